From an optimization exercise on the open Yosys and OpenROAD flow, aimed at small area and a short achievable clock period; shortcuts taken in it are not production practice. The RTL was checked by simulation tests, not by an equivalence proof against the original design. Order is by start time. A run may have started before the one above it ended, and the first run may already hold edits. The series may have gaps, and a smaller design here may also do less where the tests do not look. Power is estimated from default activity; no workload was simulated.

`config.mk`:
```
export PLATFORM = sky130hd
export DESIGN_NAME = rv_core
export DESIGN_NICKNAME = rv_core
export VERILOG_FILES = /design/flow/design.v
export SDC_FILE = /design/flow/constraint.sdc
export NUM_CORES = 4
export LEC_CHECK = 0
export ABC_CLOCK_PERIOD_IN_PS = 9000
export CAP_MARGIN = 20
export CORE_MARGIN = 2
export CORE_UTILIZATION = 40
export PLACE_DENSITY = 0.6
export SETUP_SLACK_MARGIN = 0.2
export SLEW_MARGIN = 20
```
`constraint.sdc`:
```
create_clock -name core_clock -period 12.0 [get_ports {clk}]
set_input_delay 2.4000 -clock core_clock [delete_from_list [all_inputs] [get_ports {clk}]]
set_output_delay 2.4000 -clock core_clock [all_outputs]
set_load 0.01 [all_outputs]
```
`design.v`:
```
`default_nettype none
package rv_isa_pkg;
    typedef logic [4:0] reg_idx_t;
    typedef logic [2:0] funct3_t;
    typedef logic [32-1:0] word_t;
    typedef enum logic [6:0] {
        opc_op     = 7'b0110011,
        opc_op_imm = 7'b0010011,
        opc_lui    = 7'b0110111,
        opc_auipc  = 7'b0010111,
        opc_branch = 7'b1100011,
        opc_jal    = 7'b1101111,
        opc_jalr   = 7'b1100111,
        opc_load   = 7'b0000011,
        opc_store  = 7'b0100011
    } opcode_t;
    parameter funct3_t f3_add_sub = 3'b000;
    parameter funct3_t f3_sll     = 3'b001;
    parameter funct3_t f3_slt     = 3'b010;
    parameter funct3_t f3_sltu    = 3'b011;
    parameter funct3_t f3_xor     = 3'b100;
    parameter funct3_t f3_srl_sra = 3'b101;
    parameter funct3_t f3_or      = 3'b110;
    parameter funct3_t f3_and     = 3'b111;
    parameter funct3_t f3_beq  = 3'b000;
    parameter funct3_t f3_bne  = 3'b001;
    parameter funct3_t f3_blt  = 3'b100;
    parameter funct3_t f3_bge  = 3'b101;
    parameter funct3_t f3_bltu = 3'b110;
    parameter funct3_t f3_bgeu = 3'b111;
    parameter funct3_t f3_word = 3'b010;  
endpackage
`default_nettype wire
`default_nettype none
package rv_ctrl_pkg;
    typedef enum logic [3:0] {
        alu_add, alu_sub, alu_sll, alu_slt, alu_sltu,
        alu_xor, alu_srl, alu_sra, alu_or, alu_and
    } alu_op_t;
    typedef enum logic [3:0] {
        br_none, br_eq, br_ne, br_lt, br_ge,
        br_ltu, br_geu, br_jump, br_jump_reg
    } br_kind_t;
    typedef enum logic [1:0] {
        wb_alu, wb_mem, wb_link
    } wb_sel_t;
    typedef struct packed {
        logic [4:0]           rs1;
        logic [4:0]           rs2;
        logic [4:0]           rd;
        logic [32-1:0] imm;
        alu_op_t              alu_op;
        logic                 src0_is_pc;
        logic                 src1_is_imm;
        br_kind_t             br_kind;
        wb_sel_t              wb_sel;
        logic                 rf_we;
        logic                 mem_we;
    } decode_t;
    typedef struct packed {
        logic [32-1:0] pc;
        logic [32-1:0] inst;
        logic                 halt;
        logic                 reg_we;
        logic [4:0]           reg_wa;
        logic [32-1:0] reg_wd;
        logic                 dmem_we;
        logic [32-1:0] dmem_wa;
        logic [32-1:0] dmem_wd;
    } commit_t;
endpackage
`default_nettype wire
`timescale 1ns/1ps
`default_nettype none
import rv_isa_pkg::*;
module rv_fetch (
    input  logic              clk,
    input  logic              rst,
    input  logic              global_en,
    input  logic              take_branch,
    input  logic              jump_reg,
    input  rv_isa_pkg::word_t target,
    output rv_isa_pkg::word_t pc
);
    rv_isa_pkg::word_t pc_q;
    rv_isa_pkg::word_t next_pc;
    always_comb begin
        if (!take_branch) begin
            next_pc = pc_q + rv_isa_pkg::word_t'(4);
        end else if (jump_reg) begin
            next_pc = target & ~rv_isa_pkg::word_t'(1);  
        end else begin
            next_pc = target;
        end
    end
    always_ff @(posedge clk) begin
        if (rst) begin
            pc_q <= 32'h0040_0000;
        end else if (global_en) begin
            pc_q <= next_pc;
        end
    end
    assign pc = pc_q;
endmodule
`default_nettype wire
`timescale 1ns/1ps
`default_nettype none
import rv_isa_pkg::*;
import rv_ctrl_pkg::*;
module rv_decoder (
    input  rv_isa_pkg::word_t    inst,
    output rv_ctrl_pkg::decode_t dec
);
    rv_isa_pkg::opcode_t  opc;
    rv_isa_pkg::funct3_t  f3;
    rv_isa_pkg::word_t    imm_i;
    rv_isa_pkg::word_t    imm_s;
    rv_isa_pkg::word_t    imm_b;
    rv_isa_pkg::word_t    imm_u;
    rv_isa_pkg::word_t    imm_j;
    rv_isa_pkg::word_t    imm_sh;
    logic     shamt_form;
    rv_ctrl_pkg::alu_op_t  arith_op;
    rv_ctrl_pkg::br_kind_t branch_kind;
    assign opc = rv_isa_pkg::opcode_t'(inst[6:0]);
    assign f3  = inst[14:12];
    assign imm_i  = {{20{inst[31]}}, inst[31:20]};
    assign imm_s  = {{20{inst[31]}}, inst[31:25], inst[11:7]};
    assign imm_b  = {{20{inst[31]}}, inst[7], inst[30:25], inst[11:8], 1'b0};
    assign imm_u  = {inst[31:12], 12'h000};
    assign imm_j  = {{12{inst[31]}}, inst[19:12], inst[20], inst[30:21], 1'b0};
    assign imm_sh = {27'b0, inst[24:20]};  
    assign shamt_form = (f3 == f3_sll) || (f3 == f3_srl_sra);
    always_comb begin
        case (f3)
            f3_add_sub: arith_op = (opc == opc_op && inst[30]) ? alu_sub : alu_add;
            f3_sll:     arith_op = alu_sll;
            f3_slt:     arith_op = alu_slt;
            f3_sltu:    arith_op = alu_sltu;
            f3_xor:     arith_op = alu_xor;
            f3_srl_sra: arith_op = inst[30] ? alu_sra : alu_srl;
            f3_or:      arith_op = alu_or;
            default:    arith_op = alu_and;
        endcase
    end
    always_comb begin
        case (f3)
            f3_beq:  branch_kind = br_eq;
            f3_bne:  branch_kind = br_ne;
            f3_blt:  branch_kind = br_lt;
            f3_bge:  branch_kind = br_ge;
            f3_bltu: branch_kind = br_ltu;
            f3_bgeu: branch_kind = br_geu;
            default: branch_kind = br_none;
        endcase
    end
    always_comb begin
        dec         = '0;
        dec.rs1     = inst[19:15];
        dec.rs2     = inst[24:20];
        dec.rd      = inst[11:7];
        dec.alu_op  = alu_add;
        dec.br_kind = br_none;
        dec.wb_sel  = wb_alu;
        case (opc)
            opc_op: begin
                dec.alu_op = arith_op;
                dec.rf_we  = 1'b1;
            end
            opc_op_imm: begin
                dec.alu_op      = arith_op;
                dec.src1_is_imm = 1'b1;
                dec.imm         = shamt_form ? imm_sh : imm_i;
                dec.rf_we       = 1'b1;
            end
            opc_lui: begin
                dec.rs1         = '0;  
                dec.src1_is_imm = 1'b1;
                dec.imm         = imm_u;
                dec.rf_we       = 1'b1;
            end
            opc_auipc: begin
                dec.src0_is_pc  = 1'b1;
                dec.src1_is_imm = 1'b1;
                dec.imm         = imm_u;
                dec.rf_we       = 1'b1;
            end
            opc_branch: begin
                dec.src0_is_pc  = 1'b1;  
                dec.src1_is_imm = 1'b1;
                dec.imm         = imm_b;
                dec.br_kind     = branch_kind;
            end
            opc_jal: begin
                dec.src0_is_pc  = 1'b1;
                dec.src1_is_imm = 1'b1;
                dec.imm         = imm_j;
                dec.br_kind     = br_jump;
                dec.wb_sel      = wb_link;
                dec.rf_we       = 1'b1;
            end
            opc_jalr: begin
                dec.src1_is_imm = 1'b1;
                dec.imm         = imm_i;
                dec.br_kind     = br_jump_reg;
                dec.wb_sel      = wb_link;
                dec.rf_we       = 1'b1;
            end
            opc_load: begin
                if (f3 == f3_word) begin  
                    dec.src1_is_imm = 1'b1;
                    dec.imm         = imm_i;
                    dec.wb_sel      = wb_mem;
                    dec.rf_we       = 1'b1;
                end
            end
            opc_store: begin
                if (f3 == f3_word) begin  
                    dec.src1_is_imm = 1'b1;
                    dec.imm         = imm_s;
                    dec.mem_we      = 1'b1;
                end
            end
            default: begin
            end
        endcase
    end
endmodule
`default_nettype wire
`timescale 1ns/1ps
`default_nettype none
import rv_isa_pkg::*;
module rv_reg_file (
    input  logic                 clk,
    input  rv_isa_pkg::reg_idx_t ra0,
    input  rv_isa_pkg::reg_idx_t ra1,
    input  rv_isa_pkg::reg_idx_t wa,
    input  logic                 we,
    input  rv_isa_pkg::word_t    wd,
    output rv_isa_pkg::word_t    rd0,
    output rv_isa_pkg::word_t    rd1
);
    rv_isa_pkg::word_t regs [32];  
    always_ff @(posedge clk) begin
        if (we && wa != '0) begin  
            regs[wa] <= wd;
        end
    end
    assign rd0 = (ra0 == '0) ? '0 : regs[ra0];
    assign rd1 = (ra1 == '0) ? '0 : regs[ra1];
endmodule
`default_nettype wire
`timescale 1ns/1ps
`default_nettype none
import rv_isa_pkg::*;
import rv_ctrl_pkg::*;
module rv_execute (
    input  rv_isa_pkg::word_t    pc,
    input  rv_ctrl_pkg::decode_t dec,
    input  rv_isa_pkg::word_t    rs1_val,
    input  rv_isa_pkg::word_t    rs2_val,
    output rv_isa_pkg::word_t    alu_res,
    output logic                 take_branch,
    output logic                 jump_reg
);
    rv_isa_pkg::word_t src0;
    rv_isa_pkg::word_t src1;
    assign src0 = dec.src0_is_pc ? pc : rs1_val;
    assign src1 = dec.src1_is_imm ? dec.imm : rs2_val;
    always_comb begin
        case (dec.alu_op)
            alu_add:  alu_res = src0 + src1;
            alu_sub:  alu_res = src0 - src1;
            alu_sll:  alu_res = src0 << src1[4:0];
            alu_slt:  alu_res = rv_isa_pkg::word_t'($signed(src0) < $signed(src1));
            alu_sltu: alu_res = rv_isa_pkg::word_t'(src0 < src1);
            alu_xor:  alu_res = src0 ^ src1;
            alu_srl:  alu_res = src0 >> src1[4:0];
            alu_sra:  alu_res = rv_isa_pkg::word_t'($signed(src0) >>> src1[4:0]);
            alu_or:   alu_res = src0 | src1;
            alu_and:  alu_res = src0 & src1;
            default:  alu_res = '0;
        endcase
    end
    always_comb begin
        case (dec.br_kind)
            br_eq:       take_branch = (rs1_val == rs2_val);
            br_ne:       take_branch = (rs1_val != rs2_val);
            br_lt:       take_branch = ($signed(rs1_val) < $signed(rs2_val));
            br_ge:       take_branch = ($signed(rs1_val) >= $signed(rs2_val));
            br_ltu:      take_branch = (rs1_val < rs2_val);
            br_geu:      take_branch = (rs1_val >= rs2_val);
            br_jump:     take_branch = 1'b1;
            br_jump_reg: take_branch = 1'b1;
            default:     take_branch = 1'b0;
        endcase
    end
    assign jump_reg = (dec.br_kind == br_jump_reg);
endmodule
`default_nettype wire
`timescale 1ns/1ps
`default_nettype none
import rv_isa_pkg::*;
import rv_ctrl_pkg::*;
module rv_commit (
    input  logic                 clk,
    input  logic                 rst,
    input  logic                 global_en,
    input  rv_isa_pkg::word_t    pc,
    input  rv_isa_pkg::word_t    inst,
    input  rv_ctrl_pkg::decode_t dec,
    input  rv_isa_pkg::word_t    alu_res,
    input  rv_isa_pkg::word_t    rs2_val,
    input  rv_isa_pkg::word_t    dmem_rdata,
    output rv_isa_pkg::word_t    dmem_addr,
    output rv_isa_pkg::word_t    dmem_wdata,
    output logic                 dmem_we,
    output rv_isa_pkg::word_t    rf_wd,
    output rv_ctrl_pkg::commit_t rec,
    output logic                 commit
);
    rv_ctrl_pkg::commit_t rec_d;
    assign dmem_addr  = alu_res;
    assign dmem_wdata = rs2_val;
    assign dmem_we    = dec.mem_we && global_en && !rst;  
    always_comb begin
        case (dec.wb_sel)
            wb_mem:  rf_wd = dmem_rdata;
            wb_link: rf_wd = pc + rv_isa_pkg::word_t'(4);
            default: rf_wd = alu_res;
        endcase
    end
    always_comb begin
        rec_d.pc      = pc;
        rec_d.inst    = inst;
        rec_d.halt    = (inst == 32'h0010_0073);
        rec_d.reg_we  = dec.rf_we;
        rec_d.reg_wa  = dec.rd;
        rec_d.reg_wd  = rf_wd;  
        rec_d.dmem_we = dec.mem_we;
        rec_d.dmem_wa = dmem_addr;
        rec_d.dmem_wd = dmem_wdata;
    end
    always_ff @(posedge clk) begin
        if (rst) begin
            commit       <= 1'b0;
            rec.halt     <= 1'b0;
            rec.reg_we   <= 1'b0;
            rec.dmem_we  <= 1'b0;
        end else if (global_en) begin
            commit <= 1'b1;  
            rec    <= rec_d;
        end
    end
endmodule
`default_nettype wire
`timescale 1ns/1ps
`default_nettype none
import rv_isa_pkg::*;
import rv_ctrl_pkg::*;
module rv_core (
    input  logic                 clk,
    input  logic                 rst,
    input  logic                 global_en,
    output rv_isa_pkg::word_t    imem_raddr,
    input  rv_isa_pkg::word_t    imem_rdata,
    input  rv_isa_pkg::word_t    dmem_rdata,
    output logic                 dmem_we,
    output rv_isa_pkg::word_t    dmem_addr,
    output rv_isa_pkg::word_t    dmem_wdata,
    output logic                 commit,
    output rv_isa_pkg::word_t    commit_pc,
    output rv_isa_pkg::word_t    commit_inst,
    output logic                 commit_halt,
    output logic                 commit_reg_we,
    output rv_isa_pkg::reg_idx_t commit_reg_wa,
    output rv_isa_pkg::word_t    commit_reg_wd,
    output logic                 commit_dmem_we,
    output rv_isa_pkg::word_t    commit_dmem_wa,
    output rv_isa_pkg::word_t    commit_dmem_wd
);
    rv_isa_pkg::word_t   pc;
    rv_ctrl_pkg::decode_t dec;
    rv_isa_pkg::word_t   rs1_val;
    rv_isa_pkg::word_t   rs2_val;
    rv_isa_pkg::word_t   alu_res;
    rv_isa_pkg::word_t   rf_wd;
    logic    rf_we;
    logic    take_branch;
    logic    jump_reg;
    rv_ctrl_pkg::commit_t rec;
    assign imem_raddr = pc;
    assign rf_we      = dec.rf_we && global_en && !rst;  
    rv_fetch u_fetch (
        .clk         (clk),
        .rst         (rst),
        .global_en   (global_en),
        .take_branch (take_branch),
        .jump_reg    (jump_reg),
        .target      (alu_res),
        .pc          (pc)
    );
    rv_decoder u_decoder (
        .inst (imem_rdata),
        .dec  (dec)
    );
    rv_reg_file u_reg_file (
        .clk (clk),
        .ra0 (dec.rs1),
        .ra1 (dec.rs2),
        .wa  (dec.rd),
        .we  (rf_we),
        .wd  (rf_wd),
        .rd0 (rs1_val),
        .rd1 (rs2_val)
    );
    rv_execute u_execute (
        .pc          (pc),
        .dec         (dec),
        .rs1_val     (rs1_val),
        .rs2_val     (rs2_val),
        .alu_res     (alu_res),
        .take_branch (take_branch),
        .jump_reg    (jump_reg)
    );
    rv_commit u_commit (
        .clk        (clk),
        .rst        (rst),
        .global_en  (global_en),
        .pc         (pc),
        .inst       (imem_rdata),
        .dec        (dec),
        .alu_res    (alu_res),
        .rs2_val    (rs2_val),
        .dmem_rdata (dmem_rdata),
        .dmem_addr  (dmem_addr),
        .dmem_wdata (dmem_wdata),
        .dmem_we    (dmem_we),
        .rf_wd      (rf_wd),
        .rec        (rec),
        .commit     (commit)
    );
    assign commit_pc      = rec.pc;
    assign commit_inst    = rec.inst;
    assign commit_halt    = rec.halt;
    assign commit_reg_we  = rec.reg_we;
    assign commit_reg_wa  = rec.reg_wa;
    assign commit_reg_wd  = rec.reg_wd;
    assign commit_dmem_we = rec.dmem_we;
    assign commit_dmem_wa = rec.dmem_wa;
    assign commit_dmem_wd = rec.dmem_wd;
endmodule
`default_nettype wire
```
`run.sh`:
```
#!/bin/bash
# synth_recipe.tcl (not shown) runs the flow's synth.tcl, then flattens the netlist and writes it again
# the make line also repeats each setting of config.mk as NAME=value (left out here)
make -C /OpenROAD-flow-scripts/flow DESIGN_CONFIG=/design/flow/config.mk WORK_HOME=/design/flow/orfs CLKGATE_MAP_FILE= SYNTH_SCRIPT=/design/flow/synth_recipe.tcl finish
```
==> flow_metrics.env, run 1 <==
export IMPL_grt_overflow=0
export IMPL_synth_area_leader_cell="edfxtp_1"
export IMPL_synth_compound_area_share_pct=13.2
export IMPL_vias_per_cell=6.68
export IMPL_hold_violations=0
export IMPL_status="finished clean"
export IMPL_rows=149
export IMPL_hpwl_mm=206
export IMPL_final_core_util_pct=48.4
export IMPL_synthesis_area_sq_um=66700
export IMPL_synth_edf_count=1184
export IMPL_yosys_warnings=5
export IMPL_fin_cells=7905
export IMPL_pwr_density_cell_nw_per_um2=165
export IMPL_final_cell_mix="edfxtp_1 (1184), buf_4 (500), mux4_2 (374)"
export IMPL_grt_max_degree=105
export IMPL_place_congestion=1.03
export IMPL_synth_fa_ha_area_share_pct=2.55
export IMPL_die_area_sq_um=170000
export IMPL_total_power_mw=13.2
export IMPL_r2r_setup_slack_ns=5.35
export IMPL_relSlewSlack_pct=20.4
export IMPL_netlist_area_leader_share_pct=53.3
export IMPL_leakage_nw=28.0
export IMPL_synth_area_top_cells="edfxtp_1 (53%), mux4_2 (13%), mux2i_1 (3.9%)"
export IMPL_final_max_slew_viol_count=0
export IMPL_syn_avg_cell_area_sq_um=13.2
export IMPL_core_sq_um=165000
export IMPL_syn_inst=5053
export IMPL_drive_above_1_share_pct=22.4
export IMPL_drt_iter0_drc=7956
export IMPL_synthMuxAreaShare_pct=17.2
export IMPL_drcViolationCount=0
export IMPL_synth_comb_area_leader="multiplexers"
export IMPL_grt_use_total_pct=34.5
export IMPL_rsz0062_at_grt="false"
export IMPL_synth_ff_type="edfxtp_1"
export IMPL_synthArstFlopShare_pct=0
export IMPL_cts_root_buf="clkbuf_16"
export IMPL_fin_crit_ns=11.68
export IMPL_setup_viol=0
export IMPL_ant_nets=0
export IMPL_route_detailed_wl_per_inst_um=37.8
export IMPL_hold_start="u_commit.rec[102]$_SDFFE_PP0P_"
export IMPL_area_delta_synth_final_pct=20.1
export IMPL_vias=52800
export IMPL_antenna_found_initial=6
export IMPL_insertion_delay_ns=0.80
export IMPL_final_common_cell="edfxtp_1"
export IMPL_synth_seq_cells=1220
export IMPL_num_fill_cells=14500
export IMPL_wirelength_mm=298
export IMPL_min_to="u_commit.rec[102]$_SDFFE_PP0P_"
export IMPL_worstSetupPathType="input port to primary output"
export IMPL_fp_dieH_um=412
export IMPL_r2r_end="u_reg_file.regs[27][29]$_DFFE_PP_"
export IMPL_clk_pin_slew_worst_paths_ns=0.06
export IMPL_holdPathStages=1
export IMPL_required_ns=9.60
export IMPL_arrival_ns=9.28
export IMPL_hold_class="flop to flop"
export IMPL_max_cap_violations=0
export IMPL_place_inst=7646
export IMPL_grt_pass1_wl_mm=408
export IMPL_synthSimpleGateAreaFrac_pct=7.47
export IMPL_post_dp_cell_area_sq_um=75300
export IMPL_max_freq_ghz=0.0856
export IMPL_yosys_cell_types_count=97
export IMPL_seqCellArea_sq_um=36300
export IMPL_crit_fanout=10
export IMPL_clockBufferDepth=3
export IMPL_multiInputGateArea_sq_um=28300
export IMPL_place_ws_ns=-0.0418
export IMPL_synthXorXnorAreaFrac_pct=0.630
export IMPL_die_w_um=412
export IMPL_critPathCaptureType="primary output"
export IMPL_cp_start_kind="input port"
export IMPL_start_util_pct=40.3
export IMPL_peakVddDrop_uv=142
export IMPL_ios=333
export IMPL_ys_seq_area_share_pct=54.4
export IMPL_portBuffers=332
export IMPL_htree_levels=4
export IMPL_fin_area_sq_um=80100
export IMPL_cts_sinks=1220
export IMPL_r2r_worst_path_cells=24
export IMPL_finalCritPeriodShare_pct=97.3
export IMPL_cts_tree="built"
export IMPL_worst_slew_pin_transition_ns=1.19
export IMPL_layout_nets=5809
export IMPL_regToRegStartpoint="u_reg_file.regs[15][1]$_DFFE_PP_"
export IMPL_finClkSkew_ns=0.0327
export IMPL_drtPass1Iterations=6
export IMPL_grt_pass1_vias=50400
export IMPL_cts_buffers=134
export IMPL_setup_ws_ns=0.324
==> Yosys cell counts, drive strengths merged, types with 60 or more instances <==
cell type,n
a22oi,60
edfxtp,1184
nand3,123
o21ai,200
buf,284
a21oi,266
nor2b,74
clkbuf,192
mux2i,259
a211oi,98
a221oi,102
inv,180
nor2,339
nand2,272
o22ai,81
ha,133
mux4,374
==> power by group <==
part | switching (mW) | leakage, nW | internal (mW)
clock network | 1.77 | 2.13 | 2.44
logic | 2.45 | 14.9 | 1.28
registers | 0.0382 | 11.0 | 5.27
==> per-layer routing <==
metal	vias to the layer above	part of all wire (%)	track usage, %
met5	-	0.014	0
met4	2	7.3	21.4
met3	793	10	7.78
met2	3748	46	53.7
met1	27000	37	43.7
li1	21300	-	-
==> cell type report <==
type,count,area share [%]
Sequential cell,1220,45.3
Multi-Input combinational cell,3207,35.3
Timing Repair Buffer,863,9.66
Clock buffer,166,4.51
Tap cell,2189,3.42
Clock inverter,73,0.965
Inverter,181,0.861
Antenna cell,6,0.0187
==> registers in the layout, summed over array words and instances, names as in the netlist <==
name and flops:
u_commit.commit 1, u_commit.rec 163, u_fetch.pc_q 32, u_reg_file.regs 1024
==> worst max-delay path, cell delays in order <==
cell and delay [ns]:
clkdlybuf4s50_1 0.69, or3b_4 0.25, buf_4 0.21, nor2_4 0.07, buf_4 0.21, nor2_1 0.81
o2111ai_1 0.27, o2111ai_1 0.31, o211ai_1 0.25, buf_4 0.24, buf_4 0.16, ha_1 0.22
a2111oi_0 0.42, a41o_1 0.33, o31ai_1 0.09, buf_4 0.14, a211oi_1 0.44, o311a_1 0.33
or4_1 0.14, a21oi_1 0.08, a2111oi_2 0.31, nand3_1 0.29, clkdlybuf4s50_1 0.56
==> through the flow <==
step / hold slack (ns) / TNS, ns
global route: 0.476 / 0
global placement: 0.438 / -0.0686
finish: 0.456 / 0
CTS: 0.457 / 0
floorplan: 0.430 / 0
detailed placement: 0.448 / -0.0418
==> kinds of logic after synthesis <==
family / count (synthesis)
DFF: 1220
xor gates and xnor gates: 48
AOI/OAI and AO/OA: 1257
and+or+nand+nor: 1061
muxes: 674
adders and majority gates: 135
other: 1
buffers and inverters: 657
==> worst max-delay path by stage <==
stage,start,to,slack [ns]
2_1_floorplan,imem_rdata[20],dmem_addr[30],0.78
3_3_place_gp,imem_rdata[2],dmem_addr[27],-0.07
3_5_place_dp,imem_rdata[4],dmem_addr[27],-0.04
4_1_cts,imem_rdata[3],dmem_addr[11],0.20
5_1_grt,imem_rdata[4],dmem_addr[28],0.20
6_report,imem_rdata[3],dmem_addr[29],0.32
==> what timing repair did <==
action	CTS	global route
gates resized for setup	7	27
pin swaps	1	6
endpoints found under the hold margin	0	0
setup buffers	4	5
cloned	0	1
hold buffers	0	0
setup endpoints to repair	11	16
==> run 2, diff against run 1 <==
==> design.v (replaced) <==
`default_nettype none
module rv_addr_add (
    input  wire [31:0] a_n,
    input  wire [31:0] b,
    input  wire [31:0] b_n,
    output wire [31:0] s
);
    wire p0_0;
    wire g0_0;
    wire p0_1;
    wire g0_1;
    wire p0_2;
    wire g0_2;
    wire p0_3;
    wire g0_3;
    wire p0_4;
    wire g0_4;
    wire p0_5;
    wire g0_5;
    wire p0_6;
    wire g0_6;
    wire p0_7;
    wire g0_7;
    wire p0_8;
    wire g0_8;
    wire p0_9;
    wire g0_9;
    wire p0_10;
    wire g0_10;
    wire p0_11;
    wire g0_11;
    wire p0_12;
    wire g0_12;
    wire p0_13;
    wire g0_13;
    wire p0_14;
    wire g0_14;
    wire p0_15;
    wire g0_15;
    wire p0_16;
    wire g0_16;
    wire p0_17;
    wire g0_17;
    wire p0_18;
    wire g0_18;
    wire p0_19;
    wire g0_19;
    wire p0_20;
    wire g0_20;
    wire p0_21;
    wire g0_21;
    wire p0_22;
    wire g0_22;
    wire p0_23;
    wire g0_23;
    wire p0_24;
    wire g0_24;
    wire p0_25;
    wire g0_25;
    wire p0_26;
    wire g0_26;
    wire p0_27;
    wire g0_27;
    wire p0_28;
    wire g0_28;
    wire p0_29;
    wire g0_29;
    wire p0_30;
    wire g0_30;
    wire p0_31;
    wire g0_31;
    wire g1_1;
    wire g1_2;
    wire pp1_2;
    wire g1_3;
    wire pp1_3;
    wire g1_4;
    wire pp1_4;
    wire g1_5;
    wire pp1_5;
    wire g1_6;
    wire pp1_6;
    wire g1_7;
    wire pp1_7;
    wire g1_8;
    wire pp1_8;
    wire g1_9;
    wire pp1_9;
    wire g1_10;
    wire pp1_10;
    wire g1_11;
    wire pp1_11;
    wire g1_12;
    wire pp1_12;
    wire g1_13;
    wire pp1_13;
    wire g1_14;
    wire pp1_14;
    wire g1_15;
    wire pp1_15;
    wire g1_16;
    wire pp1_16;
    wire g1_17;
    wire pp1_17;
    wire g1_18;
    wire pp1_18;
    wire g1_19;
    wire pp1_19;
    wire g1_20;
    wire pp1_20;
    wire g1_21;
    wire pp1_21;
    wire g1_22;
    wire pp1_22;
    wire g1_23;
    wire pp1_23;
    wire g1_24;
    wire pp1_24;
    wire g1_25;
    wire pp1_25;
    wire g1_26;
    wire pp1_26;
    wire g1_27;
    wire pp1_27;
    wire g1_28;
    wire pp1_28;
    wire g1_29;
    wire pp1_29;
    wire g1_30;
    wire pp1_30;
    wire g0_0_i;
    wire g2_2;
    wire g2_3;
    wire g2_4;
    wire pp2_4;
    wire g2_5;
    wire pp2_5;
    wire g2_6;
    wire pp2_6;
    wire g2_7;
    wire pp2_7;
    wire g2_8;
    wire pp2_8;
    wire g2_9;
    wire pp2_9;
    wire g2_10;
    wire pp2_10;
    wire g2_11;
    wire pp2_11;
    wire g2_12;
    wire pp2_12;
    wire g2_13;
    wire pp2_13;
    wire g2_14;
    wire pp2_14;
    wire g2_15;
    wire pp2_15;
    wire g2_16;
    wire pp2_16;
    wire g2_17;
    wire pp2_17;
    wire g2_18;
    wire pp2_18;
    wire g2_19;
    wire pp2_19;
    wire g2_20;
    wire pp2_20;
    wire g2_21;
    wire pp2_21;
    wire g2_22;
    wire pp2_22;
    wire g2_23;
    wire pp2_23;
    wire g2_24;
    wire pp2_24;
    wire g2_25;
    wire pp2_25;
    wire g2_26;
    wire pp2_26;
    wire g2_27;
    wire pp2_27;
    wire g2_28;
    wire pp2_28;
    wire g2_29;
    wire pp2_29;
    wire g2_30;
    wire pp2_30;
    wire g3_4;
    wire g1_1_i;
    wire g3_5;
    wire g3_6;
    wire g3_7;
    wire g3_8;
    wire pp3_8;
    wire g3_9;
    wire pp3_9;
    wire g3_10;
    wire pp3_10;
    wire g3_11;
    wire pp3_11;
    wire g3_12;
    wire pp3_12;
    wire g3_13;
    wire pp3_13;
    wire g3_14;
    wire pp3_14;
    wire g3_15;
    wire pp3_15;
    wire g3_16;
    wire pp3_16;
    wire g3_17;
    wire pp3_17;
    wire g3_18;
    wire pp3_18;
    wire g3_19;
    wire pp3_19;
    wire g3_20;
    wire pp3_20;
    wire g3_21;
    wire pp3_21;
    wire g3_22;
    wire pp3_22;
    wire g3_23;
    wire pp3_23;
    wire g3_24;
    wire pp3_24;
    wire g3_25;
    wire pp3_25;
    wire g3_26;
    wire pp3_26;
    wire g3_27;
    wire pp3_27;
    wire g3_28;
    wire pp3_28;
    wire g3_29;
    wire pp3_29;
    wire g3_30;
    wire pp3_30;
    wire g4_8;
    wire g4_9;
    wire g2_2_i;
    wire g4_10;
    wire g2_3_i;
    wire g4_11;
    wire g4_12;
    wire g4_13;
    wire g4_14;
    wire g4_15;
    wire g4_16;
    wire pp4_16;
    wire g4_17;
    wire pp4_17;
    wire g4_18;
    wire pp4_18;
    wire g4_19;
    wire pp4_19;
    wire g4_20;
    wire pp4_20;
    wire g4_21;
    wire pp4_21;
    wire g4_22;
    wire pp4_22;
    wire g4_23;
    wire pp4_23;
    wire g4_24;
    wire pp4_24;
    wire g4_25;
    wire pp4_25;
    wire g4_26;
    wire pp4_26;
    wire g4_27;
    wire pp4_27;
    wire g4_28;
    wire pp4_28;
    wire g4_29;
    wire pp4_29;
    wire g4_30;
    wire pp4_30;
    wire g5_16;
    wire g5_17;
    wire g5_18;
    wire g5_19;
    wire g3_4_i;
    wire g5_20;
    wire g3_5_i;
    wire g5_21;
    wire g3_6_i;
    wire g5_22;
    wire g3_7_i;
    wire g5_23;
    wire g5_24;
    wire g5_25;
    wire g5_26;
    wire g5_27;
    wire g5_28;
    wire g5_29;
    wire g5_30;
    rv_c_xnor2 u1 (.a(a_n[0]), .b(b[0]), .y(p0_0));
    rv_c_nor2 u2 (.a(a_n[0]), .b(b_n[0]), .y(g0_0));
    rv_c_xnor2 u3 (.a(a_n[1]), .b(b[1]), .y(p0_1));
    rv_c_nor2 u4 (.a(a_n[1]), .b(b_n[1]), .y(g0_1));
    rv_c_xnor2 u5 (.a(a_n[2]), .b(b[2]), .y(p0_2));
    rv_c_nor2 u6 (.a(a_n[2]), .b(b_n[2]), .y(g0_2));
    rv_c_xnor2 u7 (.a(a_n[3]), .b(b[3]), .y(p0_3));
    rv_c_nor2 u8 (.a(a_n[3]), .b(b_n[3]), .y(g0_3));
    rv_c_xnor2 u9 (.a(a_n[4]), .b(b[4]), .y(p0_4));
    rv_c_nor2 u10 (.a(a_n[4]), .b(b_n[4]), .y(g0_4));
    rv_c_xnor2 u11 (.a(a_n[5]), .b(b[5]), .y(p0_5));
    rv_c_nor2 u12 (.a(a_n[5]), .b(b_n[5]), .y(g0_5));
    rv_c_xnor2 u13 (.a(a_n[6]), .b(b[6]), .y(p0_6));
    rv_c_nor2 u14 (.a(a_n[6]), .b(b_n[6]), .y(g0_6));
    rv_c_xnor2 u15 (.a(a_n[7]), .b(b[7]), .y(p0_7));
    rv_c_nor2 u16 (.a(a_n[7]), .b(b_n[7]), .y(g0_7));
    rv_c_xnor2 u17 (.a(a_n[8]), .b(b[8]), .y(p0_8));
    rv_c_nor2 u18 (.a(a_n[8]), .b(b_n[8]), .y(g0_8));
    rv_c_xnor2 u19 (.a(a_n[9]), .b(b[9]), .y(p0_9));
    rv_c_nor2 u20 (.a(a_n[9]), .b(b_n[9]), .y(g0_9));
    rv_c_xnor2 u21 (.a(a_n[10]), .b(b[10]), .y(p0_10));
    rv_c_nor2 u22 (.a(a_n[10]), .b(b_n[10]), .y(g0_10));
    rv_c_xnor2 u23 (.a(a_n[11]), .b(b[11]), .y(p0_11));
    rv_c_nor2 u24 (.a(a_n[11]), .b(b_n[11]), .y(g0_11));
    rv_c_xnor2 u25 (.a(a_n[12]), .b(b[12]), .y(p0_12));
    rv_c_nor2 u26 (.a(a_n[12]), .b(b_n[12]), .y(g0_12));
    rv_c_xnor2 u27 (.a(a_n[13]), .b(b[13]), .y(p0_13));
    rv_c_nor2 u28 (.a(a_n[13]), .b(b_n[13]), .y(g0_13));
    rv_c_xnor2 u29 (.a(a_n[14]), .b(b[14]), .y(p0_14));
    rv_c_nor2 u30 (.a(a_n[14]), .b(b_n[14]), .y(g0_14));
    rv_c_xnor2 u31 (.a(a_n[15]), .b(b[15]), .y(p0_15));
    rv_c_nor2 u32 (.a(a_n[15]), .b(b_n[15]), .y(g0_15));
    rv_c_xnor2 u33 (.a(a_n[16]), .b(b[16]), .y(p0_16));
    rv_c_nor2 u34 (.a(a_n[16]), .b(b_n[16]), .y(g0_16));
    rv_c_xnor2 u35 (.a(a_n[17]), .b(b[17]), .y(p0_17));
    rv_c_nor2 u36 (.a(a_n[17]), .b(b_n[17]), .y(g0_17));
    rv_c_xnor2 u37 (.a(a_n[18]), .b(b[18]), .y(p0_18));
    rv_c_nor2 u38 (.a(a_n[18]), .b(b_n[18]), .y(g0_18));
    rv_c_xnor2 u39 (.a(a_n[19]), .b(b[19]), .y(p0_19));
    rv_c_nor2 u40 (.a(a_n[19]), .b(b_n[19]), .y(g0_19));
    rv_c_xnor2 u41 (.a(a_n[20]), .b(b[20]), .y(p0_20));
    rv_c_nor2 u42 (.a(a_n[20]), .b(b_n[20]), .y(g0_20));
    rv_c_xnor2 u43 (.a(a_n[21]), .b(b[21]), .y(p0_21));
    rv_c_nor2 u44 (.a(a_n[21]), .b(b_n[21]), .y(g0_21));
    rv_c_xnor2 u45 (.a(a_n[22]), .b(b[22]), .y(p0_22));
    rv_c_nor2 u46 (.a(a_n[22]), .b(b_n[22]), .y(g0_22));
    rv_c_xnor2 u47 (.a(a_n[23]), .b(b[23]), .y(p0_23));
    rv_c_nor2 u48 (.a(a_n[23]), .b(b_n[23]), .y(g0_23));
    rv_c_xnor2 u49 (.a(a_n[24]), .b(b[24]), .y(p0_24));
    rv_c_nor2 u50 (.a(a_n[24]), .b(b_n[24]), .y(g0_24));
    rv_c_xnor2 u51 (.a(a_n[25]), .b(b[25]), .y(p0_25));
    rv_c_nor2 u52 (.a(a_n[25]), .b(b_n[25]), .y(g0_25));
    rv_c_xnor2 u53 (.a(a_n[26]), .b(b[26]), .y(p0_26));
    rv_c_nor2 u54 (.a(a_n[26]), .b(b_n[26]), .y(g0_26));
    rv_c_xnor2 u55 (.a(a_n[27]), .b(b[27]), .y(p0_27));
    rv_c_nor2 u56 (.a(a_n[27]), .b(b_n[27]), .y(g0_27));
    rv_c_xnor2 u57 (.a(a_n[28]), .b(b[28]), .y(p0_28));
    rv_c_nor2 u58 (.a(a_n[28]), .b(b_n[28]), .y(g0_28));
    rv_c_xnor2 u59 (.a(a_n[29]), .b(b[29]), .y(p0_29));
    rv_c_nor2 u60 (.a(a_n[29]), .b(b_n[29]), .y(g0_29));
    rv_c_xnor2 u61 (.a(a_n[30]), .b(b[30]), .y(p0_30));
    rv_c_nor2 u62 (.a(a_n[30]), .b(b_n[30]), .y(g0_30));
    rv_c_xnor2 u63 (.a(a_n[31]), .b(b[31]), .y(p0_31));
    rv_c_nor2 u64 (.a(a_n[31]), .b(b_n[31]), .y(g0_31));
    rv_c_a21oi u65 (.a1(p0_1), .a2(g0_0), .b1(g0_1), .y(g1_1));
    rv_c_a21oi u66 (.a1(p0_2), .a2(g0_1), .b1(g0_2), .y(g1_2));
    rv_c_nand2 u67 (.a(p0_2), .b(p0_1), .y(pp1_2));
    rv_c_a21oi u68 (.a1(p0_3), .a2(g0_2), .b1(g0_3), .y(g1_3));
    rv_c_nand2 u69 (.a(p0_3), .b(p0_2), .y(pp1_3));
    rv_c_a21oi u70 (.a1(p0_4), .a2(g0_3), .b1(g0_4), .y(g1_4));
    rv_c_nand2 u71 (.a(p0_4), .b(p0_3), .y(pp1_4));
    rv_c_a21oi u72 (.a1(p0_5), .a2(g0_4), .b1(g0_5), .y(g1_5));
    rv_c_nand2 u73 (.a(p0_5), .b(p0_4), .y(pp1_5));
    rv_c_a21oi u74 (.a1(p0_6), .a2(g0_5), .b1(g0_6), .y(g1_6));
    rv_c_nand2 u75 (.a(p0_6), .b(p0_5), .y(pp1_6));
    rv_c_a21oi u76 (.a1(p0_7), .a2(g0_6), .b1(g0_7), .y(g1_7));
    rv_c_nand2 u77 (.a(p0_7), .b(p0_6), .y(pp1_7));
    rv_c_a21oi u78 (.a1(p0_8), .a2(g0_7), .b1(g0_8), .y(g1_8));
    rv_c_nand2 u79 (.a(p0_8), .b(p0_7), .y(pp1_8));
    rv_c_a21oi u80 (.a1(p0_9), .a2(g0_8), .b1(g0_9), .y(g1_9));
    rv_c_nand2 u81 (.a(p0_9), .b(p0_8), .y(pp1_9));
    rv_c_a21oi u82 (.a1(p0_10), .a2(g0_9), .b1(g0_10), .y(g1_10));
    rv_c_nand2 u83 (.a(p0_10), .b(p0_9), .y(pp1_10));
    rv_c_a21oi u84 (.a1(p0_11), .a2(g0_10), .b1(g0_11), .y(g1_11));
    rv_c_nand2 u85 (.a(p0_11), .b(p0_10), .y(pp1_11));
    rv_c_a21oi u86 (.a1(p0_12), .a2(g0_11), .b1(g0_12), .y(g1_12));
    rv_c_nand2 u87 (.a(p0_12), .b(p0_11), .y(pp1_12));
    rv_c_a21oi u88 (.a1(p0_13), .a2(g0_12), .b1(g0_13), .y(g1_13));
    rv_c_nand2 u89 (.a(p0_13), .b(p0_12), .y(pp1_13));
    rv_c_a21oi u90 (.a1(p0_14), .a2(g0_13), .b1(g0_14), .y(g1_14));
    rv_c_nand2 u91 (.a(p0_14), .b(p0_13), .y(pp1_14));
    rv_c_a21oi u92 (.a1(p0_15), .a2(g0_14), .b1(g0_15), .y(g1_15));
    rv_c_nand2 u93 (.a(p0_15), .b(p0_14), .y(pp1_15));
    rv_c_a21oi u94 (.a1(p0_16), .a2(g0_15), .b1(g0_16), .y(g1_16));
    rv_c_nand2 u95 (.a(p0_16), .b(p0_15), .y(pp1_16));
    rv_c_a21oi u96 (.a1(p0_17), .a2(g0_16), .b1(g0_17), .y(g1_17));
    rv_c_nand2 u97 (.a(p0_17), .b(p0_16), .y(pp1_17));
    rv_c_a21oi u98 (.a1(p0_18), .a2(g0_17), .b1(g0_18), .y(g1_18));
    rv_c_nand2 u99 (.a(p0_18), .b(p0_17), .y(pp1_18));
    rv_c_a21oi u100 (.a1(p0_19), .a2(g0_18), .b1(g0_19), .y(g1_19));
    rv_c_nand2 u101 (.a(p0_19), .b(p0_18), .y(pp1_19));
    rv_c_a21oi u102 (.a1(p0_20), .a2(g0_19), .b1(g0_20), .y(g1_20));
    rv_c_nand2 u103 (.a(p0_20), .b(p0_19), .y(pp1_20));
    rv_c_a21oi u104 (.a1(p0_21), .a2(g0_20), .b1(g0_21), .y(g1_21));
    rv_c_nand2 u105 (.a(p0_21), .b(p0_20), .y(pp1_21));
    rv_c_a21oi u106 (.a1(p0_22), .a2(g0_21), .b1(g0_22), .y(g1_22));
    rv_c_nand2 u107 (.a(p0_22), .b(p0_21), .y(pp1_22));
    rv_c_a21oi u108 (.a1(p0_23), .a2(g0_22), .b1(g0_23), .y(g1_23));
    rv_c_nand2 u109 (.a(p0_23), .b(p0_22), .y(pp1_23));
    rv_c_a21oi u110 (.a1(p0_24), .a2(g0_23), .b1(g0_24), .y(g1_24));
    rv_c_nand2 u111 (.a(p0_24), .b(p0_23), .y(pp1_24));
    rv_c_a21oi u112 (.a1(p0_25), .a2(g0_24), .b1(g0_25), .y(g1_25));
    rv_c_nand2 u113 (.a(p0_25), .b(p0_24), .y(pp1_25));
    rv_c_a21oi u114 (.a1(p0_26), .a2(g0_25), .b1(g0_26), .y(g1_26));
    rv_c_nand2 u115 (.a(p0_26), .b(p0_25), .y(pp1_26));
    rv_c_a21oi u116 (.a1(p0_27), .a2(g0_26), .b1(g0_27), .y(g1_27));
    rv_c_nand2 u117 (.a(p0_27), .b(p0_26), .y(pp1_27));
    rv_c_a21oi u118 (.a1(p0_28), .a2(g0_27), .b1(g0_28), .y(g1_28));
    rv_c_nand2 u119 (.a(p0_28), .b(p0_27), .y(pp1_28));
    rv_c_a21oi u120 (.a1(p0_29), .a2(g0_28), .b1(g0_29), .y(g1_29));
    rv_c_nand2 u121 (.a(p0_29), .b(p0_28), .y(pp1_29));
    rv_c_a21oi u122 (.a1(p0_30), .a2(g0_29), .b1(g0_30), .y(g1_30));
    rv_c_nand2 u123 (.a(p0_30), .b(p0_29), .y(pp1_30));
    rv_c_inv u124 (.a(g0_0), .y(g0_0_i));
    rv_c_o21ai u125 (.a1(pp1_2), .a2(g0_0_i), .b1(g1_2), .y(g2_2));
    rv_c_o21ai u126 (.a1(pp1_3), .a2(g1_1), .b1(g1_3), .y(g2_3));
    rv_c_o21ai u127 (.a1(pp1_4), .a2(g1_2), .b1(g1_4), .y(g2_4));
    rv_c_nor2 u128 (.a(pp1_4), .b(pp1_2), .y(pp2_4));
    rv_c_o21ai u129 (.a1(pp1_5), .a2(g1_3), .b1(g1_5), .y(g2_5));
    rv_c_nor2 u130 (.a(pp1_5), .b(pp1_3), .y(pp2_5));
    rv_c_o21ai u131 (.a1(pp1_6), .a2(g1_4), .b1(g1_6), .y(g2_6));
    rv_c_nor2 u132 (.a(pp1_6), .b(pp1_4), .y(pp2_6));
    rv_c_o21ai u133 (.a1(pp1_7), .a2(g1_5), .b1(g1_7), .y(g2_7));
    rv_c_nor2 u134 (.a(pp1_7), .b(pp1_5), .y(pp2_7));
    rv_c_o21ai u135 (.a1(pp1_8), .a2(g1_6), .b1(g1_8), .y(g2_8));
    rv_c_nor2 u136 (.a(pp1_8), .b(pp1_6), .y(pp2_8));
    rv_c_o21ai u137 (.a1(pp1_9), .a2(g1_7), .b1(g1_9), .y(g2_9));
    rv_c_nor2 u138 (.a(pp1_9), .b(pp1_7), .y(pp2_9));
    rv_c_o21ai u139 (.a1(pp1_10), .a2(g1_8), .b1(g1_10), .y(g2_10));
    rv_c_nor2 u140 (.a(pp1_10), .b(pp1_8), .y(pp2_10));
    rv_c_o21ai u141 (.a1(pp1_11), .a2(g1_9), .b1(g1_11), .y(g2_11));
    rv_c_nor2 u142 (.a(pp1_11), .b(pp1_9), .y(pp2_11));
    rv_c_o21ai u143 (.a1(pp1_12), .a2(g1_10), .b1(g1_12), .y(g2_12));
    rv_c_nor2 u144 (.a(pp1_12), .b(pp1_10), .y(pp2_12));
    rv_c_o21ai u145 (.a1(pp1_13), .a2(g1_11), .b1(g1_13), .y(g2_13));
    rv_c_nor2 u146 (.a(pp1_13), .b(pp1_11), .y(pp2_13));
    rv_c_o21ai u147 (.a1(pp1_14), .a2(g1_12), .b1(g1_14), .y(g2_14));
    rv_c_nor2 u148 (.a(pp1_14), .b(pp1_12), .y(pp2_14));
    rv_c_o21ai u149 (.a1(pp1_15), .a2(g1_13), .b1(g1_15), .y(g2_15));
    rv_c_nor2 u150 (.a(pp1_15), .b(pp1_13), .y(pp2_15));
    rv_c_o21ai u151 (.a1(pp1_16), .a2(g1_14), .b1(g1_16), .y(g2_16));
    rv_c_nor2 u152 (.a(pp1_16), .b(pp1_14), .y(pp2_16));
    rv_c_o21ai u153 (.a1(pp1_17), .a2(g1_15), .b1(g1_17), .y(g2_17));
    rv_c_nor2 u154 (.a(pp1_17), .b(pp1_15), .y(pp2_17));
    rv_c_o21ai u155 (.a1(pp1_18), .a2(g1_16), .b1(g1_18), .y(g2_18));
    rv_c_nor2 u156 (.a(pp1_18), .b(pp1_16), .y(pp2_18));
    rv_c_o21ai u157 (.a1(pp1_19), .a2(g1_17), .b1(g1_19), .y(g2_19));
    rv_c_nor2 u158 (.a(pp1_19), .b(pp1_17), .y(pp2_19));
    rv_c_o21ai u159 (.a1(pp1_20), .a2(g1_18), .b1(g1_20), .y(g2_20));
    rv_c_nor2 u160 (.a(pp1_20), .b(pp1_18), .y(pp2_20));
    rv_c_o21ai u161 (.a1(pp1_21), .a2(g1_19), .b1(g1_21), .y(g2_21));
    rv_c_nor2 u162 (.a(pp1_21), .b(pp1_19), .y(pp2_21));
    rv_c_o21ai u163 (.a1(pp1_22), .a2(g1_20), .b1(g1_22), .y(g2_22));
    rv_c_nor2 u164 (.a(pp1_22), .b(pp1_20), .y(pp2_22));
    rv_c_o21ai u165 (.a1(pp1_23), .a2(g1_21), .b1(g1_23), .y(g2_23));
    rv_c_nor2 u166 (.a(pp1_23), .b(pp1_21), .y(pp2_23));
    rv_c_o21ai u167 (.a1(pp1_24), .a2(g1_22), .b1(g1_24), .y(g2_24));
    rv_c_nor2 u168 (.a(pp1_24), .b(pp1_22), .y(pp2_24));
    rv_c_o21ai u169 (.a1(pp1_25), .a2(g1_23), .b1(g1_25), .y(g2_25));
    rv_c_nor2 u170 (.a(pp1_25), .b(pp1_23), .y(pp2_25));
    rv_c_o21ai u171 (.a1(pp1_26), .a2(g1_24), .b1(g1_26), .y(g2_26));
    rv_c_nor2 u172 (.a(pp1_26), .b(pp1_24), .y(pp2_26));
    rv_c_o21ai u173 (.a1(pp1_27), .a2(g1_25), .b1(g1_27), .y(g2_27));
    rv_c_nor2 u174 (.a(pp1_27), .b(pp1_25), .y(pp2_27));
    rv_c_o21ai u175 (.a1(pp1_28), .a2(g1_26), .b1(g1_28), .y(g2_28));
    rv_c_nor2 u176 (.a(pp1_28), .b(pp1_26), .y(pp2_28));
    rv_c_o21ai u177 (.a1(pp1_29), .a2(g1_27), .b1(g1_29), .y(g2_29));
    rv_c_nor2 u178 (.a(pp1_29), .b(pp1_27), .y(pp2_29));
    rv_c_o21ai u179 (.a1(pp1_30), .a2(g1_28), .b1(g1_30), .y(g2_30));
    rv_c_nor2 u180 (.a(pp1_30), .b(pp1_28), .y(pp2_30));
    rv_c_a21oi u181 (.a1(pp2_4), .a2(g0_0), .b1(g2_4), .y(g3_4));
    rv_c_inv u182 (.a(g1_1), .y(g1_1_i));
    rv_c_a21oi u183 (.a1(pp2_5), .a2(g1_1_i), .b1(g2_5), .y(g3_5));
    rv_c_a21oi u184 (.a1(pp2_6), .a2(g2_2), .b1(g2_6), .y(g3_6));
    rv_c_a21oi u185 (.a1(pp2_7), .a2(g2_3), .b1(g2_7), .y(g3_7));
    rv_c_a21oi u186 (.a1(pp2_8), .a2(g2_4), .b1(g2_8), .y(g3_8));
    rv_c_nand2 u187 (.a(pp2_8), .b(pp2_4), .y(pp3_8));
    rv_c_a21oi u188 (.a1(pp2_9), .a2(g2_5), .b1(g2_9), .y(g3_9));
    rv_c_nand2 u189 (.a(pp2_9), .b(pp2_5), .y(pp3_9));
    rv_c_a21oi u190 (.a1(pp2_10), .a2(g2_6), .b1(g2_10), .y(g3_10));
    rv_c_nand2 u191 (.a(pp2_10), .b(pp2_6), .y(pp3_10));
    rv_c_a21oi u192 (.a1(pp2_11), .a2(g2_7), .b1(g2_11), .y(g3_11));
    rv_c_nand2 u193 (.a(pp2_11), .b(pp2_7), .y(pp3_11));
    rv_c_a21oi u194 (.a1(pp2_12), .a2(g2_8), .b1(g2_12), .y(g3_12));
    rv_c_nand2 u195 (.a(pp2_12), .b(pp2_8), .y(pp3_12));
    rv_c_a21oi u196 (.a1(pp2_13), .a2(g2_9), .b1(g2_13), .y(g3_13));
    rv_c_nand2 u197 (.a(pp2_13), .b(pp2_9), .y(pp3_13));
    rv_c_a21oi u198 (.a1(pp2_14), .a2(g2_10), .b1(g2_14), .y(g3_14));
    rv_c_nand2 u199 (.a(pp2_14), .b(pp2_10), .y(pp3_14));
    rv_c_a21oi u200 (.a1(pp2_15), .a2(g2_11), .b1(g2_15), .y(g3_15));
    rv_c_nand2 u201 (.a(pp2_15), .b(pp2_11), .y(pp3_15));
    rv_c_a21oi u202 (.a1(pp2_16), .a2(g2_12), .b1(g2_16), .y(g3_16));
    rv_c_nand2 u203 (.a(pp2_16), .b(pp2_12), .y(pp3_16));
    rv_c_a21oi u204 (.a1(pp2_17), .a2(g2_13), .b1(g2_17), .y(g3_17));
    rv_c_nand2 u205 (.a(pp2_17), .b(pp2_13), .y(pp3_17));
    rv_c_a21oi u206 (.a1(pp2_18), .a2(g2_14), .b1(g2_18), .y(g3_18));
    rv_c_nand2 u207 (.a(pp2_18), .b(pp2_14), .y(pp3_18));
    rv_c_a21oi u208 (.a1(pp2_19), .a2(g2_15), .b1(g2_19), .y(g3_19));
    rv_c_nand2 u209 (.a(pp2_19), .b(pp2_15), .y(pp3_19));
    rv_c_a21oi u210 (.a1(pp2_20), .a2(g2_16), .b1(g2_20), .y(g3_20));
    rv_c_nand2 u211 (.a(pp2_20), .b(pp2_16), .y(pp3_20));
    rv_c_a21oi u212 (.a1(pp2_21), .a2(g2_17), .b1(g2_21), .y(g3_21));
    rv_c_nand2 u213 (.a(pp2_21), .b(pp2_17), .y(pp3_21));
    rv_c_a21oi u214 (.a1(pp2_22), .a2(g2_18), .b1(g2_22), .y(g3_22));
    rv_c_nand2 u215 (.a(pp2_22), .b(pp2_18), .y(pp3_22));
    rv_c_a21oi u216 (.a1(pp2_23), .a2(g2_19), .b1(g2_23), .y(g3_23));
    rv_c_nand2 u217 (.a(pp2_23), .b(pp2_19), .y(pp3_23));
    rv_c_a21oi u218 (.a1(pp2_24), .a2(g2_20), .b1(g2_24), .y(g3_24));
    rv_c_nand2 u219 (.a(pp2_24), .b(pp2_20), .y(pp3_24));
    rv_c_a21oi u220 (.a1(pp2_25), .a2(g2_21), .b1(g2_25), .y(g3_25));
    rv_c_nand2 u221 (.a(pp2_25), .b(pp2_21), .y(pp3_25));
    rv_c_a21oi u222 (.a1(pp2_26), .a2(g2_22), .b1(g2_26), .y(g3_26));
    rv_c_nand2 u223 (.a(pp2_26), .b(pp2_22), .y(pp3_26));
    rv_c_a21oi u224 (.a1(pp2_27), .a2(g2_23), .b1(g2_27), .y(g3_27));
    rv_c_nand2 u225 (.a(pp2_27), .b(pp2_23), .y(pp3_27));
    rv_c_a21oi u226 (.a1(pp2_28), .a2(g2_24), .b1(g2_28), .y(g3_28));
    rv_c_nand2 u227 (.a(pp2_28), .b(pp2_24), .y(pp3_28));
    rv_c_a21oi u228 (.a1(pp2_29), .a2(g2_25), .b1(g2_29), .y(g3_29));
    rv_c_nand2 u229 (.a(pp2_29), .b(pp2_25), .y(pp3_29));
    rv_c_a21oi u230 (.a1(pp2_30), .a2(g2_26), .b1(g2_30), .y(g3_30));
    rv_c_nand2 u231 (.a(pp2_30), .b(pp2_26), .y(pp3_30));
    rv_c_o21ai u232 (.a1(pp3_8), .a2(g0_0_i), .b1(g3_8), .y(g4_8));
    rv_c_o21ai u233 (.a1(pp3_9), .a2(g1_1), .b1(g3_9), .y(g4_9));
    rv_c_inv u234 (.a(g2_2), .y(g2_2_i));
    rv_c_o21ai u235 (.a1(pp3_10), .a2(g2_2_i), .b1(g3_10), .y(g4_10));
    rv_c_inv u236 (.a(g2_3), .y(g2_3_i));
    rv_c_o21ai u237 (.a1(pp3_11), .a2(g2_3_i), .b1(g3_11), .y(g4_11));
    rv_c_o21ai u238 (.a1(pp3_12), .a2(g3_4), .b1(g3_12), .y(g4_12));
    rv_c_o21ai u239 (.a1(pp3_13), .a2(g3_5), .b1(g3_13), .y(g4_13));
    rv_c_o21ai u240 (.a1(pp3_14), .a2(g3_6), .b1(g3_14), .y(g4_14));
    rv_c_o21ai u241 (.a1(pp3_15), .a2(g3_7), .b1(g3_15), .y(g4_15));
    rv_c_o21ai u242 (.a1(pp3_16), .a2(g3_8), .b1(g3_16), .y(g4_16));
    rv_c_nor2 u243 (.a(pp3_16), .b(pp3_8), .y(pp4_16));
    rv_c_o21ai u244 (.a1(pp3_17), .a2(g3_9), .b1(g3_17), .y(g4_17));
    rv_c_nor2 u245 (.a(pp3_17), .b(pp3_9), .y(pp4_17));
    rv_c_o21ai u246 (.a1(pp3_18), .a2(g3_10), .b1(g3_18), .y(g4_18));
    rv_c_nor2 u247 (.a(pp3_18), .b(pp3_10), .y(pp4_18));
    rv_c_o21ai u248 (.a1(pp3_19), .a2(g3_11), .b1(g3_19), .y(g4_19));
    rv_c_nor2 u249 (.a(pp3_19), .b(pp3_11), .y(pp4_19));
    rv_c_o21ai u250 (.a1(pp3_20), .a2(g3_12), .b1(g3_20), .y(g4_20));
    rv_c_nor2 u251 (.a(pp3_20), .b(pp3_12), .y(pp4_20));
    rv_c_o21ai u252 (.a1(pp3_21), .a2(g3_13), .b1(g3_21), .y(g4_21));
    rv_c_nor2 u253 (.a(pp3_21), .b(pp3_13), .y(pp4_21));
    rv_c_o21ai u254 (.a1(pp3_22), .a2(g3_14), .b1(g3_22), .y(g4_22));
    rv_c_nor2 u255 (.a(pp3_22), .b(pp3_14), .y(pp4_22));
    rv_c_o21ai u256 (.a1(pp3_23), .a2(g3_15), .b1(g3_23), .y(g4_23));
    rv_c_nor2 u257 (.a(pp3_23), .b(pp3_15), .y(pp4_23));
    rv_c_o21ai u258 (.a1(pp3_24), .a2(g3_16), .b1(g3_24), .y(g4_24));
    rv_c_nor2 u259 (.a(pp3_24), .b(pp3_16), .y(pp4_24));
    rv_c_o21ai u260 (.a1(pp3_25), .a2(g3_17), .b1(g3_25), .y(g4_25));
    rv_c_nor2 u261 (.a(pp3_25), .b(pp3_17), .y(pp4_25));
    rv_c_o21ai u262 (.a1(pp3_26), .a2(g3_18), .b1(g3_26), .y(g4_26));
    rv_c_nor2 u263 (.a(pp3_26), .b(pp3_18), .y(pp4_26));
    rv_c_o21ai u264 (.a1(pp3_27), .a2(g3_19), .b1(g3_27), .y(g4_27));
    rv_c_nor2 u265 (.a(pp3_27), .b(pp3_19), .y(pp4_27));
    rv_c_o21ai u266 (.a1(pp3_28), .a2(g3_20), .b1(g3_28), .y(g4_28));
    rv_c_nor2 u267 (.a(pp3_28), .b(pp3_20), .y(pp4_28));
    rv_c_o21ai u268 (.a1(pp3_29), .a2(g3_21), .b1(g3_29), .y(g4_29));
    rv_c_nor2 u269 (.a(pp3_29), .b(pp3_21), .y(pp4_29));
    rv_c_o21ai u270 (.a1(pp3_30), .a2(g3_22), .b1(g3_30), .y(g4_30));
    rv_c_nor2 u271 (.a(pp3_30), .b(pp3_22), .y(pp4_30));
    rv_c_a21oi u272 (.a1(pp4_16), .a2(g0_0), .b1(g4_16), .y(g5_16));
    rv_c_a21oi u273 (.a1(pp4_17), .a2(g1_1_i), .b1(g4_17), .y(g5_17));
    rv_c_a21oi u274 (.a1(pp4_18), .a2(g2_2), .b1(g4_18), .y(g5_18));
    rv_c_a21oi u275 (.a1(pp4_19), .a2(g2_3), .b1(g4_19), .y(g5_19));
    rv_c_inv u276 (.a(g3_4), .y(g3_4_i));
    rv_c_a21oi u277 (.a1(pp4_20), .a2(g3_4_i), .b1(g4_20), .y(g5_20));
    rv_c_inv u278 (.a(g3_5), .y(g3_5_i));
    rv_c_a21oi u279 (.a1(pp4_21), .a2(g3_5_i), .b1(g4_21), .y(g5_21));
    rv_c_inv u280 (.a(g3_6), .y(g3_6_i));
    rv_c_a21oi u281 (.a1(pp4_22), .a2(g3_6_i), .b1(g4_22), .y(g5_22));
    rv_c_inv u282 (.a(g3_7), .y(g3_7_i));
    rv_c_a21oi u283 (.a1(pp4_23), .a2(g3_7_i), .b1(g4_23), .y(g5_23));
    rv_c_a21oi u284 (.a1(pp4_24), .a2(g4_8), .b1(g4_24), .y(g5_24));
    rv_c_a21oi u285 (.a1(pp4_25), .a2(g4_9), .b1(g4_25), .y(g5_25));
    rv_c_a21oi u286 (.a1(pp4_26), .a2(g4_10), .b1(g4_26), .y(g5_26));
    rv_c_a21oi u287 (.a1(pp4_27), .a2(g4_11), .b1(g4_27), .y(g5_27));
    rv_c_a21oi u288 (.a1(pp4_28), .a2(g4_12), .b1(g4_28), .y(g5_28));
    rv_c_a21oi u289 (.a1(pp4_29), .a2(g4_13), .b1(g4_29), .y(g5_29));
    rv_c_a21oi u290 (.a1(pp4_30), .a2(g4_14), .b1(g4_30), .y(g5_30));
    assign s[0] = p0_0;
    rv_c_xor2 u291 (.a(p0_1), .b(g0_0), .y(s[1]));
    rv_c_xnor2 u292 (.a(p0_2), .b(g1_1), .y(s[2]));
    rv_c_xor2 u293 (.a(p0_3), .b(g2_2), .y(s[3]));
    rv_c_xor2 u294 (.a(p0_4), .b(g2_3), .y(s[4]));
    rv_c_xnor2 u295 (.a(p0_5), .b(g3_4), .y(s[5]));
    rv_c_xnor2 u296 (.a(p0_6), .b(g3_5), .y(s[6]));
    rv_c_xnor2 u297 (.a(p0_7), .b(g3_6), .y(s[7]));
    rv_c_xnor2 u298 (.a(p0_8), .b(g3_7), .y(s[8]));
    rv_c_xor2 u299 (.a(p0_9), .b(g4_8), .y(s[9]));
    rv_c_xor2 u300 (.a(p0_10), .b(g4_9), .y(s[10]));
    rv_c_xor2 u301 (.a(p0_11), .b(g4_10), .y(s[11]));
    rv_c_xor2 u302 (.a(p0_12), .b(g4_11), .y(s[12]));
    rv_c_xor2 u303 (.a(p0_13), .b(g4_12), .y(s[13]));
    rv_c_xor2 u304 (.a(p0_14), .b(g4_13), .y(s[14]));
    rv_c_xor2 u305 (.a(p0_15), .b(g4_14), .y(s[15]));
    rv_c_xor2 u306 (.a(p0_16), .b(g4_15), .y(s[16]));
    rv_c_xnor2 u307 (.a(p0_17), .b(g5_16), .y(s[17]));
    rv_c_xnor2 u308 (.a(p0_18), .b(g5_17), .y(s[18]));
    rv_c_xnor2 u309 (.a(p0_19), .b(g5_18), .y(s[19]));
    rv_c_xnor2 u310 (.a(p0_20), .b(g5_19), .y(s[20]));
    rv_c_xnor2 u311 (.a(p0_21), .b(g5_20), .y(s[21]));
    rv_c_xnor2 u312 (.a(p0_22), .b(g5_21), .y(s[22]));
    rv_c_xnor2 u313 (.a(p0_23), .b(g5_22), .y(s[23]));
    rv_c_xnor2 u314 (.a(p0_24), .b(g5_23), .y(s[24]));
    rv_c_xnor2 u315 (.a(p0_25), .b(g5_24), .y(s[25]));
    rv_c_xnor2 u316 (.a(p0_26), .b(g5_25), .y(s[26]));
    rv_c_xnor2 u317 (.a(p0_27), .b(g5_26), .y(s[27]));
    rv_c_xnor2 u318 (.a(p0_28), .b(g5_27), .y(s[28]));
    rv_c_xnor2 u319 (.a(p0_29), .b(g5_28), .y(s[29]));
    rv_c_xnor2 u320 (.a(p0_30), .b(g5_29), .y(s[30]));
    rv_c_xnor2 u321 (.a(p0_31), .b(g5_30), .y(s[31]));
endmodule
module rv_c_inv (input wire a, output wire y);
    assign y = ~a;
endmodule
module rv_c_nand2 (input wire a, input wire b, output wire y);
    assign y = ~(a & b);
endmodule
module rv_c_nor2 (input wire a, input wire b, output wire y);
    assign y = ~(a | b);
endmodule
module rv_c_xor2 (input wire a, input wire b, output wire y);
    assign y = a ^ b;
endmodule
module rv_c_xnor2 (input wire a, input wire b, output wire y);
    assign y = ~(a ^ b);
endmodule
module rv_c_a21oi (input wire a1, input wire a2, input wire b1, output wire y);
    assign y = ~((a1 & a2) | b1);
endmodule
module rv_c_o21ai (input wire a1, input wire a2, input wire b1, output wire y);
    assign y = ~((a1 | a2) & b1);
endmodule
`default_nettype wire
`default_nettype none
module rv_rf_aoi3 (
    input  wire [2:0] d,
    input  wire [2:0] s,
    output wire       y_n
);
    assign y_n = ~|(d & s);
endmodule
module rv_c_nand3 (input wire a, input wire b, input wire c, output wire y);
    assign y = ~(a & b & c);
endmodule
module rv_c_nand4 (input wire a, input wire b, input wire c, input wire d, output wire y);
    assign y = ~(a & b & c & d);
endmodule
module rv_c_nor3 (input wire a, input wire b, input wire c, output wire y);
    assign y = ~(a | b | c);
endmodule
module rv_rf_rdbit (
    input  wire [31:1] d,
    input  wire [31:1] sel,
    output wire        q_n
);
    wire [10:0] g_n;
    wire [2:0]  h;
    genvar g;
    generate
        for (g = 0; g < 10; g = g + 1) begin : g_grp
            rv_rf_aoi3 u_aoi (.d(d[3*g+3:3*g+1]), .s(sel[3*g+3:3*g+1]), .y_n(g_n[g]));
        end
    endgenerate
    rv_c_nand2 u_n31 (.a(d[31]), .b(sel[31]), .y(g_n[10]));
    rv_c_nand4 u_h0 (.a(g_n[0]), .b(g_n[1]), .c(g_n[2]), .d(g_n[3]), .y(h[0]));
    rv_c_nand4 u_h1 (.a(g_n[4]), .b(g_n[5]), .c(g_n[6]), .d(g_n[7]), .y(h[1]));
    rv_c_nand3 u_h2 (.a(g_n[8]), .b(g_n[9]), .c(g_n[10]), .y(h[2]));
    rv_c_nor3  u_q  (.a(h[0]), .b(h[1]), .c(h[2]), .y(q_n));
endmodule
`default_nettype wire
`default_nettype none
module rv_add_bk #(parameter int W = 32) (
    input  wire [W-1:0] a,
    input  wire [W-1:0] b,
    input  wire         ci,
    output wire [W-1:0] s,
    output wire         co
);
    wire [W-1:0] p0 = a ^ b;
    wire [W-1:0] g0 = a & b;
    reg  [W-1:0] G, P;
    integer i, d;
    always @(*) begin
        G = g0;
        P = p0;
        G[0] = g0[0] | (p0[0] & ci);
        for (d = 1; d < W; d = d * 2)
            for (i = 2 * d - 1; i < W; i = i + 2 * d) begin
                G[i] = G[i] | (P[i] & G[i - d]);
                P[i] = P[i] & P[i - d];
            end
        for (d = W / 4; d >= 1; d = d / 2)
            for (i = 3 * d - 1; i < W; i = i + 2 * d) begin
                G[i] = G[i] | (P[i] & G[i - d]);
                P[i] = P[i] & P[i - d];
            end
    end
    assign s  = p0 ^ {G[W-2:0], ci};
    assign co = G[W-1];
endmodule
module rv_inc #(parameter int W = 30) (
    input  wire [W-1:0] a,
    output wire [W-1:0] s
);
    wire [W:0] c;
    assign c[0] = 1'b1;
    genvar i;
    generate
        for (i = 0; i < W; i = i + 1) begin : g_bit
            assign s[i]     = a[i] ^ c[i];
            assign c[i + 1] = a[i] & c[i];
        end
    endgenerate
endmodule
`default_nettype wire
`default_nettype none
module rv_core (
    input  wire        clk,
    input  wire        rst,
    input  wire        global_en,
    output wire [31:0] imem_raddr,
    input  wire [31:0] imem_rdata,
    input  wire [31:0] dmem_rdata,
    output wire        dmem_we,
    output wire [31:0] dmem_addr,
    output wire [31:0] dmem_wdata,
    output reg         commit,
    output wire [31:0] commit_pc,
    output wire [31:0] commit_inst,
    output wire        commit_halt,
    output wire        commit_reg_we,
    output wire [4:0]  commit_reg_wa,
    output wire [31:0] commit_reg_wd,
    output wire        commit_dmem_we,
    output wire [31:0] commit_dmem_wa,
    output wire [31:0] commit_dmem_wd
);
    wire [31:0] inst = imem_rdata;
    wire [6:0]  opc  = inst[6:0];
    wire [2:0]  f3   = inst[14:12];
    wire is_op    = (opc == 7'b0110011);
    wire is_opimm = (opc == 7'b0010011);
    wire is_lui   = (opc == 7'b0110111);
    wire is_auipc = (opc == 7'b0010111);
    wire is_br    = (opc == 7'b1100011);
    wire is_jal   = (opc == 7'b1101111);
    wire is_jalr  = (opc == 7'b1100111);
    wire is_lw    = (opc == 7'b0000011) && (f3 == 3'b010);
    wire is_sw    = (opc == 7'b0100011) && (f3 == 3'b010);
    wire rf_we_dec = is_op | is_opimm | is_lui | is_auipc | is_jal | is_jalr | is_lw;
    wire run = global_en & ~rst;
    wire [31:0] imm_i = {{20{inst[31]}}, inst[31:20]};
    wire [31:0] imm_s = {{20{inst[31]}}, inst[31:25], inst[11:7]};
    wire [31:0] imm_b = {{20{inst[31]}}, inst[7], inst[30:25], inst[11:8], 1'b0};
    wire [31:0] imm_u = {inst[31:12], 12'h000};
    wire [31:0] imm_j = {{12{inst[31]}}, inst[19:12], inst[20], inst[30:21], 1'b0};
    reg  [31:1] pc;
    wire [31:0] pc_w = {pc, 1'b0};  
    wire [31:0] rs1v, rs2v;
    wire [31:0] rs1_n, rs2_n;
    wire [31:0] rf_wd;
    reg  [31:0] regs [1:31];
    wire [31:1] sel1, sel2, wsel;
    wire        rf_we = rf_we_dec & run;
    genvar r, c;
    generate
        for (r = 1; r < 32; r = r + 1) begin : g_row
            assign sel1[r] = (inst[19:15] == r);
            assign sel2[r] = (inst[24:20] == r);
            assign wsel[r] = rf_we & (inst[11:7] == r);
            always @(posedge clk) begin
                if (wsel[r]) regs[r] <= rf_wd;
            end
        end
        for (c = 0; c < 32; c = c + 1) begin : g_col
            wire [31:1] col;
            for (r = 1; r < 32; r = r + 1) begin : g_bit
                assign col[r] = regs[r][c];
            end
            rv_rf_rdbit u_rd1 (.d(col), .sel(sel1), .q_n(rs1_n[c]));
            rv_rf_rdbit u_rd2 (.d(col), .sel(sel2), .q_n(rs2_n[c]));
        end
    endgenerate
    assign rs1v = ~rs1_n;
    assign rs2v = ~rs2_n;
    wire        sel_s = ~opc[6] & opc[5] & ~opc[4];  
    wire [31:0] imm_a = sel_s ? imm_s : imm_i;
    wire [31:0] addr;
    rv_addr_add u_addr (.a_n(rs1_n), .b(imm_a), .b_n(~imm_a), .s(addr));
    wire [31:0] b    = is_opimm ? imm_i : rs2v;
    wire        sub  = (f3 != 3'b000) | (is_op & inst[30]);
    wire [31:0] sum;
    wire        sum_co;
    rv_add_bk #(.W(32)) u_alu_add (.a(rs1v), .b(b ^ {32{sub}}), .ci(sub), .s(sum), .co(sum_co));
    wire        ltu  = ~sum_co;
    wire        lt   = rs1v[31] ^ b[31] ^ ltu;
    wire [31:0] x_xor = rs1v ^ b;
    wire        eq   = (x_xor == 32'd0);
    wire        sh_l = ~f3[2];
    wire [31:0] rs1_rev;
    wire [31:0] sh_r;
    wire [31:0] sh_lo;
    genvar k;
    generate
        for (k = 0; k < 32; k = k + 1) begin : g_rev
            assign rs1_rev[k] = rs1v[31 - k];
            assign sh_lo[k]   = sh_r[31 - k];
        end
    endgenerate
    wire [31:0] sh_in   = sh_l ? rs1_rev : rs1v;
    wire        sh_fill = ~sh_l & inst[30] & rs1v[31];
    wire [63:0] sh_wide = {{32{sh_fill}}, sh_in} >> b[4:0];
    assign sh_r = sh_wide[31:0];
    reg [31:0] alu;
    always @(*) begin
        case (f3)
            3'b000:  alu = sum;
            3'b001:  alu = sh_lo;
            3'b010:  alu = {31'd0, lt};
            3'b011:  alu = {31'd0, ltu};
            3'b100:  alu = x_xor;
            3'b101:  alu = sh_r;
            3'b110:  alu = rs1v | b;
            default: alu = rs1v & b;
        endcase
    end
    wire [31:0] pc_imm = is_jal ? imm_j : (opc[6] ? imm_b : imm_u);
    wire [31:0] target;                           
    wire        target_co;
    rv_add_bk #(.W(32)) u_tgt_add (.a(pc_w), .b(pc_imm), .ci(1'b0), .s(target), .co(target_co));
    wire [29:0] pc4_hi;
    rv_inc #(.W(30)) u_pc4 (.a(pc_w[31:2]), .s(pc4_hi));
    wire [31:0] pc4    = {pc4_hi, pc_w[1:0]};
    reg br_cond;
    always @(*) begin
        case (f3)
            3'b000:  br_cond = eq;
            3'b001:  br_cond = ~eq;
            3'b100:  br_cond = lt;
            3'b101:  br_cond = ~lt;
            3'b110:  br_cond = ltu;
            3'b111:  br_cond = ~ltu;
            default: br_cond = 1'b0;
        endcase
    end
    wire take = (is_br & br_cond) | is_jal;
    wire [31:1] next_pc = is_jalr ? addr[31:1] : (take ? target[31:1] : pc4[31:1]);
    always @(posedge clk) begin
        if (rst) pc <= 31'h0020_0000;  
        else if (global_en) pc <= next_pc;
    end
    wire o6 = opc[6], o5 = opc[5], o4 = opc[4], o2 = opc[2];
    assign rf_wd = o6 ? pc4 :
                   o4 ? (o2 ? (o5 ? imm_u : target) : alu) :
                   o5 ? addr : dmem_rdata;
    assign imem_raddr = pc_w;
    assign dmem_addr  = addr;
    assign dmem_wdata = rs2v;
    assign dmem_we    = is_sw & run;
    reg [31:1] c_pc;
    reg [31:0] c_inst;
    reg [31:0] c_wd;    
    reg [31:0] c_sd;    
    always @(posedge clk) begin
        if (rst) commit <= 1'b0;
        else if (global_en) commit <= 1'b1;
    end
    always @(posedge clk) begin
        if (global_en) begin
            c_pc   <= pc;
            c_inst <= inst;
            c_wd   <= rf_wd;
            c_sd   <= rs2v;
        end
    end
    wire [6:0] c_opc = c_inst[6:0];
    wire       c_f3w = (c_inst[14:12] == 3'b010);
    assign commit_pc      = {c_pc, 1'b0};
    assign commit_inst    = c_inst;
    assign commit_halt    = (c_inst == 32'h0010_0073);
    assign commit_reg_we  = (c_opc == 7'b0110011) | (c_opc == 7'b0010011) | (c_opc == 7'b0110111) |
                            (c_opc == 7'b0010111) | (c_opc == 7'b1101111) | (c_opc == 7'b1100111) |
                            ((c_opc == 7'b0000011) & c_f3w);
    assign commit_reg_wa  = c_inst[11:7];
    assign commit_reg_wd  = c_wd;
    assign commit_dmem_we = (c_opc == 7'b0100011) & c_f3w;
    assign commit_dmem_wa = c_wd;
    assign commit_dmem_wd = c_sd;
endmodule
`default_nettype wire
==> flow/run.sh (new file) <==
#!/bin/bash
# The standard layout (standard synthesis included), with the smallest buffer as the port
# buffer instead of the delay cell buffer_ports picks on its own; repair still resizes it.
set -euo pipefail
bash standard.sh "BUFFER_PORTS_ARGS=-buffer_cell sky130_fd_sc_hd__buf_1" finish > make_finish.log 2>&1
==> standard.sh (new file) <==
#!/bin/bash
# synth_recipe.tcl (not shown) runs the flow's synth.tcl, then flattens the netlist and writes it again
# the make line also repeats each setting of config.mk as NAME=value (left out here)
make -C /OpenROAD-flow-scripts/flow DESIGN_CONFIG=/design/flow/config.mk WORK_HOME=/design/flow/orfs CLKGATE_MAP_FILE= SYNTH_SCRIPT=/design/flow/synth_recipe.tcl "${@:-finish}"
--- a/config.mk
+++ b/config.mk
@@ -5,10 +5,12 @@
 export SDC_FILE = /design/flow/constraint.sdc
 export NUM_CORES = 4
 export LEC_CHECK = 0
-export ABC_CLOCK_PERIOD_IN_PS = 9000
 export CAP_MARGIN = 20
 export CORE_MARGIN = 2
 export CORE_UTILIZATION = 40
+export CTS_CLUSTER_SIZE = 24
 export PLACE_DENSITY = 0.6
-export SETUP_SLACK_MARGIN = 0.2
+export SETUP_SLACK_MARGIN = 5
 export SLEW_MARGIN = 20
+export SYNTH_HIERARCHICAL = 1
+export TNS_END_PERCENT = 5
removed: run.sh
==> run 2 against run 1 <==
Against the previous run:
- utilization rose by 2.3 points
- die area down 13%
- sequential share of layout area is 1.8 points higher
- critical path depth fell by 7
- via count down 2.9%
- worst setup slack improved by 2.8 ns
==> flow_metrics.env, run 2 <==
export IMPL_drcViolationCount=0
export IMPL_grt_pass1_wl_mm=382
export IMPL_hold_class="flop to flop"
export IMPL_grt_use_total_pct=37.2
export IMPL_final_core_util_pct=50.7
export IMPL_fp_dieH_um=384
export IMPL_setup_tns_ns=0
export IMPL_grt_max_degree=67
export IMPL_drive_above_1_share_pct=25.6
export IMPL_max_cap_violations=0
export IMPL_regMostFlops="regs"
export IMPL_cts_tree="built"
export IMPL_layout_nets=5469
export IMPL_start_util_pct=40.2
export IMPL_hpwl_mm=188
export IMPL_final_cell_mix="edfxtp_1 (1119), a222oi_1 (642), buf_4 (413)"
export IMPL_r2r_end="c_wd[30]$_DFFE_PP_"
export IMPL_final_max_slew_viol_count=0
export IMPL_drt_iter0_drc=11500
export IMPL_die_area_sq_um=147000
export IMPL_max_freq_ghz=0.113
export IMPL_wirelength_mm=286
export IMPL_final_common_cell="edfxtp_1"
export IMPL_syn_avg_cell_area_sq_um=13.1
export IMPL_hold_start="commit$_SDFFE_PP0P_"
export IMPL_grt_pass1_vias=47000
export IMPL_required_ns=9.60
export IMPL_finClkSkew_ns=0.0424
export IMPL_vias=51200
export IMPL_arrival_ns=6.49
export IMPL_worst_slew_pin_transition_ns=1.37
export IMPL_setup_ws_ns=3.11
export IMPL_status="finished clean"
export IMPL_place_ws_ns=1.60
export IMPL_hold_violations=0
export IMPL_critPathCaptureType="primary output"
export IMPL_leakage_nw=25.5
export IMPL_drtPass1Iterations=15
export IMPL_place_congestion=1.05
export IMPL_htree_levels=3
export IMPL_fin_area_sq_um=72700
export IMPL_regToRegStartpoint="pc[2]$_SDFFE_PP0P_"
export IMPL_holdPathStages=2
export IMPL_finalCritPeriodShare_pct=74.1
export IMPL_cts_sinks=1151
export IMPL_syn_inst=4394
export IMPL_relSlewSlack_pct=8.83
export IMPL_clk_pin_slew_worst_paths_ns=0.06
export IMPL_vias_per_cell=7.08
export IMPL_area_delta_synth_final_pct=26.2
export IMPL_yosys_warnings=9
export IMPL_rows=139
export IMPL_grt_overflow=0
export IMPL_cts_root_buf="clkbuf_16"
export IMPL_rsz0062_at_grt="true"
export IMPL_cts_buffers=117
export IMPL_portBuffers=330
export IMPL_ios=333
export IMPL_route_detailed_wl_per_inst_um=39.5
export IMPL_post_dp_cell_area_sq_um=63300
export IMPL_min_to="commit$_SDFFE_PP0P_"
export IMPL_worstSetupPathType="input port to primary output"
export IMPL_core_sq_um=143000
export IMPL_r2r_worst_path_cells=29
export IMPL_insertion_delay_ns=0.78
export IMPL_antenna_found_initial=18
export IMPL_setup_viol=0
export IMPL_largest_reg_flops=992
export IMPL_peakVddDrop_uv=171
export IMPL_ant_nets=0
export IMPL_clockBufferDepth=3
export IMPL_fin_crit_ns=8.89
export IMPL_crit_fanout=7
export IMPL_die_w_um=384
export IMPL_r2r_setup_slack_ns=4.57
export IMPL_cp_start_kind="input port"
export IMPL_cts_hold_buf=0
export IMPL_pwr_density_cell_nw_per_um2=155
export IMPL_synthesis_area_sq_um=57600
## run 2: worst max-delay path by stage
| stage | slack (ns) | cells past startpoint | from | endpoint |
|---|---|---|---|---|
| 3_5_place_dp | 1.60 | 28 | imem_rdata[24] | pc[23]$_SDFFE_PP0P_ |
| 4_1_cts | 3.40 | 19 | imem_rdata[15] | dmem_addr[26] |
| 5_1_grt | 3.13 | 17 | imem_rdata[15] | dmem_addr[30] |
| 6_report | 3.11 | 16 | imem_rdata[17] | dmem_addr[30] |
| 3_3_place_gp | 1.54 | 24 | imem_rdata[24] | regs[19][27]$_DFFE_PP_ |
| 2_1_floorplan | 4.10 | 25 | imem_rdata[24] | c_wd[20]$_DFFE_PP_ |
## run 2: stage by stage
stage                     std cells  power [mW]  hold WS, ns
after detailed placement       6679        7.00        0.453
after global routing           7218        11.5        0.513
after CTS                      7163        11.0        0.467
after floorplan                4398        5.93        0.490
after global placement         6677        7.00        0.449
final                          7230        11.2        0.461
## run 2: power breakdown
part	total (mW)	internal [mW]	switching, mW	leakage (nW)
clock	3.68	2.06	1.62	1.84
sequential	4.57	4.54	0.0250	10.6
combinational	3.00	0.984	2.02	13.1
## run 2: layer usage
| layer | global-route usage (%) | part of all wire (%) | wire length (um) |
|---|---|---|---|
| met5 | 0 | 0.020 | 57 |
| met3 | 9.14 | 13 | 37700 |
| met2 | 55.5 | 43 | 122000 |
| met4 | 28.5 | 9.2 | 26400 |
| met1 | 46.6 | 35 | 99400 |
## run 2: layout make-up
type,instances,area (sq um)
timing repair buffer,864,6430
clock buffer,141,3080
multi-input combinational,2903,25100
clock inverter,74,701
sequential,1151,34200
fill,12300,70600
antenna,12,30.0
tap,1903,2380
inverter,182,712
## run 2: critical path, cell delays in order
cell,delay (ns)
buf_4,0.22
or2_4,0.27
nor3_4,0.10
buf_6,0.15
a222oi_1,0.66
nand4_1,0.71
nor3_4,0.36
buf_6,0.17
xnor2_4,0.19
nand2_4,0.14
nor2_4,0.20
nand2_2,0.11
o21ai_4,0.16
a21oi_2,0.09
xnor2_2,0.30
buf_2,0.20
## run 2: timing repair
| action | CTS | global route |
|---|---|---|
| endpoints found under the setup margin | 1120 | 1119 |
| pin swaps | 229 | 126 |
| setup buffers | 252 | 45 |
| gates resized for setup | 407 | 139 |
| cloned | 17 | 5 |
==> run 3, diff against run 2 <==
--- a/config.mk
+++ b/config.mk
@@ -7,10 +7,11 @@
 export LEC_CHECK = 0
 export CAP_MARGIN = 20
 export CORE_MARGIN = 2
-export CORE_UTILIZATION = 40
+export CORE_UTILIZATION = 50
+export CTS_CLUSTER_DIAMETER = 100
 export CTS_CLUSTER_SIZE = 24
-export PLACE_DENSITY = 0.6
+export PLACE_DENSITY = 0.7
 export SETUP_SLACK_MARGIN = 5
 export SLEW_MARGIN = 20
 export SYNTH_HIERARCHICAL = 1
-export TNS_END_PERCENT = 5
+export TNS_END_PERCENT = 0
==> run 3 against run 2 <==
Against the previous run:
- cell area down 6.9%
- critical path type unchanged
- fmax down 0.93%
- die area down 20%
- routed wire length down 5.2%
- still clean on timing, DRC and antenna
- clock power down about 40%
- critical path depth up 3
==> flow_metrics.env, run 3 <==
export IMPL_status="finished clean"
export IMPL_grt_max_degree=75
export IMPL_holdPathStages=2
export IMPL_combPwrFrac_pct=28.8
export IMPL_slowest_delay_ns=0.94
export IMPL_cts_buffers=56
export IMPL_cts_tree="built"
export IMPL_switching_power_mw=3.25
export IMPL_max_cap_violations=0
export IMPL_finClkSkew_ns=0.0379
export IMPL_cts_sinks=1151
export IMPL_insertion_delay_ns=0.78
export IMPL_worst_slew_pin_transition_ns=1.36
export IMPL_arrival_ns=6.57
export IMPL_antenna_found_initial=14
export IMPL_drcViolationCount=0
export IMPL_drt_iter0_drc=12900
export IMPL_fin_crit_ns=8.97
export IMPL_p_seq_share_pct=48.0
export IMPL_syn_avg_cell_area_sq_um=13.1
export IMPL_worstSetupPathType="input port to primary output"
export IMPL_internal_power_mw=6.25
export IMPL_syn_inst=4394
export IMPL_hold_violations=0
export IMPL_clk_pin_slew_worst_paths_ns=0.10
export IMPL_critPathCaptureType="primary output"
export IMPL_relSlewSlack_pct=9.57
export IMPL_die_area_sq_um=118000
export IMPL_wirelength_mm=271
export IMPL_required_ns=9.60
export IMPL_fp_dieH_um=343
export IMPL_sw_frac_of_total_pct=34.2
export IMPL_fin_area_sq_um=67700
export IMPL_cpMostUsedCell="buf_6"
export IMPL_cts_root_buf="clkbuf_16"
export IMPL_clockBufferDepth=3
export IMPL_core_sq_um=114000
export IMPL_start_util_pct=50.4
export IMPL_rows=124
export IMPL_setup_ws_ns=3.03
export IMPL_fin_cells=6546
export IMPL_die_w_um=343
export IMPL_largest_reg_flops=992
export IMPL_hold_class="flop to flop"
export IMPL_ant_nets=0
export IMPL_crit_fanout=17
export IMPL_final_cell_mix="edfxtp_1 (1119), a222oi_1 (642), buf_1 (310)"
export IMPL_layout_nets=5251
export IMPL_regMostFlops="regs"
export IMPL_clkPwrFrac_pct=23.2
export IMPL_drtPass1Iterations=14
export IMPL_max_freq_ghz=0.111
export IMPL_pwr_density_cell_nw_per_um2=140
export IMPL_yosys_warnings=9
export IMPL_r2r_worst_path_cells=31
export IMPL_grt_pass1_vias=47300
export IMPL_final_core_util_pct=59.2
export IMPL_grt_pass1_wl_mm=369
export IMPL_leakage_nw=23.3
export IMPL_final_max_slew_viol_count=0
export IMPL_ios=333
export IMPL_synthesis_area_sq_um=57600
export IMPL_grt_overflow=0
export IMPL_grt_use_total_pct=44.8
export IMPL_setup_viol=0
export IMPL_cp_start_kind="input port"
export IMPL_num_fill_cells=9073
export IMPL_place_inst=6265
export IMPL_final_common_cell="edfxtp_1"
export IMPL_area_delta_synth_final_pct=17.5
export IMPL_drive_above_1_share_pct=19.8
export IMPL_total_power_mw=9.50
export IMPL_rsz0062_at_grt="true"
export IMPL_vias=50600
export IMPL_setup_tns_ns=0
export IMPL_worstPathCellList="buf_1 > buf_6 > or2_4 > buf_4 > nor2_4 > buf_12 > a222oi_1 > nand4_1 > nor3_2 > buf_6 > xnor2_4 > a21oi_4 > o21ai_2 > a21oi_2 > o21ai_1 > a21oi_2 > xnor2_1 > buf_4 > buf_6"
export IMPL_finalCritPeriodShare_pct=74.7
export IMPL_place_congestion=1.09
export IMPL_place_ws_ns=1.53
export IMPL_route_detailed_wl_per_inst_um=41.4
export IMPL_holdWs_ns=0.481
export IMPL_hpwl_mm=174
export IMPL_peakVddDrop_uv=134
export IMPL_vias_per_cell=7.73
export IMPL_post_dp_cell_area_sq_um=62600
export IMPL_portBuffers=330
export IMPL_cpMaxStageDelayCell="nand4_1"
export IMPL_htree_levels=2
==> run 3: power groups by stage <==
stage          combinational [mW]  sequential (mW)  clock (mW)
2_1_floorplan                1.26             4.67           0
4_1_cts                      2.53             4.56        2.18
3_5_place_dp                 2.28             4.65           0
5_1_grt                      2.78             4.56        2.32
3_3_place_gp                 2.28             4.65           0
6_report                     2.73             4.56        2.21
==> run 3: area by class of cell <==
cell class / count / area [sq um] / share of cell area [%]
Sequential cell: 1151 / 34200 / 50.6
Multi-Input combinational cell: 2899 / 24200 / 35.8
Timing Repair Buffer: 711 / 4940 / 7.30
Tap cell: 1512 / 1890 / 2.80
Clock buffer: 71 / 1490 / 2.20
Inverter: 182 / 708 / 1.05
Clock inverter: 7 / 131 / 0.194
Antenna cell: 13 / 32.5 / 0.0481
==> run 3: metal layers <==
layer,GRT usage (%),part of all wire [%]
met1,52.7,31
met2,65.4,42
met3,17.9,17
met4,35.1,10
met5,1.20,0.13
==> run 3: path summary, 6_finish.rpt <==
kind | to | slack [ns] | start
max reg2reg | c_wd[31]$_DFFE_PP_ | 4.18 | pc[3]$_SDFFE_PP0P_
min reg2reg | commit$_SDFFE_PP0P_ | 0.48 | commit$_SDFFE_PP0P_
max | dmem_addr[18] | 3.03 | imem_rdata[18]
min | commit$_SDFFE_PP0P_ | 0.48 | commit$_SDFFE_PP0P_
==> run 3: critical path: cells and delay by family <==
family | cells | cell delay (ns)
AO/OA/AOI/OAI | 6 | 1.09
XOR/XNOR | 2 | 0.27
buffers and inverters | 7 | 1.04
AND/OR/NAND/NOR | 4 | 1.72
==> run 3: timing repair <==
| item | CTS | global route |
|---|---|---|
| setup endpoints to repair | 1119 | 1119 |
| cloned | 14 | 1 |
| setup buffers | 144 | 24 |
| gates resized for setup | 264 | 36 |
| pin swaps | 142 | 35 |
| hold buffers | 0 | 0 |
==> run 4, diff against run 3 <==
==> design.v (replaced) <==
`default_nettype none
module rv_addr_add (
    input  wire [31:0] a,
    input  wire [31:0] b,
    output wire [31:0] s
);
    wire p0_0;
    wire g0_0;
    wire p0_1;
    wire g0_1;
    wire p0_2;
    wire g0_2;
    wire p0_3;
    wire g0_3;
    wire p0_4;
    wire g0_4;
    wire p0_5;
    wire g0_5;
    wire p0_6;
    wire g0_6;
    wire p0_7;
    wire g0_7;
    wire p0_8;
    wire g0_8;
    wire p0_9;
    wire g0_9;
    wire p0_10;
    wire g0_10;
    wire p0_11;
    wire g0_11;
    wire p0_12;
    wire g0_12;
    wire p0_13;
    wire g0_13;
    wire p0_14;
    wire g0_14;
    wire p0_15;
    wire g0_15;
    wire p0_16;
    wire g0_16;
    wire p0_17;
    wire g0_17;
    wire p0_18;
    wire g0_18;
    wire p0_19;
    wire g0_19;
    wire p0_20;
    wire g0_20;
    wire p0_21;
    wire g0_21;
    wire p0_22;
    wire g0_22;
    wire p0_23;
    wire g0_23;
    wire p0_24;
    wire g0_24;
    wire p0_25;
    wire g0_25;
    wire p0_26;
    wire g0_26;
    wire p0_27;
    wire g0_27;
    wire p0_28;
    wire g0_28;
    wire p0_29;
    wire g0_29;
    wire p0_30;
    wire g0_30;
    wire p0_31;
    wire g0_31;
    wire g1_1;
    wire g1_2;
    wire pp1_2;
    wire g1_3;
    wire pp1_3;
    wire g1_4;
    wire pp1_4;
    wire g1_5;
    wire pp1_5;
    wire g1_6;
    wire pp1_6;
    wire g1_7;
    wire pp1_7;
    wire g1_8;
    wire pp1_8;
    wire g1_9;
    wire pp1_9;
    wire g1_10;
    wire pp1_10;
    wire g1_11;
    wire pp1_11;
    wire g1_12;
    wire pp1_12;
    wire g1_13;
    wire pp1_13;
    wire g1_14;
    wire pp1_14;
    wire g1_15;
    wire pp1_15;
    wire g1_16;
    wire pp1_16;
    wire g1_17;
    wire pp1_17;
    wire g1_18;
    wire pp1_18;
    wire g1_19;
    wire pp1_19;
    wire g1_20;
    wire pp1_20;
    wire g1_21;
    wire pp1_21;
    wire g1_22;
    wire pp1_22;
    wire g1_23;
    wire pp1_23;
    wire g1_24;
    wire pp1_24;
    wire g1_25;
    wire pp1_25;
    wire g1_26;
    wire pp1_26;
    wire g1_27;
    wire pp1_27;
    wire g1_28;
    wire pp1_28;
    wire g1_29;
    wire pp1_29;
    wire g1_30;
    wire pp1_30;
    wire g0_0_i;
    wire g2_2;
    wire g2_3;
    wire g2_4;
    wire pp2_4;
    wire g2_5;
    wire pp2_5;
    wire g2_6;
    wire pp2_6;
    wire g2_7;
    wire pp2_7;
    wire g2_8;
    wire pp2_8;
    wire g2_9;
    wire pp2_9;
    wire g2_10;
    wire pp2_10;
    wire g2_11;
    wire pp2_11;
    wire g2_12;
    wire pp2_12;
    wire g2_13;
    wire pp2_13;
    wire g2_14;
    wire pp2_14;
    wire g2_15;
    wire pp2_15;
    wire g2_16;
    wire pp2_16;
    wire g2_17;
    wire pp2_17;
    wire g2_18;
    wire pp2_18;
    wire g2_19;
    wire pp2_19;
    wire g2_20;
    wire pp2_20;
    wire g2_21;
    wire pp2_21;
    wire g2_22;
    wire pp2_22;
    wire g2_23;
    wire pp2_23;
    wire g2_24;
    wire pp2_24;
    wire g2_25;
    wire pp2_25;
    wire g2_26;
    wire pp2_26;
    wire g2_27;
    wire pp2_27;
    wire g2_28;
    wire pp2_28;
    wire g2_29;
    wire pp2_29;
    wire g2_30;
    wire pp2_30;
    wire g3_4;
    wire g1_1_i;
    wire g3_5;
    wire g3_6;
    wire g3_7;
    wire g3_8;
    wire pp3_8;
    wire g3_9;
    wire pp3_9;
    wire g3_10;
    wire pp3_10;
    wire g3_11;
    wire pp3_11;
    wire g3_12;
    wire pp3_12;
    wire g3_13;
    wire pp3_13;
    wire g3_14;
    wire pp3_14;
    wire g3_15;
    wire pp3_15;
    wire g3_16;
    wire pp3_16;
    wire g3_17;
    wire pp3_17;
    wire g3_18;
    wire pp3_18;
    wire g3_19;
    wire pp3_19;
    wire g3_20;
    wire pp3_20;
    wire g3_21;
    wire pp3_21;
    wire g3_22;
    wire pp3_22;
    wire g3_23;
    wire pp3_23;
    wire g3_24;
    wire pp3_24;
    wire g3_25;
    wire pp3_25;
    wire g3_26;
    wire pp3_26;
    wire g3_27;
    wire pp3_27;
    wire g3_28;
    wire pp3_28;
    wire g3_29;
    wire pp3_29;
    wire g3_30;
    wire pp3_30;
    wire g4_8;
    wire g4_9;
    wire g2_2_i;
    wire g4_10;
    wire g2_3_i;
    wire g4_11;
    wire g4_12;
    wire g4_13;
    wire g4_14;
    wire g4_15;
    wire g4_16;
    wire pp4_16;
    wire g4_17;
    wire pp4_17;
    wire g4_18;
    wire pp4_18;
    wire g4_19;
    wire pp4_19;
    wire g4_20;
    wire pp4_20;
    wire g4_21;
    wire pp4_21;
    wire g4_22;
    wire pp4_22;
    wire g4_23;
    wire pp4_23;
    wire g4_24;
    wire pp4_24;
    wire g4_25;
    wire pp4_25;
    wire g4_26;
    wire pp4_26;
    wire g4_27;
    wire pp4_27;
    wire g4_28;
    wire pp4_28;
    wire g4_29;
    wire pp4_29;
    wire g4_30;
    wire pp4_30;
    wire g5_16;
    wire g5_17;
    wire g5_18;
    wire g5_19;
    wire g3_4_i;
    wire g5_20;
    wire g3_5_i;
    wire g5_21;
    wire g3_6_i;
    wire g5_22;
    wire g3_7_i;
    wire g5_23;
    wire g5_24;
    wire g5_25;
    wire g5_26;
    wire g5_27;
    wire g5_28;
    wire g5_29;
    wire g5_30;
    rv_c_xnor2 u1 (.a(a[0]), .b(b[0]), .y(p0_0));
    rv_c_nand2 u2 (.a(a[0]), .b(b[0]), .y(g0_0));
    rv_c_xnor2 u3 (.a(a[1]), .b(b[1]), .y(p0_1));
    rv_c_nand2 u4 (.a(a[1]), .b(b[1]), .y(g0_1));
    rv_c_xnor2 u5 (.a(a[2]), .b(b[2]), .y(p0_2));
    rv_c_nand2 u6 (.a(a[2]), .b(b[2]), .y(g0_2));
    rv_c_xnor2 u7 (.a(a[3]), .b(b[3]), .y(p0_3));
    rv_c_nand2 u8 (.a(a[3]), .b(b[3]), .y(g0_3));
    rv_c_xnor2 u9 (.a(a[4]), .b(b[4]), .y(p0_4));
    rv_c_nand2 u10 (.a(a[4]), .b(b[4]), .y(g0_4));
    rv_c_xnor2 u11 (.a(a[5]), .b(b[5]), .y(p0_5));
    rv_c_nand2 u12 (.a(a[5]), .b(b[5]), .y(g0_5));
    rv_c_xnor2 u13 (.a(a[6]), .b(b[6]), .y(p0_6));
    rv_c_nand2 u14 (.a(a[6]), .b(b[6]), .y(g0_6));
    rv_c_xnor2 u15 (.a(a[7]), .b(b[7]), .y(p0_7));
    rv_c_nand2 u16 (.a(a[7]), .b(b[7]), .y(g0_7));
    rv_c_xnor2 u17 (.a(a[8]), .b(b[8]), .y(p0_8));
    rv_c_nand2 u18 (.a(a[8]), .b(b[8]), .y(g0_8));
    rv_c_xnor2 u19 (.a(a[9]), .b(b[9]), .y(p0_9));
    rv_c_nand2 u20 (.a(a[9]), .b(b[9]), .y(g0_9));
    rv_c_xnor2 u21 (.a(a[10]), .b(b[10]), .y(p0_10));
    rv_c_nand2 u22 (.a(a[10]), .b(b[10]), .y(g0_10));
    rv_c_xnor2 u23 (.a(a[11]), .b(b[11]), .y(p0_11));
    rv_c_nand2 u24 (.a(a[11]), .b(b[11]), .y(g0_11));
    rv_c_xnor2 u25 (.a(a[12]), .b(b[12]), .y(p0_12));
    rv_c_nand2 u26 (.a(a[12]), .b(b[12]), .y(g0_12));
    rv_c_xnor2 u27 (.a(a[13]), .b(b[13]), .y(p0_13));
    rv_c_nand2 u28 (.a(a[13]), .b(b[13]), .y(g0_13));
    rv_c_xnor2 u29 (.a(a[14]), .b(b[14]), .y(p0_14));
    rv_c_nand2 u30 (.a(a[14]), .b(b[14]), .y(g0_14));
    rv_c_xnor2 u31 (.a(a[15]), .b(b[15]), .y(p0_15));
    rv_c_nand2 u32 (.a(a[15]), .b(b[15]), .y(g0_15));
    rv_c_xnor2 u33 (.a(a[16]), .b(b[16]), .y(p0_16));
    rv_c_nand2 u34 (.a(a[16]), .b(b[16]), .y(g0_16));
    rv_c_xnor2 u35 (.a(a[17]), .b(b[17]), .y(p0_17));
    rv_c_nand2 u36 (.a(a[17]), .b(b[17]), .y(g0_17));
    rv_c_xnor2 u37 (.a(a[18]), .b(b[18]), .y(p0_18));
    rv_c_nand2 u38 (.a(a[18]), .b(b[18]), .y(g0_18));
    rv_c_xnor2 u39 (.a(a[19]), .b(b[19]), .y(p0_19));
    rv_c_nand2 u40 (.a(a[19]), .b(b[19]), .y(g0_19));
    rv_c_xnor2 u41 (.a(a[20]), .b(b[20]), .y(p0_20));
    rv_c_nand2 u42 (.a(a[20]), .b(b[20]), .y(g0_20));
    rv_c_xnor2 u43 (.a(a[21]), .b(b[21]), .y(p0_21));
    rv_c_nand2 u44 (.a(a[21]), .b(b[21]), .y(g0_21));
    rv_c_xnor2 u45 (.a(a[22]), .b(b[22]), .y(p0_22));
    rv_c_nand2 u46 (.a(a[22]), .b(b[22]), .y(g0_22));
    rv_c_xnor2 u47 (.a(a[23]), .b(b[23]), .y(p0_23));
    rv_c_nand2 u48 (.a(a[23]), .b(b[23]), .y(g0_23));
    rv_c_xnor2 u49 (.a(a[24]), .b(b[24]), .y(p0_24));
    rv_c_nand2 u50 (.a(a[24]), .b(b[24]), .y(g0_24));
    rv_c_xnor2 u51 (.a(a[25]), .b(b[25]), .y(p0_25));
    rv_c_nand2 u52 (.a(a[25]), .b(b[25]), .y(g0_25));
    rv_c_xnor2 u53 (.a(a[26]), .b(b[26]), .y(p0_26));
    rv_c_nand2 u54 (.a(a[26]), .b(b[26]), .y(g0_26));
    rv_c_xnor2 u55 (.a(a[27]), .b(b[27]), .y(p0_27));
    rv_c_nand2 u56 (.a(a[27]), .b(b[27]), .y(g0_27));
    rv_c_xnor2 u57 (.a(a[28]), .b(b[28]), .y(p0_28));
    rv_c_nand2 u58 (.a(a[28]), .b(b[28]), .y(g0_28));
    rv_c_xnor2 u59 (.a(a[29]), .b(b[29]), .y(p0_29));
    rv_c_nand2 u60 (.a(a[29]), .b(b[29]), .y(g0_29));
    rv_c_xnor2 u61 (.a(a[30]), .b(b[30]), .y(p0_30));
    rv_c_nand2 u62 (.a(a[30]), .b(b[30]), .y(g0_30));
    rv_c_xnor2 u63 (.a(a[31]), .b(b[31]), .y(p0_31));
    rv_c_nand2 u64 (.a(a[31]), .b(b[31]), .y(g0_31));
    rv_c_o21ai u65 (.a1(p0_1), .a2(g0_0), .b1(g0_1), .y(g1_1));
    rv_c_o21ai u66 (.a1(p0_2), .a2(g0_1), .b1(g0_2), .y(g1_2));
    rv_c_nor2 u67 (.a(p0_2), .b(p0_1), .y(pp1_2));
    rv_c_o21ai u68 (.a1(p0_3), .a2(g0_2), .b1(g0_3), .y(g1_3));
    rv_c_nor2 u69 (.a(p0_3), .b(p0_2), .y(pp1_3));
    rv_c_o21ai u70 (.a1(p0_4), .a2(g0_3), .b1(g0_4), .y(g1_4));
    rv_c_nor2 u71 (.a(p0_4), .b(p0_3), .y(pp1_4));
    rv_c_o21ai u72 (.a1(p0_5), .a2(g0_4), .b1(g0_5), .y(g1_5));
    rv_c_nor2 u73 (.a(p0_5), .b(p0_4), .y(pp1_5));
    rv_c_o21ai u74 (.a1(p0_6), .a2(g0_5), .b1(g0_6), .y(g1_6));
    rv_c_nor2 u75 (.a(p0_6), .b(p0_5), .y(pp1_6));
    rv_c_o21ai u76 (.a1(p0_7), .a2(g0_6), .b1(g0_7), .y(g1_7));
    rv_c_nor2 u77 (.a(p0_7), .b(p0_6), .y(pp1_7));
    rv_c_o21ai u78 (.a1(p0_8), .a2(g0_7), .b1(g0_8), .y(g1_8));
    rv_c_nor2 u79 (.a(p0_8), .b(p0_7), .y(pp1_8));
    rv_c_o21ai u80 (.a1(p0_9), .a2(g0_8), .b1(g0_9), .y(g1_9));
    rv_c_nor2 u81 (.a(p0_9), .b(p0_8), .y(pp1_9));
    rv_c_o21ai u82 (.a1(p0_10), .a2(g0_9), .b1(g0_10), .y(g1_10));
    rv_c_nor2 u83 (.a(p0_10), .b(p0_9), .y(pp1_10));
    rv_c_o21ai u84 (.a1(p0_11), .a2(g0_10), .b1(g0_11), .y(g1_11));
    rv_c_nor2 u85 (.a(p0_11), .b(p0_10), .y(pp1_11));
    rv_c_o21ai u86 (.a1(p0_12), .a2(g0_11), .b1(g0_12), .y(g1_12));
    rv_c_nor2 u87 (.a(p0_12), .b(p0_11), .y(pp1_12));
    rv_c_o21ai u88 (.a1(p0_13), .a2(g0_12), .b1(g0_13), .y(g1_13));
    rv_c_nor2 u89 (.a(p0_13), .b(p0_12), .y(pp1_13));
    rv_c_o21ai u90 (.a1(p0_14), .a2(g0_13), .b1(g0_14), .y(g1_14));
    rv_c_nor2 u91 (.a(p0_14), .b(p0_13), .y(pp1_14));
    rv_c_o21ai u92 (.a1(p0_15), .a2(g0_14), .b1(g0_15), .y(g1_15));
    rv_c_nor2 u93 (.a(p0_15), .b(p0_14), .y(pp1_15));
    rv_c_o21ai u94 (.a1(p0_16), .a2(g0_15), .b1(g0_16), .y(g1_16));
    rv_c_nor2 u95 (.a(p0_16), .b(p0_15), .y(pp1_16));
    rv_c_o21ai u96 (.a1(p0_17), .a2(g0_16), .b1(g0_17), .y(g1_17));
    rv_c_nor2 u97 (.a(p0_17), .b(p0_16), .y(pp1_17));
    rv_c_o21ai u98 (.a1(p0_18), .a2(g0_17), .b1(g0_18), .y(g1_18));
    rv_c_nor2 u99 (.a(p0_18), .b(p0_17), .y(pp1_18));
    rv_c_o21ai u100 (.a1(p0_19), .a2(g0_18), .b1(g0_19), .y(g1_19));
    rv_c_nor2 u101 (.a(p0_19), .b(p0_18), .y(pp1_19));
    rv_c_o21ai u102 (.a1(p0_20), .a2(g0_19), .b1(g0_20), .y(g1_20));
    rv_c_nor2 u103 (.a(p0_20), .b(p0_19), .y(pp1_20));
    rv_c_o21ai u104 (.a1(p0_21), .a2(g0_20), .b1(g0_21), .y(g1_21));
    rv_c_nor2 u105 (.a(p0_21), .b(p0_20), .y(pp1_21));
    rv_c_o21ai u106 (.a1(p0_22), .a2(g0_21), .b1(g0_22), .y(g1_22));
    rv_c_nor2 u107 (.a(p0_22), .b(p0_21), .y(pp1_22));
    rv_c_o21ai u108 (.a1(p0_23), .a2(g0_22), .b1(g0_23), .y(g1_23));
    rv_c_nor2 u109 (.a(p0_23), .b(p0_22), .y(pp1_23));
    rv_c_o21ai u110 (.a1(p0_24), .a2(g0_23), .b1(g0_24), .y(g1_24));
    rv_c_nor2 u111 (.a(p0_24), .b(p0_23), .y(pp1_24));
    rv_c_o21ai u112 (.a1(p0_25), .a2(g0_24), .b1(g0_25), .y(g1_25));
    rv_c_nor2 u113 (.a(p0_25), .b(p0_24), .y(pp1_25));
    rv_c_o21ai u114 (.a1(p0_26), .a2(g0_25), .b1(g0_26), .y(g1_26));
    rv_c_nor2 u115 (.a(p0_26), .b(p0_25), .y(pp1_26));
    rv_c_o21ai u116 (.a1(p0_27), .a2(g0_26), .b1(g0_27), .y(g1_27));
    rv_c_nor2 u117 (.a(p0_27), .b(p0_26), .y(pp1_27));
    rv_c_o21ai u118 (.a1(p0_28), .a2(g0_27), .b1(g0_28), .y(g1_28));
    rv_c_nor2 u119 (.a(p0_28), .b(p0_27), .y(pp1_28));
    rv_c_o21ai u120 (.a1(p0_29), .a2(g0_28), .b1(g0_29), .y(g1_29));
    rv_c_nor2 u121 (.a(p0_29), .b(p0_28), .y(pp1_29));
    rv_c_o21ai u122 (.a1(p0_30), .a2(g0_29), .b1(g0_30), .y(g1_30));
    rv_c_nor2 u123 (.a(p0_30), .b(p0_29), .y(pp1_30));
    rv_c_inv u124 (.a(g0_0), .y(g0_0_i));
    rv_c_a21oi u125 (.a1(pp1_2), .a2(g0_0_i), .b1(g1_2), .y(g2_2));
    rv_c_a21oi u126 (.a1(pp1_3), .a2(g1_1), .b1(g1_3), .y(g2_3));
    rv_c_a21oi u127 (.a1(pp1_4), .a2(g1_2), .b1(g1_4), .y(g2_4));
    rv_c_nand2 u128 (.a(pp1_4), .b(pp1_2), .y(pp2_4));
    rv_c_a21oi u129 (.a1(pp1_5), .a2(g1_3), .b1(g1_5), .y(g2_5));
    rv_c_nand2 u130 (.a(pp1_5), .b(pp1_3), .y(pp2_5));
    rv_c_a21oi u131 (.a1(pp1_6), .a2(g1_4), .b1(g1_6), .y(g2_6));
    rv_c_nand2 u132 (.a(pp1_6), .b(pp1_4), .y(pp2_6));
    rv_c_a21oi u133 (.a1(pp1_7), .a2(g1_5), .b1(g1_7), .y(g2_7));
    rv_c_nand2 u134 (.a(pp1_7), .b(pp1_5), .y(pp2_7));
    rv_c_a21oi u135 (.a1(pp1_8), .a2(g1_6), .b1(g1_8), .y(g2_8));
    rv_c_nand2 u136 (.a(pp1_8), .b(pp1_6), .y(pp2_8));
    rv_c_a21oi u137 (.a1(pp1_9), .a2(g1_7), .b1(g1_9), .y(g2_9));
    rv_c_nand2 u138 (.a(pp1_9), .b(pp1_7), .y(pp2_9));
    rv_c_a21oi u139 (.a1(pp1_10), .a2(g1_8), .b1(g1_10), .y(g2_10));
    rv_c_nand2 u140 (.a(pp1_10), .b(pp1_8), .y(pp2_10));
    rv_c_a21oi u141 (.a1(pp1_11), .a2(g1_9), .b1(g1_11), .y(g2_11));
    rv_c_nand2 u142 (.a(pp1_11), .b(pp1_9), .y(pp2_11));
    rv_c_a21oi u143 (.a1(pp1_12), .a2(g1_10), .b1(g1_12), .y(g2_12));
    rv_c_nand2 u144 (.a(pp1_12), .b(pp1_10), .y(pp2_12));
    rv_c_a21oi u145 (.a1(pp1_13), .a2(g1_11), .b1(g1_13), .y(g2_13));
    rv_c_nand2 u146 (.a(pp1_13), .b(pp1_11), .y(pp2_13));
    rv_c_a21oi u147 (.a1(pp1_14), .a2(g1_12), .b1(g1_14), .y(g2_14));
    rv_c_nand2 u148 (.a(pp1_14), .b(pp1_12), .y(pp2_14));
    rv_c_a21oi u149 (.a1(pp1_15), .a2(g1_13), .b1(g1_15), .y(g2_15));
    rv_c_nand2 u150 (.a(pp1_15), .b(pp1_13), .y(pp2_15));
    rv_c_a21oi u151 (.a1(pp1_16), .a2(g1_14), .b1(g1_16), .y(g2_16));
    rv_c_nand2 u152 (.a(pp1_16), .b(pp1_14), .y(pp2_16));
    rv_c_a21oi u153 (.a1(pp1_17), .a2(g1_15), .b1(g1_17), .y(g2_17));
    rv_c_nand2 u154 (.a(pp1_17), .b(pp1_15), .y(pp2_17));
    rv_c_a21oi u155 (.a1(pp1_18), .a2(g1_16), .b1(g1_18), .y(g2_18));
    rv_c_nand2 u156 (.a(pp1_18), .b(pp1_16), .y(pp2_18));
    rv_c_a21oi u157 (.a1(pp1_19), .a2(g1_17), .b1(g1_19), .y(g2_19));
    rv_c_nand2 u158 (.a(pp1_19), .b(pp1_17), .y(pp2_19));
    rv_c_a21oi u159 (.a1(pp1_20), .a2(g1_18), .b1(g1_20), .y(g2_20));
    rv_c_nand2 u160 (.a(pp1_20), .b(pp1_18), .y(pp2_20));
    rv_c_a21oi u161 (.a1(pp1_21), .a2(g1_19), .b1(g1_21), .y(g2_21));
    rv_c_nand2 u162 (.a(pp1_21), .b(pp1_19), .y(pp2_21));
    rv_c_a21oi u163 (.a1(pp1_22), .a2(g1_20), .b1(g1_22), .y(g2_22));
    rv_c_nand2 u164 (.a(pp1_22), .b(pp1_20), .y(pp2_22));
    rv_c_a21oi u165 (.a1(pp1_23), .a2(g1_21), .b1(g1_23), .y(g2_23));
    rv_c_nand2 u166 (.a(pp1_23), .b(pp1_21), .y(pp2_23));
    rv_c_a21oi u167 (.a1(pp1_24), .a2(g1_22), .b1(g1_24), .y(g2_24));
    rv_c_nand2 u168 (.a(pp1_24), .b(pp1_22), .y(pp2_24));
    rv_c_a21oi u169 (.a1(pp1_25), .a2(g1_23), .b1(g1_25), .y(g2_25));
    rv_c_nand2 u170 (.a(pp1_25), .b(pp1_23), .y(pp2_25));
    rv_c_a21oi u171 (.a1(pp1_26), .a2(g1_24), .b1(g1_26), .y(g2_26));
    rv_c_nand2 u172 (.a(pp1_26), .b(pp1_24), .y(pp2_26));
    rv_c_a21oi u173 (.a1(pp1_27), .a2(g1_25), .b1(g1_27), .y(g2_27));
    rv_c_nand2 u174 (.a(pp1_27), .b(pp1_25), .y(pp2_27));
    rv_c_a21oi u175 (.a1(pp1_28), .a2(g1_26), .b1(g1_28), .y(g2_28));
    rv_c_nand2 u176 (.a(pp1_28), .b(pp1_26), .y(pp2_28));
    rv_c_a21oi u177 (.a1(pp1_29), .a2(g1_27), .b1(g1_29), .y(g2_29));
    rv_c_nand2 u178 (.a(pp1_29), .b(pp1_27), .y(pp2_29));
    rv_c_a21oi u179 (.a1(pp1_30), .a2(g1_28), .b1(g1_30), .y(g2_30));
    rv_c_nand2 u180 (.a(pp1_30), .b(pp1_28), .y(pp2_30));
    rv_c_o21ai u181 (.a1(pp2_4), .a2(g0_0), .b1(g2_4), .y(g3_4));
    rv_c_inv u182 (.a(g1_1), .y(g1_1_i));
    rv_c_o21ai u183 (.a1(pp2_5), .a2(g1_1_i), .b1(g2_5), .y(g3_5));
    rv_c_o21ai u184 (.a1(pp2_6), .a2(g2_2), .b1(g2_6), .y(g3_6));
    rv_c_o21ai u185 (.a1(pp2_7), .a2(g2_3), .b1(g2_7), .y(g3_7));
    rv_c_o21ai u186 (.a1(pp2_8), .a2(g2_4), .b1(g2_8), .y(g3_8));
    rv_c_nor2 u187 (.a(pp2_8), .b(pp2_4), .y(pp3_8));
    rv_c_o21ai u188 (.a1(pp2_9), .a2(g2_5), .b1(g2_9), .y(g3_9));
    rv_c_nor2 u189 (.a(pp2_9), .b(pp2_5), .y(pp3_9));
    rv_c_o21ai u190 (.a1(pp2_10), .a2(g2_6), .b1(g2_10), .y(g3_10));
    rv_c_nor2 u191 (.a(pp2_10), .b(pp2_6), .y(pp3_10));
    rv_c_o21ai u192 (.a1(pp2_11), .a2(g2_7), .b1(g2_11), .y(g3_11));
    rv_c_nor2 u193 (.a(pp2_11), .b(pp2_7), .y(pp3_11));
    rv_c_o21ai u194 (.a1(pp2_12), .a2(g2_8), .b1(g2_12), .y(g3_12));
    rv_c_nor2 u195 (.a(pp2_12), .b(pp2_8), .y(pp3_12));
    rv_c_o21ai u196 (.a1(pp2_13), .a2(g2_9), .b1(g2_13), .y(g3_13));
    rv_c_nor2 u197 (.a(pp2_13), .b(pp2_9), .y(pp3_13));
    rv_c_o21ai u198 (.a1(pp2_14), .a2(g2_10), .b1(g2_14), .y(g3_14));
    rv_c_nor2 u199 (.a(pp2_14), .b(pp2_10), .y(pp3_14));
    rv_c_o21ai u200 (.a1(pp2_15), .a2(g2_11), .b1(g2_15), .y(g3_15));
    rv_c_nor2 u201 (.a(pp2_15), .b(pp2_11), .y(pp3_15));
    rv_c_o21ai u202 (.a1(pp2_16), .a2(g2_12), .b1(g2_16), .y(g3_16));
    rv_c_nor2 u203 (.a(pp2_16), .b(pp2_12), .y(pp3_16));
    rv_c_o21ai u204 (.a1(pp2_17), .a2(g2_13), .b1(g2_17), .y(g3_17));
    rv_c_nor2 u205 (.a(pp2_17), .b(pp2_13), .y(pp3_17));
    rv_c_o21ai u206 (.a1(pp2_18), .a2(g2_14), .b1(g2_18), .y(g3_18));
    rv_c_nor2 u207 (.a(pp2_18), .b(pp2_14), .y(pp3_18));
    rv_c_o21ai u208 (.a1(pp2_19), .a2(g2_15), .b1(g2_19), .y(g3_19));
    rv_c_nor2 u209 (.a(pp2_19), .b(pp2_15), .y(pp3_19));
    rv_c_o21ai u210 (.a1(pp2_20), .a2(g2_16), .b1(g2_20), .y(g3_20));
    rv_c_nor2 u211 (.a(pp2_20), .b(pp2_16), .y(pp3_20));
    rv_c_o21ai u212 (.a1(pp2_21), .a2(g2_17), .b1(g2_21), .y(g3_21));
    rv_c_nor2 u213 (.a(pp2_21), .b(pp2_17), .y(pp3_21));
    rv_c_o21ai u214 (.a1(pp2_22), .a2(g2_18), .b1(g2_22), .y(g3_22));
    rv_c_nor2 u215 (.a(pp2_22), .b(pp2_18), .y(pp3_22));
    rv_c_o21ai u216 (.a1(pp2_23), .a2(g2_19), .b1(g2_23), .y(g3_23));
    rv_c_nor2 u217 (.a(pp2_23), .b(pp2_19), .y(pp3_23));
    rv_c_o21ai u218 (.a1(pp2_24), .a2(g2_20), .b1(g2_24), .y(g3_24));
    rv_c_nor2 u219 (.a(pp2_24), .b(pp2_20), .y(pp3_24));
    rv_c_o21ai u220 (.a1(pp2_25), .a2(g2_21), .b1(g2_25), .y(g3_25));
    rv_c_nor2 u221 (.a(pp2_25), .b(pp2_21), .y(pp3_25));
    rv_c_o21ai u222 (.a1(pp2_26), .a2(g2_22), .b1(g2_26), .y(g3_26));
    rv_c_nor2 u223 (.a(pp2_26), .b(pp2_22), .y(pp3_26));
    rv_c_o21ai u224 (.a1(pp2_27), .a2(g2_23), .b1(g2_27), .y(g3_27));
    rv_c_nor2 u225 (.a(pp2_27), .b(pp2_23), .y(pp3_27));
    rv_c_o21ai u226 (.a1(pp2_28), .a2(g2_24), .b1(g2_28), .y(g3_28));
    rv_c_nor2 u227 (.a(pp2_28), .b(pp2_24), .y(pp3_28));
    rv_c_o21ai u228 (.a1(pp2_29), .a2(g2_25), .b1(g2_29), .y(g3_29));
    rv_c_nor2 u229 (.a(pp2_29), .b(pp2_25), .y(pp3_29));
    rv_c_o21ai u230 (.a1(pp2_30), .a2(g2_26), .b1(g2_30), .y(g3_30));
    rv_c_nor2 u231 (.a(pp2_30), .b(pp2_26), .y(pp3_30));
    rv_c_a21oi u232 (.a1(pp3_8), .a2(g0_0_i), .b1(g3_8), .y(g4_8));
    rv_c_a21oi u233 (.a1(pp3_9), .a2(g1_1), .b1(g3_9), .y(g4_9));
    rv_c_inv u234 (.a(g2_2), .y(g2_2_i));
    rv_c_a21oi u235 (.a1(pp3_10), .a2(g2_2_i), .b1(g3_10), .y(g4_10));
    rv_c_inv u236 (.a(g2_3), .y(g2_3_i));
    rv_c_a21oi u237 (.a1(pp3_11), .a2(g2_3_i), .b1(g3_11), .y(g4_11));
    rv_c_a21oi u238 (.a1(pp3_12), .a2(g3_4), .b1(g3_12), .y(g4_12));
    rv_c_a21oi u239 (.a1(pp3_13), .a2(g3_5), .b1(g3_13), .y(g4_13));
    rv_c_a21oi u240 (.a1(pp3_14), .a2(g3_6), .b1(g3_14), .y(g4_14));
    rv_c_a21oi u241 (.a1(pp3_15), .a2(g3_7), .b1(g3_15), .y(g4_15));
    rv_c_a21oi u242 (.a1(pp3_16), .a2(g3_8), .b1(g3_16), .y(g4_16));
    rv_c_nand2 u243 (.a(pp3_16), .b(pp3_8), .y(pp4_16));
    rv_c_a21oi u244 (.a1(pp3_17), .a2(g3_9), .b1(g3_17), .y(g4_17));
    rv_c_nand2 u245 (.a(pp3_17), .b(pp3_9), .y(pp4_17));
    rv_c_a21oi u246 (.a1(pp3_18), .a2(g3_10), .b1(g3_18), .y(g4_18));
    rv_c_nand2 u247 (.a(pp3_18), .b(pp3_10), .y(pp4_18));
    rv_c_a21oi u248 (.a1(pp3_19), .a2(g3_11), .b1(g3_19), .y(g4_19));
    rv_c_nand2 u249 (.a(pp3_19), .b(pp3_11), .y(pp4_19));
    rv_c_a21oi u250 (.a1(pp3_20), .a2(g3_12), .b1(g3_20), .y(g4_20));
    rv_c_nand2 u251 (.a(pp3_20), .b(pp3_12), .y(pp4_20));
    rv_c_a21oi u252 (.a1(pp3_21), .a2(g3_13), .b1(g3_21), .y(g4_21));
    rv_c_nand2 u253 (.a(pp3_21), .b(pp3_13), .y(pp4_21));
    rv_c_a21oi u254 (.a1(pp3_22), .a2(g3_14), .b1(g3_22), .y(g4_22));
    rv_c_nand2 u255 (.a(pp3_22), .b(pp3_14), .y(pp4_22));
    rv_c_a21oi u256 (.a1(pp3_23), .a2(g3_15), .b1(g3_23), .y(g4_23));
    rv_c_nand2 u257 (.a(pp3_23), .b(pp3_15), .y(pp4_23));
    rv_c_a21oi u258 (.a1(pp3_24), .a2(g3_16), .b1(g3_24), .y(g4_24));
    rv_c_nand2 u259 (.a(pp3_24), .b(pp3_16), .y(pp4_24));
    rv_c_a21oi u260 (.a1(pp3_25), .a2(g3_17), .b1(g3_25), .y(g4_25));
    rv_c_nand2 u261 (.a(pp3_25), .b(pp3_17), .y(pp4_25));
    rv_c_a21oi u262 (.a1(pp3_26), .a2(g3_18), .b1(g3_26), .y(g4_26));
    rv_c_nand2 u263 (.a(pp3_26), .b(pp3_18), .y(pp4_26));
    rv_c_a21oi u264 (.a1(pp3_27), .a2(g3_19), .b1(g3_27), .y(g4_27));
    rv_c_nand2 u265 (.a(pp3_27), .b(pp3_19), .y(pp4_27));
    rv_c_a21oi u266 (.a1(pp3_28), .a2(g3_20), .b1(g3_28), .y(g4_28));
    rv_c_nand2 u267 (.a(pp3_28), .b(pp3_20), .y(pp4_28));
    rv_c_a21oi u268 (.a1(pp3_29), .a2(g3_21), .b1(g3_29), .y(g4_29));
    rv_c_nand2 u269 (.a(pp3_29), .b(pp3_21), .y(pp4_29));
    rv_c_a21oi u270 (.a1(pp3_30), .a2(g3_22), .b1(g3_30), .y(g4_30));
    rv_c_nand2 u271 (.a(pp3_30), .b(pp3_22), .y(pp4_30));
    rv_c_o21ai u272 (.a1(pp4_16), .a2(g0_0), .b1(g4_16), .y(g5_16));
    rv_c_o21ai u273 (.a1(pp4_17), .a2(g1_1_i), .b1(g4_17), .y(g5_17));
    rv_c_o21ai u274 (.a1(pp4_18), .a2(g2_2), .b1(g4_18), .y(g5_18));
    rv_c_o21ai u275 (.a1(pp4_19), .a2(g2_3), .b1(g4_19), .y(g5_19));
    rv_c_inv u276 (.a(g3_4), .y(g3_4_i));
    rv_c_o21ai u277 (.a1(pp4_20), .a2(g3_4_i), .b1(g4_20), .y(g5_20));
    rv_c_inv u278 (.a(g3_5), .y(g3_5_i));
    rv_c_o21ai u279 (.a1(pp4_21), .a2(g3_5_i), .b1(g4_21), .y(g5_21));
    rv_c_inv u280 (.a(g3_6), .y(g3_6_i));
    rv_c_o21ai u281 (.a1(pp4_22), .a2(g3_6_i), .b1(g4_22), .y(g5_22));
    rv_c_inv u282 (.a(g3_7), .y(g3_7_i));
    rv_c_o21ai u283 (.a1(pp4_23), .a2(g3_7_i), .b1(g4_23), .y(g5_23));
    rv_c_o21ai u284 (.a1(pp4_24), .a2(g4_8), .b1(g4_24), .y(g5_24));
    rv_c_o21ai u285 (.a1(pp4_25), .a2(g4_9), .b1(g4_25), .y(g5_25));
    rv_c_o21ai u286 (.a1(pp4_26), .a2(g4_10), .b1(g4_26), .y(g5_26));
    rv_c_o21ai u287 (.a1(pp4_27), .a2(g4_11), .b1(g4_27), .y(g5_27));
    rv_c_o21ai u288 (.a1(pp4_28), .a2(g4_12), .b1(g4_28), .y(g5_28));
    rv_c_o21ai u289 (.a1(pp4_29), .a2(g4_13), .b1(g4_29), .y(g5_29));
    rv_c_o21ai u290 (.a1(pp4_30), .a2(g4_14), .b1(g4_30), .y(g5_30));
    rv_c_inv u291 (.a(p0_0), .y(s[0]));
    rv_c_xor2 u292 (.a(p0_1), .b(g0_0), .y(s[1]));
    rv_c_xnor2 u293 (.a(p0_2), .b(g1_1), .y(s[2]));
    rv_c_xor2 u294 (.a(p0_3), .b(g2_2), .y(s[3]));
    rv_c_xor2 u295 (.a(p0_4), .b(g2_3), .y(s[4]));
    rv_c_xnor2 u296 (.a(p0_5), .b(g3_4), .y(s[5]));
    rv_c_xnor2 u297 (.a(p0_6), .b(g3_5), .y(s[6]));
    rv_c_xnor2 u298 (.a(p0_7), .b(g3_6), .y(s[7]));
    rv_c_xnor2 u299 (.a(p0_8), .b(g3_7), .y(s[8]));
    rv_c_xor2 u300 (.a(p0_9), .b(g4_8), .y(s[9]));
    rv_c_xor2 u301 (.a(p0_10), .b(g4_9), .y(s[10]));
    rv_c_xor2 u302 (.a(p0_11), .b(g4_10), .y(s[11]));
    rv_c_xor2 u303 (.a(p0_12), .b(g4_11), .y(s[12]));
    rv_c_xor2 u304 (.a(p0_13), .b(g4_12), .y(s[13]));
    rv_c_xor2 u305 (.a(p0_14), .b(g4_13), .y(s[14]));
    rv_c_xor2 u306 (.a(p0_15), .b(g4_14), .y(s[15]));
    rv_c_xor2 u307 (.a(p0_16), .b(g4_15), .y(s[16]));
    rv_c_xnor2 u308 (.a(p0_17), .b(g5_16), .y(s[17]));
    rv_c_xnor2 u309 (.a(p0_18), .b(g5_17), .y(s[18]));
    rv_c_xnor2 u310 (.a(p0_19), .b(g5_18), .y(s[19]));
    rv_c_xnor2 u311 (.a(p0_20), .b(g5_19), .y(s[20]));
    rv_c_xnor2 u312 (.a(p0_21), .b(g5_20), .y(s[21]));
    rv_c_xnor2 u313 (.a(p0_22), .b(g5_21), .y(s[22]));
    rv_c_xnor2 u314 (.a(p0_23), .b(g5_22), .y(s[23]));
    rv_c_xnor2 u315 (.a(p0_24), .b(g5_23), .y(s[24]));
    rv_c_xnor2 u316 (.a(p0_25), .b(g5_24), .y(s[25]));
    rv_c_xnor2 u317 (.a(p0_26), .b(g5_25), .y(s[26]));
    rv_c_xnor2 u318 (.a(p0_27), .b(g5_26), .y(s[27]));
    rv_c_xnor2 u319 (.a(p0_28), .b(g5_27), .y(s[28]));
    rv_c_xnor2 u320 (.a(p0_29), .b(g5_28), .y(s[29]));
    rv_c_xnor2 u321 (.a(p0_30), .b(g5_29), .y(s[30]));
    rv_c_xnor2 u322 (.a(p0_31), .b(g5_30), .y(s[31]));
endmodule
module rv_c_inv (input wire a, output wire y);
    assign y = ~a;
endmodule
module rv_c_nand2 (input wire a, input wire b, output wire y);
    assign y = ~(a & b);
endmodule
module rv_c_nor2 (input wire a, input wire b, output wire y);
    assign y = ~(a | b);
endmodule
module rv_c_xor2 (input wire a, input wire b, output wire y);
    assign y = a ^ b;
endmodule
module rv_c_xnor2 (input wire a, input wire b, output wire y);
    assign y = ~(a ^ b);
endmodule
module rv_c_a21oi (input wire a1, input wire a2, input wire b1, output wire y);
    assign y = ~((a1 & a2) | b1);
endmodule
module rv_c_o21ai (input wire a1, input wire a2, input wire b1, output wire y);
    assign y = ~((a1 | a2) & b1);
endmodule
`default_nettype wire
`default_nettype none
module rv_rf_aoi3 (
    input  wire [2:0] d,
    input  wire [2:0] s,
    output wire       y_n
);
    assign y_n = ~|(d & s);
endmodule
module rv_c_nand3 (input wire a, input wire b, input wire c, output wire y);
    assign y = ~(a & b & c);
endmodule
module rv_rf_rdbit (
    input  wire [31:1] d,
    input  wire [31:1] sel,
    output wire        q
);
    wire [10:0] g_n;
    wire [3:0]  h;
    wire [1:0]  k_n;
    genvar g;
    generate
        for (g = 0; g < 10; g = g + 1) begin : g_grp
            rv_rf_aoi3 u_aoi (.d(d[3*g+3:3*g+1]), .s(sel[3*g+3:3*g+1]), .y_n(g_n[g]));
        end
    endgenerate
    rv_c_nand2 u_n31 (.a(d[31]), .b(sel[31]), .y(g_n[10]));
    rv_c_nand3 u_h0 (.a(g_n[0]), .b(g_n[1]), .c(g_n[2]), .y(h[0]));
    rv_c_nand3 u_h1 (.a(g_n[3]), .b(g_n[4]), .c(g_n[5]), .y(h[1]));
    rv_c_nand3 u_h2 (.a(g_n[6]), .b(g_n[7]), .c(g_n[8]), .y(h[2]));
    rv_c_nand2 u_h3 (.a(g_n[9]), .b(g_n[10]), .y(h[3]));
    rv_c_nor2  u_k0 (.a(h[0]), .b(h[1]), .y(k_n[0]));
    rv_c_nor2  u_k1 (.a(h[2]), .b(h[3]), .y(k_n[1]));
    rv_c_nand2 u_q  (.a(k_n[0]), .b(k_n[1]), .y(q));
endmodule
`default_nettype wire
`default_nettype none
module rv_add_bk #(parameter int W = 32) (
    input  wire [W-1:0] a,
    input  wire [W-1:0] b,
    input  wire         ci,
    output wire [W-1:0] s,
    output wire         co
);
    wire [W-1:0] p0 = a ^ b;
    wire [W-1:0] g0 = a & b;
    reg  [W-1:0] G, P;
    integer i, d;
    always @(*) begin
        G = g0;
        P = p0;
        G[0] = g0[0] | (p0[0] & ci);
        for (d = 1; d < W; d = d * 2)
            for (i = 2 * d - 1; i < W; i = i + 2 * d) begin
                G[i] = G[i] | (P[i] & G[i - d]);
                P[i] = P[i] & P[i - d];
            end
        for (d = W / 4; d >= 1; d = d / 2)
            for (i = 3 * d - 1; i < W; i = i + 2 * d) begin
                G[i] = G[i] | (P[i] & G[i - d]);
                P[i] = P[i] & P[i - d];
            end
    end
    assign s  = p0 ^ {G[W-2:0], ci};
    assign co = G[W-1];
endmodule
module rv_inc #(parameter int W = 30) (
    input  wire [W-1:0] a,
    output wire [W-1:0] s
);
    wire [W:0] c;
    assign c[0] = 1'b1;
    genvar i;
    generate
        for (i = 0; i < W; i = i + 1) begin : g_bit
            assign s[i]     = a[i] ^ c[i];
            assign c[i + 1] = a[i] & c[i];
        end
    endgenerate
endmodule
`default_nettype wire
`default_nettype none
module rv_core (
    input  wire        clk,
    input  wire        rst,
    input  wire        global_en,
    output wire [31:0] imem_raddr,
    input  wire [31:0] imem_rdata,
    input  wire [31:0] dmem_rdata,
    output wire        dmem_we,
    output wire [31:0] dmem_addr,
    output wire [31:0] dmem_wdata,
    output reg         commit,
    output wire [31:0] commit_pc,
    output wire [31:0] commit_inst,
    output wire        commit_halt,
    output wire        commit_reg_we,
    output wire [4:0]  commit_reg_wa,
    output wire [31:0] commit_reg_wd,
    output wire        commit_dmem_we,
    output wire [31:0] commit_dmem_wa,
    output wire [31:0] commit_dmem_wd
);
    wire [31:0] inst = imem_rdata;
    wire [6:0]  opc  = inst[6:0];
    wire [2:0]  f3   = inst[14:12];
    wire is_op    = (opc == 7'b0110011);
    wire is_opimm = (opc == 7'b0010011);
    wire is_lui   = (opc == 7'b0110111);
    wire is_auipc = (opc == 7'b0010111);
    wire is_br    = (opc == 7'b1100011);
    wire is_jal   = (opc == 7'b1101111);
    wire is_jalr  = (opc == 7'b1100111);
    wire is_lw    = (opc == 7'b0000011) && (f3 == 3'b010);
    wire is_sw    = (opc == 7'b0100011) && (f3 == 3'b010);
    wire rf_we_dec = is_op | is_opimm | is_lui | is_auipc | is_jal | is_jalr | is_lw;
    wire run = global_en & ~rst;
    wire [31:0] imm_i = {{20{inst[31]}}, inst[31:20]};
    wire [31:0] imm_s = {{20{inst[31]}}, inst[31:25], inst[11:7]};
    wire [31:0] imm_b = {{20{inst[31]}}, inst[7], inst[30:25], inst[11:8], 1'b0};
    wire [31:0] imm_u = {inst[31:12], 12'h000};
    wire [31:0] imm_j = {{12{inst[31]}}, inst[19:12], inst[20], inst[30:21], 1'b0};
    reg  [31:1] pc;
    wire [31:0] pc_w = {pc, 1'b0};  
    wire [31:0] rs1v, rs2v;
    wire [31:0] rf_wd;
    reg  [31:0] regs [1:31];
    wire [31:1] sel1, sel2, wsel;
    wire        rf_we = rf_we_dec & run;
    genvar r, c;
    generate
        for (r = 1; r < 32; r = r + 1) begin : g_row
            assign sel1[r] = (inst[19:15] == r);
            assign sel2[r] = (inst[24:20] == r);
            assign wsel[r] = rf_we & (inst[11:7] == r);
            always @(posedge clk) begin
                if (wsel[r]) regs[r] <= rf_wd;
            end
        end
        for (c = 0; c < 32; c = c + 1) begin : g_col
            wire [31:1] col;
            for (r = 1; r < 32; r = r + 1) begin : g_bit
                assign col[r] = regs[r][c];
            end
            rv_rf_rdbit u_rd1 (.d(col), .sel(sel1), .q(rs1v[c]));
            rv_rf_rdbit u_rd2 (.d(col), .sel(sel2), .q(rs2v[c]));
        end
    endgenerate
    wire        sel_s = ~opc[6] & opc[5] & ~opc[4];  
    wire [31:0] imm_a = sel_s ? imm_s : imm_i;
    wire [31:0] addr;
    rv_addr_add u_addr (.a(rs1v), .b(imm_a), .s(addr));
    wire [31:0] b    = is_opimm ? imm_i : rs2v;
    wire        sub  = (f3 != 3'b000) | (is_op & inst[30]);
    wire [31:0] sum;
    wire        sum_co;
    rv_add_bk #(.W(32)) u_alu_add (.a(rs1v), .b(b ^ {32{sub}}), .ci(sub), .s(sum), .co(sum_co));
    wire        ltu  = ~sum_co;
    wire        lt   = rs1v[31] ^ b[31] ^ ltu;
    wire [31:0] x_xor = rs1v ^ b;
    wire        eq   = (x_xor == 32'd0);
    wire        sh_l = ~f3[2];
    wire [31:0] rs1_rev;
    wire [31:0] sh_r;
    wire [31:0] sh_lo;
    genvar k;
    generate
        for (k = 0; k < 32; k = k + 1) begin : g_rev
            assign rs1_rev[k] = rs1v[31 - k];
            assign sh_lo[k]   = sh_r[31 - k];
        end
    endgenerate
    wire [31:0] sh_in   = sh_l ? rs1_rev : rs1v;
    wire        sh_fill = ~sh_l & inst[30] & rs1v[31];
    wire [63:0] sh_wide = {{32{sh_fill}}, sh_in} >> b[4:0];
    assign sh_r = sh_wide[31:0];
    reg [31:0] alu;
    always @(*) begin
        case (f3)
            3'b000:  alu = sum;
            3'b001:  alu = sh_lo;
            3'b010:  alu = {31'd0, lt};
            3'b011:  alu = {31'd0, ltu};
            3'b100:  alu = x_xor;
            3'b101:  alu = sh_r;
            3'b110:  alu = rs1v | b;
            default: alu = rs1v & b;
        endcase
    end
    wire [31:0] pc_imm = is_jal ? imm_j : (opc[6] ? imm_b : imm_u);
    wire [31:0] target;                           
    wire        target_co;
    rv_add_bk #(.W(32)) u_tgt_add (.a(pc_w), .b(pc_imm), .ci(1'b0), .s(target), .co(target_co));
    wire [29:0] pc4_hi;
    rv_inc #(.W(30)) u_pc4 (.a(pc_w[31:2]), .s(pc4_hi));
    wire [31:0] pc4    = {pc4_hi, pc_w[1:0]};
    reg br_cond;
    always @(*) begin
        case (f3)
            3'b000:  br_cond = eq;
            3'b001:  br_cond = ~eq;
            3'b100:  br_cond = lt;
            3'b101:  br_cond = ~lt;
            3'b110:  br_cond = ltu;
            3'b111:  br_cond = ~ltu;
            default: br_cond = 1'b0;
        endcase
    end
    wire take = (is_br & br_cond) | is_jal;
    wire [31:1] next_pc = is_jalr ? addr[31:1] : (take ? target[31:1] : pc4[31:1]);
    always @(posedge clk) begin
        if (rst) pc <= 31'h0020_0000;  
        else if (global_en) pc <= next_pc;
    end
    wire o6 = opc[6], o5 = opc[5], o4 = opc[4], o2 = opc[2];
    assign rf_wd = o6 ? pc4 :
                   o4 ? (o2 ? (o5 ? imm_u : target) : alu) :
                   o5 ? addr : dmem_rdata;
    assign imem_raddr = pc_w;
    assign dmem_addr  = addr;
    assign dmem_wdata = rs2v;
    assign dmem_we    = is_sw & run;
    reg [31:1] c_pc;
    reg [31:0] c_inst;
    reg [31:0] c_wd;    
    reg [31:0] c_sd;    
    always @(posedge clk) begin
        if (rst) commit <= 1'b0;
        else if (global_en) commit <= 1'b1;
    end
    always @(posedge clk) begin
        if (global_en) begin
            c_pc   <= pc;
            c_inst <= inst;
            c_wd   <= rf_wd;
            c_sd   <= rs2v;
        end
    end
    wire [6:0] c_opc = c_inst[6:0];
    wire       c_f3w = (c_inst[14:12] == 3'b010);
    assign commit_pc      = {c_pc, 1'b0};
    assign commit_inst    = c_inst;
    assign commit_halt    = (c_inst == 32'h0010_0073);
    assign commit_reg_we  = (c_opc == 7'b0110011) | (c_opc == 7'b0010011) | (c_opc == 7'b0110111) |
                            (c_opc == 7'b0010111) | (c_opc == 7'b1101111) | (c_opc == 7'b1100111) |
                            ((c_opc == 7'b0000011) & c_f3w);
    assign commit_reg_wa  = c_inst[11:7];
    assign commit_reg_wd  = c_wd;
    assign commit_dmem_we = (c_opc == 7'b0100011) & c_f3w;
    assign commit_dmem_wa = c_wd;
    assign commit_dmem_wd = c_sd;
endmodule
`default_nettype wire
==> run 4 against run 3 <==
Against the previous run:
- still clean
- area after synthesis grew 0.41%
- clock-buffer cell count down 11
- sequential share of layout area is 1.0 points lower
- sequential power barely moved
- first-iteration DRC count is 5.0% higher
- die area up 0.40%
- cell count rose by 3.6%
- highest routed layer unchanged
==> flow_metrics.env, run 4 <==
export IMPL_total_power_mw=9.60
export IMPL_combPwrFrac_pct=30.6
export IMPL_grt_pass1_wl_mm=377
export IMPL_fin_crit_ns=8.67
export IMPL_layout_nets=5481
export IMPL_hold_violations=0
export IMPL_clkPwrFrac_pct=21.8
export IMPL_internal_power_mw=6.25
export IMPL_final_max_slew_viol_count=0
export IMPL_setup_viol=0
export IMPL_clockBufferDepth=3
export IMPL_rows=124
export IMPL_synthesis_area_sq_um=57900
export IMPL_start_util_pct=50.5
export IMPL_final_common_cell="edfxtp_1"
export IMPL_vias_per_cell=7.81
export IMPL_cp_start_kind="input port"
export IMPL_leakage_nw=24.1
export IMPL_peakVddDrop_uv=123
export IMPL_r2r_setup_slack_ns=3.95
export IMPL_status="finished clean"
export IMPL_drive_above_1_share_pct=21.2
export IMPL_sw_frac_of_total_pct=34.9
export IMPL_met2_length_mm=110
export IMPL_dr_wl_met3_mm=51.9
export IMPL_htree_levels=2
export IMPL_crit_end="c_wd[8]$_DFFE_PP_"
export IMPL_core_sq_um=115000
export IMPL_syn_inst=4589
export IMPL_hpwl_mm=187
export IMPL_cts_tree="built"
export IMPL_hold_class="flop to flop"
export IMPL_largest_reg_flops=992
export IMPL_die_area_sq_um=118000
export IMPL_num_fill_cells=8996
export IMPL_ant_nets=0
export IMPL_crit_start="imem_rdata[21]"
export IMPL_cts_root_buf="clkbuf_16"
export IMPL_rsz0062_at_grt="true"
export IMPL_fp_dieH_um=344
export IMPL_ios=333
export IMPL_regMostFlops="regs"
export IMPL_setup_tns_ns=0
export IMPL_yosys_warnings=9
export IMPL_max_cap_violations=0
export IMPL_drcViolationCount=0
export IMPL_cts_sinks=1151
export IMPL_cts_hold_buf=0
export IMPL_grt_pass1_vias=47800
export IMPL_worstSetupPathType="input port to flop"
export IMPL_arrival_ns=9.07
export IMPL_clk_pin_slew_worst_paths_ns=0.10
export IMPL_relSlewSlack_pct=12.5
export IMPL_drtPass1Iterations=23
export IMPL_drt_iter0_drc=13600
export IMPL_wirelength_mm=280
export IMPL_p_seq_share_pct=47.6
export IMPL_grt_max_degree=62
export IMPL_worst_slew_pin_transition_ns=1.31
export IMPL_vias=52900
export IMPL_place_congestion=1.13
export IMPL_critPathCaptureType="flop"
export IMPL_regToRegStartpoint="pc[2]$_SDFFE_PP0P_"
export IMPL_max_freq_ghz=0.115
export IMPL_crit_fanout=32
export IMPL_insertion_delay_ns=0.74
export IMPL_antenna_found_initial=19
export IMPL_area_delta_synth_final_pct=19.4
export IMPL_r2r_end="regs[1][30]$_DFFE_PP_"
export IMPL_syn_avg_cell_area_sq_um=12.6
export IMPL_pwr_density_cell_nw_per_um2=139
export IMPL_met1_length_mm=89.8
export IMPL_final_cell_mix="edfxtp_1 (1119), a222oi_1 (640), nand2_1 (383)"
export IMPL_finalCritPeriodShare_pct=72.3
export IMPL_r2r_worst_path_cells=33
export IMPL_portBuffers=330
export IMPL_finClkSkew_ns=0.0557
export IMPL_switching_power_mw=3.35
export IMPL_top_layer_used="met5"
export IMPL_route_detailed_wl_per_inst_um=41.3
export IMPL_required_ns=12.40
export IMPL_cts_buffers=55
export IMPL_grt_overflow=0
export IMPL_grt_use_total_pct=45.7
export IMPL_die_w_um=344
## run 4: cell count changes in the layout (fill, tap and decap cells not counted), sizes merged, moves of 32 or more
cell and change:
nand4 -128, nand2 +158, nand3 +116, inv -32, nor2 +60, buf +36
## run 4: worst min path at each step
| stage | startpoint | end | slack (ns) | cells after the start |
|---|---|---|---|---|
| 2_1_floorplan | commit$_SDFFE_PP0P_ | commit$_SDFFE_PP0P_ | 0.49 | 2 |
| 3_3_place_gp | commit$_SDFFE_PP0P_ | commit$_SDFFE_PP0P_ | 0.45 | 2 |
| 3_5_place_dp | commit$_SDFFE_PP0P_ | commit$_SDFFE_PP0P_ | 0.46 | 2 |
| 4_1_cts | commit$_SDFFE_PP0P_ | commit$_SDFFE_PP0P_ | 0.48 | 2 |
| 5_1_grt | commit$_SDFFE_PP0P_ | commit$_SDFFE_PP0P_ | 0.50 | 2 |
| 6_report | commit$_SDFFE_PP0P_ | commit$_SDFFE_PP0P_ | 0.48 | 2 |
## run 4: layer usage
metal  vias to the layer above  track usage [%]
li1                      20500                -
met1                     25500             56.5
met2                      5729             62.8
met3                      1278             21.0
met4                        22             32.8
met5                         -                0
## run 4: final cells by class
cell class / count / area, sq um / area share, %
sequential: 1151 / 34200 / 49.6
multi-input combinational: 3130 / 25600 / 37.1
timing repair buffer: 748 / 5210 / 7.54
tap: 1512 / 1890 / 2.74
clock buffer: 60 / 1400 / 2.02
inverter: 145 / 569 / 0.824
clock inverter: 8 / 108 / 0.156
antenna: 25 / 62.6 / 0.0906
## run 4: metrics by stage
| stage | setup WS (ns) | cells | hold slack, ns | utilization, % | cell area (sq um) |
|---|---|---|---|---|---|
| after global routing | 3.47 | 6760 | 0.501 | 60.3 | 69000 |
| final | 3.33 | 6779 | 0.480 | 60.3 | 69100 |
| after CTS | 3.73 | 6712 | 0.480 | 59.5 | 68100 |
| after floorplan | 3.84 | 4593 | 0.489 | - | 58700 |
| after global placement | 1.82 | 6498 | 0.451 | 55.2 | 63200 |
| after detailed placement | 1.77 | 6505 | 0.461 | 55.3 | 63300 |
## run 4: critical path, cell delays in order
cell	delay, ns
buf_1	0.10
buf_6	0.27
nand2_4	0.25
nor3_4	0.31
buf_4	0.48
a222oi_1	0.13
nand3_1	0.45
nor2_2	0.18
nand2_1	0.23
o21ai_0	0.17
nand2_1	0.16
clkinv_1	0.11
xnor2_1	0.46
ha_1	0.37
a211oi_2	0.30
o21ai_0	0.18
nand3_1	0.12
and2_1	0.24
fa_1	0.45
inv_1	0.21
mux2i_1	0.11
o21bai_1	0.27
nor2_1	0.07
o21ai_0	0.15
a21bo_2	0.20
o21ba_4	0.57
## run 4: power by group through the flow
stage	combinational [mW]	sequential (mW)	clock, mW
final	2.94	4.57	2.10
after global routing	2.95	4.57	2.22
after CTS	2.66	4.57	2.09
after detailed placement	2.37	4.66	0
after global placement	2.36	4.66	0
after floorplan	1.25	4.67	0
## run 4: what timing repair did
action | CTS | global route
pin swaps | 133 | 54
resized for setup | 412 | 95
setup buffers | 126 | 29
setup endpoints to repair | 1120 | 1120
gates cloned | 13 | 5

## afterwards: timing with drivers on the ports
Ports are ideal in the flow. The routed layouts listed here were re-timed in OpenROAD.
Step 1 assumes that a clkbuf_16 drives the clock port and a buf_2 every other input.
Step 2 also shifts input and output timing later by t, the mid clock arrival at the registers, as if the neighbouring blocks saw the same clock.
Three values: ideal, step 1, step 2; two values: the first two.
run	t, ns	setup slack, ns	clock arrival spread, ns	worst register clock-pin slew, ns
run 1	0.865	0.324 / 0.292 / 0.292	0.033 / 0.033	0.07 / 0.07
run 2	0.837	3.113 / 3.084 / 2.679	0.042 / 0.043	0.09 / 0.09
run 3	0.832	3.030 / 2.993 / 2.340	0.038 / 0.038	0.11 / 0.11
run 4	0.792	3.329 / 3.348 / 2.590	0.056 / 0.056	0.11 / 0.11
After both steps every run listed still meets setup and hold. The setup slack of run 4, which loses most, moves by +0.019 ns with the drivers and by -0.739 ns with both steps.
